Background: an optimization exercise with open tools, aiming at small area and a short achievable clock period. Do not read the settings as production practice.
RTL that was checked went through simulation tests only; none was proved equivalent to the original.
Order is by start time. A run may have started before the one above it ended, and the first run may already hold edits.
Not every run is shown, and edits may drop behaviour that the tests do not exercise.
The RTL of runs 1 to 6, 16 and 17 was laid out without a check of its function.
No activity file was given, so power comes from the tool's default toggle rates.

**flow/run.sh**
```bash
#!/bin/bash
# synth_recipe.tcl (not shown) runs the flow's synth.tcl, then flattens the netlist and writes it again
# the make line also repeats each setting of config.mk as NAME=value (left out here)
make -C /OpenROAD-flow-scripts/flow DESIGN_CONFIG=/design/flow/config.mk WORK_HOME=/design/flow/orfs CLKGATE_MAP_FILE= SYNTH_SCRIPT=/design/flow/synth_recipe.tcl finish
```
**flow/config.mk**
```make
export PLATFORM = sky130hd
export DESIGN_NAME = tile_top
export DESIGN_NICKNAME = tile_top
export VERILOG_FILES = /design/flow/design.v
export SDC_FILE = /design/flow/constraint.sdc
export NUM_CORES = 4
export LEC_CHECK = 0
export ABC_CLOCK_PERIOD_IN_PS = 3500
export CAP_MARGIN = 20
export CORE_MARGIN = 2
export CORE_UTILIZATION = 40
export SETUP_SLACK_MARGIN = 3.0
export SLEW_MARGIN = 20
```
**flow/constraint.sdc**
```tcl
create_clock -name core_clock -period 7.0 [get_ports {clk}]
set_input_delay 1.4000 -clock core_clock [delete_from_list [all_inputs] [get_ports {clk}]]
set_output_delay 1.4000 -clock core_clock [all_outputs]
set_load 0.01 [all_outputs]
```
**flow/design.v**
```verilog
`default_nettype none
module tile_alu (
	input  logic [3:0]              i_op,
	input  logic [16-1:0] i_a,
	input  logic [16-1:0] i_b,
	output logic [16-1:0] o_result
);
	logic [3:0] shamt;
	logic [16:0] diff;
	logic [16-1:0] prod;
	logic [16-1:0] prod_x;
	logic [16-1:0] prod_y;
	logic [7:0] bneg;
	logic [7:0] bone;
	logic [7:0] btwo;
	logic pp0_0;
	logic pp0_1;
	logic pp0_2;
	logic pp0_3;
	logic pp0_4;
	logic pp0_5;
	logic pp0_6;
	logic pp0_7;
	logic pp0_8;
	logic pp0_9;
	logic pp0_10;
	logic pp0_11;
	logic pp0_12;
	logic pp0_13;
	logic pp0_14;
	logic pp0_15;
	logic pp1_0;
	logic pp1_1;
	logic pp1_2;
	logic pp1_3;
	logic pp1_4;
	logic pp1_5;
	logic pp1_6;
	logic pp1_7;
	logic pp1_8;
	logic pp1_9;
	logic pp1_10;
	logic pp1_11;
	logic pp1_12;
	logic pp1_13;
	logic pp2_0;
	logic pp2_1;
	logic pp2_2;
	logic pp2_3;
	logic pp2_4;
	logic pp2_5;
	logic pp2_6;
	logic pp2_7;
	logic pp2_8;
	logic pp2_9;
	logic pp2_10;
	logic pp2_11;
	logic pp3_0;
	logic pp3_1;
	logic pp3_2;
	logic pp3_3;
	logic pp3_4;
	logic pp3_5;
	logic pp3_6;
	logic pp3_7;
	logic pp3_8;
	logic pp3_9;
	logic pp4_0;
	logic pp4_1;
	logic pp4_2;
	logic pp4_3;
	logic pp4_4;
	logic pp4_5;
	logic pp4_6;
	logic pp4_7;
	logic pp5_0;
	logic pp5_1;
	logic pp5_2;
	logic pp5_3;
	logic pp5_4;
	logic pp5_5;
	logic pp6_0;
	logic pp6_1;
	logic pp6_2;
	logic pp6_3;
	logic pp7_0;
	logic pp7_1;
	logic s0;
	logic c0;
	logic s1;
	logic c1;
	logic s2;
	logic c2;
	logic s3;
	logic c3;
	logic s4;
	logic c4;
	logic s5;
	logic c5;
	logic s6;
	logic c6;
	logic s7;
	logic c7;
	logic s8;
	logic c8;
	logic s9;
	logic c9;
	logic s10;
	logic c10;
	logic s11;
	logic c11;
	logic s12;
	logic c12;
	logic s13;
	logic c13;
	logic s14;
	logic c14;
	logic s15;
	logic c15;
	logic s16;
	logic c16;
	logic s17;
	logic c17;
	logic s18;
	logic c18;
	logic s19;
	logic c19;
	logic s20;
	logic c20;
	logic s21;
	logic c21;
	logic s22;
	logic c22;
	logic s23;
	logic c23;
	logic s24;
	logic c24;
	logic s25;
	logic c25;
	logic s26;
	logic c26;
	logic s27;
	logic c27;
	logic s28;
	logic c28;
	logic s29;
	logic c29;
	logic s30;
	logic c30;
	logic s31;
	logic c31;
	logic s32;
	logic c32;
	logic s33;
	logic c33;
	logic s34;
	logic c34;
	logic s35;
	logic c35;
	logic s36;
	logic c36;
	logic s37;
	logic c37;
	logic s38;
	logic c38;
	logic s39;
	logic c39;
	logic s40;
	logic c40;
	logic s41;
	logic c41;
	logic s42;
	logic c42;
	logic s43;
	logic c43;
	logic s44;
	logic c44;
	logic s45;
	logic c45;
	logic s46;
	logic c46;
	logic s47;
	logic c47;
	logic s48;
	logic c48;
	logic s49;
	logic c49;
	logic s50;
	logic c50;
	logic s51;
	logic c51;
	logic s52;
	logic c52;
	logic s53;
	logic c53;
	logic s54;
	logic c54;
	logic s55;
	logic c55;
	assign bneg[0] = i_b[1];
	assign bone[0] = i_b[0] ^ 1'b0;
	assign btwo[0] = (i_b[1] & ~i_b[0] & ~1'b0) | (~i_b[1] & i_b[0] & 1'b0);
	assign bneg[1] = i_b[3];
	assign bone[1] = i_b[2] ^ i_b[1];
	assign btwo[1] = (i_b[3] & ~i_b[2] & ~i_b[1]) | (~i_b[3] & i_b[2] & i_b[1]);
	assign bneg[2] = i_b[5];
	assign bone[2] = i_b[4] ^ i_b[3];
	assign btwo[2] = (i_b[5] & ~i_b[4] & ~i_b[3]) | (~i_b[5] & i_b[4] & i_b[3]);
	assign bneg[3] = i_b[7];
	assign bone[3] = i_b[6] ^ i_b[5];
	assign btwo[3] = (i_b[7] & ~i_b[6] & ~i_b[5]) | (~i_b[7] & i_b[6] & i_b[5]);
	assign bneg[4] = i_b[9];
	assign bone[4] = i_b[8] ^ i_b[7];
	assign btwo[4] = (i_b[9] & ~i_b[8] & ~i_b[7]) | (~i_b[9] & i_b[8] & i_b[7]);
	assign bneg[5] = i_b[11];
	assign bone[5] = i_b[10] ^ i_b[9];
	assign btwo[5] = (i_b[11] & ~i_b[10] & ~i_b[9]) | (~i_b[11] & i_b[10] & i_b[9]);
	assign bneg[6] = i_b[13];
	assign bone[6] = i_b[12] ^ i_b[11];
	assign btwo[6] = (i_b[13] & ~i_b[12] & ~i_b[11]) | (~i_b[13] & i_b[12] & i_b[11]);
	assign bneg[7] = i_b[15];
	assign bone[7] = i_b[14] ^ i_b[13];
	assign btwo[7] = (i_b[15] & ~i_b[14] & ~i_b[13]) | (~i_b[15] & i_b[14] & i_b[13]);
	assign pp0_0 = ((bone[0] & i_a[0]) | (btwo[0] & 1'b0)) ^ bneg[0];
	assign pp0_1 = ((bone[0] & i_a[1]) | (btwo[0] & i_a[0])) ^ bneg[0];
	assign pp0_2 = ((bone[0] & i_a[2]) | (btwo[0] & i_a[1])) ^ bneg[0];
	assign pp0_3 = ((bone[0] & i_a[3]) | (btwo[0] & i_a[2])) ^ bneg[0];
	assign pp0_4 = ((bone[0] & i_a[4]) | (btwo[0] & i_a[3])) ^ bneg[0];
	assign pp0_5 = ((bone[0] & i_a[5]) | (btwo[0] & i_a[4])) ^ bneg[0];
	assign pp0_6 = ((bone[0] & i_a[6]) | (btwo[0] & i_a[5])) ^ bneg[0];
	assign pp0_7 = ((bone[0] & i_a[7]) | (btwo[0] & i_a[6])) ^ bneg[0];
	assign pp0_8 = ((bone[0] & i_a[8]) | (btwo[0] & i_a[7])) ^ bneg[0];
	assign pp0_9 = ((bone[0] & i_a[9]) | (btwo[0] & i_a[8])) ^ bneg[0];
	assign pp0_10 = ((bone[0] & i_a[10]) | (btwo[0] & i_a[9])) ^ bneg[0];
	assign pp0_11 = ((bone[0] & i_a[11]) | (btwo[0] & i_a[10])) ^ bneg[0];
	assign pp0_12 = ((bone[0] & i_a[12]) | (btwo[0] & i_a[11])) ^ bneg[0];
	assign pp0_13 = ((bone[0] & i_a[13]) | (btwo[0] & i_a[12])) ^ bneg[0];
	assign pp0_14 = ((bone[0] & i_a[14]) | (btwo[0] & i_a[13])) ^ bneg[0];
	assign pp0_15 = ((bone[0] & i_a[15]) | (btwo[0] & i_a[14])) ^ bneg[0];
	assign pp1_0 = ((bone[1] & i_a[0]) | (btwo[1] & 1'b0)) ^ bneg[1];
	assign pp1_1 = ((bone[1] & i_a[1]) | (btwo[1] & i_a[0])) ^ bneg[1];
	assign pp1_2 = ((bone[1] & i_a[2]) | (btwo[1] & i_a[1])) ^ bneg[1];
	assign pp1_3 = ((bone[1] & i_a[3]) | (btwo[1] & i_a[2])) ^ bneg[1];
	assign pp1_4 = ((bone[1] & i_a[4]) | (btwo[1] & i_a[3])) ^ bneg[1];
	assign pp1_5 = ((bone[1] & i_a[5]) | (btwo[1] & i_a[4])) ^ bneg[1];
	assign pp1_6 = ((bone[1] & i_a[6]) | (btwo[1] & i_a[5])) ^ bneg[1];
	assign pp1_7 = ((bone[1] & i_a[7]) | (btwo[1] & i_a[6])) ^ bneg[1];
	assign pp1_8 = ((bone[1] & i_a[8]) | (btwo[1] & i_a[7])) ^ bneg[1];
	assign pp1_9 = ((bone[1] & i_a[9]) | (btwo[1] & i_a[8])) ^ bneg[1];
	assign pp1_10 = ((bone[1] & i_a[10]) | (btwo[1] & i_a[9])) ^ bneg[1];
	assign pp1_11 = ((bone[1] & i_a[11]) | (btwo[1] & i_a[10])) ^ bneg[1];
	assign pp1_12 = ((bone[1] & i_a[12]) | (btwo[1] & i_a[11])) ^ bneg[1];
	assign pp1_13 = ((bone[1] & i_a[13]) | (btwo[1] & i_a[12])) ^ bneg[1];
	assign pp2_0 = ((bone[2] & i_a[0]) | (btwo[2] & 1'b0)) ^ bneg[2];
	assign pp2_1 = ((bone[2] & i_a[1]) | (btwo[2] & i_a[0])) ^ bneg[2];
	assign pp2_2 = ((bone[2] & i_a[2]) | (btwo[2] & i_a[1])) ^ bneg[2];
	assign pp2_3 = ((bone[2] & i_a[3]) | (btwo[2] & i_a[2])) ^ bneg[2];
	assign pp2_4 = ((bone[2] & i_a[4]) | (btwo[2] & i_a[3])) ^ bneg[2];
	assign pp2_5 = ((bone[2] & i_a[5]) | (btwo[2] & i_a[4])) ^ bneg[2];
	assign pp2_6 = ((bone[2] & i_a[6]) | (btwo[2] & i_a[5])) ^ bneg[2];
	assign pp2_7 = ((bone[2] & i_a[7]) | (btwo[2] & i_a[6])) ^ bneg[2];
	assign pp2_8 = ((bone[2] & i_a[8]) | (btwo[2] & i_a[7])) ^ bneg[2];
	assign pp2_9 = ((bone[2] & i_a[9]) | (btwo[2] & i_a[8])) ^ bneg[2];
	assign pp2_10 = ((bone[2] & i_a[10]) | (btwo[2] & i_a[9])) ^ bneg[2];
	assign pp2_11 = ((bone[2] & i_a[11]) | (btwo[2] & i_a[10])) ^ bneg[2];
	assign pp3_0 = ((bone[3] & i_a[0]) | (btwo[3] & 1'b0)) ^ bneg[3];
	assign pp3_1 = ((bone[3] & i_a[1]) | (btwo[3] & i_a[0])) ^ bneg[3];
	assign pp3_2 = ((bone[3] & i_a[2]) | (btwo[3] & i_a[1])) ^ bneg[3];
	assign pp3_3 = ((bone[3] & i_a[3]) | (btwo[3] & i_a[2])) ^ bneg[3];
	assign pp3_4 = ((bone[3] & i_a[4]) | (btwo[3] & i_a[3])) ^ bneg[3];
	assign pp3_5 = ((bone[3] & i_a[5]) | (btwo[3] & i_a[4])) ^ bneg[3];
	assign pp3_6 = ((bone[3] & i_a[6]) | (btwo[3] & i_a[5])) ^ bneg[3];
	assign pp3_7 = ((bone[3] & i_a[7]) | (btwo[3] & i_a[6])) ^ bneg[3];
	assign pp3_8 = ((bone[3] & i_a[8]) | (btwo[3] & i_a[7])) ^ bneg[3];
	assign pp3_9 = ((bone[3] & i_a[9]) | (btwo[3] & i_a[8])) ^ bneg[3];
	assign pp4_0 = ((bone[4] & i_a[0]) | (btwo[4] & 1'b0)) ^ bneg[4];
	assign pp4_1 = ((bone[4] & i_a[1]) | (btwo[4] & i_a[0])) ^ bneg[4];
	assign pp4_2 = ((bone[4] & i_a[2]) | (btwo[4] & i_a[1])) ^ bneg[4];
	assign pp4_3 = ((bone[4] & i_a[3]) | (btwo[4] & i_a[2])) ^ bneg[4];
	assign pp4_4 = ((bone[4] & i_a[4]) | (btwo[4] & i_a[3])) ^ bneg[4];
	assign pp4_5 = ((bone[4] & i_a[5]) | (btwo[4] & i_a[4])) ^ bneg[4];
	assign pp4_6 = ((bone[4] & i_a[6]) | (btwo[4] & i_a[5])) ^ bneg[4];
	assign pp4_7 = ((bone[4] & i_a[7]) | (btwo[4] & i_a[6])) ^ bneg[4];
	assign pp5_0 = ((bone[5] & i_a[0]) | (btwo[5] & 1'b0)) ^ bneg[5];
	assign pp5_1 = ((bone[5] & i_a[1]) | (btwo[5] & i_a[0])) ^ bneg[5];
	assign pp5_2 = ((bone[5] & i_a[2]) | (btwo[5] & i_a[1])) ^ bneg[5];
	assign pp5_3 = ((bone[5] & i_a[3]) | (btwo[5] & i_a[2])) ^ bneg[5];
	assign pp5_4 = ((bone[5] & i_a[4]) | (btwo[5] & i_a[3])) ^ bneg[5];
	assign pp5_5 = ((bone[5] & i_a[5]) | (btwo[5] & i_a[4])) ^ bneg[5];
	assign pp6_0 = ((bone[6] & i_a[0]) | (btwo[6] & 1'b0)) ^ bneg[6];
	assign pp6_1 = ((bone[6] & i_a[1]) | (btwo[6] & i_a[0])) ^ bneg[6];
	assign pp6_2 = ((bone[6] & i_a[2]) | (btwo[6] & i_a[1])) ^ bneg[6];
	assign pp6_3 = ((bone[6] & i_a[3]) | (btwo[6] & i_a[2])) ^ bneg[6];
	assign pp7_0 = ((bone[7] & i_a[0]) | (btwo[7] & 1'b0)) ^ bneg[7];
	assign pp7_1 = ((bone[7] & i_a[1]) | (btwo[7] & i_a[0])) ^ bneg[7];
	assign s0 = bneg[5] ^ pp0_10;
	assign c0 = bneg[5] & pp0_10;
	assign s1 = pp0_11 ^ pp1_9;
	assign c1 = pp0_11 & pp1_9;
	assign s2 = bneg[6] ^ pp0_12 ^ pp1_10;
	assign c2 = (bneg[6] & pp0_12) | (bneg[6] & pp1_10) | (pp0_12 & pp1_10);
	assign s3 = pp2_8 ^ pp3_6;
	assign c3 = pp2_8 & pp3_6;
	assign s4 = pp0_13 ^ pp1_11 ^ pp2_9;
	assign c4 = (pp0_13 & pp1_11) | (pp0_13 & pp2_9) | (pp1_11 & pp2_9);
	assign s5 = pp3_7 ^ pp4_5;
	assign c5 = pp3_7 & pp4_5;
	assign s6 = bneg[7] ^ pp0_14 ^ pp1_12;
	assign c6 = (bneg[7] & pp0_14) | (bneg[7] & pp1_12) | (pp0_14 & pp1_12);
	assign s7 = pp2_10 ^ pp3_8 ^ pp4_6;
	assign c7 = (pp2_10 & pp3_8) | (pp2_10 & pp4_6) | (pp3_8 & pp4_6);
	assign s8 = pp5_4 ^ pp6_2;
	assign c8 = pp5_4 & pp6_2;
	assign s9 = pp0_15 ^ pp1_13 ^ pp2_11;
	assign c9 = (pp0_15 & pp1_13) | (pp0_15 & pp2_11) | (pp1_13 & pp2_11);
	assign s10 = pp3_9 ^ pp4_7 ^ pp5_5;
	assign c10 = (pp3_9 & pp4_7) | (pp3_9 & pp5_5) | (pp4_7 & pp5_5);
	assign s11 = pp6_3 ^ pp7_1;
	assign c11 = pp6_3 & pp7_1;
	assign s12 = bneg[3] ^ pp0_6;
	assign c12 = bneg[3] & pp0_6;
	assign s13 = pp0_7 ^ pp1_5;
	assign c13 = pp0_7 & pp1_5;
	assign s14 = bneg[4] ^ pp0_8 ^ pp1_6;
	assign c14 = (bneg[4] & pp0_8) | (bneg[4] & pp1_6) | (pp0_8 & pp1_6);
	assign s15 = pp2_4 ^ pp3_2;
	assign c15 = pp2_4 & pp3_2;
	assign s16 = pp0_9 ^ pp1_7 ^ pp2_5;
	assign c16 = (pp0_9 & pp1_7) | (pp0_9 & pp2_5) | (pp1_7 & pp2_5);
	assign s17 = pp3_3 ^ pp4_1;
	assign c17 = pp3_3 & pp4_1;
	assign s18 = pp1_8 ^ pp2_6 ^ pp3_4;
	assign c18 = (pp1_8 & pp2_6) | (pp1_8 & pp3_4) | (pp2_6 & pp3_4);
	assign s19 = pp4_2 ^ pp5_0 ^ s0;
	assign c19 = (pp4_2 & pp5_0) | (pp4_2 & s0) | (pp5_0 & s0);
	assign s20 = pp2_7 ^ pp3_5 ^ pp4_3;
	assign c20 = (pp2_7 & pp3_5) | (pp2_7 & pp4_3) | (pp3_5 & pp4_3);
	assign s21 = pp5_1 ^ c0 ^ s1;
	assign c21 = (pp5_1 & c0) | (pp5_1 & s1) | (c0 & s1);
	assign s22 = pp4_4 ^ pp5_2 ^ pp6_0;
	assign c22 = (pp4_4 & pp5_2) | (pp4_4 & pp6_0) | (pp5_2 & pp6_0);
	assign s23 = c1 ^ s3 ^ s2;
	assign c23 = (c1 & s3) | (c1 & s2) | (s3 & s2);
	assign s24 = pp5_3 ^ pp6_1 ^ c3;
	assign c24 = (pp5_3 & pp6_1) | (pp5_3 & c3) | (pp6_1 & c3);
	assign s25 = s5 ^ c2 ^ s4;
	assign c25 = (s5 & c2) | (s5 & s4) | (c2 & s4);
	assign s26 = pp7_0 ^ c5 ^ s8;
	assign c26 = (pp7_0 & c5) | (pp7_0 & s8) | (c5 & s8);
	assign s27 = c4 ^ s6 ^ s7;
	assign c27 = (c4 & s6) | (c4 & s7) | (s6 & s7);
	assign s28 = c8 ^ s11 ^ c6;
	assign c28 = (c8 & s11) | (c8 & c6) | (s11 & c6);
	assign s29 = c7 ^ s9 ^ s10;
	assign c29 = (c7 & s9) | (c7 & s10) | (s9 & s10);
	assign s30 = bneg[2] ^ pp0_4;
	assign c30 = bneg[2] & pp0_4;
	assign s31 = pp0_5 ^ pp1_3;
	assign c31 = pp0_5 & pp1_3;
	assign s32 = pp1_4 ^ pp2_2 ^ pp3_0;
	assign c32 = (pp1_4 & pp2_2) | (pp1_4 & pp3_0) | (pp2_2 & pp3_0);
	assign s33 = pp2_3 ^ pp3_1 ^ c12;
	assign c33 = (pp2_3 & pp3_1) | (pp2_3 & c12) | (pp3_1 & c12);
	assign s34 = pp4_0 ^ c13 ^ s15;
	assign c34 = (pp4_0 & c13) | (pp4_0 & s15) | (c13 & s15);
	assign s35 = c15 ^ s17 ^ c14;
	assign c35 = (c15 & s17) | (c15 & c14) | (s17 & c14);
	assign s36 = c17 ^ c16 ^ s18;
	assign c36 = (c17 & c16) | (c17 & s18) | (c16 & s18);
	assign s37 = c18 ^ s20 ^ c19;
	assign c37 = (c18 & s20) | (c18 & c19) | (s20 & c19);
	assign s38 = c20 ^ s22 ^ c21;
	assign c38 = (c20 & s22) | (c20 & c21) | (s22 & c21);
	assign s39 = c22 ^ s24 ^ c23;
	assign c39 = (c22 & s24) | (c22 & c23) | (s24 & c23);
	assign s40 = c24 ^ s26 ^ c25;
	assign c40 = (c24 & s26) | (c24 & c25) | (s26 & c25);
	assign s41 = c26 ^ c27 ^ s28;
	assign c41 = (c26 & c27) | (c26 & s28) | (c27 & s28);
	assign s42 = bneg[1] ^ pp0_2;
	assign c42 = bneg[1] & pp0_2;
	assign s43 = pp0_3 ^ pp1_1;
	assign c43 = pp0_3 & pp1_1;
	assign s44 = pp1_2 ^ pp2_0 ^ s30;
	assign c44 = (pp1_2 & pp2_0) | (pp1_2 & s30) | (pp2_0 & s30);
	assign s45 = pp2_1 ^ c30 ^ s31;
	assign c45 = (pp2_1 & c30) | (pp2_1 & s31) | (c30 & s31);
	assign s46 = c31 ^ s12 ^ s32;
	assign c46 = (c31 & s12) | (c31 & s32) | (s12 & s32);
	assign s47 = s13 ^ c32 ^ s33;
	assign c47 = (s13 & c32) | (s13 & s33) | (c32 & s33);
	assign s48 = s14 ^ c33 ^ s34;
	assign c48 = (s14 & c33) | (s14 & s34) | (c33 & s34);
	assign s49 = s16 ^ c34 ^ s35;
	assign c49 = (s16 & c34) | (s16 & s35) | (c34 & s35);
	assign s50 = s19 ^ c35 ^ s36;
	assign c50 = (s19 & c35) | (s19 & s36) | (c35 & s36);
	assign s51 = s21 ^ c36 ^ s37;
	assign c51 = (s21 & c36) | (s21 & s37) | (c36 & s37);
	assign s52 = s23 ^ c37 ^ s38;
	assign c52 = (s23 & c37) | (s23 & s38) | (c37 & s38);
	assign s53 = s25 ^ c38 ^ s39;
	assign c53 = (s25 & c38) | (s25 & s39) | (c38 & s39);
	assign s54 = s27 ^ c39 ^ s40;
	assign c54 = (s27 & c39) | (s27 & s40) | (c39 & s40);
	assign s55 = s29 ^ c40 ^ s41;
	assign c55 = (s29 & c40) | (s29 & s41) | (c40 & s41);
	assign prod_x = {c54, c53, c52, c51, c50, c49, c48, c47, c46, c45, c44, c43, c42, s42, pp0_1, bneg[0]};
	assign prod_y = {s55, s54, s53, s52, s51, s50, s49, s48, s47, s46, s45, s44, s43, pp1_0, 1'b0, pp0_0};
	assign prod = prod_x + prod_y;
	assign shamt = i_b[3:0];
	assign diff = {1'b0, i_a} - {1'b0, i_b};
	always_comb begin
		case (i_op)
			4'd1: o_result = i_a + i_b;
			4'd2: o_result = diff[16-1:0];
			4'd3: o_result = prod;
			4'd4: o_result = i_a & i_b;
			4'd5:  o_result = i_a | i_b;
			4'd6: o_result = i_a ^ i_b;
			4'd7: o_result = i_a << shamt;
			4'd8: o_result = i_a >> shamt;
			4'd9: o_result = i_a;
			4'd10:  o_result = {{(16-1){1'b0}}, diff[16]};
			default: o_result = '0;
		endcase
	end
endmodule
`default_nettype wire
`default_nettype none
module fetch_stage (
	input  logic                     clk,
	input  logic                     reset,
	input  logic                     i_run,
	input  logic                     i_cfg_req,
	input  logic [48-1:0]  i_cfg,
	output logic                     o_cfg_ack,
	input  logic                     i_loop_we,     
	input  logic [7:0]               i_loop,        
	output logic [41-1:0] o_word,
	output logic                     o_word_valid
);
	logic [41-1:0] cfg_mem [0:16-1];
	logic [4-1:0] pc;
	logic [4-1:0] loop_start;
	logic [4-1:0] loop_end;
	logic [4-1:0] cfg_addr;
	logic [44-1:0] cfg_word;
	logic [41-1:0] cfg_packed;
	logic cfg_write;
	assign cfg_addr = i_cfg[48-1:44];
	assign cfg_word = i_cfg[44-1:0];
	assign cfg_write = i_cfg_req && !o_cfg_ack;
	assign cfg_packed[40:37] = cfg_word[43:40];
	assign cfg_packed[36:34] = cfg_word[39:37];
	assign cfg_packed[33:31] = cfg_word[33:31];
	assign cfg_packed[30] = cfg_word[30];
	assign cfg_packed[29] = cfg_word[29];
	assign cfg_packed[28] = cfg_word[28];
	assign cfg_packed[27:16] = cfg_word[27:16];
	assign cfg_packed[12:0] = cfg_word[12:0];
	assign cfg_packed[15:13] = cfg_word[29] ? cfg_word[15:13] : cfg_word[36:34];
	always_ff @(posedge clk) begin
		if (reset) begin
			o_cfg_ack <= 1'b0;
		end else if (cfg_write) begin
			o_cfg_ack <= 1'b1;
		end else if (!i_cfg_req) begin
			o_cfg_ack <= 1'b0;
		end
	end
	always_ff @(posedge clk) begin
		if (cfg_write) begin
			cfg_mem[cfg_addr] <= cfg_packed;
		end
	end
	always_ff @(posedge clk) begin
		if (reset) begin
			pc <= '0;
			loop_start <= '0;
			loop_end <= 4'd15;
			o_word_valid <= 1'b0;
		end else if (i_run) begin
			if (pc == loop_end) begin
				pc <= loop_start;
			end else begin
				pc <= pc + 1'b1;
			end
			if (i_loop_we) begin
				loop_start <= i_loop[3:0];
				loop_end <= i_loop[7:4];
			end
			o_word_valid <= 1'b1;
		end
	end
	always_ff @(posedge clk) begin
		if (i_run) begin
			o_word <= cfg_mem[pc];
		end
	end
endmodule
`default_nettype wire
`default_nettype none
module operand_stage (
	input  logic                                      clk,
	input  logic                                      reset,
	input  logic                                      i_run,
	input  logic [41-1:0]                  i_word,
	input  logic                                      i_word_valid,
	input  logic [4*17-1:0]    i_flit_in,
	input  logic [17-1:0]                   i_treg,
	output logic [3:0]                                o_op,
	output logic [16-1:0]                   o_a,
	output logic [16-1:0]                   o_b,
	output logic                                      o_res_valid,    
	output logic                                      o_treg_we,      
	output logic                                      o_loop_we,      
	output logic [4-1:0]                 o_route_alu,
	output logic [4-1:0]                 o_route_treg,   
	output logic [4*17-1:0]    o_pass          
);
	logic [3:0] opcode;
	logic [3-1:0] src_a;
	logic [3-1:0] src_b;
	logic [3-1:0] src_p;
	logic use_imm;
	logic [16-1:0] imm;
	logic [4*3-1:0] route;
	logic a_valid;
	logic b_valid;
	logic [16-1:0] a_data;
	logic [16-1:0] b_data;
	logic [16-1:0] bsel_data;
	logic bsel_valid;
	logic [4:0] nz;
	logic p_valid;
	logic p_nz;
	logic pred_pass;
	logic a_ok;
	logic b_ok;
	logic fire;
	assign opcode = i_word[40:37];
	assign src_a = i_word[36:34];
	assign src_b = i_word[15:13];
	assign src_p = i_word[33:31];
	assign use_imm = i_word[29];
	assign imm = i_word[15:0];
	assign route = i_word[27:16];
	function automatic logic [17-1:0] pick_source(
		input logic [3-1:0]                   src,
		input logic [4*17-1:0]   flits,
		input logic [17-1:0]                  treg
	);
		logic [17-1:0] sel;
		sel = '0;
		if (!src[2]) begin
			sel = flits[src[1:0]*17 +: 17];
		end else if (src[1:0] == 2'd0) begin
			sel = treg;
		end
		pick_source = sel;
	endfunction
	always_comb begin
		{a_valid, a_data} = pick_source(src_a, i_flit_in, i_treg);
		{bsel_valid, bsel_data} = pick_source(src_b, i_flit_in, i_treg);
	end
	assign b_valid = use_imm || bsel_valid;
	assign b_data = (use_imm || opcode == 4'd11) ? imm : bsel_data;
	always_comb begin
		for (int d = 0; d < 4; d++) begin
			nz[d] = |i_flit_in[d*17 +: 16];
		end
		nz[4] = |i_treg[16-1:0];
		p_valid = 1'b0;
		p_nz = 1'b0;
		if (!src_p[2]) begin
			p_valid = i_flit_in[src_p[1:0]*17 + 16];
			p_nz = nz[src_p[1:0]];
		end else if (src_p[1:0] == 2'd0) begin
			p_valid = i_treg[16];
			p_nz = nz[4];
		end
	end
	assign pred_pass = (src_p == 3'd7) || (p_valid && (p_nz ^ i_word[30]));
	assign a_ok = (src_a == 3'd7) || a_valid;
	assign b_ok = (src_b == 3'd7 && !use_imm) || b_valid;
	always_comb begin
		case (opcode)
			4'd0, 4'd11: fire = 1'b0;
			4'd9: fire = pred_pass && (a_valid || b_valid);
			default: fire = pred_pass && a_ok && b_ok;
		endcase
	end
	always_ff @(posedge clk) begin
		if (reset) begin
			o_res_valid <= 1'b0;
			o_treg_we <= 1'b0;
			o_loop_we <= 1'b0;
			o_route_treg <= '0;
			for (int d = 0; d < 4; d++) begin
				o_pass[d*17 + 16] <= 1'b0;
			end
		end else if (i_run) begin
			o_res_valid <= i_word_valid && fire;
			o_treg_we <= i_word_valid && i_word[28];
			o_loop_we <= i_word_valid && opcode == 4'd11;
			for (int d = 0; d < 4; d++) begin
				o_route_treg[d] <= i_word_valid && route[3*d +: 3] == 3'd5;
				o_pass[d*17 + 16] <= i_word_valid && !route[3*d + 2] &&
					i_flit_in[route[3*d +: 2]*17 + 16];
			end
		end
	end
	always_ff @(posedge clk) begin
		if (i_run) begin
			o_op <= opcode;
			o_a <= (opcode == 4'd9 && !a_valid) ? b_data : a_data;
			o_b <= b_data;
			for (int d = 0; d < 4; d++) begin
				o_route_alu[d] <= route[3*d +: 3] == 3'd4;
				o_pass[d*17 +: 16] <=
					i_flit_in[route[3*d +: 2]*17 +: 16];
			end
		end
	end
endmodule
`default_nettype wire
`default_nettype none
module execute_stage (
	input  logic                                      clk,
	input  logic                                      reset,
	input  logic                                      i_run,
	input  logic                                      i_res_valid,
	input  logic                                      i_treg_we,
	input  logic [4-1:0]                 i_route_alu,
	input  logic [4-1:0]                 i_route_treg,
	input  logic [4*17-1:0]    i_pass,
	input  logic [16-1:0]                   i_result,
	output logic [17-1:0]                   o_treg,
	output logic [4*17-1:0]    o_flit_out
);
	logic [17-1:0] res_flit;
	assign res_flit = {i_res_valid, i_result};
	always_ff @(posedge clk) begin
		if (reset) begin
			o_treg[16] <= 1'b0;
			for (int d = 0; d < 4; d++) begin
				o_flit_out[d*17 + 16] <= 1'b0;
			end
		end else if (i_run) begin
			if (i_treg_we) begin
				o_treg[16] <= i_res_valid;
			end
			for (int d = 0; d < 4; d++) begin
				if (i_route_alu[d]) begin
					o_flit_out[d*17 + 16] <= i_res_valid;
				end else if (i_route_treg[d]) begin
					o_flit_out[d*17 + 16] <= o_treg[16];
				end else begin
					o_flit_out[d*17 + 16] <= i_pass[d*17 + 16];
				end
			end
		end
	end
	always_ff @(posedge clk) begin
		if (i_run) begin
			if (i_treg_we) begin
				o_treg[16-1:0] <= i_result;
			end
			for (int d = 0; d < 4; d++) begin
				if (i_route_alu[d]) begin
					o_flit_out[d*17 +: 16] <= i_result;
				end else if (i_route_treg[d]) begin
					o_flit_out[d*17 +: 16] <= o_treg[16-1:0];
				end else begin
					o_flit_out[d*17 +: 16] <= i_pass[d*17 +: 16];
				end
			end
		end
	end
endmodule
`default_nettype wire
`default_nettype none
module tile_top (
	input  logic                                      clk,
	input  logic                                      reset,
	input  logic                                      i_run,
	input  logic                                      i_cfg_req,
	input  logic [48-1:0]                   i_cfg,
	output logic                                      o_cfg_ack,
	input  logic [4*17-1:0]    i_flit_in,
	output logic [4*17-1:0]    o_flit_out
);
	logic [41-1:0] word;
	logic word_valid;
	logic [3:0] alu_op;
	logic [16-1:0] alu_a;
	logic [16-1:0] alu_b;
	logic [16-1:0] alu_result;
	logic res_valid;
	logic treg_we;
	logic loop_we;
	logic [4-1:0] route_alu;
	logic [4-1:0] route_treg;
	logic [4*17-1:0] pass;
	logic [17-1:0] treg;
	fetch_stage u_fetch (
		.clk          (clk),
		.reset        (reset),
		.i_run        (i_run),
		.i_cfg_req    (i_cfg_req),
		.i_cfg        (i_cfg),
		.o_cfg_ack    (o_cfg_ack),
		.i_loop_we    (loop_we),
		.i_loop       (alu_b[7:0]),
		.o_word       (word),
		.o_word_valid (word_valid)
	);
	operand_stage u_operand (
		.clk          (clk),
		.reset        (reset),
		.i_run        (i_run),
		.i_word       (word),
		.i_word_valid (word_valid),
		.i_flit_in    (i_flit_in),
		.i_treg       (treg),
		.o_op         (alu_op),
		.o_a          (alu_a),
		.o_b          (alu_b),
		.o_res_valid  (res_valid),
		.o_treg_we    (treg_we),
		.o_loop_we    (loop_we),
		.o_route_alu  (route_alu),
		.o_route_treg (route_treg),
		.o_pass       (pass)
	);
	tile_alu u_alu (
		.i_op     (alu_op),
		.i_a      (alu_a),
		.i_b      (alu_b),
		.o_result (alu_result)
	);
	execute_stage u_execute (
		.clk          (clk),
		.reset        (reset),
		.i_run        (i_run),
		.i_res_valid  (res_valid),
		.i_treg_we    (treg_we),
		.i_route_alu  (route_alu),
		.i_route_treg (route_treg),
		.i_pass       (pass),
		.i_result     (alu_result),
		.o_treg       (treg),
		.o_flit_out   (o_flit_out)
	);
endmodule
`default_nettype wire
```
==> flow_summary_export.csv, run 1 <==
group,metric,value,unit
synth,synth_edf_count,881,
synth,ys_types,93,
place,place_hpwl,89.8,mm
cells_and_area,nFillCells,9776,
place,placed_cells,4691,
outcome,status,"timing/DRC/antenna clean",
grt,grt_pass1_vias,29632,
power,power_frac_comb,0.357,
floorplan,core-area,115000,um2
setup_path,cp-end-kind,"register",
timing,fmax,202,MHz
power,seqPwrFrac,0.366,
setup_path,required,7360,ps
route,vias,30347,
power,ir_worst_vdd,400,uV
cells_and_area,fin_area,55000,um2
synth,syn-num-nets,3413,
timing,hold_viol,0,
synth,synth-seq-area-share,0.583,
floorplan,placementRows,124,
cts,cts.hold.buffers_added,0,
cells_and_area,layoutNonFillerInstCount,4970,
grt,antenna_found_initial,17,
grt,gr-total-overflow,0,
cts,clock_sinks,911,
timing,tns,0,ps
power,p_leak,18.0,nW
timing,fin_crit,4950,ps
place,gp_congestion,0.966,
synth,synthArstFlopShare,0,
setup_path,startpoint_type,"register",
route,drc_errors,0,
route,drt_wl_total,143,mm
timing,setup_violations,0,
power,p_int,11.7,mW
synth,ys.flop_type,"edfxtp_1",
timing,slew_headroom,0.308,
setup_path,arrival,5310,ps
cells_and_area,area_growth,18.5,%
route,wire_per_inst,28.8,um
place,port_buffers,188,
route,firstDrtPassIters,6,
power,clkPwrFrac,0.277,
timing,whs,461,ps
timing,skew,54.4,ps
setup_path,path_class,"register to register",
timing,min_period_over_period,0.707,
cts,cts_buffers,92,
timing,worst_pin_slew,1040,ps
cells_and_area,seq_area,27100,um2
cells_and_area,multi_input_comb_area,18800,um2
synth,yosysWarnings,4,
worst_hold_path,worstHoldStart,"u_fetch.loop_start[0]",
floorplan,die_area,119000,um2
floorplan,pin_count,189,
cells_and_area,layout.nets,3629,
setup_path,path_max_fanout,5,
power,sw_frac_of_total,0.323,
grt,grt_first_pass_wirelength,207,mm
cts,cts_max_level,3,
cells_and_area,final_layout_size_suffix_gt1_frac,0.240,
place,postPlaceCellArea,50300,um2
cts,clkSlewWorstSetupHoldPaths,80,ps
grt,grt_util_all_layers,0.238,
floorplan,die_y,345,um
cts,insertion_delay,690,ps
route,drt_iter0_drc,3568,
setup_path,r2r_start,"u_operand.o_b[1]",
power,power_density,316,nW/um2
timing,slew_violations,0,
floorplan,die_x,345,um
grt,grt_max_degree,152,
cts,clockBufferDepth,3,
cts,cts_root_buf,"clkbuf_16",
power,p_switching,5.60,mW
synth,synth_seq_cells,911,
timing,rsz0062_at_grt,"yes",
run,maxCapViolCount,0,
cts,cts_tree,"built",
floorplan,initial_core_util,0.405,
synth,synth_area,46400,um2
cells_and_area,fin_util,0.480,
synth,synthCells,3163,
synth,syn_area_per_cell,14.7,um2
route,viasPerCell,6.11,
route,ant_nets,0,
worst_hold_path,min_path_type,"register to register",
setup_path,crit_start,"u_operand.o_b[1]",
[placed cells by master, fill, tap and decap left out, types with 12 or more instances in the layout]
cell and n:
fa_1 30, nor4_1 20, a211oi_1 85, nor3_1 34
ha_1 78, o21ai_1 13, nor2_1 134, inv_1 100
clkdlybuf4s50_1 187, edfxtp_1 881, nor2_4 17, clkbuf_1 18
buf_4 137, nand2b_1 26, a31oi_1 25, xor2_1 20
a21oi_2 18, mux2i_1 37, nand2_1 115, xnor2_1 30
o22ai_1 32, nor2b_1 69, buf_6 18, mux4_2 315
dfxtp_1 26, clkinv_2 20, o21ai_0 106, a21oi_1 228
and2_1 12, o211ai_1 32, a221oi_1 24, nand3_1 40
a22oi_1 38, clkbuf_16 94, or3_1 12, clkinv_1 22
[flip-flops by register name (all words and copies together) (netlist names), 16 cells and up]
register              cells
u_operand.o_b            16
u_fetch.cfg_mem         656
u_execute.o_flit_out     68
u_execute.o_treg         17
u_operand.o_a            16
u_operand.o_pass         68
u_fetch.o_word           41
[what timing repair did]
item                                    in CTS  in global routing
cloned                                       7                  2
endpoints found under the setup margin      75                 60
setup buffers                               76                 20
pin swaps                                   40                 42
resized for setup                          104                 72
[metrics by stage]
step	power (mW)	setup WS (ps)
2_1_floorplan	9.98	2150
3_3_place_gp	11.4	1510
3_5_place_dp	11.4	1500
4_1_cts	16.9	2000
5_1_grt	18.1	1880
6_report	17.4	2050
[critical path: stages, from the launching register on]
cell and delay [ps]:
edfxtp_1 430, buf_8 170, inv_16 40, maj3_2 280, a221o_1 380, fa_1 490
fa_2 360, fa_1 470, fa_2 550, inv_2 40, ha_4 310, nand3_4 100
nor2_4 120, o211ai_1 220, nand2_1 180, xor2_2 110, a21oi_2 230, a31oi_1 120
[synthesized netlist by cell type (42+ instances only)]
cell / n / area, um2
a211oi_1: 89 / 668
a21oi_1: 246 / 1230
buf_1: 44 / 165
clkbuf_1: 160 / 601
edfxtp_1: 881 / 26500
ha_1: 92 / 1150
inv_1: 116 / 435
mux4_2: 315 / 7090
nand2_1: 119 / 447
nand3_1: 42 / 210
nor2_1: 158 / 593
nor2b_1: 70 / 438
nor3_1: 46 / 230
o21ai_0: 124 / 621
[cells by family (layout without fill, tap and decap cells)]
family	after synthesis	count (layout)	synth area share
and+or+nand+nor	570	570	0.0619
adders and majority gates	133	133	0.0418
muxes	364	364	0.164
AOI/OAI and AO/OA	751	751	0.106
other	0	11	0
xor gates and xnor gates	59	59	0.0120
DFF	911	911	0.583
buffers and inverters	375	659	0.0318
[cell type report]
class,count,share of cell area
diodes,11,0.000501
clock buffers,111,0.0433
clock inverters,51,0.00965
inverters,126,0.00976
multi-input cells,1877,0.343
flip-flops and latches,911,0.492
well taps,1512,0.0344
repair buffers,369,0.0673
repair inverters,2,0.000296
[metal layers]
metal	track usage	wire length (um)	up-vias
met1	0.317	56000	15447
met2	0.392	69600	1490
li1	-	-	13086
met5	0	91	-
met4	0.0952	6040	14
met3	0.0389	11600	310
[final timing paths]
check / endpoint / slack, ps / cells past startpoint
hold reg to reg: u_fetch.loop_start[0] / 460 / 2
setup / recovery: u_execute.o_flit_out[32] / 2050 / 17
setup reg to reg: u_execute.o_flit_out[32] / 2050 / 17
hold / removal: u_fetch.loop_start[0] / 460 / 2
[power groups by stage]
stage,sequential (mW),combinational (mW),clock (mW)
finish,6.36,6.20,4.80
global route,6.37,6.61,5.09
CTS,6.36,5.66,4.88
detailed placement,6.50,4.92,0
global placement,6.50,4.89,0
floorplan,6.43,3.55,0
==> inputs of run 2 (changes only) <==
==> flow/config.mk (replaced) <==
export PLATFORM = sky130hd
export DESIGN_NAME = tile_top
export DESIGN_NICKNAME = tile_top
export VERILOG_FILES = /design/flow/design.v
export SDC_FILE = /design/flow/constraint.sdc
export NUM_CORES = 4
export LEC_CHECK = 0
export CAP_MARGIN = 20
export CORE_MARGIN = 2
export CORE_UTILIZATION = 40
export SETUP_SLACK_MARGIN = 2.0
export SLEW_MARGIN = 20
==> run 2 against run 1 <==
Effect of this change:
- still clean
- cell area shrank 1.5%
- utilization shrank 0.70 points
- non-clock buffer count shrank 14
- final cell count shrank 0.30%
- register-to-register slack lost 150 ps
- largest power group unchanged
==> flow_summary_export.csv, run 2 <==
group,metric,value,unit
outcome,status,"timing/DRC/antenna clean",
route,drt_wl_total,143,mm
setup_path,cpMostUsedCell,"fa_2",
power,totalPowerFinal,16.6,mW
setup_path,cp_top_family,"adder cells",
floorplan,die_y,345,um
timing,slew_headroom,0.191,
synth,synthArstFlopShare,0,
setup_path,arrival,5460,ps
cells_and_area,top_register,"u_fetch.cfg_mem",
cells_and_area,multi_input_comb_area,18300,um2
setup_path,crit_buf_inv,4,
timing,rsz0062_at_grt,"yes",
timing,fmax,196,MHz
synth,synth.largest_area_cell,"edfxtp_1",
timing,setup_slack,1900,ps
cts,cts_buffers,91,
grt,grt_util_all_layers,0.237,
timing,slew_violations,0,
synth,synth-seq-area-share,0.583,
grt,grt_first_pass_wirelength,206,mm
timing,fin_crit,5100,ps
cells_and_area,layout_common_cells,"edfxtp_1, mux4_2, a21oi_1",
cells_and_area,area_growth,16.8,%
timing,worst_pin_slew,1210,ps
place,port_buffers,188,
cts,insertion_delay,660,ps
power,power_density,306,nW/um2
synth,ys_types,93,
cts,cts.hold.buffers_added,0,
cts,clkSlewWorstSetupHoldPaths,60,ps
setup_path,startpoint_type,"register",
cts,cts_tree,"built",
timing,hold_viol,0,
grt,gr-total-overflow,0,
setup_path,critPathMaxStageDelay,550,ps
cells_and_area,layoutNonFillerInstCount,4955,
run,maxCapViolCount,0,
setup_path,cp-end-kind,"register",
cells_and_area,largest_reg_flops,656,
synth,synth_area,46400,um2
setup_path,path_cells,"buf_12 -> clkinvlp_4 -> buf_6 -> maj3_2 -> a221o_1 -> fa_2 -> inv_1 -> fa_2 -> fa_2 -> fa_1 -> ha_4 -> nand3_2 -> nor2_4 -> o211ai_1 -> nand2_1 -> xor2_1 -> a21oi_2 -> a31oi_1",
synth,synthDominantCellAreaShare,0.570,
cells_and_area,final_layout_size_suffix_gt1_frac,0.216,
synth,synthTopCellsByArea,"edfxtp_1, mux4_2, a21oi_1",
synth,synth_seq_cells,911,
timing,skew,32.5,ps
synth,ys.flop_type,"edfxtp_1",
synth,synthTopCellsByCount,"edfxtp_1, mux4_2, a21oi_1",
route,ant_nets,0,
floorplan,placementRows,124,
cts,cts_root_buf,"clkbuf_16",
cells_and_area,seq_area,27100,um2
setup_path,required,7350,ps
synth,syn_area_per_cell,14.7,um2
timing,min_period_over_period,0.729,
synth,yosys.cell_count.top_type,"edfxtp_1",
cells_and_area,layout.nets,3614,
timing,setup_violations,0,
route,viasPerCell,6.15,
route,wire_per_inst,28.8,um
power,p_leak,17.8,nW
power,ir_worst_vdd,412,uV
floorplan,die_x,345,um
floorplan,die_area,119000,um2
setup_path,path_class,"register to register",
cts,cts_max_level,3,
grt,grt_pass1_vias,29508,
route,drt_iter0_drc,3438,
grt,grt_max_degree,133,
route,vias,30467,
synth,synth_edf_count,881,
route,drc_errors,0,
cells_and_area,nFillCells,9897,
grt,antenna_found_initial,19,
worst_hold_path,min_path_type,"register to register",
route,firstDrtPassIters,6,
place,dpl_worst_slack,1120,ps
place,placed_cells,4700,
setup_path,slowest_stage,"fa_2",
place,gp_congestion,0.937,
floorplan,initial_core_util,0.405,
setup_path,path_max_fanout,5,
cts,clockBufferDepth,3,
synth,synthCells,3163,
cells_and_area,top_regs,"u_fetch.cfg_mem x656, u_execute.o_flit_out x68, u_operand.o_pass x68",
floorplan,core-area,115000,um2
place,place_hpwl,89.4,mm
cells_and_area,final_common_cell,"edfxtp_1",
synth,yosysWarnings,4,
cts,clock_sinks,911,
floorplan,pin_count,189,
synth,syn-num-nets,3413,
timing,tns,0,ps
-- run 2: worst min-delay path: cells and delay by family, from the launching register on --
| family | cells | cell delay [ps] |
|---|---|---|
| AOI/OAI and AO/OA | 1 | 60 |
| DFF | 1 | 310 |
| and+or+nand+nor | 1 | 50 |
-- run 2: final cells by class --
type	instances	share of cell area
clock inverters	46	0.00887
repair buffers	355	0.0637
clock buffers	122	0.0451
repair inverters	2	0.000231
multi-input cells	1877	0.338
well taps	1512	0.0349
diodes	4	0.000185
flip-flops and latches	911	0.499
inverters	126	0.00942
-- run 2: final timing paths --
path	endpoint	slack, ps	start	depth (start not counted)
min reg2reg	u_fetch.loop_start[3]	470	u_fetch.loop_start[3]	2
min	u_fetch.loop_start[3]	470	u_fetch.loop_start[3]	2
max reg2reg	u_execute.o_flit_out[15]	1900	u_operand.o_b[2]	18
max	u_execute.o_flit_out[15]	1900	u_operand.o_b[2]	18
-- run 2: metrics by stage --
stage	hold slack (ps)	area (um2)	util
final	465	54200	0.473
after global routing	487	54200	0.473
after CTS	467	53800	0.469
after detailed placement	455	50100	0.437
after global placement	451	50100	0.437
after floorplan	436	46500	-
-- run 2: cell families after synthesis --
kind of cell             synth area share
flip-flops                          0.583
AO/OA/AOI/OAI                       0.106
AND/OR/NAND/NOR                    0.0619
buffers and inverters              0.0318
multiplexers                        0.164
adder cells (fa/ha/maj)            0.0418
XOR/XNOR                           0.0120
-- run 2: what timing repair did --
item,CTS,global route
endpoints found under the setup margin,50,42
hold endpoints to repair,0,0
pin swaps,21,32
cloned,5,1
resized for setup,52,43
setup buffers,54,23
-- run 2: layer usage --
metal	GRT usage	vias up	share of wire
met2	0.389	1495	0.48
li1	-	13064	-
met1	0.319	15539	0.39
met5	0	-	0.00093
met3	0.0386	347	0.080
met4	0.0892	22	0.044
-- run 2: power breakdown --
group,internal (mW),switching (mW)
clock,2.70,2.07
combinational,2.46,3.02
sequential,6.22,0.130
==> inputs of run 3 (changes only) <==
--- a/flow/design.v
+++ b/flow/design.v
@@ -1,15 +1,9 @@
 `default_nettype none
-module tile_alu (
-	input  logic [3:0]              i_op,
+module tile_mul_front (
 	input  logic [16-1:0] i_a,
 	input  logic [16-1:0] i_b,
-	output logic [16-1:0] o_result
+	output logic [42-1:0] o_csa
 );
-	logic [3:0] shamt;
-	logic [16:0] diff;
-	logic [16-1:0] prod;
-	logic [16-1:0] prod_x;
-	logic [16-1:0] prod_y;
 	logic [7:0] bneg;
 	logic [7:0] bone;
 	logic [7:0] btwo;
@@ -153,50 +147,6 @@
 	logic c32;
 	logic s33;
 	logic c33;
-	logic s34;
-	logic c34;
-	logic s35;
-	logic c35;
-	logic s36;
-	logic c36;
-	logic s37;
-	logic c37;
-	logic s38;
-	logic c38;
-	logic s39;
-	logic c39;
-	logic s40;
-	logic c40;
-	logic s41;
-	logic c41;
-	logic s42;
-	logic c42;
-	logic s43;
-	logic c43;
-	logic s44;
-	logic c44;
-	logic s45;
-	logic c45;
-	logic s46;
-	logic c46;
-	logic s47;
-	logic c47;
-	logic s48;
-	logic c48;
-	logic s49;
-	logic c49;
-	logic s50;
-	logic c50;
-	logic s51;
-	logic c51;
-	logic s52;
-	logic c52;
-	logic s53;
-	logic c53;
-	logic s54;
-	logic c54;
-	logic s55;
-	logic c55;
 	assign bneg[0] = i_b[1];
 	assign bone[0] = i_b[0] ^ 1'b0;
 	assign btwo[0] = (i_b[1] & ~i_b[0] & ~1'b0) | (~i_b[1] & i_b[0] & 1'b0);
@@ -293,120 +243,219 @@
 	assign pp6_3 = ((bone[6] & i_a[3]) | (btwo[6] & i_a[2])) ^ bneg[6];
 	assign pp7_0 = ((bone[7] & i_a[0]) | (btwo[7] & 1'b0)) ^ bneg[7];
 	assign pp7_1 = ((bone[7] & i_a[1]) | (btwo[7] & i_a[0])) ^ bneg[7];
-	assign s0 = bneg[5] ^ pp0_10;
-	assign c0 = bneg[5] & pp0_10;
-	assign s1 = pp0_11 ^ pp1_9;
-	assign c1 = pp0_11 & pp1_9;
-	assign s2 = bneg[6] ^ pp0_12 ^ pp1_10;
-	assign c2 = (bneg[6] & pp0_12) | (bneg[6] & pp1_10) | (pp0_12 & pp1_10);
-	assign s3 = pp2_8 ^ pp3_6;
-	assign c3 = pp2_8 & pp3_6;
-	assign s4 = pp0_13 ^ pp1_11 ^ pp2_9;
-	assign c4 = (pp0_13 & pp1_11) | (pp0_13 & pp2_9) | (pp1_11 & pp2_9);
-	assign s5 = pp3_7 ^ pp4_5;
-	assign c5 = pp3_7 & pp4_5;
-	assign s6 = bneg[7] ^ pp0_14 ^ pp1_12;
-	assign c6 = (bneg[7] & pp0_14) | (bneg[7] & pp1_12) | (pp0_14 & pp1_12);
-	assign s7 = pp2_10 ^ pp3_8 ^ pp4_6;
-	assign c7 = (pp2_10 & pp3_8) | (pp2_10 & pp4_6) | (pp3_8 & pp4_6);
-	assign s8 = pp5_4 ^ pp6_2;
-	assign c8 = pp5_4 & pp6_2;
-	assign s9 = pp0_15 ^ pp1_13 ^ pp2_11;
-	assign c9 = (pp0_15 & pp1_13) | (pp0_15 & pp2_11) | (pp1_13 & pp2_11);
-	assign s10 = pp3_9 ^ pp4_7 ^ pp5_5;
-	assign c10 = (pp3_9 & pp4_7) | (pp3_9 & pp5_5) | (pp4_7 & pp5_5);
-	assign s11 = pp6_3 ^ pp7_1;
-	assign c11 = pp6_3 & pp7_1;
-	assign s12 = bneg[3] ^ pp0_6;
-	assign c12 = bneg[3] & pp0_6;
-	assign s13 = pp0_7 ^ pp1_5;
-	assign c13 = pp0_7 & pp1_5;
-	assign s14 = bneg[4] ^ pp0_8 ^ pp1_6;
-	assign c14 = (bneg[4] & pp0_8) | (bneg[4] & pp1_6) | (pp0_8 & pp1_6);
-	assign s15 = pp2_4 ^ pp3_2;
-	assign c15 = pp2_4 & pp3_2;
-	assign s16 = pp0_9 ^ pp1_7 ^ pp2_5;
-	assign c16 = (pp0_9 & pp1_7) | (pp0_9 & pp2_5) | (pp1_7 & pp2_5);
-	assign s17 = pp3_3 ^ pp4_1;
-	assign c17 = pp3_3 & pp4_1;
-	assign s18 = pp1_8 ^ pp2_6 ^ pp3_4;
-	assign c18 = (pp1_8 & pp2_6) | (pp1_8 & pp3_4) | (pp2_6 & pp3_4);
-	assign s19 = pp4_2 ^ pp5_0 ^ s0;
-	assign c19 = (pp4_2 & pp5_0) | (pp4_2 & s0) | (pp5_0 & s0);
-	assign s20 = pp2_7 ^ pp3_5 ^ pp4_3;
-	assign c20 = (pp2_7 & pp3_5) | (pp2_7 & pp4_3) | (pp3_5 & pp4_3);
-	assign s21 = pp5_1 ^ c0 ^ s1;
-	assign c21 = (pp5_1 & c0) | (pp5_1 & s1) | (c0 & s1);
-	assign s22 = pp4_4 ^ pp5_2 ^ pp6_0;
-	assign c22 = (pp4_4 & pp5_2) | (pp4_4 & pp6_0) | (pp5_2 & pp6_0);
-	assign s23 = c1 ^ s3 ^ s2;
-	assign c23 = (c1 & s3) | (c1 & s2) | (s3 & s2);
-	assign s24 = pp5_3 ^ pp6_1 ^ c3;
-	assign c24 = (pp5_3 & pp6_1) | (pp5_3 & c3) | (pp6_1 & c3);
-	assign s25 = s5 ^ c2 ^ s4;
-	assign c25 = (s5 & c2) | (s5 & s4) | (c2 & s4);
-	assign s26 = pp7_0 ^ c5 ^ s8;
-	assign c26 = (pp7_0 & c5) | (pp7_0 & s8) | (c5 & s8);
-	assign s27 = c4 ^ s6 ^ s7;
-	assign c27 = (c4 & s6) | (c4 & s7) | (s6 & s7);
-	assign s28 = c8 ^ s11 ^ c6;
-	assign c28 = (c8 & s11) | (c8 & c6) | (s11 & c6);
-	assign s29 = c7 ^ s9 ^ s10;
-	assign c29 = (c7 & s9) | (c7 & s10) | (s9 & s10);
-	assign s30 = bneg[2] ^ pp0_4;
-	assign c30 = bneg[2] & pp0_4;
-	assign s31 = pp0_5 ^ pp1_3;
-	assign c31 = pp0_5 & pp1_3;
-	assign s32 = pp1_4 ^ pp2_2 ^ pp3_0;
-	assign c32 = (pp1_4 & pp2_2) | (pp1_4 & pp3_0) | (pp2_2 & pp3_0);
-	assign s33 = pp2_3 ^ pp3_1 ^ c12;
-	assign c33 = (pp2_3 & pp3_1) | (pp2_3 & c12) | (pp3_1 & c12);
-	assign s34 = pp4_0 ^ c13 ^ s15;
-	assign c34 = (pp4_0 & c13) | (pp4_0 & s15) | (c13 & s15);
-	assign s35 = c15 ^ s17 ^ c14;
-	assign c35 = (c15 & s17) | (c15 & c14) | (s17 & c14);
-	assign s36 = c17 ^ c16 ^ s18;
-	assign c36 = (c17 & c16) | (c17 & s18) | (c16 & s18);
-	assign s37 = c18 ^ s20 ^ c19;
-	assign c37 = (c18 & s20) | (c18 & c19) | (s20 & c19);
-	assign s38 = c20 ^ s22 ^ c21;
-	assign c38 = (c20 & s22) | (c20 & c21) | (s22 & c21);
-	assign s39 = c22 ^ s24 ^ c23;
-	assign c39 = (c22 & s24) | (c22 & c23) | (s24 & c23);
-	assign s40 = c24 ^ s26 ^ c25;
-	assign c40 = (c24 & s26) | (c24 & c25) | (s26 & c25);
-	assign s41 = c26 ^ c27 ^ s28;
-	assign c41 = (c26 & c27) | (c26 & s28) | (c27 & s28);
-	assign s42 = bneg[1] ^ pp0_2;
-	assign c42 = bneg[1] & pp0_2;
-	assign s43 = pp0_3 ^ pp1_1;
-	assign c43 = pp0_3 & pp1_1;
-	assign s44 = pp1_2 ^ pp2_0 ^ s30;
-	assign c44 = (pp1_2 & pp2_0) | (pp1_2 & s30) | (pp2_0 & s30);
-	assign s45 = pp2_1 ^ c30 ^ s31;
-	assign c45 = (pp2_1 & c30) | (pp2_1 & s31) | (c30 & s31);
-	assign s46 = c31 ^ s12 ^ s32;
-	assign c46 = (c31 & s12) | (c31 & s32) | (s12 & s32);
-	assign s47 = s13 ^ c32 ^ s33;
-	assign c47 = (s13 & c32) | (s13 & s33) | (c32 & s33);
-	assign s48 = s14 ^ c33 ^ s34;
-	assign c48 = (s14 & c33) | (s14 & s34) | (c33 & s34);
-	assign s49 = s16 ^ c34 ^ s35;
-	assign c49 = (s16 & c34) | (s16 & s35) | (c34 & s35);
-	assign s50 = s19 ^ c35 ^ s36;
-	assign c50 = (s19 & c35) | (s19 & s36) | (c35 & s36);
-	assign s51 = s21 ^ c36 ^ s37;
-	assign c51 = (s21 & c36) | (s21 & s37) | (c36 & s37);
-	assign s52 = s23 ^ c37 ^ s38;
-	assign c52 = (s23 & c37) | (s23 & s38) | (c37 & s38);
-	assign s53 = s25 ^ c38 ^ s39;
-	assign c53 = (s25 & c38) | (s25 & s39) | (c38 & s39);
-	assign s54 = s27 ^ c39 ^ s40;
-	assign c54 = (s27 & c39) | (s27 & s40) | (c39 & s40);
-	assign s55 = s29 ^ c40 ^ s41;
-	assign c55 = (s29 & c40) | (s29 & s41) | (c40 & s41);
-	assign prod_x = {c54, c53, c52, c51, c50, c49, c48, c47, c46, c45, c44, c43, c42, s42, pp0_1, bneg[0]};
-	assign prod_y = {s55, s54, s53, s52, s51, s50, s49, s48, s47, s46, s45, s44, s43, pp1_0, 1'b0, pp0_0};
+	assign s0 = pp0_2 ^ pp1_0 ^ bneg[1];
+	assign c0 = (pp0_2 & pp1_0) | (pp0_2 & bneg[1]) | (pp1_0 & bneg[1]);
+	assign s1 = pp0_4 ^ pp1_2 ^ pp2_0;
+	assign c1 = (pp0_4 & pp1_2) | (pp0_4 & pp2_0) | (pp1_2 & pp2_0);
+	assign s2 = pp0_5 ^ pp1_3 ^ pp2_1;
+	assign c2 = (pp0_5 & pp1_3) | (pp0_5 & pp2_1) | (pp1_3 & pp2_1);
+	assign s3 = pp0_6 ^ pp1_4 ^ pp2_2;
+	assign c3 = (pp0_6 & pp1_4) | (pp0_6 & pp2_2) | (pp1_4 & pp2_2);
+	assign s4 = pp0_7 ^ pp1_5 ^ pp2_3;
+	assign c4 = (pp0_7 & pp1_5) | (pp0_7 & pp2_3) | (pp1_5 & pp2_3);
+	assign s5 = pp0_8 ^ pp1_6 ^ pp2_4;
+	assign c5 = (pp0_8 & pp1_6) | (pp0_8 & pp2_4) | (pp1_6 & pp2_4);
+	assign s6 = pp3_2 ^ pp4_0 ^ bneg[4];
+	assign c6 = (pp3_2 & pp4_0) | (pp3_2 & bneg[4]) | (pp4_0 & bneg[4]);
+	assign s7 = pp0_9 ^ pp1_7 ^ pp2_5;
+	assign c7 = (pp0_9 & pp1_7) | (pp0_9 & pp2_5) | (pp1_7 & pp2_5);
+	assign s8 = pp0_10 ^ pp1_8 ^ pp2_6;
+	assign c8 = (pp0_10 & pp1_8) | (pp0_10 & pp2_6) | (pp1_8 & pp2_6);
+	assign s9 = pp3_4 ^ pp4_2 ^ pp5_0;
+	assign c9 = (pp3_4 & pp4_2) | (pp3_4 & pp5_0) | (pp4_2 & pp5_0);
+	assign s10 = pp0_11 ^ pp1_9 ^ pp2_7;
+	assign c10 = (pp0_11 & pp1_9) | (pp0_11 & pp2_7) | (pp1_9 & pp2_7);
+	assign s11 = pp3_5 ^ pp4_3 ^ pp5_1;
+	assign c11 = (pp3_5 & pp4_3) | (pp3_5 & pp5_1) | (pp4_3 & pp5_1);
+	assign s12 = pp0_12 ^ pp1_10 ^ pp2_8;
+	assign c12 = (pp0_12 & pp1_10) | (pp0_12 & pp2_8) | (pp1_10 & pp2_8);
+	assign s13 = pp3_6 ^ pp4_4 ^ pp5_2;
+	assign c13 = (pp3_6 & pp4_4) | (pp3_6 & pp5_2) | (pp4_4 & pp5_2);
+	assign s14 = pp0_13 ^ pp1_11 ^ pp2_9;
+	assign c14 = (pp0_13 & pp1_11) | (pp0_13 & pp2_9) | (pp1_11 & pp2_9);
+	assign s15 = pp3_7 ^ pp4_5 ^ pp5_3;
+	assign c15 = (pp3_7 & pp4_5) | (pp3_7 & pp5_3) | (pp4_5 & pp5_3);
+	assign s16 = pp0_14 ^ pp1_12 ^ pp2_10;
+	assign c16 = (pp0_14 & pp1_12) | (pp0_14 & pp2_10) | (pp1_12 & pp2_10);
+	assign s17 = pp3_8 ^ pp4_6 ^ pp5_4;
+	assign c17 = (pp3_8 & pp4_6) | (pp3_8 & pp5_4) | (pp4_6 & pp5_4);
+	assign s18 = pp6_2 ^ pp7_0 ^ bneg[7];
+	assign c18 = (pp6_2 & pp7_0) | (pp6_2 & bneg[7]) | (pp7_0 & bneg[7]);
+	assign s19 = pp0_15 ^ pp1_13 ^ pp2_11;
+	assign c19 = (pp0_15 & pp1_13) | (pp0_15 & pp2_11) | (pp1_13 & pp2_11);
+	assign s20 = pp3_9 ^ pp4_7 ^ pp5_5;
+	assign c20 = (pp3_9 & pp4_7) | (pp3_9 & pp5_5) | (pp4_7 & pp5_5);
+	assign s21 = c0 ^ pp0_3 ^ pp1_1;
+	assign c21 = (c0 & pp0_3) | (c0 & pp1_1) | (pp0_3 & pp1_1);
+	assign s22 = c2 ^ s3 ^ pp3_0;
+	assign c22 = (c2 & s3) | (c2 & pp3_0) | (s3 & pp3_0);
+	assign s23 = c3 ^ s4 ^ pp3_1;
+	assign c23 = (c3 & s4) | (c3 & pp3_1) | (s4 & pp3_1);
+	assign s24 = c4 ^ s5 ^ s6;
+	assign c24 = (c4 & s5) | (c4 & s6) | (s5 & s6);
+	assign s25 = c5 ^ c6 ^ s7;
+	assign c25 = (c5 & c6) | (c5 & s7) | (c6 & s7);
+	assign s26 = c7 ^ s8 ^ s9;
+	assign c26 = (c7 & s8) | (c7 & s9) | (s8 & s9);
+	assign s27 = c8 ^ c9 ^ s10;
+	assign c27 = (c8 & c9) | (c8 & s10) | (c9 & s10);
+	assign s28 = c10 ^ c11 ^ s12;
+	assign c28 = (c10 & c11) | (c10 & s12) | (c11 & s12);
+	assign s29 = s13 ^ pp6_0 ^ bneg[6];
+	assign c29 = (s13 & pp6_0) | (s13 & bneg[6]) | (pp6_0 & bneg[6]);
+	assign s30 = c12 ^ c13 ^ s14;
+	assign c30 = (c12 & c13) | (c12 & s14) | (c13 & s14);
+	assign s31 = c14 ^ c15 ^ s16;
+	assign c31 = (c14 & c15) | (c14 & s16) | (c15 & s16);
+	assign s32 = c16 ^ c17 ^ c18;
+	assign c32 = (c16 & c17) | (c16 & c18) | (c17 & c18);
+	assign s33 = s19 ^ s20 ^ pp6_3;
+	assign c33 = (s19 & s20) | (s19 & pp6_3) | (s20 & pp6_3);
+	assign o_csa[0] = pp0_0;
+	assign o_csa[1] = bneg[0];
+	assign o_csa[2] = pp0_1;
+	assign o_csa[3] = s0;
+	assign o_csa[4] = s21;
+	assign o_csa[5] = c21;
+	assign o_csa[6] = s1;
+	assign o_csa[7] = bneg[2];
+	assign o_csa[8] = c1;
+	assign o_csa[9] = s2;
+	assign o_csa[10] = s22;
+	assign o_csa[11] = bneg[3];
+	assign o_csa[12] = c22;
+	assign o_csa[13] = s23;
+	assign o_csa[14] = c23;
+	assign o_csa[15] = s24;
+	assign o_csa[16] = c24;
+	assign o_csa[17] = s25;
+	assign o_csa[18] = pp3_3;
+	assign o_csa[19] = pp4_1;
+	assign o_csa[20] = c25;
+	assign o_csa[21] = s26;
+	assign o_csa[22] = bneg[5];
+	assign o_csa[23] = c26;
+	assign o_csa[24] = s27;
+	assign o_csa[25] = s11;
+	assign o_csa[26] = c27;
+	assign o_csa[27] = s28;
+	assign o_csa[28] = s29;
+	assign o_csa[29] = c28;
+	assign o_csa[30] = c29;
+	assign o_csa[31] = s30;
+	assign o_csa[32] = s15;
+	assign o_csa[33] = pp6_1;
+	assign o_csa[34] = c30;
+	assign o_csa[35] = s31;
+	assign o_csa[36] = s17;
+	assign o_csa[37] = s18;
+	assign o_csa[38] = c31;
+	assign o_csa[39] = s32;
+	assign o_csa[40] = s33;
+	assign o_csa[41] = pp7_1;
+endmodule
+module tile_alu (
+	input  logic [3:0]              i_op,
+	input  logic [16-1:0] i_a,
+	input  logic [16-1:0] i_b,
+	input  logic [42-1:0] i_csa,
+	output logic [16-1:0] o_result
+);
+	logic [3:0] shamt;
+	logic [16:0] diff;
+	logic [16-1:0] prod;
+	logic [16-1:0] prod_x;
+	logic [16-1:0] prod_y;
+	logic s34;
+	logic c34;
+	logic s35;
+	logic c35;
+	logic s36;
+	logic c36;
+	logic s37;
+	logic c37;
+	logic s38;
+	logic c38;
+	logic s39;
+	logic c39;
+	logic s40;
+	logic c40;
+	logic s41;
+	logic c41;
+	logic s42;
+	logic c42;
+	logic s43;
+	logic c43;
+	logic s44;
+	logic c44;
+	logic s45;
+	logic c45;
+	logic s46;
+	logic c46;
+	logic s47;
+	logic c47;
+	logic s48;
+	logic c48;
+	logic s49;
+	logic c49;
+	logic s50;
+	logic c50;
+	logic s51;
+	logic c51;
+	logic s52;
+	logic c52;
+	logic s53;
+	logic c53;
+	logic s54;
+	logic c54;
+	logic s55;
+	logic c55;
+	assign s34 = i_csa[29] ^ i_csa[30];
+	assign c34 = i_csa[29] & i_csa[30];
+	assign s35 = i_csa[34] ^ i_csa[35];
+	assign c35 = i_csa[34] & i_csa[35];
+	assign s36 = i_csa[38] ^ i_csa[39];
+	assign c36 = i_csa[38] & i_csa[39];
+	assign s37 = i_csa[16] ^ i_csa[17];
+	assign c37 = i_csa[16] & i_csa[17];
+	assign s38 = i_csa[20] ^ i_csa[21];
+	assign c38 = i_csa[20] & i_csa[21];
+	assign s39 = i_csa[23] ^ i_csa[24];
+	assign c39 = i_csa[23] & i_csa[24];
+	assign s40 = i_csa[26] ^ i_csa[27];
+	assign c40 = i_csa[26] & i_csa[27];
+	assign s41 = s34 ^ i_csa[31] ^ i_csa[32];
+	assign c41 = (s34 & i_csa[31]) | (s34 & i_csa[32]) | (i_csa[31] & i_csa[32]);
+	assign s42 = c34 ^ s35 ^ i_csa[36];
+	assign c42 = (c34 & s35) | (c34 & i_csa[36]) | (s35 & i_csa[36]);
+	assign s43 = c35 ^ s36 ^ i_csa[40];
+	assign c43 = (c35 & s36) | (c35 & i_csa[40]) | (s36 & i_csa[40]);
+	assign s44 = i_csa[5] ^ i_csa[6];
+	assign c44 = i_csa[5] & i_csa[6];
+	assign s45 = i_csa[8] ^ i_csa[9];
+	assign c45 = i_csa[8] & i_csa[9];
+	assign s46 = i_csa[10] ^ i_csa[11];
+	assign c46 = i_csa[10] & i_csa[11];
+	assign s47 = i_csa[12] ^ i_csa[13];
+	assign c47 = i_csa[12] & i_csa[13];
+	assign s48 = i_csa[14] ^ i_csa[15];
+	assign c48 = i_csa[14] & i_csa[15];
+	assign s49 = s37 ^ i_csa[18] ^ i_csa[19];
+	assign c49 = (s37 & i_csa[18]) | (s37 & i_csa[19]) | (i_csa[18] & i_csa[19]);
+	assign s50 = c37 ^ s38 ^ i_csa[22];
+	assign c50 = (c37 & s38) | (c37 & i_csa[22]) | (s38 & i_csa[22]);
+	assign s51 = c38 ^ s39 ^ i_csa[25];
+	assign c51 = (c38 & s39) | (c38 & i_csa[25]) | (s39 & i_csa[25]);
+	assign s52 = c39 ^ s40 ^ i_csa[28];
+	assign c52 = (c39 & s40) | (c39 & i_csa[28]) | (s40 & i_csa[28]);
+	assign s53 = c40 ^ s41 ^ i_csa[33];
+	assign c53 = (c40 & s41) | (c40 & i_csa[33]) | (s41 & i_csa[33]);
+	assign s54 = c41 ^ s42 ^ i_csa[37];
+	assign c54 = (c41 & s42) | (c41 & i_csa[37]) | (s42 & i_csa[37]);
+	assign s55 = c42 ^ s43 ^ i_csa[41];
+	assign c55 = (c42 & s43) | (c42 & i_csa[41]) | (s43 & i_csa[41]);
+	assign prod_x = {c54, c53, c52, c51, c50, c49, c48, c47, c46, c45, c44, s44, i_csa[4], i_csa[3], i_csa[2], i_csa[0]};
+	assign prod_y = {s55, s54, s53, s52, s51, s50, s49, s48, s47, s46, s45, i_csa[7], 1'b0, 1'b0, 1'b0, i_csa[1]};
 	assign prod = prod_x + prod_y;
 	assign shamt = i_b[3:0];
 	assign diff = {1'b0, i_a} - {1'b0, i_b};
@@ -493,9 +542,18 @@
 			o_word_valid <= 1'b1;
 		end
 	end
+	logic [16-1:0] pc_dec;
+	logic [41-1:0] rd_word;
+	always_comb begin
+		rd_word = '0;
+		for (int e = 0; e < 16; e++) begin
+			pc_dec[e] = pc == e[4-1:0];
+			rd_word = rd_word | (cfg_mem[e] & {41{pc_dec[e]}});
+		end
+	end
 	always_ff @(posedge clk) begin
 		if (i_run) begin
-			o_word <= cfg_mem[pc];
+			o_word <= rd_word;
 		end
 	end
 endmodule
@@ -512,6 +570,7 @@
 	output logic [3:0]                                o_op,
 	output logic [16-1:0]                   o_a,
 	output logic [16-1:0]                   o_b,
+	output logic [42-1:0]                   o_mcsa,         
 	output logic                                      o_res_valid,    
 	output logic                                      o_treg_we,      
 	output logic                                      o_loop_we,      
@@ -539,6 +598,7 @@
 	logic a_ok;
 	logic b_ok;
 	logic fire;
+	logic [42-1:0] mcsa;
 	assign opcode = i_word[40:37];
 	assign src_a = i_word[36:34];
 	assign src_b = i_word[15:13];
@@ -611,11 +671,17 @@
 			end
 		end
 	end
+	tile_mul_front u_mul_front (
+		.i_a   (a_data),
+		.i_b   (b_data),
+		.o_csa (mcsa)
+	);
 	always_ff @(posedge clk) begin
 		if (i_run) begin
 			o_op <= opcode;
 			o_a <= (opcode == 4'd9 && !a_valid) ? b_data : a_data;
 			o_b <= b_data;
+			o_mcsa <= mcsa;
 			for (int d = 0; d < 4; d++) begin
 				o_route_alu[d] <= route[3*d +: 3] == 3'd4;
 				o_pass[d*17 +: 16] <=
@@ -696,6 +762,7 @@
 	logic [3:0] alu_op;
 	logic [16-1:0] alu_a;
 	logic [16-1:0] alu_b;
+	logic [42-1:0] alu_mcsa;
 	logic [16-1:0] alu_result;
 	logic res_valid;
 	logic treg_we;
@@ -727,6 +794,7 @@
 		.o_op         (alu_op),
 		.o_a          (alu_a),
 		.o_b          (alu_b),
+		.o_mcsa       (alu_mcsa),
 		.o_res_valid  (res_valid),
 		.o_treg_we    (treg_we),
 		.o_loop_we    (loop_we),
@@ -738,6 +806,7 @@
 		.i_op     (alu_op),
 		.i_a      (alu_a),
 		.i_b      (alu_b),
+		.i_csa    (alu_mcsa),
 		.o_result (alu_result)
 	);
 	execute_stage u_execute (
--- a/flow/config.mk
+++ b/flow/config.mk
@@ -5,8 +5,9 @@
 export SDC_FILE = /design/flow/constraint.sdc
 export NUM_CORES = 4
 export LEC_CHECK = 0
+export ABC_CLOCK_PERIOD_IN_PS = 3500
 export CAP_MARGIN = 20
 export CORE_MARGIN = 2
 export CORE_UTILIZATION = 40
-export SETUP_SLACK_MARGIN = 2.0
+export SETUP_SLACK_MARGIN = 3.5
 export SLEW_MARGIN = 20
==> run 3 against run 2 <==
Effect of this change:
- worst hold slack got worse by 3.0 ps
- combinational power increased by 3.6%
- sequential share of layout area increased by 0.14 points
- cell area increased by 3.9%
- maximum frequency increased by 30%
- critical path depth decreased by 7
- largest power group unchanged
- sequential cell count increased by 38
- worst setup slack improved by 1200 ps
- clock power increased by 11%
- routed wire length increased by 14%
- utilization increased by 2.1 points
- non-clock buffer count increased by 125
==> flow_summary_export.csv, run 3 <==
group,metric,value,unit
outcome,status,"timing/DRC/antenna clean",
cts,cts_buffers,97,
timing,slew_violations,0,
worst_hold_path,worstHoldStart,"u_fetch.loop_start[3]",
grt,grt_pass1_vias,31524,
setup_path,startpoint_type,"input pin",
setup_path,r2r_cells,11,
timing,fmax,255,MHz
synth,synthArstFlopShare,0,
power,clkPwrFrac,0.296,
worst_hold_path,whs_path_depth,2,
power,sw_frac_of_total,0.321,
grt,grt_util_all_layers,0.268,
timing,slew_headroom,0.205,
route,vias,33456,
synth,synth-seq-area-share,0.615,
setup_path,path_max_fanout,5,
place,port_buffers,188,
cells_and_area,layout_common_cells,"edfxtp_1, buf_4, a221oi_1",
power,seqPwrFrac,0.385,
cells_and_area,top_regs,"u_fetch.cfg_mem x656, u_execute.o_flit_out x68, u_operand.o_pass x68",
setup_path,critPathMaxStageDelay,550,ps
grt,grt_max_degree,75,
synth,synth_seq_cells,949,
timing,hold_viol,0,
synth,yosysWarnings,4,
cts,cts_max_level,3,
floorplan,pin_count,189,
setup_path,path_class,"input pin to register",
timing,tns,0,ps
route,drt_iter0_drc,4430,
power,power_density,316,nW/um2
setup_path,required,7400,ps
route,ant_nets,0,
synth,synthCells,3336,
synth,ys.flop_type,"edfxtp_1",
floorplan,die_y,342,um
power,p_switching,5.71,mW
cells_and_area,final_layout_size_suffix_gt1_frac,0.251,
setup_path,r2r_slack,3140,ps
setup_path,path_cells,"buf_8 -> mux4_2 -> a221o_1 -> o21ai_4 -> xnor2_2 -> buf_4 -> or2_4 -> o22ai_2 -> a21oi_2 -> fa_2 -> fa_2",
power,p_int,12.1,mW
grt,gr-total-overflow,0,
timing,rsz0062_at_grt,"yes",
cells_and_area,top_register,"u_fetch.cfg_mem",
setup_path,arrival,4320,ps
floorplan,die_x,342,um
route,drt_wl_total,163,mm
place,place_hpwl,95.9,mm
synth,ys_types,88,
synth,synth_edf_count,919,
timing,setup_violations,0,
timing,worst_pin_slew,1190,ps
synth,synthTopCellsByArea,"edfxtp_1, mux4_2, a221oi_1",
timing,whs,462,ps
cts,clkSlewWorstSetupHoldPaths,60,ps
place,gp_congestion,0.970,
cts,insertion_delay,680,ps
power,ir_worst_vdd,359,uV
floorplan,placementRows,124,
timing,skew,31.3,ps
cts,cts_tree,"built",
synth,syn-num-nets,3583,
setup_path,r2r_start,"u_fetch.o_word[13]",
setup_path,cp-end-kind,"register",
synth,synth_area,45800,um2
grt,grt_first_pass_wirelength,229,mm
timing,fin_crit,3930,ps
worst_hold_path,min_path_type,"register to register",
grt,antenna_found_initial,16,
setup_path,cp_top_family,"adder cells",
power,power_frac_comb,0.319,
cells_and_area,final_common_cell,"edfxtp_1",
power,p_leak,19.1,nW
cells_and_area,layout.nets,3917,
setup_path,slowest_stage,"fa_2",
synth,yosys.cell_count.top_type,"edfxtp_1",
route,drc_errors,0,
cts,cts_root_buf,"clkbuf_16",
setup_path,rr_endpoint,"u_operand.o_mcsa[13]",
synth,synthTopCellsByCount,"edfxtp_1, a21oi_1, clkbuf_1",
route,viasPerCell,6.35,
worst_hold_path,min_to,"u_fetch.loop_start[3]",
cells_and_area,area_growth,22.9,%
setup_path,cpMostUsedCell,"fa_2",
cells_and_area,fin_util,0.494,
cells_and_area,largest_reg_flops,656,
cts,clockBufferDepth,3,
synth,syn_area_per_cell,13.7,um2
floorplan,initial_core_util,0.402,
timing,min_period_over_period,0.561,
setup_path,crit_start,"i_flit_in[55]",
floorplan,core-area,114000,um2
setup_path,crit_buf_inv,2,
cells_and_area,nFillCells,9803,
route,firstDrtPassIters,8,
synth,synthDominantCellAreaShare,0.602,
floorplan,die_area,117000,um2
cts,clock_sinks,949,
route,wire_per_inst,30.9,um
run,maxCapViolCount,0,
synth,synth.largest_area_cell,"edfxtp_1",
run 3: changes by cell type after synthesis, moves of 42 or more:
cell and delta:
a221oi_1 +162, a22o_1 +167, clkbuf_1 +49, mux2i_1 +45, mux4_2 -217, nand4_1 +42
run 3: per-layer routing:
metal  up-vias  routed length [um]  track usage
met5         -                 107            0
met3       408               16200       0.0509
met1     16865               63800        0.365
li1      14100                   -            -
met4        16                9080        0.125
met2      2067               73400        0.416
run 3: stage by stage:
step | std cells | instance area [um2] | power (mW) | worst slack (ps)
5_1_grt | 5264 | 56300 | 18.5 | 3080
4_1_cts | 5197 | 55200 | 17.3 | 3210
6_report | 5265 | 56300 | 17.8 | 3070
2_1_floorplan | 3336 | 46100 | 9.63 | 2820
3_5_place_dp | 4865 | 49500 | 11.2 | 1590
3_3_place_gp | 4865 | 49500 | 11.2 | 1580
run 3: layout make-up:
type                    count  area [um2]  share of cell area
repair inverters            2        15.0            0.000267
well taps                1512        1890              0.0336
inverters                 123         518             0.00920
clock inverters            60         682              0.0121
clock buffers             118        2550              0.0452
diodes                      4        10.0            0.000178
multi-input cells        2017       17800               0.315
repair buffers            480        4690              0.0833
flip-flops and latches    949       28200               0.501
run 3: power groups by stage:
stage / clock [mW] / sequential [mW] / combinational [mW]
after global routing: 5.54 / 6.88 / 6.03
after global placement: 0 / 7.00 / 4.20
after detailed placement: 0 / 7.00 / 4.22
after floorplan: 0 / 6.92 / 2.71
after CTS: 5.32 / 6.87 / 5.16
final: 5.27 / 6.86 / 5.68
run 3: timing repair:
item | 4_1_cts | 5_1_grt
endpoints found under the setup margin | 261 | 238
gates cloned | 14 | 7
setup buffers | 140 | 57
pin swaps | 99 | 90
gates resized for setup | 509 | 166
hold buffers | 0 | 0
run 3: logic make-up (layout without fill, tap and decap cells):
logic type      Yosys count  count (layout)  share of synthesized area
other cells               0               4                          0
fa+ha+maj               130             130                     0.0412
mux                     213             213                     0.0754
compound gates         1034            1036                      0.162
buf+inv                 379             783                     0.0325
flops                   949             949                      0.615
xor+xnor                 48              48                    0.00994
simple gates            583             590                     0.0634
run 3: worst max path at each step:
stage,to,cells past startpoint,slack (ps)
finish,u_operand.o_mcsa[13],11,3070
global route,u_operand.o_mcsa[13],11,3080
CTS,u_operand.o_mcsa[21],11,3210
floorplan,u_operand.o_mcsa[31],10,2820
global placement,u_operand.o_mcsa[35],9,1580
detailed placement,u_operand.o_mcsa[35],9,1590
run 3: tightest hold or removal path, cell delays in order (launching register included):
cell and delay (ps):
dfxtp_1 310, nand2_1 50, a21oi_1 50
==> inputs of run 4 (changes only) <==
==> flow/config.mk (replaced) <==
export PLATFORM = sky130hd
export DESIGN_NAME = tile_top
export DESIGN_NICKNAME = tile_top
export VERILOG_FILES = /design/flow/design.v
export SDC_FILE = /design/flow/constraint.sdc
export NUM_CORES = 4
export LEC_CHECK = 0
export ABC_CLOCK_PERIOD_IN_PS = 3000
export CAP_MARGIN = 20
export CORE_MARGIN = 2
export CORE_UTILIZATION = 40
export SETUP_SLACK_MARGIN = 4.0
export SLEW_MARGIN = 20
==> run 4 against run 3 <==
Effect of this change:
- combinational power up 7.7%
- die area is the same
- first-iteration DRC count fell by 6.5%
- maximum frequency rose by 1.9%
- still clean on timing, DRC and antenna
- clock power down 7.8%
- global-route usage decreased by 0.050 points
- routed wire length fell by 0.97%
- sequential share of layout area fell by 0.98 points
- utilization is 0.99 points higher
- non-clock buffer count up 56
==> flow_summary_export.csv, run 4 <==
group,metric,value,unit
outcome,status,"timing/DRC/antenna clean",
floorplan,initial_core_util,0.402,
cells_and_area,top_register,"u_fetch.cfg_mem",
route,drt_iter0_drc,4143,
grt,gr-total-overflow,0,
synth,synth-seq-area-share,0.615,
place,gp_congestion,0.964,
synth,ys_types,88,
place,port_buffers,188,
timing,worst_pin_slew,999,ps
cells_and_area,layout.nets,3968,
worst_hold_path,min_path_type,"register to register",
timing,fmax,260,MHz
floorplan,die_y,342,um
timing,min_period_over_period,0.550,
timing,hold_viol,0,
cells_and_area,fin_util,0.504,
timing,setup_violations,0,
run,maxCapViolCount,0,
route,viasPerCell,6.30,
floorplan,die_area,117000,um2
floorplan,die_x,342,um
setup_path,startpoint_type,"input pin",
synth,synth_area,45800,um2
place,dpl_worst_slack,1390,ps
synth,yosys.cell_count.top_type,"edfxtp_1",
synth,synthArstFlopShare,0,
cts,cts_buffers,96,
cts,clock_sinks,949,
route,vias,33501,
synth,ys.flop_type,"edfxtp_1",
synth,syn_area_per_cell,13.7,um2
route,drt_wl_total,161,mm
route,firstDrtPassIters,5,
grt,grt_max_degree,120,
place,place_hpwl,94.1,mm
route,ant_nets,0,
cts,insertion_delay,690,ps
cts,cts_max_level,3,
timing,slew_violations,0,
synth,yosysWarnings,4,
cells_and_area,final_common_cell,"edfxtp_1",
cts,cts_root_buf,"clkbuf_16",
cts,cts_tree,"built",
timing,slew_headroom,0.334,
synth,synthDominantCellAreaShare,0.602,
timing,setup_slack,3150,ps
timing,rsz0062_at_grt,"yes",
synth,synth_edf_count,919,
cells_and_area,layout_common_cells,"edfxtp_1, buf_4, a221oi_1",
cells_and_area,largest_reg_flops,656,
power,ir_worst_vdd,313,uV
cts,clockBufferDepth,3,
synth,syn-num-nets,3583,
setup_path,cp-end-kind,"register",
synth,synth.largest_area_cell,"edfxtp_1",
synth,synthTopCellsByCount,"edfxtp_1, a21oi_1, clkbuf_1",
cts,clkSlewWorstSetupHoldPaths,60,ps
setup_path,path_max_fanout,12,
setup_path,path_cells,"buf_6 -> mux4_2 -> a22oi_2 -> nand2_2 -> o21ai_4 -> clkinvlp_4 -> maj3_2 -> a221o_1 -> fa_2 -> fa_2",
setup_path,crit_buf_inv,2,
setup_path,cp_top_family,"adder cells",
floorplan,pin_count,189,
route,wire_per_inst,30.3,um
timing,skew,62.5,ps
power,p_leak,19.5,nW
synth,synthCells,3336,
timing,fin_crit,3850,ps
route,drc_errors,0,
power,power_density,311,nW/um2
synth,synth_seq_cells,949,
floorplan,placementRows,124,
timing,tns,0,ps
grt,grt_first_pass_wirelength,229,mm
cells_and_area,final_layout_size_suffix_gt1_frac,0.287,
setup_path,slowest_stage,"fa_2",
floorplan,core-area,114000,um2
setup_path,critPathMaxStageDelay,590,ps
grt,grt_util_all_layers,0.268,
grt,antenna_found_initial,19,
cells_and_area,area_growth,25.3,%
setup_path,required,7420,ps
cells_and_area,top_regs,"u_fetch.cfg_mem x656, u_execute.o_flit_out x68, u_operand.o_pass x68",
grt,grt_pass1_vias,31664,
setup_path,path_class,"input pin to register",
setup_path,cpMostUsedCell,"fa_2",
setup_path,arrival,4270,ps
synth,synthTopCellsByArea,"edfxtp_1, mux4_2, a221oi_1",
-- run 4: power breakdown --
group | total (mW) | internal (mW) | switching [mW]
logic | 6.12 | 2.76 | 3.36
registers | 6.85 | 6.68 | 0.171
clock network | 4.86 | 2.67 | 2.20
-- run 4: cell families (layout without fill, tap and decap cells) --
kind of cell | count (synthesis) | in the layout | share of synthesized area
AO/OA/AOI/OAI | 1034 | 1036 | 0.162
flip-flops | 949 | 949 | 0.615
AND/OR/NAND/NOR | 583 | 587 | 0.0634
buffers and inverters | 379 | 837 | 0.0325
multiplexers | 213 | 213 | 0.0754
adder cells (fa/ha/maj) | 130 | 130 | 0.0412
XOR/XNOR | 48 | 48 | 0.00994
other | 0 | 2 | 0
-- run 4: final cells by class --
cell class              count  area (um2)
multi-input cells        2014       18500
flip-flops and latches    949       28200
well taps                1512        1890
clock inverters            51         419
fillers                  9666       56600
clock buffers             126        2520
diodes                      2        5.00
inverters                 123         532
repair inverters            1        6.26
repair buffers            536        5380
-- run 4: tightest hold or removal path, cell delays in order (launching register included) --
cell and delay [ps]:
dfxtp_1 310, nand2_1 50, a21oi_1 60
-- run 4: stage by stage --
| stage | cell area, um2 | power, mW | std cells | hold slack (ps) |
|---|---|---|---|---|
| 5_1_grt | 57400 | 18.5 | 5314 | 500 |
| 2_1_floorplan | 46300 | 9.75 | 3336 | 436 |
| 3_3_place_gp | 49700 | 11.2 | 4869 | 454 |
| 3_5_place_dp | 49700 | 11.3 | 4870 | 467 |
| 6_report | 57400 | 17.8 | 5314 | 470 |
| 4_1_cts | 55900 | 17.1 | 5232 | 475 |
-- run 4: routing by layer --
layer,global-route usage,up-vias,wire length (um)
li1,-,14206,-
met1,0.356,17163,63600
met2,0.444,1755,77300
met3,0.0447,355,13400
met4,0.0950,22,6600
met5,0,-,149
-- run 4: what timing repair did --
item / 4_1_cts / 5_1_grt
setup buffers: 169 / 76
setup endpoints to repair: 676 / 254
gates cloned: 16 / 4
hold buffers: 0 / 0
pin swaps: 164 / 116
resized for setup: 694 / 236
-- run 4: final timing paths --
kind	from	endpoint	slack (ps)	cells past startpoint
max	i_flit_in[35]	u_operand.o_mcsa[31]	3150	10
min	u_fetch.loop_start[3]	u_fetch.loop_start[3]	470	2
max reg2reg	u_fetch.o_word[13]	u_operand.o_mcsa[35]	3200	11
min reg2reg	u_fetch.loop_start[3]	u_fetch.loop_start[3]	470	2
==> inputs of run 5 (changes only) <==
--- a/flow/design.v
+++ b/flow/design.v
@@ -486,7 +486,7 @@
 	output logic                     o_cfg_ack,
 	input  logic                     i_loop_we,     
 	input  logic [7:0]               i_loop,        
-	output logic [41-1:0] o_word,
+	output logic [51-1:0] o_word,
 	output logic                     o_word_valid
 );
 	logic [41-1:0] cfg_mem [0:16-1];
@@ -551,9 +551,31 @@
 			rd_word = rd_word | (cfg_mem[e] & {41{pc_dec[e]}});
 		end
 	end
+	function automatic logic [4:0] src_onehot(input logic [3-1:0] src);
+		src_onehot = {src == 3'd4, src == 3'd3, src == 3'd2, src == 3'd1, src == 3'd0};
+	endfunction
+	logic [51-1:0] fword;
+	logic rd_use_imm;
+	logic rd_b_imm;
+	always_comb begin
+		rd_use_imm = rd_word[29];
+		rd_b_imm = rd_use_imm || rd_word[40:37] == 4'd11;
+		fword[50:47] = rd_word[40:37];
+		fword[46:42] = src_onehot(rd_word[36:34]);
+		fword[41] = rd_word[36:34] == 3'd7;
+		fword[40:36] = rd_b_imm ? 5'd0 : src_onehot(rd_word[15:13]);
+		fword[35] = rd_b_imm;
+		fword[34] = !rd_use_imm && rd_word[15:13] == 3'd7;
+		fword[33] = rd_use_imm;
+		fword[32:30] = rd_word[33:31];
+		fword[29] = rd_word[30];
+		fword[28] = rd_word[28];
+		fword[27:16] = rd_word[27:16];
+		fword[15:0] = rd_word[15:0];
+	end
 	always_ff @(posedge clk) begin
 		if (i_run) begin
-			o_word <= rd_word;
+			o_word <= fword;
 		end
 	end
 endmodule
@@ -563,7 +585,7 @@
 	input  logic                                      clk,
 	input  logic                                      reset,
 	input  logic                                      i_run,
-	input  logic [41-1:0]                  i_word,
+	input  logic [51-1:0]                  i_word,
 	input  logic                                      i_word_valid,
 	input  logic [4*17-1:0]    i_flit_in,
 	input  logic [17-1:0]                   i_treg,
@@ -574,23 +596,20 @@
 	output logic                                      o_res_valid,    
 	output logic                                      o_treg_we,      
 	output logic                                      o_loop_we,      
-	output logic [4-1:0]                 o_route_alu,
+	output logic [4-1:0]                 o_route_alu,    
 	output logic [4-1:0]                 o_route_treg,   
 	output logic [4*17-1:0]    o_pass          
 );
 	logic [3:0] opcode;
-	logic [3-1:0] src_a;
-	logic [3-1:0] src_b;
+	logic [4:0] a_sel;
+	logic [4:0] b_sel;
 	logic [3-1:0] src_p;
-	logic use_imm;
 	logic [16-1:0] imm;
 	logic [4*3-1:0] route;
 	logic a_valid;
 	logic b_valid;
 	logic [16-1:0] a_data;
 	logic [16-1:0] b_data;
-	logic [16-1:0] bsel_data;
-	logic bsel_valid;
 	logic [4:0] nz;
 	logic p_valid;
 	logic p_nz;
@@ -599,33 +618,34 @@
 	logic b_ok;
 	logic fire;
 	logic [42-1:0] mcsa;
-	assign opcode = i_word[40:37];
-	assign src_a = i_word[36:34];
-	assign src_b = i_word[15:13];
-	assign src_p = i_word[33:31];
-	assign use_imm = i_word[29];
+	assign opcode = i_word[50:47];
+	assign a_sel = i_word[46:42];
+	assign b_sel = i_word[40:36];
+	assign src_p = i_word[32:30];
 	assign imm = i_word[15:0];
 	assign route = i_word[27:16];
 	function automatic logic [17-1:0] pick_source(
-		input logic [3-1:0]                   src,
+		input logic [4:0]                               sel,
 		input logic [4*17-1:0]   flits,
 		input logic [17-1:0]                  treg
 	);
-		logic [17-1:0] sel;
-		sel = '0;
-		if (!src[2]) begin
-			sel = flits[src[1:0]*17 +: 17];
-		end else if (src[1:0] == 2'd0) begin
-			sel = treg;
+		logic [17-1:0] f;
+		f = treg & {17{sel[4]}};
+		for (int d = 0; d < 4; d++) begin
+			f = f | (flits[d*17 +: 17] & {17{sel[d]}});
 		end
-		pick_source = sel;
+		pick_source = f;
 	endfunction
+	logic [17-1:0] a_flit;
+	logic [17-1:0] b_flit;
 	always_comb begin
-		{a_valid, a_data} = pick_source(src_a, i_flit_in, i_treg);
-		{bsel_valid, bsel_data} = pick_source(src_b, i_flit_in, i_treg);
+		a_flit = pick_source(a_sel, i_flit_in, i_treg);
+		b_flit = pick_source(b_sel, i_flit_in, i_treg);
 	end
-	assign b_valid = use_imm || bsel_valid;
-	assign b_data = (use_imm || opcode == 4'd11) ? imm : bsel_data;
+	assign a_valid = a_flit[16];
+	assign a_data = a_flit[16-1:0];
+	assign b_valid = i_word[33] || b_flit[16];
+	assign b_data = b_flit[16-1:0] | (imm & {16{i_word[35]}});
 	always_comb begin
 		for (int d = 0; d < 4; d++) begin
 			nz[d] = |i_flit_in[d*17 +: 16];
@@ -641,9 +661,9 @@
 			p_nz = nz[4];
 		end
 	end
-	assign pred_pass = (src_p == 3'd7) || (p_valid && (p_nz ^ i_word[30]));
-	assign a_ok = (src_a == 3'd7) || a_valid;
-	assign b_ok = (src_b == 3'd7 && !use_imm) || b_valid;
+	assign pred_pass = (src_p == 3'd7) || (p_valid && (p_nz ^ i_word[29]));
+	assign a_ok = i_word[41] || a_valid;
+	assign b_ok = i_word[34] || b_valid;
 	always_comb begin
 		case (opcode)
 			4'd0, 4'd11: fire = 1'b0;
@@ -656,6 +676,7 @@
 			o_res_valid <= 1'b0;
 			o_treg_we <= 1'b0;
 			o_loop_we <= 1'b0;
+			o_route_alu <= '0;
 			o_route_treg <= '0;
 			for (int d = 0; d < 4; d++) begin
 				o_pass[d*17 + 16] <= 1'b0;
@@ -665,6 +686,7 @@
 			o_treg_we <= i_word_valid && i_word[28];
 			o_loop_we <= i_word_valid && opcode == 4'd11;
 			for (int d = 0; d < 4; d++) begin
+				o_route_alu[d] <= i_word_valid && route[3*d +: 3] == 3'd4;
 				o_route_treg[d] <= i_word_valid && route[3*d +: 3] == 3'd5;
 				o_pass[d*17 + 16] <= i_word_valid && !route[3*d + 2] &&
 					i_flit_in[route[3*d +: 2]*17 + 16];
@@ -683,7 +705,6 @@
 			o_b <= b_data;
 			o_mcsa <= mcsa;
 			for (int d = 0; d < 4; d++) begin
-				o_route_alu[d] <= route[3*d +: 3] == 3'd4;
 				o_pass[d*17 +: 16] <=
 					i_flit_in[route[3*d +: 2]*17 +: 16];
 			end
@@ -705,45 +726,48 @@
 	output logic [17-1:0]                   o_treg,
 	output logic [4*17-1:0]    o_flit_out
 );
-	logic [17-1:0] res_flit;
-	assign res_flit = {i_res_valid, i_result};
+	logic [17-1:0] res;
+	logic [4-1:0] out_alu;
+	logic [4*17-1:0] out_hold;
 	always_ff @(posedge clk) begin
 		if (reset) begin
 			o_treg[16] <= 1'b0;
+			out_alu <= '0;
 			for (int d = 0; d < 4; d++) begin
-				o_flit_out[d*17 + 16] <= 1'b0;
+				out_hold[d*17 + 16] <= 1'b0;
 			end
 		end else if (i_run) begin
 			if (i_treg_we) begin
 				o_treg[16] <= i_res_valid;
 			end
+			out_alu <= i_route_alu;
 			for (int d = 0; d < 4; d++) begin
-				if (i_route_alu[d]) begin
-					o_flit_out[d*17 + 16] <= i_res_valid;
-				end else if (i_route_treg[d]) begin
-					o_flit_out[d*17 + 16] <= o_treg[16];
+				if (i_route_treg[d]) begin
+					out_hold[d*17 + 16] <= o_treg[16];
 				end else begin
-					o_flit_out[d*17 + 16] <= i_pass[d*17 + 16];
+					out_hold[d*17 + 16] <= i_pass[d*17 + 16];
 				end
 			end
 		end
 	end
 	always_ff @(posedge clk) begin
 		if (i_run) begin
+			res <= {i_res_valid, i_result};
 			if (i_treg_we) begin
 				o_treg[16-1:0] <= i_result;
 			end
 			for (int d = 0; d < 4; d++) begin
-				if (i_route_alu[d]) begin
-					o_flit_out[d*17 +: 16] <= i_result;
-				end else if (i_route_treg[d]) begin
-					o_flit_out[d*17 +: 16] <= o_treg[16-1:0];
+				if (i_route_treg[d]) begin
+					out_hold[d*17 +: 16] <= o_treg[16-1:0];
 				end else begin
-					o_flit_out[d*17 +: 16] <= i_pass[d*17 +: 16];
+					out_hold[d*17 +: 16] <= i_pass[d*17 +: 16];
 				end
 			end
 		end
 	end
+	for (genvar d = 0; d < 4; d++) begin : g_out
+		assign o_flit_out[d*17 +: 17] = out_alu[d] ? res : out_hold[d*17 +: 17];
+	end
 endmodule
 `default_nettype wire
 `default_nettype none
@@ -757,7 +781,7 @@
 	input  logic [4*17-1:0]    i_flit_in,
 	output logic [4*17-1:0]    o_flit_out
 );
-	logic [41-1:0] word;
+	logic [51-1:0] word;
 	logic word_valid;
 	logic [3:0] alu_op;
 	logic [16-1:0] alu_a;
==> flow/config.mk (replaced) <==
export PLATFORM = sky130hd
export DESIGN_NAME = tile_top
export DESIGN_NICKNAME = tile_top
export VERILOG_FILES = /design/flow/design.v
export SDC_FILE = /design/flow/constraint.sdc
export NUM_CORES = 4
export LEC_CHECK = 0
export ABC_CLOCK_PERIOD_IN_PS = 3300
export CAP_MARGIN = 20
export CORE_MARGIN = 2
export CORE_UTILIZATION = 40
export SETUP_SLACK_MARGIN = 3.7
export SLEW_MARGIN = 20
==> run 5 against run 4 <==
Effect of this change:
- still clean
- first-iteration DRC count grew 14%
- clock-buffer cell count shrank 1
- maximum frequency grew 8.7%
- register-to-register slack gained 260 ps
- sequential cell count grew 31
- worst setup slack gained 310 ps
- worst hold slack lost 5.3 ps
- total power shrank 0.95%
- final cell count grew 0.92%
- global-route usage grew 0.45 points
- largest cell class unchanged
==> flow_summary_export.csv, run 5 <==
group,metric,value,unit
synth,ys_types,89,
place,gp_congestion,1.00,
cells_and_area,top_register,"u_fetch.cfg_mem",
route,highest_layer,"met5",
cells_and_area,area_growth,23.9,%
cells_and_area,nFillCells,9888,
route,ant_nets,0,
timing,skew,50.4,ps
synth,synthTopCellsByArea,"edfxtp_1, mux4_2, mux2_2",
setup_path,cp-end-kind,"register",
timing,slew_violations,0,
cells_and_area,final_common_cell,"edfxtp_1",
grt,antenna_found_initial,28,
timing,fmax,282,MHz
floorplan,initial_core_util,0.403,
cells_and_area,largest_reg_flops,656,
setup_path,startpoint_type,"register",
cts,clockBufferDepth,3,
synth,ys.flop_type,"edfxtp_1",
cells_and_area,top_regs,"u_fetch.cfg_mem x656, u_execute.out_hold x68, u_operand.o_pass x68",
grt,grt_max_degree,167,
synth,synth.largest_area_cell,"edfxtp_1",
timing,rsz0062_at_grt,"yes",
cts,cts_root_buf,"clkbuf_16",
floorplan,pin_count,189,
synth,yosys.cell_count.top_type,"edfxtp_1",
setup_path,path_max_fanout,3,
timing,min_period_over_period,0.506,
synth,synth_area,46800,um2
synth,synth_seq_cells,980,
route,wl_met1,69.2,mm
route,wl_met2,76.6,mm
route,dr_wl_met3,16.9,mm
worst_hold_path,min_path_type,"register to register",
setup_path,path_class,"register to register",
power,p_leak,19.7,nW
run,maxCapViolCount,0,
route,viasPerCell,6.36,
floorplan,placementRows,125,
grt,gr-total-overflow,0,
route,drt_iter0_drc,4707,
route,firstDrtPassIters,8,
cts,cts_buffers,103,
cells_and_area,final_layout_size_suffix_gt1_frac,0.293,
timing,fin_crit,3540,ps
cts,clkSlewWorstSetupHoldPaths,60,ps
route,drc_errors,0,
synth,synthArstFlopShare,0,
timing,whs,465,ps
setup_path,required,7410,ps
place,place_hpwl,104,mm
cts,cts_tree,"built",
timing,slew_headroom,0.236,
cells_and_area,layout.nets,3989,
timing,tns,0,ps
timing,setup_violations,0,
grt,grt_util_all_layers,0.272,
cells_and_area,multi_input_comb_area,17900,um2
place,port_buffers,188,
route,drt_wl_total,170,mm
setup_path,arrival,3960,ps
power,power_density,305,nW/um2
cts,cts.hold.buffers_added,0,
synth,syn-num-nets,3617,
floorplan,core-area,116000,um2
synth,synthCells,3370,
outcome,status,"timing/DRC/antenna clean",
floorplan,die_y,346,um
synth,synthDominantCellAreaShare,0.605,
power,ir_worst_vdd,455,uV
floorplan,die_x,346,um
cells_and_area,seq_area,29100,um2
route,wire_per_inst,31.7,um
cts,cts_max_level,3,
synth,syn_area_per_cell,13.9,um2
floorplan,die_area,120000,um2
route,vias,34086,
setup_path,r2r_slack,3460,ps
grt,grt_first_pass_wirelength,237,mm
timing,worst_pin_slew,1150,ps
cts,insertion_delay,710,ps
synth,synthTopCellsByCount,"edfxtp_1, a21oi_1, nor2_1",
cts,clock_sinks,980,
synth,synth_edf_count,942,
synth,yosysWarnings,4,
synth,synth-seq-area-share,0.621,
grt,grt_pass1_vias,32020,
timing,hold_viol,0,
cells_and_area,layout_common_cells,"edfxtp_1, buf_4, a21oi_1",
==> run 5: changes by cell type after synthesis, sizes merged, moves of 39 or more <==
cell	before	now
a22oi	24	128
mux2i	85	46
nand2	110	158
mux2	28	144
nor2b	59	7
a211oi	64	15
buf	47	91
clkbuf	209	163
==> run 5: worst paths after layout <==
kind         cells after the start                        to                startpoint
min reg2reg                      2  u_operand.o_route_alu[1]  u_operand.o_route_alu[1]
min                              2  u_operand.o_route_alu[1]  u_operand.o_route_alu[1]
max                             14         u_execute.res[15]      u_operand.o_mcsa[16]
max reg2reg                     14         u_execute.res[15]      u_operand.o_mcsa[16]
==> run 5: through the flow <==
step           setup slack, ps  instances  total power, mW  cell area [um2]   util
2_1_floorplan             3180       3370             9.66            47400      -
3_3_place_gp              1770       4913             11.0            50600  0.436
3_5_place_dp              1720       4913             11.0            50600  0.436
4_1_cts                   3360       5245             17.1            56200  0.484
5_1_grt                   3380       5356             18.3            57900  0.499
6_report                  3460       5363             17.7            57900  0.499
==> run 5: report_power, final <==
part / switching [mW] / leakage, nW / total (mW) / internal, mW
sequential: 0.222 / 9.01 / 7.07 / 6.85
clock: 2.37 / 1.63 / 5.53 / 3.16
combinational: 2.87 / 9.09 / 5.06 / 2.19
total: 5.46 / 19.7 / 17.7 / 12.2
==> run 5: cell families after synthesis <==
logic type | Yosys count | synth area share
buffers and inverters | 366 | 0.0330
and+or+nand+nor | 623 | 0.0657
AOI/OAI and AO/OA | 946 | 0.146
adders and majority gates | 129 | 0.0402
muxes | 270 | 0.0831
xor gates and xnor gates | 56 | 0.0108
DFF | 980 | 0.621
==> run 5: routing by layer <==
metal  GRT usage  vias to the layer above
li1            -                    14325
met1       0.376                    17408
met2       0.420                     1948
met3      0.0609                      375
met4       0.103                       30
met5           0                        -
==> run 5: critical path, cell delays in order (launching register included) <==
cell	delay [ps]
edfxtp_1	430
ha_4	300
inv_2	30
fa_1	480
inv_2	50
ha_4	210
and3_4	150
and2_4	140
a221oi_4	290
o21bai_2	120
a2111oi_4	390
nor3_2	110
xnor2_2	250
o211ai_1	120
buf_4	210
==> run 5: repair_timing <==
action,CTS,global route
endpoints found under the setup margin,317,229
resized for setup,611,329
pin swaps,65,103
hold endpoints to repair,0,0
gates cloned,10,10
setup buffers,131,97
==> run 5: final cells by class <==
| cell class | instances | area share |
|---|---|---|
| clock inverter | 66 | 0.0126 |
| sequential | 980 | 0.502 |
| timing repair inverter | 3 | 0.000540 |
| multi-input combinational | 2031 | 0.309 |
| clock buffer | 125 | 0.0463 |
| tap | 1524 | 0.0329 |
| antenna | 11 | 0.000475 |
| inverter | 112 | 0.00905 |
| timing repair buffer | 511 | 0.0873 |
==> inputs of run 6 (changes only) <==
--- a/flow/config.mk
+++ b/flow/config.mk
@@ -8,6 +8,8 @@
 export ABC_CLOCK_PERIOD_IN_PS = 3300
 export CAP_MARGIN = 20
 export CORE_MARGIN = 2
-export CORE_UTILIZATION = 40
+export CORE_UTILIZATION = 55
+export CTS_BUF_LIST = sky130_fd_sc_hd__clkbuf_8
+export CTS_CLUSTER_SIZE = 30
 export SETUP_SLACK_MARGIN = 3.7
 export SLEW_MARGIN = 20
==> run 6 against run 5 <==
Effect of this change:
- non-clock buffer count fell by 71
- sequential power barely moved
- critical path depth rose by 2
- utilization rose by 17 points
- critical endpoint is now u_execute.res[13]
- largest power group unchanged
==> flow_summary_export.csv, run 6 <==
group,metric,value,unit
outcome,status,"timing/DRC/antenna clean",
floorplan,placementRows,106,
route,drt_iter0_drc,4492,
route,viasPerCell,6.81,
worst_hold_path,worstHoldStart,"u_operand.o_route_alu[2]",
synth,synthArstFlopShare,0,
cts,cts_tree,"built",
timing,tns,0,ps
setup_path,path_max_fanout,4,
place,port_buffers,188,
power,ir_worst_vdd,340,uV
grt,grt_first_pass_wirelength,225,mm
synth,synthDominantCellAreaShare,0.605,
floorplan,pin_count,189,
grt,antenna_found_initial,10,
synth,synth_edf_count,942,
cells_and_area,top_regs,"u_fetch.cfg_mem x656, u_execute.out_hold x68, u_operand.o_pass x68",
setup_path,r2r_start,"u_operand.o_mcsa[17]",
cells_and_area,layout.nets,3966,
route,ant_nets,0,
synth,synth-seq-area-share,0.621,
synth,ys_types,89,
grt,grt_pass1_vias,32467,
place,place_hpwl,95.6,mm
place,gp_congestion,0.998,
setup_path,required,7560,ps
timing,slew_headroom,0.317,
synth,syn-num-nets,3617,
setup_path,path_class,"register to register",
cells_and_area,final_layout_size_suffix_gt1_frac,0.270,
route,vias,33894,
cts,cts_root_buf,"clkbuf_8",
timing,skew,48.2,ps
setup_path,cp-end-kind,"register",
timing,fmax,278,MHz
synth,synthTopCellsByCount,"edfxtp_1, a21oi_1, nor2_1",
route,drc_errors,0,
timing,slew_violations,0,
power,power_density,303,nW/um2
setup_path,startpoint_type,"register",
power,p_leak,19.4,nW
cts,cts_max_level,4,
cts,insertion_delay,860,ps
run,maxCapViolCount,0,
synth,synth_comb_area_leader,"compound AO/OA/AOI/OAI gates",
synth,synth_seq_cells,980,
floorplan,die_x,296,um
timing,hold_viol,0,
synth,synth_compound_area_frac,0.146,
setup_path,r2r_slack,3400,ps
route,wire_per_inst,31.8,um
cts,clkSlewWorstSetupHoldPaths,60,ps
synth,synthMuxAreaShare,0.0831,
cells_and_area,final_common_cell,"edfxtp_1",
setup_path,arrival,4160,ps
synth,synth_xor_area_frac,0.0108,
synth,synth.largest_area_cell,"edfxtp_1",
cts,cts_buffers,158,
setup_path,slowest_stage,"fa_1",
synth,synth_area,46800,um2
timing,rsz0062_at_grt,"yes",
timing,min_period_over_period,0.514,
floorplan,core-area,84000,um2
timing,whs,468,ps
timing,fin_crit,3600,ps
timing,worst_pin_slew,1020,ps
route,drt_wl_total,158,mm
cts,cts.hold.buffers_added,0,
synth,synthCells,3370,
synth,synth_simple_gate_area_frac,0.0657,
synth,synth-adder-area-share,0.0402,
grt,grt_util_all_layers,0.359,
route,firstDrtPassIters,8,
cells_and_area,nFillCells,6022,
floorplan,die_area,87400,um2
synth,yosys.cell_count.top_type,"edfxtp_1",
cells_and_area,top_register,"u_fetch.cfg_mem",
cells_and_area,area_growth,19.4,%
cells_and_area,layout_common_cells,"edfxtp_1, buf_4, a21oi_1",
synth,ys.flop_type,"edfxtp_1",
synth,synthTopCellsByArea,"edfxtp_1, mux4_2, mux2_2",
setup_path,critPathMaxStageDelay,520,ps
worst_hold_path,whs_path_depth,2,
floorplan,die_y,296,um
setup_path,path_cells,"ha_1 -> inv_2 -> fa_1 -> inv_2 -> ha_4 -> and3_4 -> and2_4 -> a221oi_4 -> o21bai_4 -> buf_4 -> buf_6 -> buf_6 -> nand2_2 -> o22ai_2 -> a211o_1 -> o21bai_4",
worst_hold_path,min_path_type,"register to register",
cts,clockBufferDepth,3,
timing,setup_violations,0,
worst_hold_path,min_to,"u_operand.o_route_alu[2]",
power,totalPowerFinal,16.9,mW
grt,gr-total-overflow,0,
synth,yosysWarnings,4,
synth,syn_area_per_cell,13.9,um2
cells_and_area,largest_reg_flops,656,
setup_path,r2r_cells,16,
setup_path,rr_endpoint,"u_execute.res[13]",
cts,clock_sinks,980,
floorplan,initial_core_util,0.557,
grt,grt_max_degree,133,
-- run 6: cell counts after synthesis --
No cell type changed its count.
-- run 6: cell type report --
cell class                      count  area [um2]  share of cell area
Clock inverter                    121         769              0.0138
Timing Repair Buffer              440        4180              0.0748
Inverter                          112         490             0.00879
Clock buffer                      160        2200              0.0395
Tap cell                         1134        1420              0.0254
Sequential cell                   980       29100               0.521
Antenna cell                        6        15.0            0.000269
Multi-Input combinational cell   2027       17700               0.317
-- run 6: how the worst max path moves through the flow --
| stage | depth (start not counted) | slack, ps | endpoint | from |
|---|---|---|---|---|
| final | 16 | 3400 | u_execute.res[13] | u_operand.o_mcsa[17] |
| after global placement | 11 | 1690 | u_operand.o_mcsa[35] | i_flit_in[3] |
| after floorplan | 4 | 3180 | u_fetch.cfg_mem[11][0] | i_cfg_req |
| after detailed placement | 11 | 1730 | u_operand.o_mcsa[17] | i_flit_in[3] |
| after global routing | 14 | 3330 | u_execute.res[15] | u_operand.o_mcsa[17] |
| after CTS | 14 | 3480 | u_execute.o_treg[15] | u_operand.o_mcsa[17] |
-- run 6: worst max-delay path, delay by kind of cell (launching register included) --
kind	cells	cell delay (ps)
simple gates	3	370
buf+inv	5	450
flops	1	420
fa+ha+maj	3	1070
compound gates	5	1000
-- run 6: cells by family (layout without fill, tap and decap cells) --
kind of cell	after synthesis	after routing
compound gates	946	946
xor+xnor	56	56
fa+ha+maj	129	129
buf+inv	366	833
flops	980	980
mux	270	270
other cells	0	6
simple gates	623	626
-- run 6: metal layers --
layer | routed length, um | global-route usage | part of all wire | up-vias
met2 | 75800 | 0.584 | 0.48 | 2122
met3 | 14600 | 0.0628 | 0.092 | 443
met5 | 69 | 0 | 0.00044 | -
met4 | 8380 | 0.174 | 0.053 | 10
li1 | - | - | - | 14269
met1 | 59600 | 0.471 | 0.38 | 17050
-- run 6: power breakdown --
group          switching, mW  leakage, nW  internal (mW)
registers              0.217         9.01           6.85
logic                   2.92         8.70           2.22
clock network           2.32         1.71           2.36
total                   5.46         19.4           11.4
-- run 6: through the flow --
stage          worst slack [ps]   util  cells  area, um2
2_1_floorplan              3180      -   3370      47400
3_3_place_gp               1690  0.596   4507      50000
3_5_place_dp               1730  0.596   4509      50000
4_1_cts                    3480  0.651   4897      54700
5_1_grt                    3330  0.665   4976      55800
6_report                   3400  0.665   4980      55800
-- run 6: repair_timing --
item	CTS	global route
setup endpoints to repair	311	231
gates resized for setup	442	332
setup buffers	99	73
cloned	8	4
pin swaps	43	33
==> inputs of run 7 (changes only) <==
--- a/flow/design.v
+++ b/flow/design.v
@@ -362,7 +362,12 @@
 	output logic [16-1:0] o_result
 );
 	logic [3:0] shamt;
-	logic [16:0] diff;
+	logic sub;
+	logic [16:0] sum;
+	logic [16-1:0] a_rev;
+	logic [16-1:0] shl_in;
+	logic [16-1:0] shl;
+	logic [16-1:0] shl_rev;
 	logic [16-1:0] prod;
 	logic [16-1:0] prod_x;
 	logic [16-1:0] prod_y;
@@ -457,20 +462,29 @@
 	assign prod_x = {c54, c53, c52, c51, c50, c49, c48, c47, c46, c45, c44, s44, i_csa[4], i_csa[3], i_csa[2], i_csa[0]};
 	assign prod_y = {s55, s54, s53, s52, s51, s50, s49, s48, s47, s46, s45, i_csa[7], 1'b0, 1'b0, 1'b0, i_csa[1]};
 	assign prod = prod_x + prod_y;
+	assign sub = i_op != 4'd1;
+	assign sum = {1'b0, i_a} + {1'b0, i_b ^ {16{sub}}} + {{16{1'b0}}, sub};
 	assign shamt = i_b[3:0];
-	assign diff = {1'b0, i_a} - {1'b0, i_b};
+	always_comb begin
+		for (int k = 0; k < 16; k++) begin
+			a_rev[k] = i_a[16-1-k];
+			shl_rev[k] = shl[16-1-k];
+		end
+	end
+	assign shl_in = (i_op == 4'd8) ? a_rev : i_a;
+	assign shl = shl_in << shamt;
 	always_comb begin
 		case (i_op)
-			4'd1: o_result = i_a + i_b;
-			4'd2: o_result = diff[16-1:0];
+			4'd1: o_result = sum[16-1:0];
+			4'd2: o_result = sum[16-1:0];
 			4'd3: o_result = prod;
 			4'd4: o_result = i_a & i_b;
 			4'd5:  o_result = i_a | i_b;
 			4'd6: o_result = i_a ^ i_b;
-			4'd7: o_result = i_a << shamt;
-			4'd8: o_result = i_a >> shamt;
+			4'd7: o_result = shl;
+			4'd8: o_result = shl_rev;
 			4'd9: o_result = i_a;
-			4'd10:  o_result = {{(16-1){1'b0}}, diff[16]};
+			4'd10:  o_result = {{(16-1){1'b0}}, !sum[16]};
 			default: o_result = '0;
 		endcase
 	end
==> run 7 against run 6 <==
Effect of this change:
- still clean
- non-clock buffer count rose by 43
- clock-buffer cell count rose by 9
- maximum frequency fell by 0.47%
- synthesized cell count fell by 5.3%
- critical endpoint is now u_execute.res[15]
- highest routed layer unchanged
==> flow_summary_export.csv, run 7 <==
group,metric,value,unit
cells_and_area,top_regs,"u_fetch.cfg_mem x656, u_execute.out_hold x68, u_operand.o_pass x68",
place,gp_congestion,0.958,
route,wire_per_inst,32.1,um
timing,worst_pin_slew,1140,ps
route,vias,33016,
timing,fin_crit,3620,ps
route,drt_iter0_drc,4283,
cts,clock_sinks,980,
power,sw_frac_of_total,0.325,
synth,synthCells,3192,
synth,synth_seq_cells,980,
synth,ys.flop_type,"edfxtp_1",
timing,tns,0,ps
cts,cts_buffers,161,
floorplan,pin_count,189,
synth,synth_edf_count,942,
route,drt_wl_total,155,mm
power,ir_worst_vdd,308,uV
synth,synth_area,45900,um2
cells_and_area,layout_common_cells,"edfxtp_1, buf_4, clkbuf_8",
grt,grt_util_all_layers,0.357,
cells_and_area,final_layout_size_suffix_gt1_frac,0.293,
synth,synthTopCellsByCount,"edfxtp_1, clkbuf_1, a21oi_1",
synth,syn_area_per_cell,14.4,um2
cells_and_area,nFillCells,5785,
route,drc_errors,0,
cts,cts_root_buf,"clkbuf_8",
synth,synthTopCellsByArea,"edfxtp_1, mux4_2, mux2_2",
synth,synth-seq-area-share,0.633,
grt,gr-total-overflow,0,
grt,grt_first_pass_wirelength,219,mm
route,firstDrtPassIters,8,
setup_path,required,7560,ps
setup_path,startpoint_type,"register",
timing,fmax,276,MHz
synth,synthArstFlopShare,0,
setup_path,arrival,4180,ps
power,clkPwrFrac,0.279,
timing,slew_headroom,0.241,
place,port_buffers,188,
power,seqPwrFrac,0.426,
cells_and_area,top_register,"u_fetch.cfg_mem",
synth,ys_types,84,
floorplan,initial_core_util,0.557,
power,p_int,11.2,mW
floorplan,die_x,293,um
cts,insertion_delay,840,ps
power,p_switching,5.38,mW
synth,synth.largest_area_cell,"edfxtp_1",
setup_path,path_class,"register to register",
timing,setup_violations,0,
setup_path,cp-end-kind,"register",
place,postPlaceCellArea,49200,um2
setup_path,path_max_fanout,6,
floorplan,placementRows,105,
floorplan,die_y,293,um
grt,grt_pass1_vias,31659,
route,viasPerCell,6.85,
place,place_hpwl,90.5,mm
power,power_frac_comb,0.294,
synth,syn-num-nets,3436,
timing,rsz0062_at_grt,"yes",
synth,yosysWarnings,4,
floorplan,core-area,82400,um2
place,dpl_worst_slack,1750,ps
floorplan,die_area,85800,um2
power,power_density,298,nW/um2
cells_and_area,largest_reg_flops,656,
run,maxCapViolCount,0,
grt,grt_max_degree,138,
grt,antenna_found_initial,10,
cells_and_area,layout.nets,3854,
cts,clockBufferDepth,3,
synth,synthDominantCellAreaShare,0.616,
timing,skew,43.2,ps
route,ant_nets,0,
timing,setup_slack,3380,ps
cells_and_area,area_growth,21.0,%
timing,hold_viol,0,
cells_and_area,final_common_cell,"edfxtp_1",
cts,cts_tree,"built",
worst_hold_path,min_path_type,"register to register",
synth,yosys.cell_count.top_type,"edfxtp_1",
timing,slew_violations,0,
cells_and_area,fin_area,55500,um2
cts,cts_max_level,4,
timing,min_period_over_period,0.517,
outcome,status,"timing/DRC/antenna clean",
cts,clkSlewWorstSetupHoldPaths,60,ps
power,p_leak,19.4,nW
[run 7: cell count changes in the layout (fill, tap and decap cells not counted), sizes merged, moves of 8 or more]
cell    change
xnor2      +20
nor2       -38
buf        +52
o21ai      -25
a222oi     +10
a22oi       -8
o22ai      -17
inv         -8
o21bai     -12
a221oi     -11
nor3       -21
a21oi      -25
[run 7: worst paths after layout]
path	start	end	slack [ps]	cells past startpoint
worst max register to register	u_operand.o_op[3]	u_execute.res[15]	3380	13
worst min register to register	u_operand.o_treg_we	u_operand.o_treg_we	460	2
worst max-delay path	u_operand.o_op[3]	u_execute.res[15]	3380	13
worst min-delay path	u_operand.o_treg_we	u_operand.o_treg_we	460	2
[run 7: layout make-up]
cell class	count	area, um2	share of cell area
clock buffers	169	2330	0.0419
well taps	1070	1340	0.0241
inverters	99	440	0.00793
repair inverters	2	20.0	0.000361
clock inverters	124	608	0.0110
flip-flops and latches	980	29100	0.523
multi-input cells	1883	17000	0.306
repair buffers	483	4680	0.0844
diodes	12	30.0	0.000541
[run 7: cell families after synthesis]
family / Yosys count / share of synthesized area
XOR/XNOR: 81 / 0.0155
flip-flops: 980 / 0.633
buffers and inverters: 331 / 0.0284
multiplexers: 285 / 0.0903
adder cells (fa/ha/maj): 125 / 0.0398
AND/OR/NAND/NOR: 561 / 0.0601
AO/OA/AOI/OAI: 829 / 0.133
[run 7: worst max-delay path: stages, from the launching register on]
cell,delay (ps)
edfxtp_1,400
or4b_4,570
buf_12,160
buf_12,140
xnor2_4,140
ha_4,230
a21o_1,180
a21o_1,190
a221o_1,350
o21ai_2,180
a21oi_2,110
a31oi_1,190
xnor2_1,90
a211o_2,430
[run 7: metrics by stage]
stage,hold slack [ps],utilization,power [mW],std cells
after floorplan,431,-,9.54,3192
after global placement,456,0.597,11.0,4288
after detailed placement,453,0.598,11.0,4289
after CTS,460,0.658,16.3,4727
after global routing,485,0.674,17.1,4813
final,461,0.674,16.5,4822
[run 7: per-layer routing]
layer / GRT usage / part of all wire / up-vias
li1: - / - / 13752
met1: 0.463 / 0.37 / 16734
met2: 0.589 / 0.48 / 2076
met3: 0.0699 / 0.095 / 446
met4: 0.155 / 0.050 / 8
met5: 0 / 0.00037 / -
[run 7: repair_timing]
action | 4_1_cts | 5_1_grt
resized for setup | 467 | 357
hold buffers | 0 | 0
pin swaps | 56 | 61
setup buffers | 138 | 78
gates cloned | 7 | 5
setup endpoints to repair | 256 | 213
[run 7: power groups by stage]
stage	Combinational [mW]	Clock [mW]	Sequential, mW
2_1_floorplan	2.49	0	7.05
3_3_place_gp	3.78	0	7.19
3_5_place_dp	3.85	0	7.19
4_1_cts	4.55	4.68	7.05
5_1_grt	5.12	4.94	7.07
6_report	4.86	4.62	7.05
==> inputs of run 8 (changes only) <==
==> flow/flow/run.sh (new file) <==
#!/bin/bash
# The standard layout, with plain buffers (not delay cells) on the ports.
set -o pipefail
export BUFFER_PORTS_ARGS="-buffer_cell sky130_fd_sc_hd__buf_2"
bash standard.sh finish > standard.log 2>&1
==> flow/standard.sh (new file) <==
#!/bin/bash
# synth_recipe.tcl (not shown) runs the flow's synth.tcl, then flattens the netlist and writes it again
# the make line also repeats each setting of config.mk as NAME=value (left out here)
make -C /OpenROAD-flow-scripts/flow DESIGN_CONFIG=/design/flow/config.mk WORK_HOME=/design/flow/orfs CLKGATE_MAP_FILE= SYNTH_SCRIPT=/design/flow/synth_recipe.tcl "${@:-finish}"
removed: flow/run.sh
==> run 8 against run 7 <==
Effect of this change:
- first-iteration DRC count is 1.9% lower
- clock power is 3% lower
- non-clock buffer count is 76 lower
- sequential power hardly changed
- die area stayed put
- final cell count is 1.9% lower
==> flow_summary_export.csv, run 8 <==
group,metric,value,unit
outcome,status,"timing/DRC/antenna clean",
power,p_leak,18.9,nW
setup_path,path_max_fanout,6,
cts,cts_root_buf,"clkbuf_8",
place,port_buffers,188,
grt,grt_pass1_vias,31462,
power,p_switching,5.44,mW
synth,yosysWarnings,4,
cells_and_area,final_common_cell,"edfxtp_1",
floorplan,die_y,293,um
setup_path,slowest_stage,"or4b_4",
setup_path,arrival,4160,ps
power,p_int,11.0,mW
synth,synthTopCellsByArea,"edfxtp_1, mux4_2, mux2_2",
route,drc_errors,0,
setup_path,r2r_cells,13,
run,maxCapViolCount,0,
power,seqPwrFrac,0.427,
cts,clock_sinks,980,
synth,yosys.cell_count.top_type,"edfxtp_1",
setup_path,cp_top_family,"compound AO/OA/AOI/OAI gates",
synth,synthDominantCellAreaShare,0.616,
power,sw_frac_of_total,0.330,
timing,tns,0,ps
synth,synth_seq_cells,980,
timing,worst_pin_slew,1160,ps
cells_and_area,area_growth,18.3,%
cells_and_area,layout.nets,3773,
grt,grtUsageMet2,0.566,
cells_and_area,nFillCells,5905,
timing,hold_viol,0,
timing,min_period_over_period,0.513,
cts,insertion_delay,850,ps
floorplan,placementRows,105,
floorplan,pin_count,189,
synth,syn_area_per_cell,14.4,um2
floorplan,die_x,293,um
route,drt_iter0_drc,4201,
floorplan,die_area,85800,um2
synth,synth-seq-area-share,0.633,
cts,cts_tree,"built",
route,viasPerCell,6.85,
place,place_hpwl,90.2,mm
power,clkPwrFrac,0.272,
cts,clkSlewWorstSetupHoldPaths,60,ps
synth,ys_types,84,
grt,antenna_found_initial,10,
setup_path,cp.depth,13,
power,totalPowerFinal,16.5,mW
timing,setup_violations,0,
floorplan,core-area,82400,um2
route,ant_nets,0,
timing,fmax,279,MHz
setup_path,cp-end-kind,"register",
synth,ys.flop_type,"edfxtp_1",
synth,synthCells,3192,
setup_path,required,7570,ps
synth,synthArstFlopShare,0,
synth,synth_edf_count,942,
synth,synth_area,45900,um2
power,ir_worst_vdd,618,uV
route,firstDrtPassIters,7,
power,power_frac_comb,0.301,
cts,cts_buffers,158,
grt,grt_first_pass_wirelength,217,mm
grt,use_met1,0.455,
setup_path,path_cells,"or4b_4 -> buf_12 -> buf_12 -> xnor2_1 -> ha_2 -> and4_1 -> nand3_2 -> a21oi_4 -> o21ai_2 -> a21oi_2 -> a31oi_1 -> xnor2_1 -> a211o_2",
setup_path,startpoint_type,"register",
setup_path,crit_buf_inv,2,
synth,synth.largest_area_cell,"edfxtp_1",
timing,fin_crit,3590,ps
cts,cts_max_level,4,
cells_and_area,layout_common_cells,"edfxtp_1, buf_4, clkbuf_8",
grt,grt_max_degree,167,
setup_path,critPathMaxStageDelay,560,ps
power,power_density,303,nW/um2
place,gp_congestion,0.970,
grt,grt_util_all_layers,0.352,
worst_hold_path,whs_path_depth,2,
cts,clockBufferDepth,3,
cells_and_area,top_register,"u_fetch.cfg_mem",
floorplan,initial_core_util,0.557,
synth,syn-num-nets,3436,
timing,slew_headroom,0.223,
timing,slew_violations,0,
grt,gr-total-overflow,0,
synth,synthTopCellsByCount,"edfxtp_1, clkbuf_1, a21oi_1",
grt,grt-busiest-layer,"met2",
timing,skew,54.1,ps
route,vias,32410,
timing,rsz0062_at_grt,"yes",
cells_and_area,largest_reg_flops,656,
worst_hold_path,min_path_type,"register to register",
cells_and_area,final_layout_size_suffix_gt1_frac,0.293,
setup_path,path_class,"register to register",
grt,grtUsageMet3,0.0820,
route,drt_wl_total,154,mm
route,wire_per_inst,32.6,um
cells_and_area,top_regs,"u_fetch.cfg_mem x656, u_execute.out_hold x68, u_operand.o_pass x68",
==> run 8: cell counts after synthesis <==
Identical to the previous run, type by type.
==> run 8: repair_timing <==
action / 4_1_cts / 5_1_grt
setup buffers: 82 / 55
pin swaps: 26 / 65
setup endpoints to repair: 144 / 122
hold buffers: 0 / 0
resized for setup: 131 / 214
cloned: 8 / 8
==> run 8: cell families (layout without fill, tap and decap cells) <==
logic type / after synthesis / count (layout) / synth area share
adders and majority gates: 125 / 125 / 0.0398
buffers and inverters: 331 / 789 / 0.0284
AOI/OAI and AO/OA: 829 / 829 / 0.133
and+or+nand+nor: 561 / 563 / 0.0601
DFF: 980 / 980 / 0.633
muxes: 285 / 285 / 0.0903
xor gates and xnor gates: 81 / 81 / 0.0155
other: 0 / 8 / 0
==> run 8: routing by layer <==
metal | up-vias | share of wire
li1 | 13574 | -
met1 | 16398 | 0.38
met2 | 2002 | 0.47
met3 | 426 | 0.099
met4 | 10 | 0.053
met5 | - | 0.00038
==> run 8: power by group through the flow <==
stage	registers [mW]	logic, mW	clock network (mW)
finish	7.03	4.95	4.48
global route	7.05	5.22	4.79
CTS	7.03	4.42	4.54
detailed placement	7.18	3.93	0
global placement	7.18	3.85	0
floorplan	7.05	2.49	0
==> run 8: stage by stage <==
step | cell area [um2] | std cells | worst slack (ps) | hold slack (ps) | util
floorplan | 46500 | 3192 | 3160 | 431 | -
global placement | 48300 | 4286 | 2220 | 452 | 0.586
detailed placement | 48300 | 4286 | 2160 | 455 | 0.586
CTS | 52600 | 4659 | 3360 | 464 | 0.639
global route | 54300 | 4724 | 3290 | 483 | 0.659
finish | 54300 | 4730 | 3410 | 462 | 0.659
==> run 8: tightest hold or removal path, stage by stage, from the launching register on <==
cell and delay (ps):
dfxtp_1 300, nand2_1 60, a21oi_1 50
==> run 8: worst paths after layout <==
check | from | end | slack [ps]
setup / recovery | u_operand.o_op[2] | u_execute.o_treg[15] | 3410
hold / removal | u_operand.o_route_alu[1] | u_operand.o_route_alu[1] | 460
setup reg to reg | u_operand.o_op[2] | u_execute.o_treg[15] | 3410
hold reg to reg | u_operand.o_route_alu[1] | u_operand.o_route_alu[1] | 460
==> run 8: layout make-up <==
type | count | area, um2 | area share
Multi-Input combinational cell | 1883 | 17000 | 0.313
Antenna cell | 8 | 20.0 | 0.000369
Tap cell | 1070 | 1340 | 0.0247
Clock inverter | 122 | 608 | 0.0112
Inverter | 99 | 429 | 0.00791
Clock buffer | 161 | 2220 | 0.0408
Sequential cell | 980 | 29100 | 0.535
Timing Repair Buffer | 407 | 3610 | 0.0665
==> inputs of run 9 (changes only) <==
--- a/flow/design.v
+++ b/flow/design.v
@@ -357,12 +357,12 @@
 module tile_alu (
 	input  logic [3:0]              i_op,
 	input  logic [16-1:0] i_a,
-	input  logic [16-1:0] i_b,
+	input  logic [16-1:0] i_b,       
+	input  logic                    i_sub,     
 	input  logic [42-1:0] i_csa,
 	output logic [16-1:0] o_result
 );
 	logic [3:0] shamt;
-	logic sub;
 	logic [16:0] sum;
 	logic [16-1:0] a_rev;
 	logic [16-1:0] shl_in;
@@ -462,8 +462,7 @@
 	assign prod_x = {c54, c53, c52, c51, c50, c49, c48, c47, c46, c45, c44, s44, i_csa[4], i_csa[3], i_csa[2], i_csa[0]};
 	assign prod_y = {s55, s54, s53, s52, s51, s50, s49, s48, s47, s46, s45, i_csa[7], 1'b0, 1'b0, 1'b0, i_csa[1]};
 	assign prod = prod_x + prod_y;
-	assign sub = i_op != 4'd1;
-	assign sum = {1'b0, i_a} + {1'b0, i_b ^ {16{sub}}} + {{16{1'b0}}, sub};
+	assign sum = {1'b0, i_a} + {1'b0, i_b} + {{16{1'b0}}, i_sub};
 	assign shamt = i_b[3:0];
 	always_comb begin
 		for (int k = 0; k < 16; k++) begin
@@ -605,7 +604,8 @@
 	input  logic [17-1:0]                   i_treg,
 	output logic [3:0]                                o_op,
 	output logic [16-1:0]                   o_a,
-	output logic [16-1:0]                   o_b,
+	output logic [16-1:0]                   o_b,            
+	output logic                                      o_sub,          
 	output logic [42-1:0]                   o_mcsa,         
 	output logic                                      o_res_valid,    
 	output logic                                      o_treg_we,      
@@ -631,6 +631,7 @@
 	logic a_ok;
 	logic b_ok;
 	logic fire;
+	logic is_sub;
 	logic [42-1:0] mcsa;
 	assign opcode = i_word[50:47];
 	assign a_sel = i_word[46:42];
@@ -712,11 +713,13 @@
 		.i_b   (b_data),
 		.o_csa (mcsa)
 	);
+	assign is_sub = opcode == 4'd2 || opcode == 4'd10;
 	always_ff @(posedge clk) begin
 		if (i_run) begin
 			o_op <= opcode;
 			o_a <= (opcode == 4'd9 && !a_valid) ? b_data : a_data;
-			o_b <= b_data;
+			o_b <= b_data ^ {16{is_sub}};
+			o_sub <= is_sub;
 			o_mcsa <= mcsa;
 			for (int d = 0; d < 4; d++) begin
 				o_pass[d*17 +: 16] <=
@@ -800,6 +803,7 @@
 	logic [3:0] alu_op;
 	logic [16-1:0] alu_a;
 	logic [16-1:0] alu_b;
+	logic alu_sub;
 	logic [42-1:0] alu_mcsa;
 	logic [16-1:0] alu_result;
 	logic res_valid;
@@ -832,6 +836,7 @@
 		.o_op         (alu_op),
 		.o_a          (alu_a),
 		.o_b          (alu_b),
+		.o_sub        (alu_sub),
 		.o_mcsa       (alu_mcsa),
 		.o_res_valid  (res_valid),
 		.o_treg_we    (treg_we),
@@ -844,6 +849,7 @@
 		.i_op     (alu_op),
 		.i_a      (alu_a),
 		.i_b      (alu_b),
+		.i_sub    (alu_sub),
 		.i_csa    (alu_mcsa),
 		.o_result (alu_result)
 	);
==> run 9 against run 8 <==
Effect of this change:
- largest cell class unchanged
- die area grew 0.15%
- global-route usage rose by 0.48 points
- highest routed layer unchanged
- sequential share of layout area is 1.4 points higher
- sequential power is 2% higher
- worst setup slack better by 210 ps
- total power decreased by 0.15%
==> flow_summary_export.csv, run 9 <==
group,metric,value,unit
synth,ys.flop_type,"edfxtp_1",
floorplan,initial_core_util,0.553,
synth,synth_simple_gate_area_frac,0.0609,
timing,setup_violations,0,
setup_path,path_max_fanout,9,
run,maxCapViolCount,0,
setup_path,required,7560,ps
cells_and_area,layout.nets,3684,
synth,synth_edf_count,947,
cells_and_area,final_layout_size_suffix_gt1_frac,0.282,
synth,synth-seq-area-share,0.635,
floorplan,core-area,83200,um2
synth,synth_xor_area_frac,0.0154,
floorplan,die_area,85900,um2
floorplan,pin_count,189,
route,drc_errors,0,
power,p_int,11.1,mW
place,dpl_worst_slack,2020,ps
route,ant_nets,0,
place,gp_congestion,1.01,
setup_path,critPathMaxStageDelay,610,ps
power,p_switching,5.34,mW
cts,cts.hold.buffers_added,0,
power,clkPwrFrac,0.274,
cells_and_area,largest_reg_flops,656,
setup_path,startpoint_type,"register",
cells_and_area,nFillCells,6156,
place,place_hpwl,95.0,mm
setup_path,path_class,"register to register",
timing,whs,463,ps
grt,grt_first_pass_wirelength,219,mm
power,power_density,309,nW/um2
synth,synth_seq_cells,985,
cts,insertion_delay,840,ps
synth,synth.largest_area_cell,"edfxtp_1",
timing,min_period_over_period,0.483,
grt,grtUsageMet2,0.590,
timing,rsz0062_at_grt,"yes",
place,postPlaceCellArea,48100,um2
cells_and_area,top_regs,"u_fetch.cfg_mem x656, u_execute.out_hold x68, u_operand.o_pass x68",
route,firstDrtPassIters,8,
synth,yosysWarnings,4,
cells_and_area,top_register,"u_fetch.cfg_mem",
grt,grt_util_all_layers,0.357,
synth,synthMuxAreaShare,0.0892,
cells_and_area,final_common_cell,"edfxtp_1",
floorplan,placementRows,106,
synth,synth-adder-area-share,0.0358,
synth,synthCells,3142,
cells_and_area,layoutNonFillerInstCount,4658,
place,placed_cells,4261,
cts,cts_max_level,4,
timing,skew,41.4,ps
cts,cts_tree,"built",
timing,tns,0,ps
grt,use_met1,0.448,
synth,syn-num-nets,3372,
worst_hold_path,min_path_type,"register to register",
synth,synthArstFlopShare,0,
grt,grt_max_degree,125,
cts,clkSlewWorstSetupHoldPaths,60,ps
timing,slew_headroom,0.271,
grt,grt_pass1_vias,31605,
setup_path,cp_top_family,"adder cells",
cts,clock_sinks,985,
cells_and_area,area_growth,15.7,%
setup_path,crit_buf_inv,2,
setup_path,slowest_stage,"fa_1",
grt,antenna_found_initial,11,
synth,synth_comb_area_leader,"compound AO/OA/AOI/OAI gates",
timing,worst_pin_slew,1090,ps
timing,setup_slack,3620,ps
cts,cts_buffers,158,
setup_path,path_cells,"buf_6 -> a22oi_1 -> and3_4 -> buf_4 -> nor2_4 -> a221oi_1 -> o22ai_1 -> fa_1 -> fa_2",
cts,clockBufferDepth,3,
power,sw_frac_of_total,0.325,
grt,grtUsageMet3,0.0721,
synth,ys_types,87,
synth,synthDominantCellAreaShare,0.619,
route,drt_iter0_drc,4211,
synth,synthTopCellsByCount,"edfxtp_1, nand2_1, a221oi_1",
timing,slew_violations,0,
setup_path,cp-end-kind,"register",
cts,cts_root_buf,"clkbuf_8",
floorplan,die_x,293,um
synth,syn_area_per_cell,14.6,um2
power,ir_worst_vdd,312,uV
synth,synthTopCellsByArea,"edfxtp_1, mux4_2, mux2_2",
place,port_buffers,188,
grt,grt-busiest-layer,"met2",
power,p_leak,18.4,nW
route,wire_per_inst,33.2,um
route,drt_wl_total,155,mm
setup_path,arrival,3940,ps
synth,synth_area,46000,um2
synth,yosys.cell_count.top_type,"edfxtp_1",
power,seqPwrFrac,0.435,
power,power_frac_comb,0.291,
route,viasPerCell,6.86,
grt,gr-total-overflow,0,
timing,fin_crit,3380,ps
timing,fmax,296,MHz
floorplan,die_y,293,um
route,vias,31970,
synth,synth_compound_area_frac,0.133,
timing,hold_viol,0,
outcome,status,"timing/DRC/antenna clean",
cells_and_area,layout_common_cells,"edfxtp_1, clkbuf_8, nand2_1",
cells_and_area,fin_area,53200,um2
## run 9: changes by cell type in the layout (fill, tap and decap cells not counted), moves of 12 or more
cell and delta:
mux2_2 +15, mux2_4 -17, buf_6 -20, a222oi_1 +13, nor2_1 +18, buf_4 -12, ha_1 -12, a21oi_1 -18
buf_2 +16
## run 9: what timing repair did
action,in CTS,in global routing
gates resized for setup,128,140
pin swaps,36,31
gates cloned,2,5
setup endpoints to repair,140,91
setup buffers,88,18
## run 9: stage by stage
stage,util,total power [mW]
floorplan,-,9.56
global placement,0.578,11.0
detailed placement,0.579,11.0
CTS,0.629,16.2
global route,0.639,17.0
finish,0.639,16.4
## run 9: area by class of cell
class / instances / area [um2] / area share
sequential: 985 / 29200 / 0.549
inverter: 94 / 383 / 0.00720
antenna: 9 / 22.5 / 0.000424
timing repair buffer: 376 / 3000 / 0.0564
clock inverter: 114 / 601 / 0.0113
tap: 1080 / 1350 / 0.0254
multi-input combinational: 1838 / 16400 / 0.308
timing repair inverter: 1 / 5.00 / 0.0000941
clock buffer: 161 / 2220 / 0.0417
## run 9: layer usage
layer / vias to the layer above / wire length [um]
li1: 13347 / -
met1: 16105 / 57400
met2: 2031 / 74800
met3: 481 / 13800
met4: 6 / 8410
met5: - / 42
## run 9: logic make-up (layout without fill, tap and decap cells)
logic type,Yosys count,count (layout)
muxes,279,279
xor gates and xnor gates,79,79
DFF,985,985
and+or+nand+nor,567,569
other,0,9
buffers and inverters,321,746
AOI/OAI and AO/OA,801,801
adders and majority gates,110,110
## run 9: final timing paths
| check | depth (start not counted) | start | to | slack (ps) |
|---|---|---|---|---|
| worst min-delay path | 2 | u_operand.o_route_alu[3] | u_operand.o_route_alu[3] | 460 |
| worst max-delay path | 9 | u_fetch.o_word[40] | u_operand.o_mcsa[24] | 3620 |
| worst max register to register | 9 | u_fetch.o_word[40] | u_operand.o_mcsa[24] | 3620 |
| worst min register to register | 2 | u_operand.o_route_alu[3] | u_operand.o_route_alu[3] | 460 |
## run 9: power groups by stage
stage	Sequential (mW)	Combinational, mW	Clock (mW)
4_1_cts	7.14	4.45	4.58
3_5_place_dp	7.28	3.75	0
6_report	7.15	4.78	4.51
2_1_floorplan	7.10	2.46	0
5_1_grt	7.15	5.06	4.82
3_3_place_gp	7.27	3.69	0
## run 9: worst min-delay path: stages, from the launching register on
cell,delay [ps]
dfxtp_1,310
nand2_1,60
a21oi_1,50
==> inputs of run 10 (changes only) <==
==> flow/flow/run.sh (replaced) <==
#!/bin/bash
# The standard layout, with plain buffers (not delay cells) on the ports.
set -o pipefail
export BUFFER_PORTS_ARGS="-buffer_cell sky130_fd_sc_hd__buf_1"
bash standard.sh finish > standard.log 2>&1
--- a/flow/config.mk
+++ b/flow/config.mk
@@ -8,8 +8,9 @@
 export ABC_CLOCK_PERIOD_IN_PS = 3300
 export CAP_MARGIN = 20
 export CORE_MARGIN = 2
-export CORE_UTILIZATION = 55
-export CTS_BUF_LIST = sky130_fd_sc_hd__clkbuf_8
-export CTS_CLUSTER_SIZE = 30
+export CORE_UTILIZATION = 65
+export CTS_BUF_LIST = sky130_fd_sc_hd__clkbuf_16
+export CTS_CLUSTER_DIAMETER = 50
+export CTS_CLUSTER_SIZE = 40
 export SETUP_SLACK_MARGIN = 3.7
 export SLEW_MARGIN = 20
==> run 10 against run 9 <==
Effect of this change:
- non-clock buffer count is 9 higher
- total power is 5.8% higher
- final cell count is 5.2% lower
- sequential power is 0.8% lower
- routed wire length is 1.7% lower
- via count is 3.4% higher
- critical endpoint is now u_operand.o_mcsa[15]
- largest cell class unchanged
- highest routed layer unchanged
==> flow_summary_export.csv, run 10 <==
group,metric,value,unit
timing,slew_headroom,0.231,
place,port_buffers,188,
place,postPlaceCellArea,47700,um2
floorplan,initial_core_util,0.656,
place,gp_congestion,0.972,
synth,synth_seq_cells,985,
setup_path,slowest_stage,"edfxtp_1",
synth,synth.largest_area_cell,"edfxtp_1",
worst_hold_path,whs_path_depth,2,
timing,skew,65.0,ps
setup_path,cp-end-kind,"register",
timing,setup_violations,0,
run,maxCapViolCount,0,
synth,synthTopCellsByCount,"edfxtp_1, nand2_1, a221oi_1",
floorplan,placementRows,97,
grt,grt_first_pass_wirelength,218,mm
route,drt_iter0_drc,5262,
setup_path,r2r_start,"u_fetch.o_word[38]",
cells_and_area,final_layout_size_suffix_gt1_frac,0.252,
setup_path,required,7410,ps
timing,fmax,285,MHz
floorplan,core-area,70000,um2
cts,cts_max_level,3,
worst_hold_path,min_path_type,"register to register",
route,vias,33057,
setup_path,cpMostUsedCell,"buf_4",
place,place_hpwl,90.9,mm
synth,synth_edf_count,947,
timing,worst_pin_slew,1150,ps
cells_and_area,area_growth,15.8,%
power,p_leak,17.9,nW
floorplan,die_x,270,um
setup_path,path_max_fanout,7,
route,firstDrtPassIters,9,
synth,syn-num-nets,3372,
setup_path,r2r_cells,13,
synth,synthCells,3142,
cts,cts_tree,"built",
floorplan,die_area,72800,um2
synth,syn_area_per_cell,14.6,um2
synth,synthArstFlopShare,0,
grt,antenna_found_initial,9,
route,drc_errors,0,
timing,min_period_over_period,0.501,
setup_path,startpoint_type,"register",
cells_and_area,largest_reg_flops,656,
cts,insertion_delay,690,ps
setup_path,path_class,"register to register",
synth,yosys.cell_count.top_type,"edfxtp_1",
worst_hold_path,worstHoldStart,"u_operand.o_route_alu[3]",
cells_and_area,top_regs,"u_fetch.cfg_mem x656, u_execute.out_hold x68, u_operand.o_pass x68",
power,ir_worst_vdd,560,uV
cts,cts_root_buf,"clkbuf_16",
synth,ys.flop_type,"edfxtp_1",
timing,hold_viol,0,
grt,grt_max_degree,170,
timing,rsz0062_at_grt,"yes",
outcome,status,"timing/DRC/antenna clean",
setup_path,critPathMaxStageDelay,490,ps
setup_path,crit_start,"u_fetch.o_word[38]",
cells_and_area,top_register,"u_fetch.cfg_mem",
synth,synthDominantCellAreaShare,0.619,
cts,clockBufferDepth,3,
grt,grt_util_all_layers,0.411,
cells_and_area,layout_common_cells,"edfxtp_1, buf_4, nand2_1",
setup_path,arrival,3910,ps
setup_path,path_cells,"buf_4 -> buf_4 -> a22oi_2 -> nand2_2 -> a221oi_4 -> buf_12 -> nor2_4 -> buf_6 -> a222oi_1 -> nor2_1 -> a221oi_2 -> fa_1 -> fa_2",
cells_and_area,layout.nets,3624,
timing,fin_crit,3510,ps
cts,clkSlewWorstSetupHoldPaths,80,ps
cts,clock_sinks,985,
grt,grt_pass1_vias,32273,
grt,gr-total-overflow,0,
synth,synthTopCellsByArea,"edfxtp_1, mux4_2, mux2_2",
synth,synth-seq-area-share,0.635,
floorplan,pin_count,189,
synth,ys_types,87,
cells_and_area,fin_area,53200,um2
route,viasPerCell,7.48,
timing,tns,0,ps
timing,slew_violations,0,
cells_and_area,final_common_cell,"edfxtp_1",
synth,synth_area,46000,um2
route,drt_wl_total,152,mm
synth,yosysWarnings,4,
power,power_density,327,nW/um2
route,ant_nets,0,
cts,cts_buffers,89,
floorplan,die_y,270,um
route,wire_per_inst,34.4,um
==> run 10: changes by cell type in the layout (fill, tap and decap cells not counted), moves of 47 or more <==
cell | previous run | this run
inv_1 | 130 | 81
buf_1 | 0 | 146
clkbuf_16 | 3 | 90
mux2_4 | 47 | 0
buf_2 | 137 | 28
clkbuf_8 | 161 | 0
mux2_2 | 97 | 144
==> run 10: worst paths after layout <==
check                                                end  slack (ps)
worst max-delay path                u_operand.o_mcsa[15]        3490
worst min-delay path            u_operand.o_route_alu[3]         470
worst max register to register      u_operand.o_mcsa[15]        3490
worst min register to register  u_operand.o_route_alu[3]         470
==> run 10: cell families after synthesis <==
| kind of cell | share of synthesized area |
|---|---|
| AOI/OAI and AO/OA | 0.133 |
| xor gates and xnor gates | 0.0154 |
| adders and majority gates | 0.0358 |
| buffers and inverters | 0.0300 |
| DFF | 0.635 |
| muxes | 0.0892 |
| and+or+nand+nor | 0.0609 |
==> run 10: what timing repair did <==
action,CTS,global route
endpoints found under the hold margin,0,0
setup buffers,82,35
hold buffers,0,0
resized for setup,182,94
pin swaps,63,53
gates cloned,4,2
setup endpoints to repair,131,75
==> run 10: report_power, final <==
part / switching [mW] / internal [mW]
Clock: 2.65 / 2.73
Combinational: 2.92 / 1.99
Sequential: 0.211 / 6.88
==> run 10: critical path, delay by kind of cell (launching register included) <==
kind | cells | cell delay (ps)
buffers and inverters | 4 | 640
AOI/OAI and AO/OA | 4 | 980
DFF | 1 | 490
adders and majority gates | 2 | 880
and+or+nand+nor | 3 | 240
==> run 10: final cells by class <==
type                    instances  area [um2]
diodes                          9        22.5
clock buffers                  89        2230
clock inverters                77        1100
fillers                      4032       16800
inverters                      94         379
multi-input cells            1838       16400
flip-flops and latches        985       29200
well taps                     940        1180
repair buffers                385        2640
repair inverters                1        5.00
==> run 10: stage by stage <==
step / std cells / power [mW] / setup slack, ps / hold WS [ps] / util
3_5_place_dp: 4120 / 10.9 / 1950 / 454 / 0.681
2_1_floorplan: 3142 / 9.56 / 3060 / 431 / -
3_3_place_gp: 4120 / 10.8 / 2000 / 451 / 0.681
6_report: 4418 / 17.4 / 3490 / 469 / 0.760
4_1_cts: 4372 / 16.9 / 3560 / 464 / 0.748
5_1_grt: 4414 / 17.8 / 3480 / 479 / 0.759
==> run 10: metal layers <==
layer | track usage | wire length (um) | vias up
met5 | 0 | 25 | -
met1 | 0.535 | 51700 | 16245
met4 | 0.248 | 10400 | 4
met3 | 0.0824 | 19400 | 599
met2 | 0.646 | 70300 | 2996
li1 | - | - | 13213
==> inputs of run 11 (changes only) <==
==> flow/config.mk (replaced) <==
export PLATFORM = sky130hd
export DESIGN_NAME = tile_top
export DESIGN_NICKNAME = tile_top
export VERILOG_FILES = /design/flow/design.v
export SDC_FILE = /design/flow/constraint.sdc
export NUM_CORES = 4
export LEC_CHECK = 0
export ABC_CLOCK_PERIOD_IN_PS = 2500
export CAP_MARGIN = 20
export CORE_MARGIN = 2
export CORE_UTILIZATION = 65
export CTS_BUF_LIST = sky130_fd_sc_hd__clkbuf_8
export CTS_CLUSTER_DIAMETER = 45
export CTS_CLUSTER_SIZE = 20
export SETUP_SLACK_MARGIN = 3.7
export SLEW_MARGIN = 20
==> run 11 against run 10 <==
Effect of this change:
- still clean
- clock-buffer cell count up 13
- sequential share of layout area increased by 0.87 points
- final cell count is 0.68% higher
- clock skew grew 1.7 ps
- global-route usage is 0.37 points lower
- critical path type unchanged
- largest power group unchanged
==> flow_summary_export.csv, run 11 <==
group,metric,value,unit
outcome,status,"timing/DRC/antenna clean",
place,dpl_worst_slack,1950,ps
grt,gr-total-overflow,0,
timing,slew_violations,0,
setup_path,path_cells,"buf_6 -> buf_4 -> a22oi_2 -> and3_4 -> buf_4 -> nor2_4 -> a221oi_2 -> o22ai_2 -> fa_1 -> fa_2",
setup_path,path_class,"register to register",
floorplan,placementRows,97,
power,p_switching,5.46,mW
synth,yosys.cell_count.top_type,"edfxtp_1",
place,gp_congestion,0.972,
worst_hold_path,min_path_type,"register to register",
setup_path,cp_top_family,"adder cells",
synth,synth_seq_cells,985,
setup_path,r2r_slack,3630,ps
grt,grt_pass1_vias,32258,
floorplan,core-area,70000,um2
cts,clkSlewWorstSetupHoldPaths,90,ps
timing,fmax,297,MHz
power,sw_frac_of_total,0.339,
grt,antenna_found_initial,7,
synth,syn-num-nets,3372,
route,drc_errors,0,
synth,synth_edf_count,947,
route,viasPerCell,7.37,
floorplan,die_x,270,um
route,drt_iter0_drc,5350,
grt,grt_first_pass_wirelength,215,mm
synth,ys_types,87,
run,maxCapViolCount,0,
floorplan,initial_core_util,0.656,
setup_path,required,7480,ps
setup_path,path_max_fanout,7,
timing,tns,0,ps
timing,setup_violations,0,
cts,cts_root_buf,"clkbuf_8",
synth,synth.largest_area_cell,"edfxtp_1",
place,place_hpwl,90.9,mm
cts,cts_buffers,101,
timing,worst_pin_slew,1220,ps
setup_path,slowest_stage,"fa_1",
power,ir_worst_vdd,488,uV
timing,whs,470,ps
cells_and_area,final_layout_size_suffix_gt1_frac,0.255,
cells_and_area,largest_reg_flops,656,
cts,insertion_delay,790,ps
synth,syn_area_per_cell,14.6,um2
cts,clock_sinks,985,
synth,synthCells,3142,
timing,slew_headroom,0.188,
cts,clockBufferDepth,3,
setup_path,cpMostUsedCell,"buf_4",
timing,min_period_over_period,0.481,
power,p_leak,17.6,nW
grt,grt_max_degree,170,
synth,synthArstFlopShare,0,
cells_and_area,area_growth,13.9,%
synth,synth_area,46000,um2
cts,cts_tree,"built",
floorplan,die_y,270,um
route,wire_per_inst,33.8,um
floorplan,die_area,72800,um2
floorplan,pin_count,189,
route,firstDrtPassIters,9,
synth,yosysWarnings,4,
setup_path,crit_buf_inv,3,
cts,cts_max_level,3,
setup_path,cp-end-kind,"register",
synth,synth-seq-area-share,0.635,
timing,rsz0062_at_grt,"yes",
cells_and_area,layout.nets,3645,
cells_and_area,top_regs,"u_fetch.cfg_mem x656, u_execute.out_hold x68, u_operand.o_pass x68",
place,port_buffers,188,
cells_and_area,top_register,"u_fetch.cfg_mem",
cells_and_area,final_common_cell,"edfxtp_1",
cts,cts.hold.buffers_added,0,
setup_path,critPathMaxStageDelay,610,ps
route,vias,32771,
cells_and_area,layout_common_cells,"edfxtp_1, buf_4, nand2_1",
route,drt_wl_total,151,mm
power,seqPwrFrac,0.440,
setup_path,arrival,3850,ps
grt,grt_util_all_layers,0.407,
timing,fin_crit,3370,ps
timing,hold_viol,0,
timing,skew,66.7,ps
setup_path,startpoint_type,"register",
synth,synthTopCellsByCount,"edfxtp_1, nand2_1, a221oi_1",
power,power_density,308,nW/um2
synth,synthTopCellsByArea,"edfxtp_1, mux4_2, mux2_2",
timing,setup_slack,3630,ps
synth,synthDominantCellAreaShare,0.619,
synth,ys.flop_type,"edfxtp_1",
route,ant_nets,0,
power,power_frac_comb,0.293,
power,p_int,10.7,mW
power,clkPwrFrac,0.267,
## run 11: cell counts after synthesis
Identical to the previous run, type by type.
## run 11: per-stage QoR
step | area [um2] | util | std cells | total power, mW
2_1_floorplan | 46200 | - | 3142 | 9.56
3_3_place_gp | 47700 | 0.681 | 4120 | 10.8
3_5_place_dp | 47700 | 0.681 | 4120 | 10.9
4_1_cts | 51600 | 0.737 | 4410 | 15.7
5_1_grt | 52400 | 0.748 | 4447 | 16.6
6_report | 52400 | 0.748 | 4448 | 16.1
## run 11: path summary, 6_finish.rpt
check | startpoint | to | depth (start not counted)
worst max register to register | u_fetch.o_word[40] | u_operand.o_mcsa[21] | 10
worst min-delay path | u_operand.o_route_alu[3] | u_operand.o_route_alu[3] | 2
worst min register to register | u_operand.o_route_alu[3] | u_operand.o_route_alu[3] | 2
worst max-delay path | u_fetch.o_word[40] | u_operand.o_mcsa[21] | 10
## run 11: final cells by class
class	instances	area, um2
clock buffers	102	1400
multi-input cells	1838	16300
clock inverters	88	1090
well taps	940	1180
fillers	4218	17700
flip-flops and latches	985	29200
diodes	6	15.0
inverters	94	384
repair buffers	394	2720
repair inverters	1	5.00
## run 11: cells by family after synthesis
family,count (synthesis),share of synthesized area
AND/OR/NAND/NOR,567,0.0609
adder cells (fa/ha/maj),110,0.0358
XOR/XNOR,79,0.0154
multiplexers,279,0.0892
flip-flops,985,0.635
AO/OA/AOI/OAI,801,0.133
buffers and inverters,321,0.0300
## run 11: power by group through the flow
stage	logic (mW)	registers (mW)	clock network, mW
5_1_grt	4.95	7.11	4.53
6_report	4.73	7.09	4.31
3_5_place_dp	3.70	7.25	0
4_1_cts	4.35	7.08	4.31
3_3_place_gp	3.59	7.24	0
2_1_floorplan	2.46	7.10	0
## run 11: what timing repair did
| action | in CTS | in global routing |
|---|---|---|
| setup buffers | 96 | 30 |
| pin swaps | 48 | 61 |
| gates cloned | 4 | 2 |
| gates resized for setup | 154 | 123 |
| setup endpoints to repair | 132 | 50 |
## run 11: routing by layer
layer	global-route usage	wire length (um)
met1	0.533	51600
met2	0.634	69100
met3	0.0829	19200
met4	0.250	10600
met5	0	27
## run 11: worst register-to-register path: stages (launching register included)
cell and delay, ps:
edfxtp_1 540, buf_6 190, buf_4 130, a22oi_2 240, and3_4 280, buf_4 150
nor2_4 70, a221oi_2 240, o22ai_2 160, fa_1 610, fa_2 450
==> inputs of run 12 (changes only) <==
==> flow/config.mk (replaced) <==
export PLATFORM = sky130hd
export DESIGN_NAME = tile_top
export DESIGN_NICKNAME = tile_top
export VERILOG_FILES = /design/flow/design.v
export SDC_FILE = /design/flow/constraint.sdc
export NUM_CORES = 4
export LEC_CHECK = 0
export ABC_CLOCK_PERIOD_IN_PS = 3300
export CAP_MARGIN = 20
export CORE_MARGIN = 2
export CORE_UTILIZATION = 65
export CTS_BUF_LIST = sky130_fd_sc_hd__clkbuf_8
export CTS_CLUSTER_DIAMETER = 45
export CTS_CLUSTER_SIZE = 20
export SETUP_SLACK_MARGIN = 4.2
export SLEW_MARGIN = 20
==> run 12 against run 11 <==
Effect of this change:
- total power is 4.1% higher
- sequential cell count stayed put
- worst hold slack got worse by 1.8 ps
- combinational power is 15% higher
- clock-buffer cell count grew 2
- critical path depth is 2 higher
- worst setup slack worse by 140 ps
- clock power fell by 2%
- still clean on timing, DRC and antenna
==> flow_summary_export.csv, run 12 <==
group,metric,value,unit
route,drt_iter0_drc,5424,
timing,slew_headroom,0.219,
power,p_leak,18.8,nW
cells_and_area,area_growth,19.9,%
synth,synthCells,3142,
outcome,status,"timing/DRC/antenna clean",
cells_and_area,layoutNonFillerInstCount,4549,
route,wl_met1,51.7,mm
grt,grt_first_pass_wirelength,219,mm
synth,synth_area,46000,um2
route,firstDrtPassIters,13,
floorplan,core-area,70000,um2
cts,cts_buffers,102,
route,highest_layer,"met5",
synth,ys.flop_type,"edfxtp_1",
grt,grt_max_degree,176,
setup_path,path_class,"input pin to register",
floorplan,initial_core_util,0.656,
grt,grt_pass1_vias,32302,
synth,ys_types,87,
cts,clkSlewWorstSetupHoldPaths,100,ps
synth,synth_seq_cells,985,
setup_path,path_max_fanout,8,
route,dr_wl_met3,19.5,mm
route,wire_per_inst,34.5,um
route,viasPerCell,7.34,
cells_and_area,final_common_cell,"edfxtp_1",
synth,yosysWarnings,4,
timing,setup_slack,3490,ps
route,ant_nets,0,
cells_and_area,fin_util,0.787,
worst_hold_path,min_path_type,"register to register",
synth,yosys.cell_count.top_type,"edfxtp_1",
cts,clockBufferDepth,3,
timing,rsz0062_at_grt,"yes",
cells_and_area,layout.nets,3745,
route,drt_wl_total,157,mm
setup_path,startpoint_type,"input pin",
cells_and_area,top_regs,"u_fetch.cfg_mem x656, u_execute.out_hold x68, u_operand.o_pass x68",
cts,cts_root_buf,"clkbuf_8",
timing,min_period_over_period,0.501,
cells_and_area,final_layout_size_suffix_gt1_frac,0.321,
run,maxCapViolCount,0,
floorplan,pin_count,189,
place,port_buffers,188,
timing,worst_pin_slew,1170,ps
setup_path,cp-end-kind,"register",
synth,synth_edf_count,947,
cells_and_area,largest_reg_flops,656,
floorplan,die_x,270,um
synth,synthTopCellsByArea,"edfxtp_1, mux4_2, mux2_2",
power,totalPowerFinal,16.8,mW
timing,skew,71.5,ps
place,place_hpwl,90.3,mm
place,postPlaceCellArea,47800,um2
cts,cts_max_level,3,
setup_path,arrival,3980,ps
cells_and_area,fin_area,55100,um2
timing,slew_violations,0,
cells_and_area,nFillCells,3888,
cts,cts_tree,"built",
synth,synth.largest_area_cell,"edfxtp_1",
timing,whs,468,ps
cells_and_area,seq_area,29200,um2
place,dpl_worst_slack,1960,ps
power,power_density,305,nW/um2
synth,synthTopCellsByCount,"edfxtp_1, nand2_1, a221oi_1",
timing,hold_viol,0,
timing,tns,0,ps
cells_and_area,multi_input_comb_area,17300,um2
floorplan,die_y,270,um
timing,fin_crit,3510,ps
route,vias,33399,
synth,synth-seq-area-share,0.635,
timing,setup_violations,0,
route,drc_errors,0,
floorplan,placementRows,97,
synth,syn_area_per_cell,14.6,um2
cells_and_area,top_register,"u_fetch.cfg_mem",
power,ir_worst_vdd,410,uV
floorplan,die_area,72800,um2
synth,syn-num-nets,3372,
place,placed_cells,4117,
synth,synthDominantCellAreaShare,0.619,
synth,synthArstFlopShare,0,
setup_path,required,7470,ps
cts,clock_sinks,985,
cells_and_area,layout_common_cells,"edfxtp_1, buf_4, nand2_1",
grt,grt_util_all_layers,0.417,
cts,insertion_delay,770,ps
grt,gr-total-overflow,0,
grt,antenna_found_initial,15,
route,wl_met2,73.7,mm
place,gp_congestion,0.991,
timing,fmax,285,MHz
==> run 12: cell families (layout without fill, tap and decap cells) <==
logic type | count (synthesis) | after routing | synth area share
flip-flops | 985 | 985 | 0.635
AO/OA/AOI/OAI | 801 | 801 | 0.133
AND/OR/NAND/NOR | 567 | 572 | 0.0609
buffers and inverters | 321 | 777 | 0.0300
multiplexers | 279 | 279 | 0.0892
adder cells (fa/ha/maj) | 110 | 110 | 0.0358
XOR/XNOR | 79 | 79 | 0.0154
other | 0 | 6 | 0
==> run 12: final timing paths <==
| path | from | end | slack, ps | cells after the start |
|---|---|---|---|---|
| setup / recovery | i_flit_in[2] | u_operand.o_mcsa[31] | 3490 | 12 |
| setup reg to reg | u_execute.o_treg[2] | u_operand.o_mcsa[31] | 3660 | 11 |
| hold reg to reg | u_operand.o_treg_we | u_operand.o_treg_we | 470 | 2 |
| hold / removal | u_operand.o_treg_we | u_operand.o_treg_we | 470 | 2 |
==> run 12: metal layers <==
metal	global-route usage	vias up
li1	-	13477
met1	0.514	16361
met2	0.667	2841
met3	0.102	702
met4	0.260	18
met5	0	-
==> run 12: layout make-up <==
type | count | share of cell area
sequential | 985 | 0.531
multi-input combinational | 1841 | 0.314
timing repair buffer | 489 | 0.0815
clock buffer | 104 | 0.0260
tap | 940 | 0.0214
clock inverter | 88 | 0.0186
inverter | 94 | 0.00718
timing repair inverter | 2 | 0.000295
antenna | 6 | 0.000273
==> run 12: power by group <==
part	internal [mW]	switching [mW]	leakage, nW
clock network	1.82	2.41	1.22
registers	6.88	0.227	9.07
logic	2.34	3.10	8.55
==> run 12: critical path: stages <==
cell	delay, ps
buf_12	120
a22oi_2	210
nand2_2	90
a221oi_4	230
buf_12	160
nor2_4	70
buf_4	130
a222oi_1	310
nor2_1	110
a221oi_4	210
fa_1	490
fa_2	440
==> run 12: timing repair <==
| action | 4_1_cts | 5_1_grt |
|---|---|---|
| hold buffers | 0 | 0 |
| gates resized for setup | 449 | 259 |
| cloned | 14 | 4 |
| endpoints found under the setup margin | 392 | 439 |
| setup buffers | 165 | 51 |
| pin swaps | 130 | 93 |
==> inputs of run 13 (changes only) <==
--- a/flow/config.mk
+++ b/flow/config.mk
@@ -12,5 +12,5 @@
 export CTS_BUF_LIST = sky130_fd_sc_hd__clkbuf_8
 export CTS_CLUSTER_DIAMETER = 45
 export CTS_CLUSTER_SIZE = 20
-export SETUP_SLACK_MARGIN = 4.2
+export SETUP_SLACK_MARGIN = 3.45
 export SLEW_MARGIN = 20
==> run 13 against run 12 <==
Effect of this change:
- still clean
- non-clock buffer count shrank 149
- routed wire length decreased by 7.3%
- maximum frequency down 0.91%
==> flow_summary_export.csv, run 13 <==
group,metric,value,unit
worst_hold_path,min_path_type,"register to register",
cts,insertion_delay,770,ps
cts,cts_tree,"built",
cts,cts.hold.buffers_added,0,
floorplan,placementRows,97,
setup_path,critPathMaxStageDelay,610,ps
timing,min_period_over_period,0.505,
place,gp_congestion,0.974,
route,drc_errors,0,
setup_path,crit_buf_inv,1,
timing,slew_violations,0,
setup_path,required,7480,ps
cells_and_area,top_regs,"u_fetch.cfg_mem x656, u_execute.out_hold x68, u_operand.o_pass x68",
power,p_int,10.3,mW
setup_path,arrival,4020,ps
cells_and_area,final_common_cell,"edfxtp_1",
worst_hold_path,worstHoldStart,"u_operand.o_treg_we",
grt,grt_util_all_layers,0.394,
cells_and_area,top_register,"u_fetch.cfg_mem",
route,vias,31905,
setup_path,path_cells,"buf_1 -> a22oi_1 -> and4_1 -> a222oi_1 -> nor2_1 -> a221oi_4 -> fa_1 -> fa_2",
setup_path,r2r_cells,9,
setup_path,rr_endpoint,"u_execute.res[15]",
cts,cts_root_buf,"clkbuf_8",
cells_and_area,largest_reg_flops,656,
route,viasPerCell,7.26,
setup_path,path_max_fanout,8,
synth,ys.flop_type,"edfxtp_1",
cts,clock_sinks,985,
outcome,status,"timing/DRC/antenna clean",
cts,cts_buffers,102,
setup_path,startpoint_type,"input pin",
grt,gr-total-overflow,0,
timing,setup_violations,0,
cts,cts_max_level,3,
synth,syn-num-nets,3372,
power,p_leak,17.1,nW
cells_and_area,layout_common_cells,"edfxtp_1, buf_1, nand2_1",
synth,synth-seq-area-share,0.635,
floorplan,initial_core_util,0.656,
power,seqPwrFrac,0.461,
cells_and_area,layout.nets,3593,
synth,synthDominantCellAreaShare,0.619,
cells_and_area,area_growth,11.6,%
timing,hold_viol,0,
floorplan,pin_count,189,
synth,yosys.cell_count.top_type,"edfxtp_1",
grt,grt_first_pass_wirelength,208,mm
grt,grt_pass1_vias,30652,
route,ant_nets,0,
synth,synth_area,46000,um2
cells_and_area,final_layout_size_suffix_gt1_frac,0.221,
power,power_density,300,nW/um2
synth,synthTopCellsByArea,"edfxtp_1, mux4_2, mux2_2",
floorplan,core-area,70000,um2
floorplan,die_y,270,um
route,drt_iter0_drc,4873,
setup_path,slowest_stage,"and4_1",
setup_path,crit_start,"i_flit_in[43]",
power,p_switching,5.12,mW
setup_path,cp_top_family,"adder cells",
timing,skew,70.4,ps
synth,synth.largest_area_cell,"edfxtp_1",
power,clkPwrFrac,0.273,
place,postPlaceCellArea,47600,um2
power,sw_frac_of_total,0.333,
timing,slew_headroom,0.252,
cells_and_area,fin_area,51300,um2
synth,synth_seq_cells,985,
setup_path,cp-end-kind,"register",
floorplan,die_area,72800,um2
synth,synthArstFlopShare,0,
power,power_frac_comb,0.267,
route,firstDrtPassIters,10,
timing,rsz0062_at_grt,"yes",
cts,clockBufferDepth,3,
power,ir_worst_vdd,345,uV
timing,whs,466,ps
timing,tns,0,ps
place,place_hpwl,90.2,mm
setup_path,r2r_start,"u_operand.o_mcsa[29]",
timing,worst_pin_slew,1120,ps
grt,antenna_found_initial,8,
setup_path,worstSetupEndpoint,"u_operand.o_mcsa[24]",
synth,ys_types,87,
synth,syn_area_per_cell,14.6,um2
setup_path,r2r_slack,3490,ps
place,port_buffers,188,
floorplan,die_x,270,um
timing,fin_crit,3540,ps
setup_path,path_class,"input pin to register",
timing,fmax,283,MHz
cts,clkSlewWorstSetupHoldPaths,90,ps
synth,yosysWarnings,4,
route,drt_wl_total,145,mm
synth,synthTopCellsByCount,"edfxtp_1, nand2_1, a221oi_1",
synth,synthCells,3142,
run,maxCapViolCount,0,
route,wire_per_inst,33.1,um
grt,grt_max_degree,180,
setup_path,cp.depth,8,
synth,synth_edf_count,947,
==> run 13: cell counts after synthesis <==
Identical to the previous run, type by type.
==> run 13: power by group through the flow <==
stage	Sequential [mW]	Combinational (mW)	Clock (mW)
6_report	7.08	4.10	4.19
5_1_grt	7.11	4.34	4.43
4_1_cts	7.09	3.82	4.20
3_5_place_dp	7.24	3.64	0
3_3_place_gp	7.23	3.56	0
2_1_floorplan	7.10	2.45	0
==> run 13: area by class of cell <==
cell class | instances | area [um2]
flip-flops and latches | 985 | 29200
fillers | 4413 | 18800
multi-input cells | 1839 | 16000
repair buffers | 340 | 2110
clock buffers | 102 | 1400
well taps | 940 | 1180
clock inverters | 88 | 1030
inverters | 94 | 362
diodes | 6 | 15.0
repair inverters | 1 | 5.00
==> run 13: per-stage QoR <==
step / util / setup WS, ps / power, mW / std cells
2_1_floorplan: - / 2850 / 9.55 / 3142
3_3_place_gp: 0.680 / 2040 / 10.8 / 4116
3_5_place_dp: 0.680 / 1980 / 10.9 / 4116
4_1_cts: 0.724 / 3420 / 15.1 / 4361
5_1_grt: 0.732 / 3400 / 15.9 / 4394
6_report: 0.732 / 3460 / 15.4 / 4395
==> run 13: worst min path at each step <==
stage,end,cells past startpoint
final,u_operand.o_treg_we,2
after global routing,u_fetch.loop_start[2],2
after CTS,u_operand.o_treg_we,2
after detailed placement,u_operand.o_route_alu[1],2
after global placement,u_operand.o_treg_we,2
after floorplan,u_execute.res[16],0
==> run 13: timing repair <==
item,4_1_cts,5_1_grt
setup buffers,53,25
pin swaps,15,16
endpoints found under the setup margin,97,36
gates resized for setup,46,76
gates cloned,2,3
==> run 13: cells by family after synthesis <==
family                     count (synthesis)  share of synthesized area
AOI/OAI and AO/OA                        801                      0.133
xor gates and xnor gates                  79                     0.0154
adders and majority gates                110                     0.0358
buffers and inverters                    321                     0.0300
DFF                                      985                      0.635
muxes                                    279                     0.0892
and+or+nand+nor                          567                     0.0609
==> run 13: metal layers <==
metal	part of all wire	track usage	wire, um	up-vias
li1	-	-	-	13154
met1	0.35	0.514	50400	15682
met2	0.47	0.619	67900	2533
met3	0.13	0.0921	18400	532
met4	0.060	0.210	8680	4
met5	0.00018	0	26	-
==> run 13: tightest hold or removal path, delay by kind of cell (launching register included) <==
family / cells / cell delay [ps]
simple gates: 1 / 60
compound gates: 1 / 50
flops: 1 / 320
==> inputs of run 14 (changes only) <==
==> flow/config.mk (replaced) <==
export PLATFORM = sky130hd
export DESIGN_NAME = tile_top
export DESIGN_NICKNAME = tile_top
export VERILOG_FILES = /design/flow/design.v
export SDC_FILE = /design/flow/constraint.sdc
export NUM_CORES = 4
export LEC_CHECK = 0
export ABC_AREA = 1
export CAP_MARGIN = 20
export CORE_MARGIN = 2
export CORE_UTILIZATION = 65
export CTS_BUF_LIST = sky130_fd_sc_hd__clkbuf_8
export CTS_CLUSTER_DIAMETER = 45
export CTS_CLUSTER_SIZE = 20
export SETUP_SLACK_MARGIN = 3.7
export SLEW_MARGIN = 20
==> run 14 against run 13 <==
Effect of this change:
- synthesized cell count grew 33%
- clock power increased by 2%
- cell area is 3.7% higher
- total power rose by 4.5%
- area after synthesis is 2.3% higher
- die area up 2.3%
- critical endpoint is now u_execute.o_treg[15]
- maximum frequency increased by 3.3%
- combinational power is 15% higher
- still clean
- worst setup slack better by 110 ps
==> flow_summary_export.csv, run 14 <==
group,metric,value,unit
floorplan,pin_count,189,
cells_and_area,final_layout_size_suffix_gt1_frac,0.171,
floorplan,initial_core_util,0.657,
route,wire_per_inst,26.9,um
route,wl_met1,52.3,mm
cells_and_area,seq_area,29200,um2
cts,clock_sinks,985,
timing,slew_headroom,0.272,
grt,grt_util_all_layers,0.389,
setup_path,required,7500,ps
setup_path,startpoint_type,"register",
synth,syn-num-nets,4404,
cells_and_area,final_common_cell,"edfxtp_1",
setup_path,r2r_cells,14,
setup_path,cp-end-kind,"register",
synth,yosys.cell_count.top_type,"edfxtp_1",
cells_and_area,area_growth,13.1,%
power,p_leak,19.8,nW
place,place_hpwl,91.4,mm
route,highest_layer,"met5",
synth,synthTopCellsByArea,"edfxtp_1, nand2_1, o21ai_0",
timing,rsz0062_at_grt,"yes",
power,ir_worst_vdd,496,uV
cts,clockBufferDepth,3,
cells_and_area,layout.nets,4677,
timing,tns,0,ps
route,drc_errors,0,
route,ant_nets,0,
setup_path,arrival,3920,ps
route,viasPerCell,6.45,
timing,worst_pin_slew,1090,ps
setup_path,path_max_fanout,3,
timing,slew_violations,0,
synth,synthTopCellsByCount,"edfxtp_1, nand2_1, nor2_1, o21ai_0, inv_1",
route,drt_wl_total,147,mm
cts,cts_buffers,102,
synth,syn_area_per_cell,11.3,um2
place,gp_congestion,1.04,
setup_path,path_class,"register to register",
cells_and_area,nFillCells,4928,
route,dr_wl_met3,15.8,mm
synth,synth_edf_count,947,
synth,yosysWarnings,4,
floorplan,die_y,273,um
timing,fmax,292,MHz
grt,grt_first_pass_wirelength,211,mm
timing,setup_violations,0,
power,power_density,302,nW/um2
worst_hold_path,min_path_type,"register to register",
route,vias,35406,
cells_and_area,layout_common_cells,"edfxtp_1, nand2_1, o21ai_0",
cts,insertion_delay,810,ps
synth,synth_seq_cells,985,
cells_and_area,top_register,"u_fetch.cfg_mem",
synth,synth.largest_area_cell,"edfxtp_1",
timing,min_period_over_period,0.489,
cts,cts_tree,"built",
floorplan,core-area,71600,um2
cts,cts.hold.buffers_added,0,
route,wl_met2,70.4,mm
cts,cts_root_buf,"clkbuf_8",
cells_and_area,top_regs,"u_fetch.cfg_mem x656, u_execute.out_hold x68, u_operand.o_pass x68",
outcome,status,"timing/DRC/antenna clean",
synth,synth-seq-area-share,0.621,
grt,antenna_found_initial,7,
floorplan,die_area,74500,um2
cts,cts_max_level,3,
synth,ys.flop_type,"edfxtp_1",
synth,ys_types,72,
run,maxCapViolCount,0,
floorplan,die_x,273,um
synth,synthArstFlopShare,0,
cells_and_area,multi_input_comb_area,16600,um2
synth,synthDominantCellAreaShare,0.605,
timing,skew,76.3,ps
synth,synth_area,47000,um2
synth,synthCells,4174,
timing,whs,472,ps
grt,grt_max_degree,157,
worst_hold_path,whs_path_depth,2,
timing,fin_crit,3430,ps
timing,hold_viol,0,
grt,gr-total-overflow,0,
floorplan,placementRows,98,
grt,grt_pass1_vias,32732,
route,firstDrtPassIters,6,
route,drt_iter0_drc,4562,
place,port_buffers,188,
cts,clkSlewWorstSetupHoldPaths,90,ps
cells_and_area,largest_reg_flops,656,
## run 14: worst max-delay path: stages (launching register included)
cell and delay, ps:
edfxtp_1 470, ha_4 270, fa_1 480, inv_1 50
fa_2 570, inv_2 60, ha_4 300, nand2_4 70
nor2_1 170, nand3_1 120, nand3_1 100, nand2b_1 90
nand3_4 140, nand4_1 110, buf_6 170
## run 14: area by class of cell
type,count,area share
well taps,950,0.0224
clock buffers,102,0.0264
inverters,295,0.0217
repair buffers,367,0.0481
flip-flops and latches,985,0.549
multi-input cells,2694,0.312
repair inverters,2,0.000235
clock inverters,91,0.0201
diodes,4,0.000188
## run 14: worst paths after layout
kind	start	slack (ps)	end
worst max-delay path	u_operand.o_mcsa[35]	3570	u_execute.o_treg[15]
worst min-delay path	u_operand.o_pass[16]	470	u_operand.o_pass[16]
worst max register to register	u_operand.o_mcsa[35]	3570	u_execute.o_treg[15]
worst min register to register	u_operand.o_pass[16]	470	u_operand.o_pass[16]
## run 14: routing by layer
layer | vias up | track usage
met2 | 2314 | 0.643
li1 | 15572 | -
met5 | - | 0
met4 | 8 | 0.199
met3 | 533 | 0.0696
met1 | 16979 | 0.498
## run 14: metrics by stage
stage | std cells | setup slack, ps | instance area [um2] | power, mW | util
after floorplan | 4174 | 3060 | 47300 | 9.72 | -
after detailed placement | 5176 | 2230 | 48800 | 11.0 | 0.681
after CTS | 5442 | 3620 | 52200 | 15.6 | 0.729
after global placement | 5176 | 2250 | 48800 | 10.9 | 0.681
final | 5490 | 3570 | 53200 | 16.1 | 0.743
after global routing | 5488 | 3450 | 53200 | 16.7 | 0.743
## run 14: kinds of logic after synthesis
kind of cell | count (synthesis) | synth area share
fa+ha+maj | 110 | 0.0350
xor+xnor | 95 | 0.0180
flops | 985 | 0.621
compound gates | 855 | 0.115
simple gates | 1560 | 0.148
mux | 72 | 0.0172
buf+inv | 497 | 0.0457
## run 14: power by group
part / total (mW) / switching [mW] / internal (mW)
registers: 7.09 / 0.180 / 6.91
logic: 4.71 / 2.94 / 1.77
clock network: 4.26 / 2.39 / 1.87
## run 14: repair_timing
item	in CTS	in global routing
setup buffers	70	39
pin swaps	25	43
cloned	3	4
setup endpoints to repair	124	69
resized for setup	76	182
==> inputs of run 15 (changes only) <==
--- a/flow/config.mk
+++ b/flow/config.mk
@@ -5,7 +5,7 @@
 export SDC_FILE = /design/flow/constraint.sdc
 export NUM_CORES = 4
 export LEC_CHECK = 0
-export ABC_AREA = 1
+export ABC_CLOCK_PERIOD_IN_PS = 3300
 export CAP_MARGIN = 20
 export CORE_MARGIN = 2
 export CORE_UTILIZATION = 65
==> run 15 against run 14 <==
Effect of this change:
- still clean on timing, DRC and antenna
- utilization increased by 0.51 points
- non-clock buffer count increased by 27
- global-route usage increased by 1.8 points
==> flow_summary_export.csv, run 15 <==
group,metric,value,unit
route,drc_errors,0,
timing,fin_crit,3370,ps
power,ir_worst_vdd,488,uV
route,drt_wl_total,151,mm
setup_path,r2r_cells,10,
route,vias,32771,
synth,yosysWarnings,4,
floorplan,core-area,70000,um2
floorplan,die_area,72800,um2
cells_and_area,final_common_cell,"edfxtp_1",
cts,clockBufferDepth,3,
grt,antenna_found_initial,7,
cells_and_area,layout.nets,3645,
grt,grt_max_degree,170,
cells_and_area,largest_reg_flops,656,
synth,synth_edf_count,947,
run,maxCapViolCount,0,
synth,synthTopCellsByArea,"edfxtp_1, mux4_2, mux2_2",
setup_path,crit_start,"u_fetch.o_word[40]",
setup_path,required,7480,ps
cells_and_area,seq_area,29200,um2
setup_path,startpoint_type,"register",
timing,slew_headroom,0.188,
cts,cts.hold.buffers_added,0,
cells_and_area,area_growth,13.9,%
setup_path,cp-end-kind,"register",
cts,clock_sinks,985,
timing,fmax,297,MHz
grt,gr-total-overflow,0,
power,p_leak,17.6,nW
timing,rsz0062_at_grt,"yes",
cells_and_area,nFillCells,4218,
floorplan,placementRows,97,
place,port_buffers,188,
timing,min_period_over_period,0.481,
setup_path,r2r_start,"u_fetch.o_word[40]",
route,firstDrtPassIters,9,
timing,tns,0,ps
setup_path,path_class,"register to register",
cells_and_area,top_regs,"u_fetch.cfg_mem x656, u_execute.out_hold x68, u_operand.o_pass x68",
synth,synth_seq_cells,985,
timing,whs,470,ps
floorplan,initial_core_util,0.656,
place,place_hpwl,90.9,mm
outcome,status,"timing/DRC/antenna clean",
synth,ys_types,87,
setup_path,rr_endpoint,"u_operand.o_mcsa[21]",
floorplan,pin_count,189,
cells_and_area,top_register,"u_fetch.cfg_mem",
synth,synthCells,3142,
cts,cts_root_buf,"clkbuf_8",
synth,synthTopCellsByCount,"edfxtp_1, nand2_1, a221oi_1",
route,viasPerCell,7.37,
place,gp_congestion,0.972,
setup_path,worstSetupEndpoint,"u_operand.o_mcsa[21]",
worst_hold_path,min_path_type,"register to register",
cells_and_area,final_layout_size_suffix_gt1_frac,0.255,
cts,insertion_delay,790,ps
synth,synth.largest_area_cell,"edfxtp_1",
floorplan,die_x,270,um
timing,skew,66.7,ps
grt,grt_first_pass_wirelength,215,mm
cells_and_area,fin_util,0.748,
route,wire_per_inst,33.8,um
floorplan,die_y,270,um
timing,hold_viol,0,
route,drt_iter0_drc,5350,
cts,cts_max_level,3,
synth,synthDominantCellAreaShare,0.619,
synth,syn_area_per_cell,14.6,um2
synth,yosys.cell_count.top_type,"edfxtp_1",
cells_and_area,multi_input_comb_area,16300,um2
cts,cts_buffers,101,
timing,setup_violations,0,
grt,grt_util_all_layers,0.407,
route,ant_nets,0,
timing,worst_pin_slew,1220,ps
synth,synth-seq-area-share,0.635,
cts,cts_tree,"built",
cts,clkSlewWorstSetupHoldPaths,90,ps
setup_path,r2r_slack,3630,ps
timing,slew_violations,0,
setup_path,arrival,3850,ps
power,power_density,308,nW/um2
cells_and_area,layout_common_cells,"edfxtp_1, buf_4, nand2_1",
synth,ys.flop_type,"edfxtp_1",
synth,synthArstFlopShare,0,
synth,synth_area,46000,um2
grt,grt_pass1_vias,32258,
setup_path,path_max_fanout,7,
synth,syn-num-nets,3372,
-- run 15: changes by cell type after synthesis, sizes merged, moves of 44 or more --
cell,delta
a221oi,+125
mux2,+73
nor2,-170
a22oi,+76
o21ai,-228
mux2i,+44
inv,-186
nand3,-167
xor2,-57
nand2,-731
o22ai,-74
mux4,+90
-- run 15: stage by stage --
stage	area (um2)	setup slack (ps)	power, mW	instances
4_1_cts	51600	3670	15.7	4410
3_5_place_dp	47700	1950	10.9	4120
6_report	52400	3630	16.1	4448
2_1_floorplan	46200	3060	9.56	3142
3_3_place_gp	47700	2000	10.8	4120
5_1_grt	52400	3500	16.6	4447
-- run 15: worst max-delay path: stages (launching register included) --
cell and delay [ps]:
edfxtp_1 540, buf_6 190, buf_4 130, a22oi_2 240, and3_4 280, buf_4 140
nor2_4 70, a221oi_2 240, o22ai_2 160, fa_1 610, fa_2 450
-- run 15: final cells by class --
class,count,share of cell area
Antenna cell,6,0.000287
Timing Repair Buffer,394,0.0520
Multi-Input combinational cell,1838,0.312
Clock buffer,102,0.0268
Inverter,94,0.00734
Tap cell,940,0.0225
Sequential cell,985,0.558
Clock inverter,88,0.0209
Timing Repair inverter,1,0.0000956
-- run 15: cells by family after synthesis --
| logic type | share of synthesized area |
|---|---|
| AO/OA/AOI/OAI | 0.133 |
| XOR/XNOR | 0.0154 |
| adder cells (fa/ha/maj) | 0.0358 |
| buffers and inverters | 0.0300 |
| flip-flops | 0.635 |
| multiplexers | 0.0892 |
| AND/OR/NAND/NOR | 0.0609 |
-- run 15: routing by layer --
layer / track usage / part of all wire / vias to the layer above
met3: 0.0829 / 0.13 / 608
met5: 0 / 0.00018 / -
met4: 0.250 / 0.070 / 4
li1: - / - / 13259
met1: 0.533 / 0.34 / 16049
met2: 0.634 / 0.46 / 2851
-- run 15: timing repair --
item | in CTS | in global routing
cloned | 4 | 2
setup buffers | 96 | 30
pin swaps | 48 | 61
setup endpoints to repair | 132 | 50
resized for setup | 154 | 123
-- run 15: how the worst min path moves through the flow --
stage / from / endpoint / slack (ps) / cells past startpoint
after global routing: u_operand.o_route_alu[3] / u_operand.o_route_alu[3] / 480 / 2
final: u_operand.o_route_alu[3] / u_operand.o_route_alu[3] / 470 / 2
after global placement: u_operand.o_treg_we / u_operand.o_treg_we / 450 / 2
after detailed placement: u_operand.o_route_alu[3] / u_operand.o_route_alu[3] / 450 / 2
after floorplan: u_operand.o_res_valid / u_execute.res[16] / 430 / 0
after CTS: u_operand.o_route_alu[3] / u_operand.o_route_alu[3] / 460 / 2
-- run 15: power breakdown --
part	total, mW	leakage [nW]	switching [mW]	internal (mW)
Combinational	4.73	7.27	2.83	1.90
Sequential	7.09	9.07	0.205	6.88
Clock	4.31	1.26	2.43	1.88
==> inputs of run 16 (changes only) <==
--- a/flow/design.v
+++ b/flow/design.v
@@ -1,8 +1,8 @@
 `default_nettype none
 module tile_mul_front (
 	input  logic [16-1:0] i_a,
-	input  logic [16-1:0] i_b,
-	output logic [42-1:0] o_csa
+	input  logic [23:0]             i_bd,      
+	output logic [55-1:0] o_csa
 );
 	logic [7:0] bneg;
 	logic [7:0] bone;
@@ -139,38 +139,30 @@
 	logic c28;
 	logic s29;
 	logic c29;
-	logic s30;
-	logic c30;
-	logic s31;
-	logic c31;
-	logic s32;
-	logic c32;
-	logic s33;
-	logic c33;
-	assign bneg[0] = i_b[1];
-	assign bone[0] = i_b[0] ^ 1'b0;
-	assign btwo[0] = (i_b[1] & ~i_b[0] & ~1'b0) | (~i_b[1] & i_b[0] & 1'b0);
-	assign bneg[1] = i_b[3];
-	assign bone[1] = i_b[2] ^ i_b[1];
-	assign btwo[1] = (i_b[3] & ~i_b[2] & ~i_b[1]) | (~i_b[3] & i_b[2] & i_b[1]);
-	assign bneg[2] = i_b[5];
-	assign bone[2] = i_b[4] ^ i_b[3];
-	assign btwo[2] = (i_b[5] & ~i_b[4] & ~i_b[3]) | (~i_b[5] & i_b[4] & i_b[3]);
-	assign bneg[3] = i_b[7];
-	assign bone[3] = i_b[6] ^ i_b[5];
-	assign btwo[3] = (i_b[7] & ~i_b[6] & ~i_b[5]) | (~i_b[7] & i_b[6] & i_b[5]);
-	assign bneg[4] = i_b[9];
-	assign bone[4] = i_b[8] ^ i_b[7];
-	assign btwo[4] = (i_b[9] & ~i_b[8] & ~i_b[7]) | (~i_b[9] & i_b[8] & i_b[7]);
-	assign bneg[5] = i_b[11];
-	assign bone[5] = i_b[10] ^ i_b[9];
-	assign btwo[5] = (i_b[11] & ~i_b[10] & ~i_b[9]) | (~i_b[11] & i_b[10] & i_b[9]);
-	assign bneg[6] = i_b[13];
-	assign bone[6] = i_b[12] ^ i_b[11];
-	assign btwo[6] = (i_b[13] & ~i_b[12] & ~i_b[11]) | (~i_b[13] & i_b[12] & i_b[11]);
-	assign bneg[7] = i_b[15];
-	assign bone[7] = i_b[14] ^ i_b[13];
-	assign btwo[7] = (i_b[15] & ~i_b[14] & ~i_b[13]) | (~i_b[15] & i_b[14] & i_b[13]);
+	assign bneg[0] = i_bd[2];
+	assign btwo[0] = i_bd[1];
+	assign bone[0] = i_bd[0];
+	assign bneg[1] = i_bd[5];
+	assign btwo[1] = i_bd[4];
+	assign bone[1] = i_bd[3];
+	assign bneg[2] = i_bd[8];
+	assign btwo[2] = i_bd[7];
+	assign bone[2] = i_bd[6];
+	assign bneg[3] = i_bd[11];
+	assign btwo[3] = i_bd[10];
+	assign bone[3] = i_bd[9];
+	assign bneg[4] = i_bd[14];
+	assign btwo[4] = i_bd[13];
+	assign bone[4] = i_bd[12];
+	assign bneg[5] = i_bd[17];
+	assign btwo[5] = i_bd[16];
+	assign bone[5] = i_bd[15];
+	assign bneg[6] = i_bd[20];
+	assign btwo[6] = i_bd[19];
+	assign bone[6] = i_bd[18];
+	assign bneg[7] = i_bd[23];
+	assign btwo[7] = i_bd[22];
+	assign bone[7] = i_bd[21];
 	assign pp0_0 = ((bone[0] & i_a[0]) | (btwo[0] & 1'b0)) ^ bneg[0];
 	assign pp0_1 = ((bone[0] & i_a[1]) | (btwo[0] & i_a[0])) ^ bneg[0];
 	assign pp0_2 = ((bone[0] & i_a[2]) | (btwo[0] & i_a[1])) ^ bneg[0];
@@ -243,123 +235,128 @@
 	assign pp6_3 = ((bone[6] & i_a[3]) | (btwo[6] & i_a[2])) ^ bneg[6];
 	assign pp7_0 = ((bone[7] & i_a[0]) | (btwo[7] & 1'b0)) ^ bneg[7];
 	assign pp7_1 = ((bone[7] & i_a[1]) | (btwo[7] & i_a[0])) ^ bneg[7];
-	assign s0 = pp0_2 ^ pp1_0 ^ bneg[1];
-	assign c0 = (pp0_2 & pp1_0) | (pp0_2 & bneg[1]) | (pp1_0 & bneg[1]);
-	assign s1 = pp0_4 ^ pp1_2 ^ pp2_0;
-	assign c1 = (pp0_4 & pp1_2) | (pp0_4 & pp2_0) | (pp1_2 & pp2_0);
-	assign s2 = pp0_5 ^ pp1_3 ^ pp2_1;
-	assign c2 = (pp0_5 & pp1_3) | (pp0_5 & pp2_1) | (pp1_3 & pp2_1);
-	assign s3 = pp0_6 ^ pp1_4 ^ pp2_2;
-	assign c3 = (pp0_6 & pp1_4) | (pp0_6 & pp2_2) | (pp1_4 & pp2_2);
-	assign s4 = pp0_7 ^ pp1_5 ^ pp2_3;
-	assign c4 = (pp0_7 & pp1_5) | (pp0_7 & pp2_3) | (pp1_5 & pp2_3);
-	assign s5 = pp0_8 ^ pp1_6 ^ pp2_4;
-	assign c5 = (pp0_8 & pp1_6) | (pp0_8 & pp2_4) | (pp1_6 & pp2_4);
-	assign s6 = pp3_2 ^ pp4_0 ^ bneg[4];
-	assign c6 = (pp3_2 & pp4_0) | (pp3_2 & bneg[4]) | (pp4_0 & bneg[4]);
-	assign s7 = pp0_9 ^ pp1_7 ^ pp2_5;
-	assign c7 = (pp0_9 & pp1_7) | (pp0_9 & pp2_5) | (pp1_7 & pp2_5);
-	assign s8 = pp0_10 ^ pp1_8 ^ pp2_6;
-	assign c8 = (pp0_10 & pp1_8) | (pp0_10 & pp2_6) | (pp1_8 & pp2_6);
-	assign s9 = pp3_4 ^ pp4_2 ^ pp5_0;
-	assign c9 = (pp3_4 & pp4_2) | (pp3_4 & pp5_0) | (pp4_2 & pp5_0);
-	assign s10 = pp0_11 ^ pp1_9 ^ pp2_7;
-	assign c10 = (pp0_11 & pp1_9) | (pp0_11 & pp2_7) | (pp1_9 & pp2_7);
-	assign s11 = pp3_5 ^ pp4_3 ^ pp5_1;
-	assign c11 = (pp3_5 & pp4_3) | (pp3_5 & pp5_1) | (pp4_3 & pp5_1);
-	assign s12 = pp0_12 ^ pp1_10 ^ pp2_8;
-	assign c12 = (pp0_12 & pp1_10) | (pp0_12 & pp2_8) | (pp1_10 & pp2_8);
-	assign s13 = pp3_6 ^ pp4_4 ^ pp5_2;
-	assign c13 = (pp3_6 & pp4_4) | (pp3_6 & pp5_2) | (pp4_4 & pp5_2);
-	assign s14 = pp0_13 ^ pp1_11 ^ pp2_9;
-	assign c14 = (pp0_13 & pp1_11) | (pp0_13 & pp2_9) | (pp1_11 & pp2_9);
-	assign s15 = pp3_7 ^ pp4_5 ^ pp5_3;
-	assign c15 = (pp3_7 & pp4_5) | (pp3_7 & pp5_3) | (pp4_5 & pp5_3);
-	assign s16 = pp0_14 ^ pp1_12 ^ pp2_10;
-	assign c16 = (pp0_14 & pp1_12) | (pp0_14 & pp2_10) | (pp1_12 & pp2_10);
-	assign s17 = pp3_8 ^ pp4_6 ^ pp5_4;
-	assign c17 = (pp3_8 & pp4_6) | (pp3_8 & pp5_4) | (pp4_6 & pp5_4);
-	assign s18 = pp6_2 ^ pp7_0 ^ bneg[7];
-	assign c18 = (pp6_2 & pp7_0) | (pp6_2 & bneg[7]) | (pp7_0 & bneg[7]);
-	assign s19 = pp0_15 ^ pp1_13 ^ pp2_11;
-	assign c19 = (pp0_15 & pp1_13) | (pp0_15 & pp2_11) | (pp1_13 & pp2_11);
-	assign s20 = pp3_9 ^ pp4_7 ^ pp5_5;
-	assign c20 = (pp3_9 & pp4_7) | (pp3_9 & pp5_5) | (pp4_7 & pp5_5);
-	assign s21 = c0 ^ pp0_3 ^ pp1_1;
-	assign c21 = (c0 & pp0_3) | (c0 & pp1_1) | (pp0_3 & pp1_1);
-	assign s22 = c2 ^ s3 ^ pp3_0;
-	assign c22 = (c2 & s3) | (c2 & pp3_0) | (s3 & pp3_0);
-	assign s23 = c3 ^ s4 ^ pp3_1;
-	assign c23 = (c3 & s4) | (c3 & pp3_1) | (s4 & pp3_1);
-	assign s24 = c4 ^ s5 ^ s6;
-	assign c24 = (c4 & s5) | (c4 & s6) | (s5 & s6);
-	assign s25 = c5 ^ c6 ^ s7;
-	assign c25 = (c5 & c6) | (c5 & s7) | (c6 & s7);
-	assign s26 = c7 ^ s8 ^ s9;
-	assign c26 = (c7 & s8) | (c7 & s9) | (s8 & s9);
-	assign s27 = c8 ^ c9 ^ s10;
-	assign c27 = (c8 & c9) | (c8 & s10) | (c9 & s10);
-	assign s28 = c10 ^ c11 ^ s12;
-	assign c28 = (c10 & c11) | (c10 & s12) | (c11 & s12);
-	assign s29 = s13 ^ pp6_0 ^ bneg[6];
-	assign c29 = (s13 & pp6_0) | (s13 & bneg[6]) | (pp6_0 & bneg[6]);
-	assign s30 = c12 ^ c13 ^ s14;
-	assign c30 = (c12 & c13) | (c12 & s14) | (c13 & s14);
-	assign s31 = c14 ^ c15 ^ s16;
-	assign c31 = (c14 & c15) | (c14 & s16) | (c15 & s16);
-	assign s32 = c16 ^ c17 ^ c18;
-	assign c32 = (c16 & c17) | (c16 & c18) | (c17 & c18);
-	assign s33 = s19 ^ s20 ^ pp6_3;
-	assign c33 = (s19 & s20) | (s19 & pp6_3) | (s20 & pp6_3);
+	assign s0 = pp0_10 ^ pp1_8;
+	assign c0 = pp0_10 & pp1_8;
+	assign s1 = pp0_11 ^ pp1_9;
+	assign c1 = pp0_11 & pp1_9;
+	assign s2 = pp0_12 ^ pp1_10 ^ pp2_8;
+	assign c2 = (pp0_12 & pp1_10) | (pp0_12 & pp2_8) | (pp1_10 & pp2_8);
+	assign s3 = pp3_6 ^ pp4_4;
+	assign c3 = pp3_6 & pp4_4;
+	assign s4 = pp0_13 ^ pp1_11 ^ pp2_9;
+	assign c4 = (pp0_13 & pp1_11) | (pp0_13 & pp2_9) | (pp1_11 & pp2_9);
+	assign s5 = pp3_7 ^ pp4_5;
+	assign c5 = pp3_7 & pp4_5;
+	assign s6 = pp0_14 ^ pp1_12 ^ pp2_10;
+	assign c6 = (pp0_14 & pp1_12) | (pp0_14 & pp2_10) | (pp1_12 & pp2_10);
+	assign s7 = pp3_8 ^ pp4_6 ^ pp5_4;
+	assign c7 = (pp3_8 & pp4_6) | (pp3_8 & pp5_4) | (pp4_6 & pp5_4);
+	assign s8 = pp6_2 ^ pp7_0;
+	assign c8 = pp6_2 & pp7_0;
+	assign s9 = pp0_15 ^ pp1_13 ^ pp2_11;
+	assign c9 = (pp0_15 & pp1_13) | (pp0_15 & pp2_11) | (pp1_13 & pp2_11);
+	assign s10 = pp3_9 ^ pp4_7 ^ pp5_5;
+	assign c10 = (pp3_9 & pp4_7) | (pp3_9 & pp5_5) | (pp4_7 & pp5_5);
+	assign s11 = pp6_3 ^ pp7_1;
+	assign c11 = pp6_3 & pp7_1;
+	assign s12 = pp0_6 ^ pp1_4;
+	assign c12 = pp0_6 & pp1_4;
+	assign s13 = pp0_7 ^ pp1_5;
+	assign c13 = pp0_7 & pp1_5;
+	assign s14 = pp0_8 ^ pp1_6 ^ pp2_4;
+	assign c14 = (pp0_8 & pp1_6) | (pp0_8 & pp2_4) | (pp1_6 & pp2_4);
+	assign s15 = pp3_2 ^ pp4_0;
+	assign c15 = pp3_2 & pp4_0;
+	assign s16 = pp0_9 ^ pp1_7 ^ pp2_5;
+	assign c16 = (pp0_9 & pp1_7) | (pp0_9 & pp2_5) | (pp1_7 & pp2_5);
+	assign s17 = pp3_3 ^ pp4_1;
+	assign c17 = pp3_3 & pp4_1;
+	assign s18 = s0 ^ pp2_6 ^ pp3_4;
+	assign c18 = (s0 & pp2_6) | (s0 & pp3_4) | (pp2_6 & pp3_4);
+	assign s19 = pp4_2 ^ pp5_0 ^ bneg[5];
+	assign c19 = (pp4_2 & pp5_0) | (pp4_2 & bneg[5]) | (pp5_0 & bneg[5]);
+	assign s20 = c0 ^ s1 ^ pp2_7;
+	assign c20 = (c0 & s1) | (c0 & pp2_7) | (s1 & pp2_7);
+	assign s21 = pp3_5 ^ pp4_3 ^ pp5_1;
+	assign c21 = (pp3_5 & pp4_3) | (pp3_5 & pp5_1) | (pp4_3 & pp5_1);
+	assign s22 = c1 ^ s2 ^ s3;
+	assign c22 = (c1 & s2) | (c1 & s3) | (s2 & s3);
+	assign s23 = pp5_2 ^ pp6_0 ^ bneg[6];
+	assign c23 = (pp5_2 & pp6_0) | (pp5_2 & bneg[6]) | (pp6_0 & bneg[6]);
+	assign s24 = c2 ^ c3 ^ s4;
+	assign c24 = (c2 & c3) | (c2 & s4) | (c3 & s4);
+	assign s25 = s5 ^ pp5_3 ^ pp6_1;
+	assign c25 = (s5 & pp5_3) | (s5 & pp6_1) | (pp5_3 & pp6_1);
+	assign s26 = c4 ^ c5 ^ s6;
+	assign c26 = (c4 & c5) | (c4 & s6) | (c5 & s6);
+	assign s27 = s7 ^ s8 ^ bneg[7];
+	assign c27 = (s7 & s8) | (s7 & bneg[7]) | (s8 & bneg[7]);
+	assign s28 = c6 ^ c7 ^ c8;
+	assign c28 = (c6 & c7) | (c6 & c8) | (c7 & c8);
+	assign s29 = s9 ^ s10 ^ s11;
+	assign c29 = (s9 & s10) | (s9 & s11) | (s10 & s11);
 	assign o_csa[0] = pp0_0;
 	assign o_csa[1] = bneg[0];
 	assign o_csa[2] = pp0_1;
-	assign o_csa[3] = s0;
-	assign o_csa[4] = s21;
-	assign o_csa[5] = c21;
-	assign o_csa[6] = s1;
-	assign o_csa[7] = bneg[2];
-	assign o_csa[8] = c1;
-	assign o_csa[9] = s2;
-	assign o_csa[10] = s22;
-	assign o_csa[11] = bneg[3];
-	assign o_csa[12] = c22;
-	assign o_csa[13] = s23;
-	assign o_csa[14] = c23;
-	assign o_csa[15] = s24;
-	assign o_csa[16] = c24;
-	assign o_csa[17] = s25;
-	assign o_csa[18] = pp3_3;
-	assign o_csa[19] = pp4_1;
-	assign o_csa[20] = c25;
-	assign o_csa[21] = s26;
-	assign o_csa[22] = bneg[5];
-	assign o_csa[23] = c26;
-	assign o_csa[24] = s27;
-	assign o_csa[25] = s11;
-	assign o_csa[26] = c27;
-	assign o_csa[27] = s28;
-	assign o_csa[28] = s29;
-	assign o_csa[29] = c28;
-	assign o_csa[30] = c29;
-	assign o_csa[31] = s30;
-	assign o_csa[32] = s15;
-	assign o_csa[33] = pp6_1;
-	assign o_csa[34] = c30;
-	assign o_csa[35] = s31;
-	assign o_csa[36] = s17;
-	assign o_csa[37] = s18;
-	assign o_csa[38] = c31;
-	assign o_csa[39] = s32;
-	assign o_csa[40] = s33;
-	assign o_csa[41] = pp7_1;
+	assign o_csa[3] = pp0_2;
+	assign o_csa[4] = pp1_0;
+	assign o_csa[5] = bneg[1];
+	assign o_csa[6] = pp0_3;
+	assign o_csa[7] = pp1_1;
+	assign o_csa[8] = pp0_4;
+	assign o_csa[9] = pp1_2;
+	assign o_csa[10] = pp2_0;
+	assign o_csa[11] = bneg[2];
+	assign o_csa[12] = pp0_5;
+	assign o_csa[13] = pp1_3;
+	assign o_csa[14] = pp2_1;
+	assign o_csa[15] = s12;
+	assign o_csa[16] = pp2_2;
+	assign o_csa[17] = pp3_0;
+	assign o_csa[18] = bneg[3];
+	assign o_csa[19] = c12;
+	assign o_csa[20] = s13;
+	assign o_csa[21] = pp2_3;
+	assign o_csa[22] = pp3_1;
+	assign o_csa[23] = c13;
+	assign o_csa[24] = s14;
+	assign o_csa[25] = s15;
+	assign o_csa[26] = bneg[4];
+	assign o_csa[27] = c14;
+	assign o_csa[28] = c15;
+	assign o_csa[29] = s16;
+	assign o_csa[30] = s17;
+	assign o_csa[31] = c16;
+	assign o_csa[32] = c17;
+	assign o_csa[33] = s18;
+	assign o_csa[34] = s19;
+	assign o_csa[35] = c18;
+	assign o_csa[36] = c19;
+	assign o_csa[37] = s20;
+	assign o_csa[38] = s21;
+	assign o_csa[39] = c20;
+	assign o_csa[40] = c21;
+	assign o_csa[41] = s22;
+	assign o_csa[42] = s23;
+	assign o_csa[43] = c22;
+	assign o_csa[44] = c23;
+	assign o_csa[45] = s24;
+	assign o_csa[46] = s25;
+	assign o_csa[47] = c24;
+	assign o_csa[48] = c25;
+	assign o_csa[49] = s26;
+	assign o_csa[50] = s27;
+	assign o_csa[51] = c26;
+	assign o_csa[52] = c27;
+	assign o_csa[53] = s28;
+	assign o_csa[54] = s29;
 endmodule
 module tile_alu (
 	input  logic [3:0]              i_op,
 	input  logic [16-1:0] i_a,
 	input  logic [16-1:0] i_b,       
 	input  logic                    i_sub,     
-	input  logic [42-1:0] i_csa,
+	input  logic [55-1:0] i_csa,
 	output logic [16-1:0] o_result
 );
 	logic [3:0] shamt;
@@ -371,6 +368,14 @@
 	logic [16-1:0] prod;
 	logic [16-1:0] prod_x;
 	logic [16-1:0] prod_y;
+	logic s30;
+	logic c30;
+	logic s31;
+	logic c31;
+	logic s32;
+	logic c32;
+	logic s33;
+	logic c33;
 	logic s34;
 	logic c34;
 	logic s35;
@@ -415,52 +420,60 @@
 	logic c54;
 	logic s55;
 	logic c55;
-	assign s34 = i_csa[29] ^ i_csa[30];
-	assign c34 = i_csa[29] & i_csa[30];
-	assign s35 = i_csa[34] ^ i_csa[35];
-	assign c35 = i_csa[34] & i_csa[35];
-	assign s36 = i_csa[38] ^ i_csa[39];
-	assign c36 = i_csa[38] & i_csa[39];
-	assign s37 = i_csa[16] ^ i_csa[17];
-	assign c37 = i_csa[16] & i_csa[17];
-	assign s38 = i_csa[20] ^ i_csa[21];
-	assign c38 = i_csa[20] & i_csa[21];
-	assign s39 = i_csa[23] ^ i_csa[24];
-	assign c39 = i_csa[23] & i_csa[24];
-	assign s40 = i_csa[26] ^ i_csa[27];
-	assign c40 = i_csa[26] & i_csa[27];
-	assign s41 = s34 ^ i_csa[31] ^ i_csa[32];
-	assign c41 = (s34 & i_csa[31]) | (s34 & i_csa[32]) | (i_csa[31] & i_csa[32]);
-	assign s42 = c34 ^ s35 ^ i_csa[36];
-	assign c42 = (c34 & s35) | (c34 & i_csa[36]) | (s35 & i_csa[36]);
-	assign s43 = c35 ^ s36 ^ i_csa[40];
-	assign c43 = (c35 & s36) | (c35 & i_csa[40]) | (s36 & i_csa[40]);
-	assign s44 = i_csa[5] ^ i_csa[6];
-	assign c44 = i_csa[5] & i_csa[6];
-	assign s45 = i_csa[8] ^ i_csa[9];
-	assign c45 = i_csa[8] & i_csa[9];
-	assign s46 = i_csa[10] ^ i_csa[11];
-	assign c46 = i_csa[10] & i_csa[11];
-	assign s47 = i_csa[12] ^ i_csa[13];
-	assign c47 = i_csa[12] & i_csa[13];
-	assign s48 = i_csa[14] ^ i_csa[15];
-	assign c48 = i_csa[14] & i_csa[15];
-	assign s49 = s37 ^ i_csa[18] ^ i_csa[19];
-	assign c49 = (s37 & i_csa[18]) | (s37 & i_csa[19]) | (i_csa[18] & i_csa[19]);
-	assign s50 = c37 ^ s38 ^ i_csa[22];
-	assign c50 = (c37 & s38) | (c37 & i_csa[22]) | (s38 & i_csa[22]);
-	assign s51 = c38 ^ s39 ^ i_csa[25];
-	assign c51 = (c38 & s39) | (c38 & i_csa[25]) | (s39 & i_csa[25]);
-	assign s52 = c39 ^ s40 ^ i_csa[28];
-	assign c52 = (c39 & s40) | (c39 & i_csa[28]) | (s40 & i_csa[28]);
-	assign s53 = c40 ^ s41 ^ i_csa[33];
-	assign c53 = (c40 & s41) | (c40 & i_csa[33]) | (s41 & i_csa[33]);
-	assign s54 = c41 ^ s42 ^ i_csa[37];
-	assign c54 = (c41 & s42) | (c41 & i_csa[37]) | (s42 & i_csa[37]);
-	assign s55 = c42 ^ s43 ^ i_csa[41];
-	assign c55 = (c42 & s43) | (c42 & i_csa[41]) | (s43 & i_csa[41]);
-	assign prod_x = {c54, c53, c52, c51, c50, c49, c48, c47, c46, c45, c44, s44, i_csa[4], i_csa[3], i_csa[2], i_csa[0]};
-	assign prod_y = {s55, s54, s53, s52, s51, s50, s49, s48, s47, s46, s45, i_csa[7], 1'b0, 1'b0, 1'b0, i_csa[1]};
+	assign s30 = i_csa[8] ^ i_csa[9];
+	assign c30 = i_csa[8] & i_csa[9];
+	assign s31 = i_csa[12] ^ i_csa[13];
+	assign c31 = i_csa[12] & i_csa[13];
+	assign s32 = i_csa[15] ^ i_csa[16] ^ i_csa[17];
+	assign c32 = (i_csa[15] & i_csa[16]) | (i_csa[15] & i_csa[17]) | (i_csa[16] & i_csa[17]);
+	assign s33 = i_csa[19] ^ i_csa[20] ^ i_csa[21];
+	assign c33 = (i_csa[19] & i_csa[20]) | (i_csa[19] & i_csa[21]) | (i_csa[20] & i_csa[21]);
+	assign s34 = i_csa[23] ^ i_csa[24] ^ i_csa[25];
+	assign c34 = (i_csa[23] & i_csa[24]) | (i_csa[23] & i_csa[25]) | (i_csa[24] & i_csa[25]);
+	assign s35 = i_csa[27] ^ i_csa[28] ^ i_csa[29];
+	assign c35 = (i_csa[27] & i_csa[28]) | (i_csa[27] & i_csa[29]) | (i_csa[28] & i_csa[29]);
+	assign s36 = i_csa[31] ^ i_csa[32] ^ i_csa[33];
+	assign c36 = (i_csa[31] & i_csa[32]) | (i_csa[31] & i_csa[33]) | (i_csa[32] & i_csa[33]);
+	assign s37 = i_csa[35] ^ i_csa[36] ^ i_csa[37];
+	assign c37 = (i_csa[35] & i_csa[36]) | (i_csa[35] & i_csa[37]) | (i_csa[36] & i_csa[37]);
+	assign s38 = i_csa[39] ^ i_csa[40] ^ i_csa[41];
+	assign c38 = (i_csa[39] & i_csa[40]) | (i_csa[39] & i_csa[41]) | (i_csa[40] & i_csa[41]);
+	assign s39 = i_csa[43] ^ i_csa[44] ^ i_csa[45];
+	assign c39 = (i_csa[43] & i_csa[44]) | (i_csa[43] & i_csa[45]) | (i_csa[44] & i_csa[45]);
+	assign s40 = i_csa[47] ^ i_csa[48] ^ i_csa[49];
+	assign c40 = (i_csa[47] & i_csa[48]) | (i_csa[47] & i_csa[49]) | (i_csa[48] & i_csa[49]);
+	assign s41 = i_csa[51] ^ i_csa[52] ^ i_csa[53];
+	assign c41 = (i_csa[51] & i_csa[52]) | (i_csa[51] & i_csa[53]) | (i_csa[52] & i_csa[53]);
+	assign s42 = i_csa[3] ^ i_csa[4];
+	assign c42 = i_csa[3] & i_csa[4];
+	assign s43 = i_csa[6] ^ i_csa[7];
+	assign c43 = i_csa[6] & i_csa[7];
+	assign s44 = s30 ^ i_csa[10] ^ i_csa[11];
+	assign c44 = (s30 & i_csa[10]) | (s30 & i_csa[11]) | (i_csa[10] & i_csa[11]);
+	assign s45 = c30 ^ s31 ^ i_csa[14];
+	assign c45 = (c30 & s31) | (c30 & i_csa[14]) | (s31 & i_csa[14]);
+	assign s46 = c31 ^ s32 ^ i_csa[18];
+	assign c46 = (c31 & s32) | (c31 & i_csa[18]) | (s32 & i_csa[18]);
+	assign s47 = c32 ^ s33 ^ i_csa[22];
+	assign c47 = (c32 & s33) | (c32 & i_csa[22]) | (s33 & i_csa[22]);
+	assign s48 = c33 ^ s34 ^ i_csa[26];
+	assign c48 = (c33 & s34) | (c33 & i_csa[26]) | (s34 & i_csa[26]);
+	assign s49 = c34 ^ s35 ^ i_csa[30];
+	assign c49 = (c34 & s35) | (c34 & i_csa[30]) | (s35 & i_csa[30]);
+	assign s50 = c35 ^ s36 ^ i_csa[34];
+	assign c50 = (c35 & s36) | (c35 & i_csa[34]) | (s36 & i_csa[34]);
+	assign s51 = c36 ^ s37 ^ i_csa[38];
+	assign c51 = (c36 & s37) | (c36 & i_csa[38]) | (s37 & i_csa[38]);
+	assign s52 = c37 ^ s38 ^ i_csa[42];
+	assign c52 = (c37 & s38) | (c37 & i_csa[42]) | (s38 & i_csa[42]);
+	assign s53 = c38 ^ s39 ^ i_csa[46];
+	assign c53 = (c38 & s39) | (c38 & i_csa[46]) | (s39 & i_csa[46]);
+	assign s54 = c39 ^ s40 ^ i_csa[50];
+	assign c54 = (c39 & s40) | (c39 & i_csa[50]) | (s40 & i_csa[50]);
+	assign s55 = c40 ^ s41 ^ i_csa[54];
+	assign c55 = (c40 & s41) | (c40 & i_csa[54]) | (s41 & i_csa[54]);
+	assign prod_x = {c54, c53, c52, c51, c50, c49, c48, c47, c46, c45, c44, c43, c42, s42, i_csa[2], i_csa[0]};
+	assign prod_y = {s55, s54, s53, s52, s51, s50, s49, s48, s47, s46, s45, s44, s43, i_csa[5], 1'b0, i_csa[1]};
 	assign prod = prod_x + prod_y;
 	assign sum = {1'b0, i_a} + {1'b0, i_b} + {{16{1'b0}}, i_sub};
 	assign shamt = i_b[3:0];
@@ -606,7 +619,7 @@
 	output logic [16-1:0]                   o_a,
 	output logic [16-1:0]                   o_b,            
 	output logic                                      o_sub,          
-	output logic [42-1:0]                   o_mcsa,         
+	output logic [55-1:0]                   o_mcsa,         
 	output logic                                      o_res_valid,    
 	output logic                                      o_treg_we,      
 	output logic                                      o_loop_we,      
@@ -632,7 +645,7 @@
 	logic b_ok;
 	logic fire;
 	logic is_sub;
-	logic [42-1:0] mcsa;
+	logic [55-1:0] mcsa;
 	assign opcode = i_word[50:47];
 	assign a_sel = i_word[46:42];
 	assign b_sel = i_word[40:36];
@@ -708,9 +721,30 @@
 			end
 		end
 	end
+	function automatic logic [23:0] booth_digits(input logic [16-1:0] m);
+		logic [23:0] bd;
+		logic lo;
+		for (int i = 0; i < 8; i++) begin
+			lo = (i == 0) ? 1'b0 : m[2*i-1];
+			bd[3*i] = m[2*i] ^ lo;
+			bd[3*i+1] = (m[2*i+1] & !m[2*i] & !lo) | (!m[2*i+1] & m[2*i] & lo);
+			bd[3*i+2] = m[2*i+1];
+		end
+		booth_digits = bd;
+	endfunction
+	logic [16-1:0] b_early;
+	logic [23:0] b_digits;
+	assign b_early = (i_treg[16-1:0] & {16{b_sel[4]}}) |
+		(imm & {16{i_word[35]}});
+	always_comb begin
+		b_digits = booth_digits(b_early);
+		for (int d = 0; d < 4; d++) begin
+			b_digits = b_digits | (booth_digits(i_flit_in[d*17 +: 16]) & {24{b_sel[d]}});
+		end
+	end
 	tile_mul_front u_mul_front (
 		.i_a   (a_data),
-		.i_b   (b_data),
+		.i_bd  (b_digits),
 		.o_csa (mcsa)
 	);
 	assign is_sub = opcode == 4'd2 || opcode == 4'd10;
@@ -804,7 +838,7 @@
 	logic [16-1:0] alu_a;
 	logic [16-1:0] alu_b;
 	logic alu_sub;
-	logic [42-1:0] alu_mcsa;
+	logic [55-1:0] alu_mcsa;
 	logic [16-1:0] alu_result;
 	logic res_valid;
 	logic treg_we;
==> run 16 against run 15 <==
Effect of this change:
- global-route usage down 1.4 points
- via count down 0.89%
- clock skew down 8.4 ps
- utilization down 0.80 points
- worst setup slack worse by 140 ps
- worst hold slack worse by 4.2 ps
- routed wire length down 2.5%
- still clean
- cell area up 0.99%
- largest cell class unchanged
- area after synthesis up 2.1%
- maximum frequency down 3.9%
==> flow_summary_export.csv, run 16 <==
group,metric,value,unit
outcome,status,"timing/DRC/antenna clean",
synth,ys.flop_type,"edfxtp_1",
cells_and_area,fin_util,0.740,
power,ir_worst_vdd,664,uV
cells_and_area,area_growth,12.7,%
synth,synthTopCellsByArea,"edfxtp_1, mux4_2, mux2_2",
cts,clock_sinks,998,
cells_and_area,top_regs,"u_fetch.cfg_mem x656, u_execute.out_hold x68, u_operand.o_pass x68",
synth,yosys.cell_count.top_type,"edfxtp_1",
setup_path,startpoint_type,"register",
setup_path,r2r_cells,12,
cells_and_area,layout_common_cells,"edfxtp_1, buf_4, nand2_1",
timing,hold_viol,0,
setup_path,slowest_stage,"fa_1",
route,vias,32480,
cts,clockBufferDepth,3,
grt,gr-total-overflow,0,
setup_path,path_class,"register to register",
cts,cts_buffers,98,
place,port_buffers,188,
route,viasPerCell,7.22,
setup_path,path_cells,"inv_1 -> fa_1 -> fa_1 -> inv_2 -> ha_4 -> nor4_2 -> o21ai_1 -> a311oi_2 -> o21bai_1 -> a21oi_1 -> xnor2_1 -> a221o_1",
setup_path,cpMostUsedCell,"fa_1",
setup_path,path_max_fanout,2,
setup_path,cp-end-kind,"register",
setup_path,required,7460,ps
route,ant_nets,0,
cells_and_area,final_layout_size_suffix_gt1_frac,0.232,
cts,cts_tree,"built",
worst_hold_path,min_path_type,"register to register",
worst_hold_path,whs_path_depth,2,
timing,fin_crit,3510,ps
synth,synth.largest_area_cell,"edfxtp_1",
setup_path,cp_top_family,"compound AO/OA/AOI/OAI gates",
synth,syn-num-nets,3478,
synth,synthArstFlopShare,0,
power,power_density,313,nW/um2
timing,slew_violations,0,
route,drt_iter0_drc,4582,
synth,synth-seq-area-share,0.631,
floorplan,initial_core_util,0.656,
setup_path,r2r_slack,3490,ps
timing,rsz0062_at_grt,"yes",
synth,synth_edf_count,960,
grt,grt_first_pass_wirelength,211,mm
power,seqPwrFrac,0.435,
grt,grt_pass1_vias,31382,
setup_path,critPathMaxStageDelay,530,ps
timing,worst_pin_slew,1130,ps
grt,grt_util_all_layers,0.394,
floorplan,die_y,273,um
synth,synthTopCellsByCount,"edfxtp_1, clkbuf_1, nand2_1",
grt,grt_max_degree,167,
floorplan,die_x,273,um
floorplan,placementRows,98,
timing,min_period_over_period,0.501,
route,wire_per_inst,32.7,um
synth,synthDominantCellAreaShare,0.614,
power,p_int,11.0,mW
floorplan,die_area,74300,um2
cells_and_area,largest_reg_flops,656,
run,maxCapViolCount,0,
synth,ys_types,79,
timing,fmax,285,MHz
floorplan,pin_count,189,
synth,synthCells,3244,
cells_and_area,layout.nets,3691,
power,p_switching,5.59,mW
timing,setup_violations,0,
setup_path,cp.depth,12,
cells_and_area,final_common_cell,"edfxtp_1",
place,place_hpwl,89.8,mm
cells_and_area,top_register,"u_fetch.cfg_mem",
timing,tns,0,ps
synth,synth_seq_cells,998,
cts,insertion_delay,790,ps
power,power_frac_comb,0.312,
grt,antenna_found_initial,5,
power,clkPwrFrac,0.253,
power,p_leak,17.9,nW
route,firstDrtPassIters,7,
synth,yosysWarnings,4,
floorplan,core-area,71500,um2
synth,syn_area_per_cell,14.5,um2
cts,cts_max_level,3,
setup_path,crit_buf_inv,2,
power,sw_frac_of_total,0.337,
route,drc_errors,0,
synth,synth_area,46900,um2
cts,clkSlewWorstSetupHoldPaths,100,ps
cts,cts_root_buf,"clkbuf_8",
place,gp_congestion,1.01,
timing,slew_headroom,0.250,
route,drt_wl_total,147,mm
timing,skew,58.3,ps
setup_path,arrival,3970,ps
-- run 16: layer usage --
layer / up-vias / global-route usage / routed length (um)
met5: - / 0 / 43
met4: 6 / 0.206 / 8750
met3: 472 / 0.0906 / 17200
met1: 16222 / 0.508 / 51100
met2: 2428 / 0.629 / 69600
li1: 13352 / - / -
-- run 16: final cells by class --
type	instances	area, um2
timing repair buffer	363	2390
tap	950	1190
sequential	998	29600
inverter	126	479
antenna	4	10.0
multi-input combinational	1870	16800
fill	4422	18600
clock buffer	98	1350
clock inverter	87	1040
-- run 16: path summary, 6_finish.rpt --
path | from | to
setup / recovery | u_operand.o_mcsa[20] | u_execute.o_treg[12]
hold / removal | u_operand.o_route_alu[3] | u_operand.o_route_alu[3]
setup reg to reg | u_operand.o_mcsa[20] | u_execute.o_treg[12]
hold reg to reg | u_operand.o_route_alu[3] | u_operand.o_route_alu[3]
-- run 16: through the flow --
stage               setup WS, ps  cell area (um2)  cells  hold slack [ps]  power (mW)
floorplan                   3120            47300   3244              432        10.1
global placement            2220            48600   4199              448        11.3
detailed placement          2210            48600   4201              453        11.4
CTS                         3630            52400   4466              463        16.1
global route                3350            52900   4494              486        17.1
finish                      3490            52900   4496              466        16.6
-- run 16: logic make-up (layout without fill, tap and decap cells) --
family,after synthesis,in the layout,synth area share
adder cells (fa/ha/maj),114,114,0.0362
flip-flops,998,998,0.631
XOR/XNOR,156,156,0.0294
multiplexers,281,281,0.0878
buffers and inverters,376,674,0.0312
other,0,4,0
AND/OR/NAND/NOR,586,586,0.0646
AO/OA/AOI/OAI,733,733,0.120
-- run 16: what timing repair did --
item,in CTS,in global routing
hold buffers,0,0
setup buffers,79,26
gates resized for setup,203,66
cloned,1,0
setup endpoints to repair,144,54
pin swaps,55,34
-- run 16: worst register-to-register path, cell delays in order, from the launching register on --
cell	delay, ps
edfxtp_1	380
inv_1	80
fa_1	440
fa_1	530
inv_2	50
ha_4	160
nor4_2	260
o21ai_1	170
a311oi_2	330
o21bai_1	110
a21oi_1	180
xnor2_1	110
a221o_1	420
-- run 16: power by group through the flow --
stage | Clock (mW) | Sequential, mW | Combinational (mW)
after detailed placement | 0 | 7.36 | 4.09
after global routing | 4.42 | 7.22 | 5.47
after CTS | 4.20 | 7.19 | 4.73
final | 4.19 | 7.19 | 5.17
after floorplan | 0 | 7.22 | 2.88
after global placement | 0 | 7.34 | 3.99
==> inputs of run 17 (changes only) <==
--- a/flow/config.mk
+++ b/flow/config.mk
@@ -12,5 +12,5 @@
 export CTS_BUF_LIST = sky130_fd_sc_hd__clkbuf_8
 export CTS_CLUSTER_DIAMETER = 45
 export CTS_CLUSTER_SIZE = 20
-export SETUP_SLACK_MARGIN = 3.7
+export SETUP_SLACK_MARGIN = 3.95
 export SLEW_MARGIN = 20
==> run 17 against run 16 <==
Effect of this change:
- still clean on timing, DRC and antenna
- via count up 1.9%
- clock-buffer cell count up 3
- sequential cell count unchanged
- cell area up 4.3%
- first-iteration DRC count up 6.7%
- critical path type unchanged
==> flow_summary_export.csv, run 17 <==
group,metric,value,unit
grt,grt_pass1_vias,32213,
synth,synth_seq_cells,998,
cts,clockBufferDepth,3,
synth,ys_types,79,
setup_path,path_class,"register to register",
timing,worst_pin_slew,1000,ps
setup_path,rr_endpoint,"u_execute.o_treg[12]",
route,ant_nets,0,
synth,synth_edf_count,960,
setup_path,crit_start,"u_operand.o_mcsa[15]",
run,maxCapViolCount,0,
place,gp_congestion,1.02,
setup_path,cp-end-kind,"register",
timing,min_period_over_period,0.489,
synth,syn_area_per_cell,14.5,um2
grt,grt_util_all_layers,0.406,
power,p_int,11.3,mW
route,viasPerCell,7.23,
setup_path,r2r_start,"u_operand.o_mcsa[15]",
grt,antenna_found_initial,9,
cts,cts_tree,"built",
timing,setup_violations,0,
route,drc_errors,0,
synth,syn-num-nets,3478,
cells_and_area,largest_reg_flops,656,
cells_and_area,final_common_cell,"edfxtp_1",
power,p_leak,19.1,nW
cells_and_area,area_growth,17.6,%
place,port_buffers,188,
synth,yosysWarnings,4,
worst_hold_path,min_path_type,"register to register",
timing,tns,0,ps
route,wire_per_inst,33.6,um
setup_path,path_cells,"inv_2 -> fa_1 -> fa_1 -> inv_2 -> ha_4 -> o21a_1 -> o21ai_2 -> nand2b_1 -> a311oi_2 -> o21bai_1 -> a21oi_2 -> xnor2_1 -> a221o_2",
synth,synth_area,46900,um2
power,clkPwrFrac,0.242,
outcome,status,"timing/DRC/antenna clean",
cells_and_area,final_layout_size_suffix_gt1_frac,0.288,
setup_path,startpoint_type,"register",
cells_and_area,nFillCells,4019,
grt,grt_first_pass_wirelength,217,mm
setup_path,arrival,3940,ps
cells_and_area,top_register,"u_fetch.cfg_mem",
power,ir_worst_vdd,736,uV
synth,synthDominantCellAreaShare,0.614,
cts,clkSlewWorstSetupHoldPaths,100,ps
power,power_density,311,nW/um2
synth,synthCells,3244,
timing,slew_headroom,0.331,
power,power_frac_comb,0.338,
power,seqPwrFrac,0.420,
route,firstDrtPassIters,7,
timing,rsz0062_at_grt,"yes",
setup_path,slowest_stage,"fa_1",
power,sw_frac_of_total,0.342,
setup_path,r2r_cells,13,
synth,synth.largest_area_cell,"edfxtp_1",
cts,insertion_delay,780,ps
power,p_switching,5.86,mW
place,place_hpwl,90.3,mm
cells_and_area,layout.nets,3768,
timing,skew,78.1,ps
timing,hold_viol,0,
setup_path,critPathMaxStageDelay,510,ps
synth,synthArstFlopShare,0,
floorplan,core-area,71500,um2
cts,clock_sinks,998,
floorplan,pin_count,189,
cts,cts_max_level,3,
route,vias,33106,
floorplan,die_area,74300,um2
synth,synth-seq-area-share,0.631,
cts,cts_root_buf,"clkbuf_8",
timing,fmax,292,MHz
floorplan,initial_core_util,0.656,
synth,synthTopCellsByCount,"edfxtp_1, clkbuf_1, nand2_1",
cts,cts.hold.buffers_added,0,
setup_path,worstSetupEndpoint,"u_execute.o_treg[12]",
setup_path,r2r_slack,3580,ps
floorplan,die_y,273,um
setup_path,required,7510,ps
setup_path,path_max_fanout,4,
timing,setup_slack,3580,ps
cells_and_area,top_regs,"u_fetch.cfg_mem x656, u_execute.out_hold x68, u_operand.o_pass x68",
cells_and_area,layout_common_cells,"edfxtp_1, buf_4, nand2_1",
route,drt_iter0_drc,4888,
timing,slew_violations,0,
synth,synthTopCellsByArea,"edfxtp_1, mux4_2, mux2_2",
synth,yosys.cell_count.top_type,"edfxtp_1",
synth,ys.flop_type,"edfxtp_1",
place,dpl_worst_slack,2190,ps
grt,grt_max_degree,157,
grt,gr-total-overflow,0,
floorplan,die_x,273,um
timing,fin_crit,3420,ps
cts,cts_buffers,100,
floorplan,placementRows,98,
route,drt_wl_total,154,mm
run 17: changes by cell type in the layout (fill, tap and decap cells not counted), moves of 7 or more:
| cell | before | now |
|---|---|---|
| mux2_2 | 143 | 75 |
| buf_12 | 10 | 24 |
| xnor2_1 | 70 | 58 |
| buf_6 | 21 | 123 |
| mux2i_1 | 42 | 35 |
| xnor2_2 | 1 | 13 |
| buf_4 | 161 | 179 |
| mux2_4 | 0 | 68 |
| buf_1 | 133 | 62 |
| mux2i_4 | 1 | 11 |
run 17: through the flow:
stage	cells	util	hold slack (ps)	power [mW]	area [um2]
2_1_floorplan	3244	-	432	10.2	47400
3_3_place_gp	4201	0.681	442	11.5	48700
3_5_place_dp	4203	0.681	461	11.6	48700
4_1_cts	4518	0.750	473	16.3	53600
5_1_grt	4577	0.772	489	17.7	55200
6_report	4577	0.772	467	17.1	55200
run 17: worst max-delay path, delay by kind of cell (launching register included):
kind / cells / cell delay (ps)
xor+xnor: 1 / 90
simple gates: 1 / 110
flops: 1 / 360
fa+ha+maj: 3 / 1210
compound gates: 6 / 1330
buf+inv: 2 / 90
run 17: area by class of cell:
| cell class | count | area [um2] | share of cell area |
|---|---|---|---|
| flip-flops and latches | 998 | 29600 | 0.537 |
| multi-input cells | 1873 | 17600 | 0.319 |
| repair buffers | 435 | 3890 | 0.0706 |
| clock buffers | 101 | 1390 | 0.0252 |
| well taps | 950 | 1190 | 0.0215 |
| clock inverters | 88 | 996 | 0.0181 |
| inverters | 126 | 483 | 0.00875 |
| diodes | 6 | 15.0 | 0.000272 |
run 17: worst min-delay path by stage:
stage                              from                       end  slack [ps]  cells past startpoint
3_3_place_gp   u_operand.o_route_alu[3]  u_operand.o_route_alu[3]         440                      2
5_1_grt        u_operand.o_route_alu[3]  u_operand.o_route_alu[3]         490                      2
2_1_floorplan  u_operand.o_route_alu[3]  u_operand.o_route_alu[3]         430                      2
6_report       u_operand.o_route_alu[3]  u_operand.o_route_alu[3]         470                      2
3_5_place_dp   u_operand.o_route_alu[3]  u_operand.o_route_alu[3]         460                      2
4_1_cts        u_operand.o_route_alu[3]  u_operand.o_route_alu[3]         470                      2
run 17: power groups by stage:
| stage | combinational, mW | sequential (mW) | clock, mW |
|---|---|---|---|
| floorplan | 2.98 | 7.22 | 0 |
| global route | 6.11 | 7.22 | 4.39 |
| CTS | 5.00 | 7.18 | 4.16 |
| detailed placement | 4.23 | 7.35 | 0 |
| finish | 5.79 | 7.20 | 4.15 |
| global placement | 4.13 | 7.33 | 0 |
run 17: cell families (layout without fill, tap and decap cells):
kind of cell / count (synthesis) / after routing / synth area share
XOR/XNOR: 156 / 156 / 0.0294
multiplexers: 281 / 281 / 0.0878
other: 0 / 6 / 0
AND/OR/NAND/NOR: 586 / 589 / 0.0646
buffers and inverters: 376 / 750 / 0.0312
adder cells (fa/ha/maj): 114 / 114 / 0.0362
AO/OA/AOI/OAI: 733 / 733 / 0.120
flip-flops: 998 / 998 / 0.631
run 17: timing repair:
| action | CTS | global route |
|---|---|---|
| setup endpoints to repair | 260 | 180 |
| pin swaps | 65 | 84 |
| gates resized for setup | 391 | 264 |
| cloned | 7 | 3 |
| setup buffers | 119 | 50 |
run 17: layer usage:
layer / part of all wire / up-vias / global-route usage / wire length, um
met5: 0.00023 / - / 0 / 36
met4: 0.068 / 6 / 0.245 / 10400
met2: 0.47 / 2617 / 0.643 / 72100
met1: 0.34 / 16425 / 0.518 / 52300
li1: - / 13503 / - / -
met3: 0.12 / 555 / 0.0897 / 18800

[afterwards: timing with drivers on the ports]
Ports are ideal in the flow. The routed layouts listed here were re-timed in OpenROAD. Step 1: set_driving_cell puts a clkbuf_16 on clk and a buf_2 on each other input, an assumption about the parent block. Step 2 also shifts input and output timing later by t, the mid clock arrival at the registers, as if the neighbouring blocks saw the same clock. Three values: no drivers, after step 1, after step 2; two values: the first two.
run | t (ns) | slack for setup (ns) | worst setup path after step 2 | clock arrival spread, ns | worst data-port slew with drivers (ns)
run 1 | 0.730 | 2.050 / 2.050 / 2.050 | register to register | 0.055 / 0.055 | 0.16
run 2 | 0.720 | 1.898 / 1.898 / 1.898 | register to register | 0.046 / 0.046 | 0.19
run 3 | 0.738 | 3.074 / 3.080 / 2.341 | input to register | 0.038 / 0.039 | 0.12
run 4 | 0.729 | 3.148 / 3.165 / 2.436 | input to register | 0.066 / 0.066 | 0.14
run 5 | 0.762 | 3.456 / 3.456 / 2.746 | input to register | 0.055 / 0.055 | 0.18
run 6 | 0.901 | 3.399 / 3.399 / 2.622 | input to register | 0.053 / 0.053 | 0.11
run 7 | 0.889 | 3.382 / 3.382 / 2.779 | input to register | 0.050 / 0.049 | 0.10
run 8 | 0.893 | 3.410 / 3.410 / 2.811 | input to register | 0.058 / 0.058 | 0.11
run 9 | 0.877 | 3.620 / 3.620 / 2.767 | input to register | 0.043 / 0.043 | 0.09
run 10 | 0.726 | 3.495 / 3.495 / 2.805 | input to register | 0.067 / 0.067 | 0.12
run 11 | 0.826 | 3.630 / 3.630 / 2.810 | input to register | 0.084 / 0.085 | 0.09
run 12 | 0.800 | 3.494 / 3.510 / 2.709 | input to register | 0.077 / 0.077 | 0.10
run 13 | 0.798 | 3.462 / 3.457 / 2.661 | input to register | 0.080 / 0.079 | 0.08
run 14 | 0.835 | 3.574 / 3.574 / 2.863 | input to register | 0.094 / 0.094 | 0.11
run 15 | 0.826 | 3.630 / 3.630 / 2.810 | input to register | 0.084 / 0.085 | 0.09
run 16 | 0.814 | 3.494 / 3.494 / 2.837 | input to register | 0.076 / 0.076 | 0.10
run 17 | 0.817 | 3.575 / 3.575 / 2.868 | input to register | 0.089 / 0.089 | 0.12
After both steps every run listed still meets setup and hold. For run 9, which loses most, drivers alone change the setup slack by 0.000 ns; drivers and shift together by -0.853 ns.
